Background: an optimization exercise with open tools, aiming at small area, a short achievable clock period and few clock cycles per item. Do not read the settings as production practice. Only simulation tests tie the RTL to the original design; equivalence was not proved. Runs are listed by start time; runs that overlapped did not see each other's results, and the first one shown may already differ from the original design. Some runs may be left out. An edit can pass the tests and still lose a function that they never use. Power and IR drop assume default switching activity.

===== design/flow/design.v =====
package fftPkg;
  localparam int FFT_POINTS = 32;                           
  localparam int SAMPLE_W   = 16;                           
  localparam int MAG_W      = 20;                           
  localparam int DW    = 17;                                
  localparam int MW    = 16;                                
  function automatic logic [4:0] rev5(input logic [4:0] v);
    rev5 = {v[0], v[1], v[2], v[3], v[4]};
  endfunction
endpackage
module sampleBuffer (
  input  logic        clk,
  input  logic        wrEn,
  input  logic [4:0]  wrAddr,
  input  logic [15:0] wrData,
  input  logic [4:0]  rdAddr,
  output logic [15:0] rdData
);
  logic [15:0] mem [32];
  always_ff @(posedge clk) begin
    if (wrEn) begin
      mem[wrAddr] <= wrData;
    end
  end
  assign rdData = mem[rdAddr];
endmodule
module twiddleRom16b (
  input  logic [3:0] k,
  output logic [7:0] cOne,
  output logic [7:0] cTwo,
  output logic [7:0] cNeg,
  output logic [7:0] sOne,
  output logic [7:0] sTwo,
  output logic [7:0] sNeg
);
  always_comb begin
    case (k)
      4'd0: begin cOne = 8'h80; cTwo = 8'h00; cNeg = 8'h00; sOne = 8'h00; sTwo = 8'h00; sNeg = 8'h00; end
      4'd1: begin cOne = 8'h9b; cTwo = 8'h00; cNeg = 8'h18; sOne = 8'h62; sTwo = 8'h08; sNeg = 8'h48; end
      4'd2: begin cOne = 8'hb9; cTwo = 8'h04; cNeg = 8'h34; sOne = 8'h02; sTwo = 8'h69; sNeg = 8'h49; end
      4'd3: begin cOne = 8'hfd; cTwo = 8'h02; cNeg = 8'h45; sOne = 8'ha6; sTwo = 8'h49; sNeg = 8'ha5; end
      4'd4: begin cOne = 8'hf9; cTwo = 8'h00; cNeg = 8'h60; sOne = 8'hf9; sTwo = 8'h00; sNeg = 8'h99; end
      4'd5: begin cOne = 8'ha4; cTwo = 8'h49; cNeg = 8'h49; sOne = 8'hfd; sTwo = 8'h02; sNeg = 8'hba; end
      4'd6: begin cOne = 8'h00; cTwo = 8'h69; cNeg = 8'h21; sOne = 8'hb9; sTwo = 8'h04; sNeg = 8'h89; end
      4'd7: begin cOne = 8'h62; cTwo = 8'h08; cNeg = 8'h22; sOne = 8'h9b; sTwo = 8'h00; sNeg = 8'h83; end
      4'd8: begin cOne = 8'h00; cTwo = 8'h00; cNeg = 8'h00; sOne = 8'h80; sTwo = 8'h00; sNeg = 8'h80; end
      4'd9: begin cOne = 8'h62; cTwo = 8'h08; cNeg = 8'h48; sOne = 8'h9b; sTwo = 8'h00; sNeg = 8'h83; end
      4'd10: begin cOne = 8'h02; cTwo = 8'h69; cNeg = 8'h49; sOne = 8'hb9; sTwo = 8'h04; sNeg = 8'h89; end
      4'd11: begin cOne = 8'ha6; cTwo = 8'h49; cNeg = 8'ha5; sOne = 8'hfd; sTwo = 8'h02; sNeg = 8'hba; end
      4'd12: begin cOne = 8'hf9; cTwo = 8'h00; cNeg = 8'h99; sOne = 8'hf9; sTwo = 8'h00; sNeg = 8'h99; end
      4'd13: begin cOne = 8'hfd; cTwo = 8'h02; cNeg = 8'hba; sOne = 8'ha6; sTwo = 8'h49; sNeg = 8'ha5; end
      4'd14: begin cOne = 8'hb9; cTwo = 8'h04; cNeg = 8'h89; sOne = 8'h02; sTwo = 8'h69; sNeg = 8'h49; end
      4'd15: begin cOne = 8'h9b; cTwo = 8'h00; cNeg = 8'h83; sOne = 8'h62; sTwo = 8'h08; sNeg = 8'h48; end
      default: begin cOne = 8'h00; cTwo = 8'h00; cNeg = 8'h00; sOne = 8'h00; sTwo = 8'h00; sNeg = 8'h00; end
    endcase
  end
endmodule
module mulBooth16e (
  input  logic [15:0] m,
  input  logic [7:0] one,
  input  logic [7:0] two,
  input  logic [7:0] neg,
  output logic [30:0] x,
  output logic [30:0] y
);
  wire [16:0] row1;
  assign row1[0] = ((one[0] & m[0])) ^ neg[0];
  assign row1[1] = ((one[0] & m[1]) | (two[0] & m[0])) ^ neg[0];
  assign row1[2] = ((one[0] & m[2]) | (two[0] & m[1])) ^ neg[0];
  assign row1[3] = ((one[0] & m[3]) | (two[0] & m[2])) ^ neg[0];
  assign row1[4] = ((one[0] & m[4]) | (two[0] & m[3])) ^ neg[0];
  assign row1[5] = ((one[0] & m[5]) | (two[0] & m[4])) ^ neg[0];
  assign row1[6] = ((one[0] & m[6]) | (two[0] & m[5])) ^ neg[0];
  assign row1[7] = ((one[0] & m[7]) | (two[0] & m[6])) ^ neg[0];
  assign row1[8] = ((one[0] & m[8]) | (two[0] & m[7])) ^ neg[0];
  assign row1[9] = ((one[0] & m[9]) | (two[0] & m[8])) ^ neg[0];
  assign row1[10] = ((one[0] & m[10]) | (two[0] & m[9])) ^ neg[0];
  assign row1[11] = ((one[0] & m[11]) | (two[0] & m[10])) ^ neg[0];
  assign row1[12] = ((one[0] & m[12]) | (two[0] & m[11])) ^ neg[0];
  assign row1[13] = ((one[0] & m[13]) | (two[0] & m[12])) ^ neg[0];
  assign row1[14] = ((one[0] & m[14]) | (two[0] & m[13])) ^ neg[0];
  assign row1[15] = ((one[0] & m[15]) | (two[0] & m[14])) ^ neg[0];
  assign row1[16] = ~(((one[0] & m[15]) | (two[0] & m[15])) ^ neg[0]);
  wire [16:0] row2;
  assign row2[0] = ((one[1] & m[0])) ^ neg[1];
  assign row2[1] = ((one[1] & m[1]) | (two[1] & m[0])) ^ neg[1];
  assign row2[2] = ((one[1] & m[2]) | (two[1] & m[1])) ^ neg[1];
  assign row2[3] = ((one[1] & m[3]) | (two[1] & m[2])) ^ neg[1];
  assign row2[4] = ((one[1] & m[4]) | (two[1] & m[3])) ^ neg[1];
  assign row2[5] = ((one[1] & m[5]) | (two[1] & m[4])) ^ neg[1];
  assign row2[6] = ((one[1] & m[6]) | (two[1] & m[5])) ^ neg[1];
  assign row2[7] = ((one[1] & m[7]) | (two[1] & m[6])) ^ neg[1];
  assign row2[8] = ((one[1] & m[8]) | (two[1] & m[7])) ^ neg[1];
  assign row2[9] = ((one[1] & m[9]) | (two[1] & m[8])) ^ neg[1];
  assign row2[10] = ((one[1] & m[10]) | (two[1] & m[9])) ^ neg[1];
  assign row2[11] = ((one[1] & m[11]) | (two[1] & m[10])) ^ neg[1];
  assign row2[12] = ((one[1] & m[12]) | (two[1] & m[11])) ^ neg[1];
  assign row2[13] = ((one[1] & m[13]) | (two[1] & m[12])) ^ neg[1];
  assign row2[14] = ((one[1] & m[14]) | (two[1] & m[13])) ^ neg[1];
  assign row2[15] = ((one[1] & m[15]) | (two[1] & m[14])) ^ neg[1];
  assign row2[16] = ~(((one[1] & m[15]) | (two[1] & m[15])) ^ neg[1]);
  wire [16:0] row3;
  assign row3[0] = ((one[2] & m[0])) ^ neg[2];
  assign row3[1] = ((one[2] & m[1]) | (two[2] & m[0])) ^ neg[2];
  assign row3[2] = ((one[2] & m[2]) | (two[2] & m[1])) ^ neg[2];
  assign row3[3] = ((one[2] & m[3]) | (two[2] & m[2])) ^ neg[2];
  assign row3[4] = ((one[2] & m[4]) | (two[2] & m[3])) ^ neg[2];
  assign row3[5] = ((one[2] & m[5]) | (two[2] & m[4])) ^ neg[2];
  assign row3[6] = ((one[2] & m[6]) | (two[2] & m[5])) ^ neg[2];
  assign row3[7] = ((one[2] & m[7]) | (two[2] & m[6])) ^ neg[2];
  assign row3[8] = ((one[2] & m[8]) | (two[2] & m[7])) ^ neg[2];
  assign row3[9] = ((one[2] & m[9]) | (two[2] & m[8])) ^ neg[2];
  assign row3[10] = ((one[2] & m[10]) | (two[2] & m[9])) ^ neg[2];
  assign row3[11] = ((one[2] & m[11]) | (two[2] & m[10])) ^ neg[2];
  assign row3[12] = ((one[2] & m[12]) | (two[2] & m[11])) ^ neg[2];
  assign row3[13] = ((one[2] & m[13]) | (two[2] & m[12])) ^ neg[2];
  assign row3[14] = ((one[2] & m[14]) | (two[2] & m[13])) ^ neg[2];
  assign row3[15] = ((one[2] & m[15]) | (two[2] & m[14])) ^ neg[2];
  assign row3[16] = ~(((one[2] & m[15]) | (two[2] & m[15])) ^ neg[2]);
  wire [16:0] row4;
  assign row4[0] = ((one[3] & m[0])) ^ neg[3];
  assign row4[1] = ((one[3] & m[1]) | (two[3] & m[0])) ^ neg[3];
  assign row4[2] = ((one[3] & m[2]) | (two[3] & m[1])) ^ neg[3];
  assign row4[3] = ((one[3] & m[3]) | (two[3] & m[2])) ^ neg[3];
  assign row4[4] = ((one[3] & m[4]) | (two[3] & m[3])) ^ neg[3];
  assign row4[5] = ((one[3] & m[5]) | (two[3] & m[4])) ^ neg[3];
  assign row4[6] = ((one[3] & m[6]) | (two[3] & m[5])) ^ neg[3];
  assign row4[7] = ((one[3] & m[7]) | (two[3] & m[6])) ^ neg[3];
  assign row4[8] = ((one[3] & m[8]) | (two[3] & m[7])) ^ neg[3];
  assign row4[9] = ((one[3] & m[9]) | (two[3] & m[8])) ^ neg[3];
  assign row4[10] = ((one[3] & m[10]) | (two[3] & m[9])) ^ neg[3];
  assign row4[11] = ((one[3] & m[11]) | (two[3] & m[10])) ^ neg[3];
  assign row4[12] = ((one[3] & m[12]) | (two[3] & m[11])) ^ neg[3];
  assign row4[13] = ((one[3] & m[13]) | (two[3] & m[12])) ^ neg[3];
  assign row4[14] = ((one[3] & m[14]) | (two[3] & m[13])) ^ neg[3];
  assign row4[15] = ((one[3] & m[15]) | (two[3] & m[14])) ^ neg[3];
  assign row4[16] = ~(((one[3] & m[15]) | (two[3] & m[15])) ^ neg[3]);
  wire [16:0] row5;
  assign row5[0] = ((one[4] & m[0])) ^ neg[4];
  assign row5[1] = ((one[4] & m[1]) | (two[4] & m[0])) ^ neg[4];
  assign row5[2] = ((one[4] & m[2]) | (two[4] & m[1])) ^ neg[4];
  assign row5[3] = ((one[4] & m[3]) | (two[4] & m[2])) ^ neg[4];
  assign row5[4] = ((one[4] & m[4]) | (two[4] & m[3])) ^ neg[4];
  assign row5[5] = ((one[4] & m[5]) | (two[4] & m[4])) ^ neg[4];
  assign row5[6] = ((one[4] & m[6]) | (two[4] & m[5])) ^ neg[4];
  assign row5[7] = ((one[4] & m[7]) | (two[4] & m[6])) ^ neg[4];
  assign row5[8] = ((one[4] & m[8]) | (two[4] & m[7])) ^ neg[4];
  assign row5[9] = ((one[4] & m[9]) | (two[4] & m[8])) ^ neg[4];
  assign row5[10] = ((one[4] & m[10]) | (two[4] & m[9])) ^ neg[4];
  assign row5[11] = ((one[4] & m[11]) | (two[4] & m[10])) ^ neg[4];
  assign row5[12] = ((one[4] & m[12]) | (two[4] & m[11])) ^ neg[4];
  assign row5[13] = ((one[4] & m[13]) | (two[4] & m[12])) ^ neg[4];
  assign row5[14] = ((one[4] & m[14]) | (two[4] & m[13])) ^ neg[4];
  assign row5[15] = ((one[4] & m[15]) | (two[4] & m[14])) ^ neg[4];
  assign row5[16] = ~(((one[4] & m[15]) | (two[4] & m[15])) ^ neg[4]);
  wire [16:0] row6;
  assign row6[0] = ((one[5] & m[0])) ^ neg[5];
  assign row6[1] = ((one[5] & m[1]) | (two[5] & m[0])) ^ neg[5];
  assign row6[2] = ((one[5] & m[2]) | (two[5] & m[1])) ^ neg[5];
  assign row6[3] = ((one[5] & m[3]) | (two[5] & m[2])) ^ neg[5];
  assign row6[4] = ((one[5] & m[4]) | (two[5] & m[3])) ^ neg[5];
  assign row6[5] = ((one[5] & m[5]) | (two[5] & m[4])) ^ neg[5];
  assign row6[6] = ((one[5] & m[6]) | (two[5] & m[5])) ^ neg[5];
  assign row6[7] = ((one[5] & m[7]) | (two[5] & m[6])) ^ neg[5];
  assign row6[8] = ((one[5] & m[8]) | (two[5] & m[7])) ^ neg[5];
  assign row6[9] = ((one[5] & m[9]) | (two[5] & m[8])) ^ neg[5];
  assign row6[10] = ((one[5] & m[10]) | (two[5] & m[9])) ^ neg[5];
  assign row6[11] = ((one[5] & m[11]) | (two[5] & m[10])) ^ neg[5];
  assign row6[12] = ((one[5] & m[12]) | (two[5] & m[11])) ^ neg[5];
  assign row6[13] = ((one[5] & m[13]) | (two[5] & m[12])) ^ neg[5];
  assign row6[14] = ((one[5] & m[14]) | (two[5] & m[13])) ^ neg[5];
  assign row6[15] = ((one[5] & m[15]) | (two[5] & m[14])) ^ neg[5];
  assign row6[16] = ~(((one[5] & m[15]) | (two[5] & m[15])) ^ neg[5]);
  wire [16:0] row7;
  assign row7[0] = ((one[6] & m[0])) ^ neg[6];
  assign row7[1] = ((one[6] & m[1]) | (two[6] & m[0])) ^ neg[6];
  assign row7[2] = ((one[6] & m[2]) | (two[6] & m[1])) ^ neg[6];
  assign row7[3] = ((one[6] & m[3]) | (two[6] & m[2])) ^ neg[6];
  assign row7[4] = ((one[6] & m[4]) | (two[6] & m[3])) ^ neg[6];
  assign row7[5] = ((one[6] & m[5]) | (two[6] & m[4])) ^ neg[6];
  assign row7[6] = ((one[6] & m[6]) | (two[6] & m[5])) ^ neg[6];
  assign row7[7] = ((one[6] & m[7]) | (two[6] & m[6])) ^ neg[6];
  assign row7[8] = ((one[6] & m[8]) | (two[6] & m[7])) ^ neg[6];
  assign row7[9] = ((one[6] & m[9]) | (two[6] & m[8])) ^ neg[6];
  assign row7[10] = ((one[6] & m[10]) | (two[6] & m[9])) ^ neg[6];
  assign row7[11] = ((one[6] & m[11]) | (two[6] & m[10])) ^ neg[6];
  assign row7[12] = ((one[6] & m[12]) | (two[6] & m[11])) ^ neg[6];
  assign row7[13] = ((one[6] & m[13]) | (two[6] & m[12])) ^ neg[6];
  assign row7[14] = ((one[6] & m[14]) | (two[6] & m[13])) ^ neg[6];
  assign row7[15] = ((one[6] & m[15]) | (two[6] & m[14])) ^ neg[6];
  assign row7[16] = ~(((one[6] & m[15]) | (two[6] & m[15])) ^ neg[6]);
  wire [16:0] row8;
  assign row8[0] = ((one[7] & m[0])) ^ neg[7];
  assign row8[1] = ((one[7] & m[1]) | (two[7] & m[0])) ^ neg[7];
  assign row8[2] = ((one[7] & m[2]) | (two[7] & m[1])) ^ neg[7];
  assign row8[3] = ((one[7] & m[3]) | (two[7] & m[2])) ^ neg[7];
  assign row8[4] = ((one[7] & m[4]) | (two[7] & m[3])) ^ neg[7];
  assign row8[5] = ((one[7] & m[5]) | (two[7] & m[4])) ^ neg[7];
  assign row8[6] = ((one[7] & m[6]) | (two[7] & m[5])) ^ neg[7];
  assign row8[7] = ((one[7] & m[7]) | (two[7] & m[6])) ^ neg[7];
  assign row8[8] = ((one[7] & m[8]) | (two[7] & m[7])) ^ neg[7];
  assign row8[9] = ((one[7] & m[9]) | (two[7] & m[8])) ^ neg[7];
  assign row8[10] = ((one[7] & m[10]) | (two[7] & m[9])) ^ neg[7];
  assign row8[11] = ((one[7] & m[11]) | (two[7] & m[10])) ^ neg[7];
  assign row8[12] = ((one[7] & m[12]) | (two[7] & m[11])) ^ neg[7];
  assign row8[13] = ((one[7] & m[13]) | (two[7] & m[12])) ^ neg[7];
  assign row8[14] = ((one[7] & m[14]) | (two[7] & m[13])) ^ neg[7];
  assign row8[15] = ((one[7] & m[15]) | (two[7] & m[14])) ^ neg[7];
  assign row8[16] = ~(((one[7] & m[15]) | (two[7] & m[15])) ^ neg[7]);
  wire s9 = row1[10] ^ row2[8];
  wire c10 = row1[10] & row2[8];
  wire s11 = row1[11] ^ row2[9];
  wire c12 = row1[11] & row2[9];
  wire s13 = row1[12] ^ row2[10] ^ row3[8];
  wire c14 = (row1[12] & row2[10]) | (row1[12] & row3[8]) | (row2[10] & row3[8]);
  wire s15 = row4[6] ^ row5[4];
  wire c16 = row4[6] & row5[4];
  wire s17 = row1[13] ^ row2[11] ^ row3[9];
  wire c18 = (row1[13] & row2[11]) | (row1[13] & row3[9]) | (row2[11] & row3[9]);
  wire s19 = row4[7] ^ row5[5];
  wire c20 = row4[7] & row5[5];
  wire s21 = row1[14] ^ row2[12] ^ row3[10];
  wire c22 = (row1[14] & row2[12]) | (row1[14] & row3[10]) | (row2[12] & row3[10]);
  wire s23 = row4[8] ^ row5[6] ^ row6[4];
  wire c24 = (row4[8] & row5[6]) | (row4[8] & row6[4]) | (row5[6] & row6[4]);
  wire s25 = row7[2] ^ row8[0];
  wire c26 = row7[2] & row8[0];
  wire s27 = row1[15] ^ row2[13] ^ row3[11];
  wire c28 = (row1[15] & row2[13]) | (row1[15] & row3[11]) | (row2[13] & row3[11]);
  wire s29 = row4[9] ^ row5[7] ^ row6[5];
  wire c30 = (row4[9] & row5[7]) | (row4[9] & row6[5]) | (row5[7] & row6[5]);
  wire s31 = row7[3] ^ row8[1];
  wire c32 = row7[3] & row8[1];
  wire s33 = row1[16] ^ row2[14] ^ row3[12];
  wire c34 = (row1[16] & row2[14]) | (row1[16] & row3[12]) | (row2[14] & row3[12]);
  wire s35 = row4[10] ^ row5[8] ^ row6[6];
  wire c36 = (row4[10] & row5[8]) | (row4[10] & row6[6]) | (row5[8] & row6[6]);
  wire s37 = row7[4] ^ row8[2] ^ 1'b1;
  wire c38 = (row7[4] & row8[2]) | (row7[4] & 1'b1) | (row8[2] & 1'b1);
  wire s39 = row2[15] ^ row3[13] ^ row4[11];
  wire c40 = (row2[15] & row3[13]) | (row2[15] & row4[11]) | (row3[13] & row4[11]);
  wire s41 = row5[9] ^ row6[7] ^ row7[5];
  wire c42 = (row5[9] & row6[7]) | (row5[9] & row7[5]) | (row6[7] & row7[5]);
  wire s43 = row8[3] ^ 1'b1;
  wire c44 = row8[3] & 1'b1;
  wire s45 = row2[16] ^ row3[14] ^ row4[12];
  wire c46 = (row2[16] & row3[14]) | (row2[16] & row4[12]) | (row3[14] & row4[12]);
  wire s47 = row5[10] ^ row6[8] ^ row7[6];
  wire c48 = (row5[10] & row6[8]) | (row5[10] & row7[6]) | (row6[8] & row7[6]);
  wire s49 = row3[15] ^ row4[13] ^ row5[11];
  wire c50 = (row3[15] & row4[13]) | (row3[15] & row5[11]) | (row4[13] & row5[11]);
  wire s51 = row6[9] ^ row7[7];
  wire c52 = row6[9] & row7[7];
  wire s53 = row3[16] ^ row4[14] ^ row5[12];
  wire c54 = (row3[16] & row4[14]) | (row3[16] & row5[12]) | (row4[14] & row5[12]);
  wire s55 = row4[15] ^ row5[13];
  wire c56 = row4[15] & row5[13];
  wire s57 = row1[6] ^ row2[4];
  wire c58 = row1[6] & row2[4];
  wire s59 = row1[7] ^ row2[5];
  wire c60 = row1[7] & row2[5];
  wire s61 = row1[8] ^ row2[6] ^ row3[4];
  wire c62 = (row1[8] & row2[6]) | (row1[8] & row3[4]) | (row2[6] & row3[4]);
  wire s63 = row4[2] ^ row5[0];
  wire c64 = row4[2] & row5[0];
  wire s65 = row1[9] ^ row2[7] ^ row3[5];
  wire c66 = (row1[9] & row2[7]) | (row1[9] & row3[5]) | (row2[7] & row3[5]);
  wire s67 = row4[3] ^ row5[1];
  wire c68 = row4[3] & row5[1];
  wire s69 = s9 ^ row3[6] ^ row4[4];
  wire c70 = (s9 & row3[6]) | (s9 & row4[4]) | (row3[6] & row4[4]);
  wire s71 = row5[2] ^ row6[0] ^ neg[5];
  wire c72 = (row5[2] & row6[0]) | (row5[2] & neg[5]) | (row6[0] & neg[5]);
  wire s73 = c10 ^ s11 ^ row3[7];
  wire c74 = (c10 & s11) | (c10 & row3[7]) | (s11 & row3[7]);
  wire s75 = row4[5] ^ row5[3] ^ row6[1];
  wire c76 = (row4[5] & row5[3]) | (row4[5] & row6[1]) | (row5[3] & row6[1]);
  wire s77 = c12 ^ s13 ^ s15;
  wire c78 = (c12 & s13) | (c12 & s15) | (s13 & s15);
  wire s79 = row6[2] ^ row7[0] ^ neg[6];
  wire c80 = (row6[2] & row7[0]) | (row6[2] & neg[6]) | (row7[0] & neg[6]);
  wire s81 = c14 ^ c16 ^ s17;
  wire c82 = (c14 & c16) | (c14 & s17) | (c16 & s17);
  wire s83 = s19 ^ row6[3] ^ row7[1];
  wire c84 = (s19 & row6[3]) | (s19 & row7[1]) | (row6[3] & row7[1]);
  wire s85 = c18 ^ c20 ^ s21;
  wire c86 = (c18 & c20) | (c18 & s21) | (c20 & s21);
  wire s87 = s23 ^ s25 ^ neg[7];
  wire c88 = (s23 & s25) | (s23 & neg[7]) | (s25 & neg[7]);
  wire s89 = c22 ^ c24 ^ c26;
  wire c90 = (c22 & c24) | (c22 & c26) | (c24 & c26);
  wire s91 = s27 ^ s29 ^ s31;
  wire c92 = (s27 & s29) | (s27 & s31) | (s29 & s31);
  wire s93 = c28 ^ c30 ^ c32;
  wire c94 = (c28 & c30) | (c28 & c32) | (c30 & c32);
  wire s95 = s33 ^ s35 ^ s37;
  wire c96 = (s33 & s35) | (s33 & s37) | (s35 & s37);
  wire s97 = c34 ^ c36 ^ c38;
  wire c98 = (c34 & c36) | (c34 & c38) | (c36 & c38);
  wire s99 = s39 ^ s41 ^ s43;
  wire c100 = (s39 & s41) | (s39 & s43) | (s41 & s43);
  wire s101 = c40 ^ c42 ^ c44;
  wire c102 = (c40 & c42) | (c40 & c44) | (c42 & c44);
  wire s103 = s45 ^ s47 ^ row8[4];
  wire c104 = (s45 & s47) | (s45 & row8[4]) | (s47 & row8[4]);
  wire s105 = c46 ^ c48 ^ s49;
  wire c106 = (c46 & c48) | (c46 & s49) | (c48 & s49);
  wire s107 = s51 ^ row8[5] ^ 1'b1;
  wire c108 = (s51 & row8[5]) | (s51 & 1'b1) | (row8[5] & 1'b1);
  wire s109 = c50 ^ c52 ^ s53;
  wire c110 = (c50 & c52) | (c50 & s53) | (c52 & s53);
  wire s111 = row6[10] ^ row7[8] ^ row8[6];
  wire c112 = (row6[10] & row7[8]) | (row6[10] & row8[6]) | (row7[8] & row8[6]);
  wire s113 = c54 ^ s55 ^ row6[11];
  wire c114 = (c54 & s55) | (c54 & row6[11]) | (s55 & row6[11]);
  wire s115 = row7[9] ^ row8[7] ^ 1'b1;
  wire c116 = (row7[9] & row8[7]) | (row7[9] & 1'b1) | (row8[7] & 1'b1);
  wire s117 = c56 ^ row4[16] ^ row5[14];
  wire c118 = (c56 & row4[16]) | (c56 & row5[14]) | (row4[16] & row5[14]);
  wire s119 = row6[12] ^ row7[10] ^ row8[8];
  wire c120 = (row6[12] & row7[10]) | (row6[12] & row8[8]) | (row7[10] & row8[8]);
  wire s121 = row5[15] ^ row6[13] ^ row7[11];
  wire c122 = (row5[15] & row6[13]) | (row5[15] & row7[11]) | (row6[13] & row7[11]);
  wire s123 = row8[9] ^ 1'b1;
  wire c124 = row8[9] & 1'b1;
  wire s125 = row5[16] ^ row6[14] ^ row7[12];
  wire c126 = (row5[16] & row6[14]) | (row5[16] & row7[12]) | (row6[14] & row7[12]);
  wire s127 = row6[15] ^ row7[13];
  wire c128 = row6[15] & row7[13];
  wire s129 = row1[4] ^ row2[2];
  wire c130 = row1[4] & row2[2];
  wire s131 = row1[5] ^ row2[3];
  wire c132 = row1[5] & row2[3];
  wire s133 = s57 ^ row3[2] ^ row4[0];
  wire c134 = (s57 & row3[2]) | (s57 & row4[0]) | (row3[2] & row4[0]);
  wire s135 = c58 ^ s59 ^ row3[3];
  wire c136 = (c58 & s59) | (c58 & row3[3]) | (s59 & row3[3]);
  wire s137 = c60 ^ s61 ^ s63;
  wire c138 = (c60 & s61) | (c60 & s63) | (s61 & s63);
  wire s139 = c62 ^ c64 ^ s65;
  wire c140 = (c62 & c64) | (c62 & s65) | (c64 & s65);
  wire s141 = c66 ^ c68 ^ s69;
  wire c142 = (c66 & c68) | (c66 & s69) | (c68 & s69);
  wire s143 = c70 ^ c72 ^ s73;
  wire c144 = (c70 & c72) | (c70 & s73) | (c72 & s73);
  wire s145 = c74 ^ c76 ^ s77;
  wire c146 = (c74 & c76) | (c74 & s77) | (c76 & s77);
  wire s147 = c78 ^ c80 ^ s81;
  wire c148 = (c78 & c80) | (c78 & s81) | (c80 & s81);
  wire s149 = c82 ^ c84 ^ s85;
  wire c150 = (c82 & c84) | (c82 & s85) | (c84 & s85);
  wire s151 = c86 ^ c88 ^ s89;
  wire c152 = (c86 & c88) | (c86 & s89) | (c88 & s89);
  wire s153 = c90 ^ c92 ^ s93;
  wire c154 = (c90 & c92) | (c90 & s93) | (c92 & s93);
  wire s155 = c94 ^ c96 ^ s97;
  wire c156 = (c94 & c96) | (c94 & s97) | (c96 & s97);
  wire s157 = c98 ^ c100 ^ s101;
  wire c158 = (c98 & c100) | (c98 & s101) | (c100 & s101);
  wire s159 = c102 ^ c104 ^ s105;
  wire c160 = (c102 & c104) | (c102 & s105) | (c104 & s105);
  wire s161 = c106 ^ c108 ^ s109;
  wire c162 = (c106 & c108) | (c106 & s109) | (c108 & s109);
  wire s163 = c110 ^ c112 ^ s113;
  wire c164 = (c110 & c112) | (c110 & s113) | (c112 & s113);
  wire s165 = c114 ^ c116 ^ s117;
  wire c166 = (c114 & c116) | (c114 & s117) | (c116 & s117);
  wire s167 = c118 ^ c120 ^ s121;
  wire c168 = (c118 & c120) | (c118 & s121) | (c120 & s121);
  wire s169 = c122 ^ c124 ^ s125;
  wire c170 = (c122 & c124) | (c122 & s125) | (c124 & s125);
  wire s171 = c126 ^ s127 ^ row8[11];
  wire c172 = (c126 & s127) | (c126 & row8[11]) | (s127 & row8[11]);
  wire s173 = c128 ^ row6[16] ^ row7[14];
  wire c174 = (c128 & row6[16]) | (c128 & row7[14]) | (row6[16] & row7[14]);
  wire s175 = row7[15] ^ row8[13];
  wire c176 = row7[15] & row8[13];
  wire s177 = row1[2] ^ row2[0];
  wire c178 = row1[2] & row2[0];
  wire s179 = row1[3] ^ row2[1];
  wire c180 = row1[3] & row2[1];
  wire s181 = s129 ^ row3[0] ^ neg[2];
  wire c182 = (s129 & row3[0]) | (s129 & neg[2]) | (row3[0] & neg[2]);
  wire s183 = c130 ^ s131 ^ row3[1];
  wire c184 = (c130 & s131) | (c130 & row3[1]) | (s131 & row3[1]);
  wire s185 = c132 ^ s133 ^ neg[3];
  wire c186 = (c132 & s133) | (c132 & neg[3]) | (s133 & neg[3]);
  wire s187 = c134 ^ s135 ^ row4[1];
  wire c188 = (c134 & s135) | (c134 & row4[1]) | (s135 & row4[1]);
  wire s189 = c136 ^ s137 ^ neg[4];
  wire c190 = (c136 & s137) | (c136 & neg[4]) | (s137 & neg[4]);
  wire s191 = c138 ^ s139 ^ s67;
  wire c192 = (c138 & s139) | (c138 & s67) | (s139 & s67);
  wire s193 = c140 ^ s141 ^ s71;
  wire c194 = (c140 & s141) | (c140 & s71) | (s141 & s71);
  wire s195 = c142 ^ s143 ^ s75;
  wire c196 = (c142 & s143) | (c142 & s75) | (s143 & s75);
  wire s197 = c144 ^ s145 ^ s79;
  wire c198 = (c144 & s145) | (c144 & s79) | (s145 & s79);
  wire s199 = c146 ^ s147 ^ s83;
  wire c200 = (c146 & s147) | (c146 & s83) | (s147 & s83);
  wire s201 = c148 ^ s149 ^ s87;
  wire c202 = (c148 & s149) | (c148 & s87) | (s149 & s87);
  wire s203 = c150 ^ s151 ^ s91;
  wire c204 = (c150 & s151) | (c150 & s91) | (s151 & s91);
  wire s205 = c152 ^ s153 ^ s95;
  wire c206 = (c152 & s153) | (c152 & s95) | (s153 & s95);
  wire s207 = c154 ^ s155 ^ s99;
  wire c208 = (c154 & s155) | (c154 & s99) | (s155 & s99);
  wire s209 = c156 ^ s157 ^ s103;
  wire c210 = (c156 & s157) | (c156 & s103) | (s157 & s103);
  wire s211 = c158 ^ s159 ^ s107;
  wire c212 = (c158 & s159) | (c158 & s107) | (s159 & s107);
  wire s213 = c160 ^ s161 ^ s111;
  wire c214 = (c160 & s161) | (c160 & s111) | (s161 & s111);
  wire s215 = c162 ^ s163 ^ s115;
  wire c216 = (c162 & s163) | (c162 & s115) | (s163 & s115);
  wire s217 = c164 ^ s165 ^ s119;
  wire c218 = (c164 & s165) | (c164 & s119) | (s165 & s119);
  wire s219 = c166 ^ s167 ^ s123;
  wire c220 = (c166 & s167) | (c166 & s123) | (s167 & s123);
  wire s221 = c168 ^ s169 ^ row8[10];
  wire c222 = (c168 & s169) | (c168 & row8[10]) | (s169 & row8[10]);
  wire s223 = c170 ^ s171 ^ 1'b1;
  wire c224 = (c170 & s171) | (c170 & 1'b1) | (s171 & 1'b1);
  wire s225 = c172 ^ s173 ^ row8[12];
  wire c226 = (c172 & s173) | (c172 & row8[12]) | (s173 & row8[12]);
  wire s227 = c174 ^ s175 ^ 1'b1;
  wire c228 = (c174 & s175) | (c174 & 1'b1) | (s175 & 1'b1);
  wire s229 = c176 ^ row7[16] ^ row8[14];
  wire c230 = (c176 & row7[16]) | (c176 & row8[14]) | (row7[16] & row8[14]);
  wire s231 = row8[15] ^ 1'b1;
  wire c232 = row8[15] & 1'b1;
  assign x = {c232, c230, c228, c226, c224, c222, c220, c218, c216, c214, c212, c210, c208, c206, c204, c202, c200, c198, c196, c194, c192, c190, c188, c186, c184, c182, c180, c178, s177, row1[1], row1[0]};
  assign y = {row8[16], s231, s229, s227, s225, s223, s221, s219, s217, s215, s213, s211, s209, s207, s205, s203, s201, s199, s197, s195, s193, s191, s189, s187, s185, s183, s181, s179, neg[1], 1'b0, neg[0]};
endmodule
module mulK11585f (
  input  logic [16:0] u,
  input  logic [18:0] u5,
  output logic [30:0] x,
  output logic [30:0] y
);
  wire [18:0] row1;
  assign row1[0] = u5[0];
  assign row1[1] = u5[1];
  assign row1[2] = u5[2];
  assign row1[3] = u5[3];
  assign row1[4] = u5[4];
  assign row1[5] = u5[5];
  assign row1[6] = u5[6];
  assign row1[7] = u5[7];
  assign row1[8] = u5[8];
  assign row1[9] = u5[9];
  assign row1[10] = u5[10];
  assign row1[11] = u5[11];
  assign row1[12] = u5[12];
  assign row1[13] = u5[13];
  assign row1[14] = u5[14];
  assign row1[15] = u5[15];
  assign row1[16] = u5[16];
  assign row1[17] = u5[17];
  assign row1[18] = ~(u5[18]);
  wire [18:0] row2;
  assign row2[0] = u5[0];
  assign row2[1] = u5[1];
  assign row2[2] = u5[2];
  assign row2[3] = u5[3];
  assign row2[4] = u5[4];
  assign row2[5] = u5[5];
  assign row2[6] = u5[6];
  assign row2[7] = u5[7];
  assign row2[8] = u5[8];
  assign row2[9] = u5[9];
  assign row2[10] = u5[10];
  assign row2[11] = u5[11];
  assign row2[12] = u5[12];
  assign row2[13] = u5[13];
  assign row2[14] = u5[14];
  assign row2[15] = u5[15];
  assign row2[16] = u5[16];
  assign row2[17] = u5[17];
  assign row2[18] = ~(u5[18]);
  wire [16:0] row3;
  assign row3[0] = u[0];
  assign row3[1] = u[1];
  assign row3[2] = u[2];
  assign row3[3] = u[3];
  assign row3[4] = u[4];
  assign row3[5] = u[5];
  assign row3[6] = u[6];
  assign row3[7] = u[7];
  assign row3[8] = u[8];
  assign row3[9] = u[9];
  assign row3[10] = u[10];
  assign row3[11] = u[11];
  assign row3[12] = u[12];
  assign row3[13] = u[13];
  assign row3[14] = u[14];
  assign row3[15] = u[15];
  assign row3[16] = ~(u[16]);
  wire [16:0] row4;
  assign row4[0] = u[0];
  assign row4[1] = u[1];
  assign row4[2] = u[2];
  assign row4[3] = u[3];
  assign row4[4] = u[4];
  assign row4[5] = u[5];
  assign row4[6] = u[6];
  assign row4[7] = u[7];
  assign row4[8] = u[8];
  assign row4[9] = u[9];
  assign row4[10] = u[10];
  assign row4[11] = u[11];
  assign row4[12] = u[12];
  assign row4[13] = u[13];
  assign row4[14] = u[14];
  assign row4[15] = u[15];
  assign row4[16] = ~(u[16]);
  wire s5 = row1[5] ^ row2[8];
  wire c6 = row1[5] & row2[8];
  wire s7 = row1[6] ^ row2[9];
  wire c8 = row1[6] & row2[9];
  wire s9 = row1[7] ^ row2[10];
  wire c10 = row1[7] & row2[10];
  wire s11 = row1[8] ^ row2[11];
  wire c12 = row1[8] & row2[11];
  wire s13 = row1[9] ^ row2[12];
  wire c14 = row1[9] & row2[12];
  wire s15 = row1[10] ^ row2[13];
  wire c16 = row1[10] & row2[13];
  wire s17 = row1[0] ^ row2[3];
  wire c18 = row1[0] & row2[3];
  wire s19 = row1[1] ^ row2[4] ^ row3[6];
  wire c20 = (row1[1] & row2[4]) | (row1[1] & row3[6]) | (row2[4] & row3[6]);
  wire s21 = row1[2] ^ row2[5] ^ row3[7];
  wire c22 = (row1[2] & row2[5]) | (row1[2] & row3[7]) | (row2[5] & row3[7]);
  wire s23 = row1[3] ^ row2[6] ^ row3[8];
  wire c24 = (row1[3] & row2[6]) | (row1[3] & row3[8]) | (row2[6] & row3[8]);
  wire s25 = row1[4] ^ row2[7] ^ row3[9];
  wire c26 = (row1[4] & row2[7]) | (row1[4] & row3[9]) | (row2[7] & row3[9]);
  wire s27 = s5 ^ row3[10] ^ row4[16];
  wire c28 = (s5 & row3[10]) | (s5 & row4[16]) | (row3[10] & row4[16]);
  wire s29 = c6 ^ s7 ^ row3[11];
  wire c30 = (c6 & s7) | (c6 & row3[11]) | (s7 & row3[11]);
  wire s31 = c8 ^ s9 ^ row3[12];
  wire c32 = (c8 & s9) | (c8 & row3[12]) | (s9 & row3[12]);
  wire s33 = c10 ^ s11 ^ row3[13];
  wire c34 = (c10 & s11) | (c10 & row3[13]) | (s11 & row3[13]);
  wire s35 = c12 ^ s13 ^ row3[14];
  wire c36 = (c12 & s13) | (c12 & row3[14]) | (s13 & row3[14]);
  wire s37 = c14 ^ s15 ^ row3[15];
  wire c38 = (c14 & s15) | (c14 & row3[15]) | (s15 & row3[15]);
  wire s39 = c16 ^ row1[11] ^ row2[14];
  wire c40 = (c16 & row1[11]) | (c16 & row2[14]) | (row1[11] & row2[14]);
  wire s41 = row1[12] ^ row2[15];
  wire c42 = row1[12] & row2[15];
  wire s43 = row1[13] ^ row2[16];
  wire c44 = row1[13] & row2[16];
  wire s45 = row1[14] ^ row2[17];
  wire c46 = row1[14] & row2[17];
  wire s47 = row2[0] ^ row3[2];
  wire c48 = row2[0] & row3[2];
  wire s49 = row2[1] ^ row3[3] ^ row4[9];
  wire c50 = (row2[1] & row3[3]) | (row2[1] & row4[9]) | (row3[3] & row4[9]);
  wire s51 = row2[2] ^ row3[4] ^ row4[10];
  wire c52 = (row2[2] & row3[4]) | (row2[2] & row4[10]) | (row3[4] & row4[10]);
  wire s53 = s17 ^ row3[5] ^ row4[11];
  wire c54 = (s17 & row3[5]) | (s17 & row4[11]) | (row3[5] & row4[11]);
  wire s55 = c18 ^ s19 ^ row4[12];
  wire c56 = (c18 & s19) | (c18 & row4[12]) | (s19 & row4[12]);
  wire s57 = c20 ^ s21 ^ row4[13];
  wire c58 = (c20 & s21) | (c20 & row4[13]) | (s21 & row4[13]);
  wire s59 = c22 ^ s23 ^ row4[14];
  wire c60 = (c22 & s23) | (c22 & row4[14]) | (s23 & row4[14]);
  wire s61 = c24 ^ s25 ^ row4[15];
  wire c62 = (c24 & s25) | (c24 & row4[15]) | (s25 & row4[15]);
  wire s63 = c26 ^ s27 ^ 1'b1;
  wire c64 = (c26 & s27) | (c26 & 1'b1) | (s27 & 1'b1);
  wire s65 = c28 ^ s29 ^ 1'b1;
  wire c66 = (c28 & s29) | (c28 & 1'b1) | (s29 & 1'b1);
  wire s67 = c30 ^ s31 ^ 1'b1;
  wire c68 = (c30 & s31) | (c30 & 1'b1) | (s31 & 1'b1);
  wire s69 = c32 ^ s33 ^ 1'b1;
  wire c70 = (c32 & s33) | (c32 & 1'b1) | (s33 & 1'b1);
  wire s71 = c34 ^ s35 ^ 1'b1;
  wire c72 = (c34 & s35) | (c34 & 1'b1) | (s35 & 1'b1);
  wire s73 = c36 ^ s37 ^ 1'b1;
  wire c74 = (c36 & s37) | (c36 & 1'b1) | (s37 & 1'b1);
  wire s75 = c38 ^ s39 ^ row3[16];
  wire c76 = (c38 & s39) | (c38 & row3[16]) | (s39 & row3[16]);
  wire s77 = c40 ^ s41 ^ 1'b1;
  wire c78 = (c40 & s41) | (c40 & 1'b1) | (s41 & 1'b1);
  wire s79 = c42 ^ s43 ^ 1'b1;
  wire c80 = (c42 & s43) | (c42 & 1'b1) | (s43 & 1'b1);
  wire s81 = c44 ^ s45 ^ 1'b1;
  wire c82 = (c44 & s45) | (c44 & 1'b1) | (s45 & 1'b1);
  wire s83 = c46 ^ row1[15] ^ row2[18];
  wire c84 = (c46 & row1[15]) | (c46 & row2[18]) | (row1[15] & row2[18]);
  wire s85 = row1[16] ^ 1'b1;
  wire c86 = row1[16] & 1'b1;
  wire s87 = row1[17] ^ 1'b1;
  wire c88 = row1[17] & 1'b1;
  assign x = {1'b1, c88, c86, c84, c82, c80, c78, c76, c74, c72, c70, c68, c66, c64, c62, c60, c58, c56, c54, c52, c50, c48, s47, row3[1], row3[0], row4[5], row4[4], row4[3], row4[2], row4[1], row4[0]};
  assign y = {1'b0, row1[18], s87, s85, s83, s81, s79, s77, s75, s73, s71, s69, s67, s65, s63, s61, s59, s57, s55, s53, s51, s49, row4[8], row4[7], row4[6], 1'b0, 1'b0, 1'b0, 1'b0, 1'b0, 1'b0};
endmodule
module macS1re (
  input  logic [16:0] a,
  input  logic [16:0] b,
  input  logic [13:0] en,
  output logic [30:0] x,
  output logic [30:0] y
);
  wire [17:0] row1;
  assign row1[0] = ((en[0] & a[0])) ^ en[2];
  assign row1[1] = ((en[0] & a[1]) | (en[1] & a[0])) ^ en[2];
  assign row1[2] = ((en[0] & a[2]) | (en[1] & a[1])) ^ en[2];
  assign row1[3] = ((en[0] & a[3]) | (en[1] & a[2])) ^ en[2];
  assign row1[4] = ((en[0] & a[4]) | (en[1] & a[3])) ^ en[2];
  assign row1[5] = ((en[0] & a[5]) | (en[1] & a[4])) ^ en[2];
  assign row1[6] = ((en[0] & a[6]) | (en[1] & a[5])) ^ en[2];
  assign row1[7] = ((en[0] & a[7]) | (en[1] & a[6])) ^ en[2];
  assign row1[8] = ((en[0] & a[8]) | (en[1] & a[7])) ^ en[2];
  assign row1[9] = ((en[0] & a[9]) | (en[1] & a[8])) ^ en[2];
  assign row1[10] = ((en[0] & a[10]) | (en[1] & a[9])) ^ en[2];
  assign row1[11] = ((en[0] & a[11]) | (en[1] & a[10])) ^ en[2];
  assign row1[12] = ((en[0] & a[12]) | (en[1] & a[11])) ^ en[2];
  assign row1[13] = ((en[0] & a[13]) | (en[1] & a[12])) ^ en[2];
  assign row1[14] = ((en[0] & a[14]) | (en[1] & a[13])) ^ en[2];
  assign row1[15] = ((en[0] & a[15]) | (en[1] & a[14])) ^ en[2];
  assign row1[16] = ((en[0] & a[16]) | (en[1] & a[15])) ^ en[2];
  assign row1[17] = ~(((en[0] & a[16]) | (en[1] & a[16])) ^ en[2]);
  wire [23:0] row2;
  assign row2[0] = ((en[3] & a[0])) ^ en[5];
  assign row2[1] = ((en[3] & a[1])) ^ en[5];
  assign row2[2] = ((en[3] & a[2])) ^ en[5];
  assign row2[3] = ((en[3] & a[3])) ^ en[5];
  assign row2[4] = ((en[3] & a[4])) ^ en[5];
  assign row2[5] = ((en[3] & a[5])) ^ en[5];
  assign row2[6] = ((en[3] & a[6])) ^ en[5];
  assign row2[7] = ((en[3] & a[7]) | (en[4] & a[0])) ^ en[5];
  assign row2[8] = ((en[3] & a[8]) | (en[4] & a[1])) ^ en[5];
  assign row2[9] = ((en[3] & a[9]) | (en[4] & a[2])) ^ en[5];
  assign row2[10] = ((en[3] & a[10]) | (en[4] & a[3])) ^ en[5];
  assign row2[11] = ((en[3] & a[11]) | (en[4] & a[4])) ^ en[5];
  assign row2[12] = ((en[3] & a[12]) | (en[4] & a[5])) ^ en[5];
  assign row2[13] = ((en[3] & a[13]) | (en[4] & a[6])) ^ en[5];
  assign row2[14] = ((en[3] & a[14]) | (en[4] & a[7])) ^ en[5];
  assign row2[15] = ((en[3] & a[15]) | (en[4] & a[8])) ^ en[5];
  assign row2[16] = ((en[3] & a[16]) | (en[4] & a[9])) ^ en[5];
  assign row2[17] = ((en[3] & a[16]) | (en[4] & a[10])) ^ en[5];
  assign row2[18] = ((en[3] & a[16]) | (en[4] & a[11])) ^ en[5];
  assign row2[19] = ((en[3] & a[16]) | (en[4] & a[12])) ^ en[5];
  assign row2[20] = ((en[3] & a[16]) | (en[4] & a[13])) ^ en[5];
  assign row2[21] = ((en[3] & a[16]) | (en[4] & a[14])) ^ en[5];
  assign row2[22] = ((en[3] & a[16]) | (en[4] & a[15])) ^ en[5];
  assign row2[23] = ~(((en[3] & a[16]) | (en[4] & a[16])) ^ en[5]);
  wire [17:0] row3;
  assign row3[0] = ((en[6] & a[0])) ^ en[7];
  assign row3[1] = ((en[6] & a[1]) | (en[0] & a[0])) ^ en[7];
  assign row3[2] = ((en[6] & a[2]) | (en[0] & a[1])) ^ en[7];
  assign row3[3] = ((en[6] & a[3]) | (en[0] & a[2])) ^ en[7];
  assign row3[4] = ((en[6] & a[4]) | (en[0] & a[3])) ^ en[7];
  assign row3[5] = ((en[6] & a[5]) | (en[0] & a[4])) ^ en[7];
  assign row3[6] = ((en[6] & a[6]) | (en[0] & a[5])) ^ en[7];
  assign row3[7] = ((en[6] & a[7]) | (en[0] & a[6])) ^ en[7];
  assign row3[8] = ((en[6] & a[8]) | (en[0] & a[7])) ^ en[7];
  assign row3[9] = ((en[6] & a[9]) | (en[0] & a[8])) ^ en[7];
  assign row3[10] = ((en[6] & a[10]) | (en[0] & a[9])) ^ en[7];
  assign row3[11] = ((en[6] & a[11]) | (en[0] & a[10])) ^ en[7];
  assign row3[12] = ((en[6] & a[12]) | (en[0] & a[11])) ^ en[7];
  assign row3[13] = ((en[6] & a[13]) | (en[0] & a[12])) ^ en[7];
  assign row3[14] = ((en[6] & a[14]) | (en[0] & a[13])) ^ en[7];
  assign row3[15] = ((en[6] & a[15]) | (en[0] & a[14])) ^ en[7];
  assign row3[16] = ((en[6] & a[16]) | (en[0] & a[15])) ^ en[7];
  assign row3[17] = ~(((en[6] & a[16]) | (en[0] & a[16])) ^ en[7]);
  wire [17:0] row4;
  assign row4[0] = ((en[0] & a[0])) ^ en[8];
  assign row4[1] = ((en[0] & a[1]) | (en[6] & a[0])) ^ en[8];
  assign row4[2] = ((en[0] & a[2]) | (en[6] & a[1])) ^ en[8];
  assign row4[3] = ((en[0] & a[3]) | (en[6] & a[2])) ^ en[8];
  assign row4[4] = ((en[0] & a[4]) | (en[6] & a[3])) ^ en[8];
  assign row4[5] = ((en[0] & a[5]) | (en[6] & a[4])) ^ en[8];
  assign row4[6] = ((en[0] & a[6]) | (en[6] & a[5])) ^ en[8];
  assign row4[7] = ((en[0] & a[7]) | (en[6] & a[6])) ^ en[8];
  assign row4[8] = ((en[0] & a[8]) | (en[6] & a[7])) ^ en[8];
  assign row4[9] = ((en[0] & a[9]) | (en[6] & a[8])) ^ en[8];
  assign row4[10] = ((en[0] & a[10]) | (en[6] & a[9])) ^ en[8];
  assign row4[11] = ((en[0] & a[11]) | (en[6] & a[10])) ^ en[8];
  assign row4[12] = ((en[0] & a[12]) | (en[6] & a[11])) ^ en[8];
  assign row4[13] = ((en[0] & a[13]) | (en[6] & a[12])) ^ en[8];
  assign row4[14] = ((en[0] & a[14]) | (en[6] & a[13])) ^ en[8];
  assign row4[15] = ((en[0] & a[15]) | (en[6] & a[14])) ^ en[8];
  assign row4[16] = ((en[0] & a[16]) | (en[6] & a[15])) ^ en[8];
  assign row4[17] = ~(((en[0] & a[16]) | (en[6] & a[16])) ^ en[8]);
  wire [21:0] row5;
  assign row5[0] = ((en[0] & a[0])) ^ en[9];
  assign row5[1] = ((en[0] & a[1])) ^ en[9];
  assign row5[2] = ((en[0] & a[2])) ^ en[9];
  assign row5[3] = ((en[0] & a[3])) ^ en[9];
  assign row5[4] = ((en[0] & a[4])) ^ en[9];
  assign row5[5] = ((en[0] & a[5]) | (en[4] & a[0])) ^ en[9];
  assign row5[6] = ((en[0] & a[6]) | (en[4] & a[1])) ^ en[9];
  assign row5[7] = ((en[0] & a[7]) | (en[4] & a[2])) ^ en[9];
  assign row5[8] = ((en[0] & a[8]) | (en[4] & a[3])) ^ en[9];
  assign row5[9] = ((en[0] & a[9]) | (en[4] & a[4])) ^ en[9];
  assign row5[10] = ((en[0] & a[10]) | (en[4] & a[5])) ^ en[9];
  assign row5[11] = ((en[0] & a[11]) | (en[4] & a[6])) ^ en[9];
  assign row5[12] = ((en[0] & a[12]) | (en[4] & a[7])) ^ en[9];
  assign row5[13] = ((en[0] & a[13]) | (en[4] & a[8])) ^ en[9];
  assign row5[14] = ((en[0] & a[14]) | (en[4] & a[9])) ^ en[9];
  assign row5[15] = ((en[0] & a[15]) | (en[4] & a[10])) ^ en[9];
  assign row5[16] = ((en[0] & a[16]) | (en[4] & a[11])) ^ en[9];
  assign row5[17] = ((en[0] & a[16]) | (en[4] & a[12])) ^ en[9];
  assign row5[18] = ((en[0] & a[16]) | (en[4] & a[13])) ^ en[9];
  assign row5[19] = ((en[0] & a[16]) | (en[4] & a[14])) ^ en[9];
  assign row5[20] = ((en[0] & a[16]) | (en[4] & a[15])) ^ en[9];
  assign row5[21] = ~(((en[0] & a[16]) | (en[4] & a[16])) ^ en[9]);
  wire [16:0] row6;
  assign row6[0] = ((en[6] & a[0])) ^ en[10];
  assign row6[1] = ((en[6] & a[1])) ^ en[10];
  assign row6[2] = ((en[6] & a[2])) ^ en[10];
  assign row6[3] = ((en[6] & a[3])) ^ en[10];
  assign row6[4] = ((en[6] & a[4])) ^ en[10];
  assign row6[5] = ((en[6] & a[5])) ^ en[10];
  assign row6[6] = ((en[6] & a[6])) ^ en[10];
  assign row6[7] = ((en[6] & a[7])) ^ en[10];
  assign row6[8] = ((en[6] & a[8])) ^ en[10];
  assign row6[9] = ((en[6] & a[9])) ^ en[10];
  assign row6[10] = ((en[6] & a[10])) ^ en[10];
  assign row6[11] = ((en[6] & a[11])) ^ en[10];
  assign row6[12] = ((en[6] & a[12])) ^ en[10];
  assign row6[13] = ((en[6] & a[13])) ^ en[10];
  assign row6[14] = ((en[6] & a[14])) ^ en[10];
  assign row6[15] = ((en[6] & a[15])) ^ en[10];
  assign row6[16] = ~(((en[6] & a[16])) ^ en[10]);
  wire [17:0] row7;
  assign row7[0] = (en[3] & b[0]);
  assign row7[1] = (en[3] & b[1]) | (en[11] & b[0]);
  assign row7[2] = (en[3] & b[2]) | (en[11] & b[1]);
  assign row7[3] = (en[3] & b[3]) | (en[11] & b[2]);
  assign row7[4] = (en[3] & b[4]) | (en[11] & b[3]);
  assign row7[5] = (en[3] & b[5]) | (en[11] & b[4]);
  assign row7[6] = (en[3] & b[6]) | (en[11] & b[5]);
  assign row7[7] = (en[3] & b[7]) | (en[11] & b[6]);
  assign row7[8] = (en[3] & b[8]) | (en[11] & b[7]);
  assign row7[9] = (en[3] & b[9]) | (en[11] & b[8]);
  assign row7[10] = (en[3] & b[10]) | (en[11] & b[9]);
  assign row7[11] = (en[3] & b[11]) | (en[11] & b[10]);
  assign row7[12] = (en[3] & b[12]) | (en[11] & b[11]);
  assign row7[13] = (en[3] & b[13]) | (en[11] & b[12]);
  assign row7[14] = (en[3] & b[14]) | (en[11] & b[13]);
  assign row7[15] = (en[3] & b[15]) | (en[11] & b[14]);
  assign row7[16] = (en[3] & b[16]) | (en[11] & b[15]);
  assign row7[17] = ~((en[3] & b[16]) | (en[11] & b[16]));
  wire [23:0] row8;
  assign row8[0] = ((en[0] & b[0])) ^ en[4];
  assign row8[1] = ((en[0] & b[1])) ^ en[4];
  assign row8[2] = ((en[0] & b[2])) ^ en[4];
  assign row8[3] = ((en[0] & b[3])) ^ en[4];
  assign row8[4] = ((en[0] & b[4])) ^ en[4];
  assign row8[5] = ((en[0] & b[5])) ^ en[4];
  assign row8[6] = ((en[0] & b[6])) ^ en[4];
  assign row8[7] = ((en[0] & b[7]) | (en[4] & b[0])) ^ en[4];
  assign row8[8] = ((en[0] & b[8]) | (en[4] & b[1])) ^ en[4];
  assign row8[9] = ((en[0] & b[9]) | (en[4] & b[2])) ^ en[4];
  assign row8[10] = ((en[0] & b[10]) | (en[4] & b[3])) ^ en[4];
  assign row8[11] = ((en[0] & b[11]) | (en[4] & b[4])) ^ en[4];
  assign row8[12] = ((en[0] & b[12]) | (en[4] & b[5])) ^ en[4];
  assign row8[13] = ((en[0] & b[13]) | (en[4] & b[6])) ^ en[4];
  assign row8[14] = ((en[0] & b[14]) | (en[4] & b[7])) ^ en[4];
  assign row8[15] = ((en[0] & b[15]) | (en[4] & b[8])) ^ en[4];
  assign row8[16] = ((en[0] & b[16]) | (en[4] & b[9])) ^ en[4];
  assign row8[17] = ((en[0] & b[16]) | (en[4] & b[10])) ^ en[4];
  assign row8[18] = ((en[0] & b[16]) | (en[4] & b[11])) ^ en[4];
  assign row8[19] = ((en[0] & b[16]) | (en[4] & b[12])) ^ en[4];
  assign row8[20] = ((en[0] & b[16]) | (en[4] & b[13])) ^ en[4];
  assign row8[21] = ((en[0] & b[16]) | (en[4] & b[14])) ^ en[4];
  assign row8[22] = ((en[0] & b[16]) | (en[4] & b[15])) ^ en[4];
  assign row8[23] = ~(((en[0] & b[16]) | (en[4] & b[16])) ^ en[4]);
  wire [17:0] row9;
  assign row9[0] = ((en[12] & b[0])) ^ en[13];
  assign row9[1] = ((en[12] & b[1]) | (en[3] & b[0])) ^ en[13];
  assign row9[2] = ((en[12] & b[2]) | (en[3] & b[1])) ^ en[13];
  assign row9[3] = ((en[12] & b[3]) | (en[3] & b[2])) ^ en[13];
  assign row9[4] = ((en[12] & b[4]) | (en[3] & b[3])) ^ en[13];
  assign row9[5] = ((en[12] & b[5]) | (en[3] & b[4])) ^ en[13];
  assign row9[6] = ((en[12] & b[6]) | (en[3] & b[5])) ^ en[13];
  assign row9[7] = ((en[12] & b[7]) | (en[3] & b[6])) ^ en[13];
  assign row9[8] = ((en[12] & b[8]) | (en[3] & b[7])) ^ en[13];
  assign row9[9] = ((en[12] & b[9]) | (en[3] & b[8])) ^ en[13];
  assign row9[10] = ((en[12] & b[10]) | (en[3] & b[9])) ^ en[13];
  assign row9[11] = ((en[12] & b[11]) | (en[3] & b[10])) ^ en[13];
  assign row9[12] = ((en[12] & b[12]) | (en[3] & b[11])) ^ en[13];
  assign row9[13] = ((en[12] & b[13]) | (en[3] & b[12])) ^ en[13];
  assign row9[14] = ((en[12] & b[14]) | (en[3] & b[13])) ^ en[13];
  assign row9[15] = ((en[12] & b[15]) | (en[3] & b[14])) ^ en[13];
  assign row9[16] = ((en[12] & b[16]) | (en[3] & b[15])) ^ en[13];
  assign row9[17] = ~(((en[12] & b[16]) | (en[3] & b[16])) ^ en[13]);
  wire [17:0] row10;
  assign row10[0] = ((en[3] & b[0])) ^ en[0];
  assign row10[1] = ((en[3] & b[1]) | (en[12] & b[0])) ^ en[0];
  assign row10[2] = ((en[3] & b[2]) | (en[12] & b[1])) ^ en[0];
  assign row10[3] = ((en[3] & b[3]) | (en[12] & b[2])) ^ en[0];
  assign row10[4] = ((en[3] & b[4]) | (en[12] & b[3])) ^ en[0];
  assign row10[5] = ((en[3] & b[5]) | (en[12] & b[4])) ^ en[0];
  assign row10[6] = ((en[3] & b[6]) | (en[12] & b[5])) ^ en[0];
  assign row10[7] = ((en[3] & b[7]) | (en[12] & b[6])) ^ en[0];
  assign row10[8] = ((en[3] & b[8]) | (en[12] & b[7])) ^ en[0];
  assign row10[9] = ((en[3] & b[9]) | (en[12] & b[8])) ^ en[0];
  assign row10[10] = ((en[3] & b[10]) | (en[12] & b[9])) ^ en[0];
  assign row10[11] = ((en[3] & b[11]) | (en[12] & b[10])) ^ en[0];
  assign row10[12] = ((en[3] & b[12]) | (en[12] & b[11])) ^ en[0];
  assign row10[13] = ((en[3] & b[13]) | (en[12] & b[12])) ^ en[0];
  assign row10[14] = ((en[3] & b[14]) | (en[12] & b[13])) ^ en[0];
  assign row10[15] = ((en[3] & b[15]) | (en[12] & b[14])) ^ en[0];
  assign row10[16] = ((en[3] & b[16]) | (en[12] & b[15])) ^ en[0];
  assign row10[17] = ~(((en[3] & b[16]) | (en[12] & b[16])) ^ en[0]);
  wire [21:0] row11;
  assign row11[0] = ((en[3] & b[0])) ^ en[3];
  assign row11[1] = ((en[3] & b[1])) ^ en[3];
  assign row11[2] = ((en[3] & b[2])) ^ en[3];
  assign row11[3] = ((en[3] & b[3])) ^ en[3];
  assign row11[4] = ((en[3] & b[4])) ^ en[3];
  assign row11[5] = ((en[3] & b[5]) | (en[4] & b[0])) ^ en[3];
  assign row11[6] = ((en[3] & b[6]) | (en[4] & b[1])) ^ en[3];
  assign row11[7] = ((en[3] & b[7]) | (en[4] & b[2])) ^ en[3];
  assign row11[8] = ((en[3] & b[8]) | (en[4] & b[3])) ^ en[3];
  assign row11[9] = ((en[3] & b[9]) | (en[4] & b[4])) ^ en[3];
  assign row11[10] = ((en[3] & b[10]) | (en[4] & b[5])) ^ en[3];
  assign row11[11] = ((en[3] & b[11]) | (en[4] & b[6])) ^ en[3];
  assign row11[12] = ((en[3] & b[12]) | (en[4] & b[7])) ^ en[3];
  assign row11[13] = ((en[3] & b[13]) | (en[4] & b[8])) ^ en[3];
  assign row11[14] = ((en[3] & b[14]) | (en[4] & b[9])) ^ en[3];
  assign row11[15] = ((en[3] & b[15]) | (en[4] & b[10])) ^ en[3];
  assign row11[16] = ((en[3] & b[16]) | (en[4] & b[11])) ^ en[3];
  assign row11[17] = ((en[3] & b[16]) | (en[4] & b[12])) ^ en[3];
  assign row11[18] = ((en[3] & b[16]) | (en[4] & b[13])) ^ en[3];
  assign row11[19] = ((en[3] & b[16]) | (en[4] & b[14])) ^ en[3];
  assign row11[20] = ((en[3] & b[16]) | (en[4] & b[15])) ^ en[3];
  assign row11[21] = ~(((en[3] & b[16]) | (en[4] & b[16])) ^ en[3]);
  wire [16:0] row12;
  assign row12[0] = (en[12] & b[0]);
  assign row12[1] = (en[12] & b[1]);
  assign row12[2] = (en[12] & b[2]);
  assign row12[3] = (en[12] & b[3]);
  assign row12[4] = (en[12] & b[4]);
  assign row12[5] = (en[12] & b[5]);
  assign row12[6] = (en[12] & b[6]);
  assign row12[7] = (en[12] & b[7]);
  assign row12[8] = (en[12] & b[8]);
  assign row12[9] = (en[12] & b[9]);
  assign row12[10] = (en[12] & b[10]);
  assign row12[11] = (en[12] & b[11]);
  assign row12[12] = (en[12] & b[12]);
  assign row12[13] = (en[12] & b[13]);
  assign row12[14] = (en[12] & b[14]);
  assign row12[15] = (en[12] & b[15]);
  assign row12[16] = ~((en[12] & b[16]));
  wire s13 = row2[2] ^ row4[0];
  wire c14 = row2[2] & row4[0];
  wire s15 = row2[5] ^ row3[0] ^ en[7];
  wire c16 = (row2[5] & row3[0]) | (row2[5] & en[7]) | (row3[0] & en[7]);
  wire s17 = row4[3] ^ row5[9];
  wire c18 = row4[3] & row5[9];
  wire s19 = row2[6] ^ row3[1] ^ row4[4];
  wire c20 = (row2[6] & row3[1]) | (row2[6] & row4[4]) | (row3[1] & row4[4]);
  wire s21 = row5[10] ^ row6[11];
  wire c22 = row5[10] & row6[11];
  wire s23 = row2[7] ^ row3[2] ^ row4[5];
  wire c24 = (row2[7] & row3[2]) | (row2[7] & row4[5]) | (row3[2] & row4[5]);
  wire s25 = row5[11] ^ row6[12];
  wire c26 = row5[11] & row6[12];
  wire s27 = row1[0] ^ en[2] ^ row2[8];
  wire c28 = (row1[0] & en[2]) | (row1[0] & row2[8]) | (en[2] & row2[8]);
  wire s29 = row3[3] ^ row4[6] ^ row5[12];
  wire c30 = (row3[3] & row4[6]) | (row3[3] & row5[12]) | (row4[6] & row5[12]);
  wire s31 = row6[13] ^ row7[0] ^ row8[8];
  wire c32 = (row6[13] & row7[0]) | (row6[13] & row8[8]) | (row7[0] & row8[8]);
  wire s33 = row1[1] ^ row2[9] ^ row3[4];
  wire c34 = (row1[1] & row2[9]) | (row1[1] & row3[4]) | (row2[9] & row3[4]);
  wire s35 = row4[7] ^ row5[13] ^ row6[14];
  wire c36 = (row4[7] & row5[13]) | (row4[7] & row6[14]) | (row5[13] & row6[14]);
  wire s37 = row7[1] ^ row8[9] ^ row9[4];
  wire c38 = (row7[1] & row8[9]) | (row7[1] & row9[4]) | (row8[9] & row9[4]);
  wire s39 = row1[2] ^ row2[10] ^ row3[5];
  wire c40 = (row1[2] & row2[10]) | (row1[2] & row3[5]) | (row2[10] & row3[5]);
  wire s41 = row4[8] ^ row5[14] ^ row6[15];
  wire c42 = (row4[8] & row5[14]) | (row4[8] & row6[15]) | (row5[14] & row6[15]);
  wire s43 = row7[2] ^ row8[10] ^ row9[5];
  wire c44 = (row7[2] & row8[10]) | (row7[2] & row9[5]) | (row8[10] & row9[5]);
  wire s45 = row1[3] ^ row2[11] ^ row3[6];
  wire c46 = (row1[3] & row2[11]) | (row1[3] & row3[6]) | (row2[11] & row3[6]);
  wire s47 = row4[9] ^ row5[15] ^ row6[16];
  wire c48 = (row4[9] & row5[15]) | (row4[9] & row6[16]) | (row5[15] & row6[16]);
  wire s49 = row7[3] ^ row8[11] ^ row9[6];
  wire c50 = (row7[3] & row8[11]) | (row7[3] & row9[6]) | (row8[11] & row9[6]);
  wire s51 = row1[4] ^ row2[12] ^ row3[7];
  wire c52 = (row1[4] & row2[12]) | (row1[4] & row3[7]) | (row2[12] & row3[7]);
  wire s53 = row4[10] ^ row5[16] ^ row7[4];
  wire c54 = (row4[10] & row5[16]) | (row4[10] & row7[4]) | (row5[16] & row7[4]);
  wire s55 = row8[12] ^ row9[7];
  wire c56 = row8[12] & row9[7];
  wire s57 = row1[5] ^ row2[13] ^ row3[8];
  wire c58 = (row1[5] & row2[13]) | (row1[5] & row3[8]) | (row2[13] & row3[8]);
  wire s59 = row4[11] ^ row5[17] ^ row7[5];
  wire c60 = (row4[11] & row5[17]) | (row4[11] & row7[5]) | (row5[17] & row7[5]);
  wire s61 = row8[13] ^ row9[8];
  wire c62 = row8[13] & row9[8];
  wire s63 = row1[6] ^ row2[14] ^ row3[9];
  wire c64 = (row1[6] & row2[14]) | (row1[6] & row3[9]) | (row2[14] & row3[9]);
  wire s65 = row4[12] ^ row5[18] ^ row7[6];
  wire c66 = (row4[12] & row5[18]) | (row4[12] & row7[6]) | (row5[18] & row7[6]);
  wire s67 = row8[14] ^ row9[9];
  wire c68 = row8[14] & row9[9];
  wire s69 = row1[7] ^ row2[15] ^ row3[10];
  wire c70 = (row1[7] & row2[15]) | (row1[7] & row3[10]) | (row2[15] & row3[10]);
  wire s71 = row4[13] ^ row5[19] ^ row7[7];
  wire c72 = (row4[13] & row5[19]) | (row4[13] & row7[7]) | (row5[19] & row7[7]);
  wire s73 = row8[15] ^ row9[10];
  wire c74 = row8[15] & row9[10];
  wire s75 = row1[8] ^ row2[16] ^ row3[11];
  wire c76 = (row1[8] & row2[16]) | (row1[8] & row3[11]) | (row2[16] & row3[11]);
  wire s77 = row4[14] ^ row5[20] ^ row7[8];
  wire c78 = (row4[14] & row5[20]) | (row4[14] & row7[8]) | (row5[20] & row7[8]);
  wire s79 = row8[16] ^ row9[11];
  wire c80 = row8[16] & row9[11];
  wire s81 = row1[9] ^ row2[17] ^ row3[12];
  wire c82 = (row1[9] & row2[17]) | (row1[9] & row3[12]) | (row2[17] & row3[12]);
  wire s83 = row4[15] ^ row5[21] ^ row7[9];
  wire c84 = (row4[15] & row5[21]) | (row4[15] & row7[9]) | (row5[21] & row7[9]);
  wire s85 = row8[17] ^ row9[12];
  wire c86 = row8[17] & row9[12];
  wire s87 = row1[10] ^ row2[18] ^ row3[13];
  wire c88 = (row1[10] & row2[18]) | (row1[10] & row3[13]) | (row2[18] & row3[13]);
  wire s89 = row1[11] ^ row2[19];
  wire c90 = row1[11] & row2[19];
  wire s91 = row2[0] ^ en[5] ^ row5[4];
  wire c92 = (row2[0] & en[5]) | (row2[0] & row5[4]) | (en[5] & row5[4]);
  wire s93 = row2[1] ^ row5[5];
  wire c94 = row2[1] & row5[5];
  wire s95 = s13 ^ en[8] ^ row5[6];
  wire c96 = (s13 & en[8]) | (s13 & row5[6]) | (en[8] & row5[6]);
  wire s97 = row6[7] ^ row8[2] ^ row10[0];
  wire c98 = (row6[7] & row8[2]) | (row6[7] & row10[0]) | (row8[2] & row10[0]);
  wire s99 = c14 ^ row2[3] ^ row4[1];
  wire c100 = (c14 & row2[3]) | (c14 & row4[1]) | (row2[3] & row4[1]);
  wire s101 = row5[7] ^ row6[8] ^ row8[3];
  wire c102 = (row5[7] & row6[8]) | (row5[7] & row8[3]) | (row6[8] & row8[3]);
  wire s103 = row10[1] ^ row11[7];
  wire c104 = row10[1] & row11[7];
  wire s105 = row2[4] ^ row4[2] ^ row5[8];
  wire c106 = (row2[4] & row4[2]) | (row2[4] & row5[8]) | (row4[2] & row5[8]);
  wire s107 = row6[9] ^ row8[4] ^ row10[2];
  wire c108 = (row6[9] & row8[4]) | (row6[9] & row10[2]) | (row8[4] & row10[2]);
  wire s109 = row11[8] ^ row12[9];
  wire c110 = row11[8] & row12[9];
  wire s111 = s15 ^ s17 ^ row6[10];
  wire c112 = (s15 & s17) | (s15 & row6[10]) | (s17 & row6[10]);
  wire s113 = row8[5] ^ row9[0] ^ en[13];
  wire c114 = (row8[5] & row9[0]) | (row8[5] & en[13]) | (row9[0] & en[13]);
  wire s115 = row10[3] ^ row11[9] ^ row12[10];
  wire c116 = (row10[3] & row11[9]) | (row10[3] & row12[10]) | (row11[9] & row12[10]);
  wire s117 = c16 ^ c18 ^ s19;
  wire c118 = (c16 & c18) | (c16 & s19) | (c18 & s19);
  wire s119 = s21 ^ row8[6] ^ row9[1];
  wire c120 = (s21 & row8[6]) | (s21 & row9[1]) | (row8[6] & row9[1]);
  wire s121 = row10[4] ^ row11[10] ^ row12[11];
  wire c122 = (row10[4] & row11[10]) | (row10[4] & row12[11]) | (row11[10] & row12[11]);
  wire s123 = c20 ^ c22 ^ s23;
  wire c124 = (c20 & c22) | (c20 & s23) | (c22 & s23);
  wire s125 = s25 ^ row8[7] ^ row9[2];
  wire c126 = (s25 & row8[7]) | (s25 & row9[2]) | (row8[7] & row9[2]);
  wire s127 = row10[5] ^ row11[11] ^ row12[12];
  wire c128 = (row10[5] & row11[11]) | (row10[5] & row12[12]) | (row11[11] & row12[12]);
  wire s129 = c24 ^ c26 ^ s27;
  wire c130 = (c24 & c26) | (c24 & s27) | (c26 & s27);
  wire s131 = s29 ^ s31 ^ row9[3];
  wire c132 = (s29 & s31) | (s29 & row9[3]) | (s31 & row9[3]);
  wire s133 = row10[6] ^ row11[12] ^ row12[13];
  wire c134 = (row10[6] & row11[12]) | (row10[6] & row12[13]) | (row11[12] & row12[13]);
  wire s135 = c28 ^ c30 ^ c32;
  wire c136 = (c28 & c30) | (c28 & c32) | (c30 & c32);
  wire s137 = s33 ^ s35 ^ s37;
  wire c138 = (s33 & s35) | (s33 & s37) | (s35 & s37);
  wire s139 = row10[7] ^ row11[13] ^ row12[14];
  wire c140 = (row10[7] & row11[13]) | (row10[7] & row12[14]) | (row11[13] & row12[14]);
  wire s141 = c34 ^ c36 ^ c38;
  wire c142 = (c34 & c36) | (c34 & c38) | (c36 & c38);
  wire s143 = s39 ^ s41 ^ s43;
  wire c144 = (s39 & s41) | (s39 & s43) | (s41 & s43);
  wire s145 = row10[8] ^ row11[14] ^ row12[15];
  wire c146 = (row10[8] & row11[14]) | (row10[8] & row12[15]) | (row11[14] & row12[15]);
  wire s147 = c40 ^ c42 ^ c44;
  wire c148 = (c40 & c42) | (c40 & c44) | (c42 & c44);
  wire s149 = s45 ^ s47 ^ s49;
  wire c150 = (s45 & s47) | (s45 & s49) | (s47 & s49);
  wire s151 = row10[9] ^ row11[15] ^ row12[16];
  wire c152 = (row10[9] & row11[15]) | (row10[9] & row12[16]) | (row11[15] & row12[16]);
  wire s153 = c46 ^ c48 ^ c50;
  wire c154 = (c46 & c48) | (c46 & c50) | (c48 & c50);
  wire s155 = s51 ^ s53 ^ s55;
  wire c156 = (s51 & s53) | (s51 & s55) | (s53 & s55);
  wire s157 = row10[10] ^ row11[16] ^ 1'b1;
  wire c158 = (row10[10] & row11[16]) | (row10[10] & 1'b1) | (row11[16] & 1'b1);
  wire s159 = c52 ^ c54 ^ c56;
  wire c160 = (c52 & c54) | (c52 & c56) | (c54 & c56);
  wire s161 = s57 ^ s59 ^ s61;
  wire c162 = (s57 & s59) | (s57 & s61) | (s59 & s61);
  wire s163 = row10[11] ^ row11[17] ^ 1'b1;
  wire c164 = (row10[11] & row11[17]) | (row10[11] & 1'b1) | (row11[17] & 1'b1);
  wire s165 = c58 ^ c60 ^ c62;
  wire c166 = (c58 & c60) | (c58 & c62) | (c60 & c62);
  wire s167 = s63 ^ s65 ^ s67;
  wire c168 = (s63 & s65) | (s63 & s67) | (s65 & s67);
  wire s169 = row10[12] ^ row11[18] ^ 1'b1;
  wire c170 = (row10[12] & row11[18]) | (row10[12] & 1'b1) | (row11[18] & 1'b1);
  wire s171 = c64 ^ c66 ^ c68;
  wire c172 = (c64 & c66) | (c64 & c68) | (c66 & c68);
  wire s173 = s69 ^ s71 ^ s73;
  wire c174 = (s69 & s71) | (s69 & s73) | (s71 & s73);
  wire s175 = row10[13] ^ row11[19] ^ 1'b1;
  wire c176 = (row10[13] & row11[19]) | (row10[13] & 1'b1) | (row11[19] & 1'b1);
  wire s177 = c70 ^ c72 ^ c74;
  wire c178 = (c70 & c72) | (c70 & c74) | (c72 & c74);
  wire s179 = s75 ^ s77 ^ s79;
  wire c180 = (s75 & s77) | (s75 & s79) | (s77 & s79);
  wire s181 = row10[14] ^ row11[20] ^ 1'b1;
  wire c182 = (row10[14] & row11[20]) | (row10[14] & 1'b1) | (row11[20] & 1'b1);
  wire s183 = c76 ^ c78 ^ c80;
  wire c184 = (c76 & c78) | (c76 & c80) | (c78 & c80);
  wire s185 = s81 ^ s83 ^ s85;
  wire c186 = (s81 & s83) | (s81 & s85) | (s83 & s85);
  wire s187 = row10[15] ^ row11[21] ^ 1'b1;
  wire c188 = (row10[15] & row11[21]) | (row10[15] & 1'b1) | (row11[21] & 1'b1);
  wire s189 = c82 ^ c84 ^ c86;
  wire c190 = (c82 & c84) | (c82 & c86) | (c84 & c86);
  wire s191 = s87 ^ row4[16] ^ row7[10];
  wire c192 = (s87 & row4[16]) | (s87 & row7[10]) | (row4[16] & row7[10]);
  wire s193 = row8[18] ^ row9[13] ^ row10[16];
  wire c194 = (row8[18] & row9[13]) | (row8[18] & row10[16]) | (row9[13] & row10[16]);
  wire s195 = c88 ^ s89 ^ row3[14];
  wire c196 = (c88 & s89) | (c88 & row3[14]) | (s89 & row3[14]);
  wire s197 = row4[17] ^ row7[11] ^ row8[19];
  wire c198 = (row4[17] & row7[11]) | (row4[17] & row8[19]) | (row7[11] & row8[19]);
  wire s199 = row9[14] ^ row10[17] ^ 1'b1;
  wire c200 = (row9[14] & row10[17]) | (row9[14] & 1'b1) | (row10[17] & 1'b1);
  wire s201 = c90 ^ row1[12] ^ row2[20];
  wire c202 = (c90 & row1[12]) | (c90 & row2[20]) | (row1[12] & row2[20]);
  wire s203 = row3[15] ^ row7[12] ^ row8[20];
  wire c204 = (row3[15] & row7[12]) | (row3[15] & row8[20]) | (row7[12] & row8[20]);
  wire s205 = row1[13] ^ row2[21] ^ row3[16];
  wire c206 = (row1[13] & row2[21]) | (row1[13] & row3[16]) | (row2[21] & row3[16]);
  wire s207 = row7[13] ^ row8[21];
  wire c208 = row7[13] & row8[21];
  wire s209 = row1[14] ^ row2[22] ^ row3[17];
  wire c210 = (row1[14] & row2[22]) | (row1[14] & row3[17]) | (row2[22] & row3[17]);
  wire s211 = row7[14] ^ row8[22];
  wire c212 = row7[14] & row8[22];
  wire s213 = row5[0] ^ en[9] ^ row6[1];
  wire c214 = (row5[0] & en[9]) | (row5[0] & row6[1]) | (en[9] & row6[1]);
  wire s215 = row5[1] ^ row6[2];
  wire c216 = row5[1] & row6[2];
  wire s217 = row5[2] ^ row6[3];
  wire c218 = row5[2] & row6[3];
  wire s219 = row5[3] ^ row6[4];
  wire c220 = row5[3] & row6[4];
  wire s221 = s91 ^ row6[5] ^ row8[0];
  wire c222 = (s91 & row6[5]) | (s91 & row8[0]) | (row6[5] & row8[0]);
  wire s223 = en[4] ^ row11[4];
  wire c224 = en[4] & row11[4];
  wire s225 = c92 ^ s93 ^ row6[6];
  wire c226 = (c92 & s93) | (c92 & row6[6]) | (s93 & row6[6]);
  wire s227 = row8[1] ^ row11[5] ^ row12[6];
  wire c228 = (row8[1] & row11[5]) | (row8[1] & row12[6]) | (row11[5] & row12[6]);
  wire s229 = c94 ^ s95 ^ s97;
  wire c230 = (c94 & s95) | (c94 & s97) | (s95 & s97);
  wire s231 = en[0] ^ row11[6] ^ row12[7];
  wire c232 = (en[0] & row11[6]) | (en[0] & row12[7]) | (row11[6] & row12[7]);
  wire s233 = c96 ^ c98 ^ s99;
  wire c234 = (c96 & c98) | (c96 & s99) | (c98 & s99);
  wire s235 = s101 ^ s103 ^ row12[8];
  wire c236 = (s101 & s103) | (s101 & row12[8]) | (s103 & row12[8]);
  wire s237 = c100 ^ c102 ^ c104;
  wire c238 = (c100 & c102) | (c100 & c104) | (c102 & c104);
  wire s239 = s105 ^ s107 ^ s109;
  wire c240 = (s105 & s107) | (s105 & s109) | (s107 & s109);
  wire s241 = c106 ^ c108 ^ c110;
  wire c242 = (c106 & c108) | (c106 & c110) | (c108 & c110);
  wire s243 = s111 ^ s113 ^ s115;
  wire c244 = (s111 & s113) | (s111 & s115) | (s113 & s115);
  wire s245 = c112 ^ c114 ^ c116;
  wire c246 = (c112 & c114) | (c112 & c116) | (c114 & c116);
  wire s247 = s117 ^ s119 ^ s121;
  wire c248 = (s117 & s119) | (s117 & s121) | (s119 & s121);
  wire s249 = c118 ^ c120 ^ c122;
  wire c250 = (c118 & c120) | (c118 & c122) | (c120 & c122);
  wire s251 = s123 ^ s125 ^ s127;
  wire c252 = (s123 & s125) | (s123 & s127) | (s125 & s127);
  wire s253 = c124 ^ c126 ^ c128;
  wire c254 = (c124 & c126) | (c124 & c128) | (c126 & c128);
  wire s255 = s129 ^ s131 ^ s133;
  wire c256 = (s129 & s131) | (s129 & s133) | (s131 & s133);
  wire s257 = c130 ^ c132 ^ c134;
  wire c258 = (c130 & c132) | (c130 & c134) | (c132 & c134);
  wire s259 = s135 ^ s137 ^ s139;
  wire c260 = (s135 & s137) | (s135 & s139) | (s137 & s139);
  wire s261 = c136 ^ c138 ^ c140;
  wire c262 = (c136 & c138) | (c136 & c140) | (c138 & c140);
  wire s263 = s141 ^ s143 ^ s145;
  wire c264 = (s141 & s143) | (s141 & s145) | (s143 & s145);
  wire s265 = c142 ^ c144 ^ c146;
  wire c266 = (c142 & c144) | (c142 & c146) | (c144 & c146);
  wire s267 = s147 ^ s149 ^ s151;
  wire c268 = (s147 & s149) | (s147 & s151) | (s149 & s151);
  wire s269 = c148 ^ c150 ^ c152;
  wire c270 = (c148 & c150) | (c148 & c152) | (c150 & c152);
  wire s271 = s153 ^ s155 ^ s157;
  wire c272 = (s153 & s155) | (s153 & s157) | (s155 & s157);
  wire s273 = c154 ^ c156 ^ c158;
  wire c274 = (c154 & c156) | (c154 & c158) | (c156 & c158);
  wire s275 = s159 ^ s161 ^ s163;
  wire c276 = (s159 & s161) | (s159 & s163) | (s161 & s163);
  wire s277 = c160 ^ c162 ^ c164;
  wire c278 = (c160 & c162) | (c160 & c164) | (c162 & c164);
  wire s279 = s165 ^ s167 ^ s169;
  wire c280 = (s165 & s167) | (s165 & s169) | (s167 & s169);
  wire s281 = c166 ^ c168 ^ c170;
  wire c282 = (c166 & c168) | (c166 & c170) | (c168 & c170);
  wire s283 = s171 ^ s173 ^ s175;
  wire c284 = (s171 & s173) | (s171 & s175) | (s173 & s175);
  wire s285 = c172 ^ c174 ^ c176;
  wire c286 = (c172 & c174) | (c172 & c176) | (c174 & c176);
  wire s287 = s177 ^ s179 ^ s181;
  wire c288 = (s177 & s179) | (s177 & s181) | (s179 & s181);
  wire s289 = c178 ^ c180 ^ c182;
  wire c290 = (c178 & c180) | (c178 & c182) | (c180 & c182);
  wire s291 = s183 ^ s185 ^ s187;
  wire c292 = (s183 & s185) | (s183 & s187) | (s185 & s187);
  wire s293 = c184 ^ c186 ^ c188;
  wire c294 = (c184 & c186) | (c184 & c188) | (c186 & c188);
  wire s295 = s189 ^ s191 ^ s193;
  wire c296 = (s189 & s191) | (s189 & s193) | (s191 & s193);
  wire s297 = c190 ^ c192 ^ c194;
  wire c298 = (c190 & c192) | (c190 & c194) | (c192 & c194);
  wire s299 = s195 ^ s197 ^ s199;
  wire c300 = (s195 & s197) | (s195 & s199) | (s197 & s199);
  wire s301 = c196 ^ c198 ^ c200;
  wire c302 = (c196 & c198) | (c196 & c200) | (c198 & c200);
  wire s303 = s201 ^ s203 ^ row9[15];
  wire c304 = (s201 & s203) | (s201 & row9[15]) | (s203 & row9[15]);
  wire s305 = c202 ^ c204 ^ s205;
  wire c306 = (c202 & c204) | (c202 & s205) | (c204 & s205);
  wire s307 = s207 ^ row9[16] ^ 1'b1;
  wire c308 = (s207 & row9[16]) | (s207 & 1'b1) | (row9[16] & 1'b1);
  wire s309 = c206 ^ c208 ^ s209;
  wire c310 = (c206 & c208) | (c206 & s209) | (c208 & s209);
  wire s311 = s211 ^ row9[17] ^ 1'b1;
  wire c312 = (s211 & row9[17]) | (s211 & 1'b1) | (row9[17] & 1'b1);
  wire s313 = c210 ^ c212 ^ row1[15];
  wire c314 = (c210 & c212) | (c210 & row1[15]) | (c212 & row1[15]);
  wire s315 = row2[23] ^ row7[15] ^ row8[23];
  wire c316 = (row2[23] & row7[15]) | (row2[23] & row8[23]) | (row7[15] & row8[23]);
  wire s317 = s213 ^ row11[0];
  wire c318 = s213 & row11[0];
  wire s319 = c214 ^ s215 ^ row11[1];
  wire c320 = (c214 & s215) | (c214 & row11[1]) | (s215 & row11[1]);
  wire s321 = c216 ^ s217 ^ row11[2];
  wire c322 = (c216 & s217) | (c216 & row11[2]) | (s217 & row11[2]);
  wire s323 = c218 ^ s219 ^ row11[3];
  wire c324 = (c218 & s219) | (c218 & row11[3]) | (s219 & row11[3]);
  wire s325 = c220 ^ s221 ^ s223;
  wire c326 = (c220 & s221) | (c220 & s223) | (s221 & s223);
  wire s327 = c222 ^ c224 ^ s225;
  wire c328 = (c222 & c224) | (c222 & s225) | (c224 & s225);
  wire s329 = c226 ^ c228 ^ s229;
  wire c330 = (c226 & c228) | (c226 & s229) | (c228 & s229);
  wire s331 = c230 ^ c232 ^ s233;
  wire c332 = (c230 & c232) | (c230 & s233) | (c232 & s233);
  wire s333 = c234 ^ c236 ^ s237;
  wire c334 = (c234 & c236) | (c234 & s237) | (c236 & s237);
  wire s335 = c238 ^ c240 ^ s241;
  wire c336 = (c238 & c240) | (c238 & s241) | (c240 & s241);
  wire s337 = c242 ^ c244 ^ s245;
  wire c338 = (c242 & c244) | (c242 & s245) | (c244 & s245);
  wire s339 = c246 ^ c248 ^ s249;
  wire c340 = (c246 & c248) | (c246 & s249) | (c248 & s249);
  wire s341 = c250 ^ c252 ^ s253;
  wire c342 = (c250 & c252) | (c250 & s253) | (c252 & s253);
  wire s343 = c254 ^ c256 ^ s257;
  wire c344 = (c254 & c256) | (c254 & s257) | (c256 & s257);
  wire s345 = c258 ^ c260 ^ s261;
  wire c346 = (c258 & c260) | (c258 & s261) | (c260 & s261);
  wire s347 = c262 ^ c264 ^ s265;
  wire c348 = (c262 & c264) | (c262 & s265) | (c264 & s265);
  wire s349 = c266 ^ c268 ^ s269;
  wire c350 = (c266 & c268) | (c266 & s269) | (c268 & s269);
  wire s351 = c270 ^ c272 ^ s273;
  wire c352 = (c270 & c272) | (c270 & s273) | (c272 & s273);
  wire s353 = c274 ^ c276 ^ s277;
  wire c354 = (c274 & c276) | (c274 & s277) | (c276 & s277);
  wire s355 = c278 ^ c280 ^ s281;
  wire c356 = (c278 & c280) | (c278 & s281) | (c280 & s281);
  wire s357 = c282 ^ c284 ^ s285;
  wire c358 = (c282 & c284) | (c282 & s285) | (c284 & s285);
  wire s359 = c286 ^ c288 ^ s289;
  wire c360 = (c286 & c288) | (c286 & s289) | (c288 & s289);
  wire s361 = c290 ^ c292 ^ s293;
  wire c362 = (c290 & c292) | (c290 & s293) | (c292 & s293);
  wire s363 = c294 ^ c296 ^ s297;
  wire c364 = (c294 & c296) | (c294 & s297) | (c296 & s297);
  wire s365 = c298 ^ c300 ^ s301;
  wire c366 = (c298 & c300) | (c298 & s301) | (c300 & s301);
  wire s367 = c302 ^ c304 ^ s305;
  wire c368 = (c302 & c304) | (c302 & s305) | (c304 & s305);
  wire s369 = c306 ^ c308 ^ s309;
  wire c370 = (c306 & c308) | (c306 & s309) | (c308 & s309);
  wire s371 = c310 ^ c312 ^ s313;
  wire c372 = (c310 & c312) | (c310 & s313) | (c312 & s313);
  wire s373 = c314 ^ c316 ^ row1[16];
  wire c374 = (c314 & c316) | (c314 & row1[16]) | (c316 & row1[16]);
  wire s375 = row1[17] ^ row7[17];
  wire c376 = row1[17] & row7[17];
  wire s377 = row6[0] ^ en[10];
  wire c378 = row6[0] & en[10];
  wire s379 = s317 ^ en[3] ^ row12[1];
  wire c380 = (s317 & en[3]) | (s317 & row12[1]) | (en[3] & row12[1]);
  wire s381 = c318 ^ s319 ^ row12[2];
  wire c382 = (c318 & s319) | (c318 & row12[2]) | (s319 & row12[2]);
  wire s383 = c320 ^ s321 ^ row12[3];
  wire c384 = (c320 & s321) | (c320 & row12[3]) | (s321 & row12[3]);
  wire s385 = c322 ^ s323 ^ row12[4];
  wire c386 = (c322 & s323) | (c322 & row12[4]) | (s323 & row12[4]);
  wire s387 = c324 ^ s325 ^ row12[5];
  wire c388 = (c324 & s325) | (c324 & row12[5]) | (s325 & row12[5]);
  wire s389 = c326 ^ s327 ^ s227;
  wire c390 = (c326 & s327) | (c326 & s227) | (s327 & s227);
  wire s391 = c328 ^ s329 ^ s231;
  wire c392 = (c328 & s329) | (c328 & s231) | (s329 & s231);
  wire s393 = c330 ^ s331 ^ s235;
  wire c394 = (c330 & s331) | (c330 & s235) | (s331 & s235);
  wire s395 = c332 ^ s333 ^ s239;
  wire c396 = (c332 & s333) | (c332 & s239) | (s333 & s239);
  wire s397 = c334 ^ s335 ^ s243;
  wire c398 = (c334 & s335) | (c334 & s243) | (s335 & s243);
  wire s399 = c336 ^ s337 ^ s247;
  wire c400 = (c336 & s337) | (c336 & s247) | (s337 & s247);
  wire s401 = c338 ^ s339 ^ s251;
  wire c402 = (c338 & s339) | (c338 & s251) | (s339 & s251);
  wire s403 = c340 ^ s341 ^ s255;
  wire c404 = (c340 & s341) | (c340 & s255) | (s341 & s255);
  wire s405 = c342 ^ s343 ^ s259;
  wire c406 = (c342 & s343) | (c342 & s259) | (s343 & s259);
  wire s407 = c344 ^ s345 ^ s263;
  wire c408 = (c344 & s345) | (c344 & s263) | (s345 & s263);
  wire s409 = c346 ^ s347 ^ s267;
  wire c410 = (c346 & s347) | (c346 & s267) | (s347 & s267);
  wire s411 = c348 ^ s349 ^ s271;
  wire c412 = (c348 & s349) | (c348 & s271) | (s349 & s271);
  wire s413 = c350 ^ s351 ^ s275;
  wire c414 = (c350 & s351) | (c350 & s275) | (s351 & s275);
  wire s415 = c352 ^ s353 ^ s279;
  wire c416 = (c352 & s353) | (c352 & s279) | (s353 & s279);
  wire s417 = c354 ^ s355 ^ s283;
  wire c418 = (c354 & s355) | (c354 & s283) | (s355 & s283);
  wire s419 = c356 ^ s357 ^ s287;
  wire c420 = (c356 & s357) | (c356 & s287) | (s357 & s287);
  wire s421 = c358 ^ s359 ^ s291;
  wire c422 = (c358 & s359) | (c358 & s291) | (s359 & s291);
  wire s423 = c360 ^ s361 ^ s295;
  wire c424 = (c360 & s361) | (c360 & s295) | (s361 & s295);
  wire s425 = c362 ^ s363 ^ s299;
  wire c426 = (c362 & s363) | (c362 & s299) | (s363 & s299);
  wire s427 = c364 ^ s365 ^ s303;
  wire c428 = (c364 & s365) | (c364 & s303) | (s365 & s303);
  wire s429 = c366 ^ s367 ^ s307;
  wire c430 = (c366 & s367) | (c366 & s307) | (s367 & s307);
  wire s431 = c368 ^ s369 ^ s311;
  wire c432 = (c368 & s369) | (c368 & s311) | (s369 & s311);
  wire s433 = c370 ^ s371 ^ s315;
  wire c434 = (c370 & s371) | (c370 & s315) | (s371 & s315);
  wire s435 = c372 ^ s373 ^ row7[16];
  wire c436 = (c372 & s373) | (c372 & row7[16]) | (s373 & row7[16]);
  wire s437 = c374 ^ s375 ^ 1'b1;
  wire c438 = (c374 & s375) | (c374 & 1'b1) | (s375 & 1'b1);
  assign x = {c436, c434, c432, c430, c428, c426, c424, c422, c420, c418, c416, c414, c412, c410, c408, c406, c404, c402, c400, c398, c396, c394, c392, c390, c388, c386, c384, c382, c380, c378, s377};
  assign y = {s437, s435, s433, s431, s429, s427, s425, s423, s421, s419, s417, s415, s413, s411, s409, s407, s405, s403, s401, s399, s397, s395, s393, s391, s389, s387, s385, s383, s381, s379, row12[0]};
endmodule
module macS1reDec (
  input  logic [2:0] p,
  output logic [13:0] en
);
  assign en[0] = (p == 3'd3) | (p == 3'd5);
  assign en[1] = (p == 3'd0) | (p == 3'd1) | (p == 3'd2) | (p == 3'd6) | (p == 3'd7);
  assign en[2] = (p == 3'd5) | (p == 3'd6) | (p == 3'd7);
  assign en[3] = (p == 3'd1) | (p == 3'd7);
  assign en[4] = (p == 3'd2) | (p == 3'd6);
  assign en[5] = (p == 3'd2) | (p == 3'd7);
  assign en[6] = (p == 3'd1) | (p == 3'd2) | (p == 3'd6) | (p == 3'd7);
  assign en[7] = (p == 3'd1) | (p == 3'd2) | (p == 3'd3);
  assign en[8] = (p == 3'd1) | (p == 3'd5) | (p == 3'd6);
  assign en[9] = (p == 3'd3) | (p == 3'd6);
  assign en[10] = (p == 3'd6) | (p == 3'd7);
  assign en[11] = (p == 3'd2) | (p == 3'd3) | (p == 3'd4) | (p == 3'd5) | (p == 3'd6);
  assign en[12] = (p == 3'd2) | (p == 3'd3) | (p == 3'd5) | (p == 3'd6);
  assign en[13] = (p == 3'd1) | (p == 3'd2) | (p == 3'd3) | (p == 3'd5) | (p == 3'd6) | (p == 3'd7);
endmodule
module macS1im (
  input  logic [16:0] a,
  input  logic [16:0] b,
  input  logic [13:0] en,
  output logic [30:0] x,
  output logic [30:0] y
);
  wire [17:0] row1;
  assign row1[0] = ((en[0] & a[0])) ^ en[2];
  assign row1[1] = ((en[0] & a[1]) | (en[1] & a[0])) ^ en[2];
  assign row1[2] = ((en[0] & a[2]) | (en[1] & a[1])) ^ en[2];
  assign row1[3] = ((en[0] & a[3]) | (en[1] & a[2])) ^ en[2];
  assign row1[4] = ((en[0] & a[4]) | (en[1] & a[3])) ^ en[2];
  assign row1[5] = ((en[0] & a[5]) | (en[1] & a[4])) ^ en[2];
  assign row1[6] = ((en[0] & a[6]) | (en[1] & a[5])) ^ en[2];
  assign row1[7] = ((en[0] & a[7]) | (en[1] & a[6])) ^ en[2];
  assign row1[8] = ((en[0] & a[8]) | (en[1] & a[7])) ^ en[2];
  assign row1[9] = ((en[0] & a[9]) | (en[1] & a[8])) ^ en[2];
  assign row1[10] = ((en[0] & a[10]) | (en[1] & a[9])) ^ en[2];
  assign row1[11] = ((en[0] & a[11]) | (en[1] & a[10])) ^ en[2];
  assign row1[12] = ((en[0] & a[12]) | (en[1] & a[11])) ^ en[2];
  assign row1[13] = ((en[0] & a[13]) | (en[1] & a[12])) ^ en[2];
  assign row1[14] = ((en[0] & a[14]) | (en[1] & a[13])) ^ en[2];
  assign row1[15] = ((en[0] & a[15]) | (en[1] & a[14])) ^ en[2];
  assign row1[16] = ((en[0] & a[16]) | (en[1] & a[15])) ^ en[2];
  assign row1[17] = ~(((en[0] & a[16]) | (en[1] & a[16])) ^ en[2]);
  wire [23:0] row2;
  assign row2[0] = ((en[3] & a[0])) ^ en[5];
  assign row2[1] = ((en[3] & a[1])) ^ en[5];
  assign row2[2] = ((en[3] & a[2])) ^ en[5];
  assign row2[3] = ((en[3] & a[3])) ^ en[5];
  assign row2[4] = ((en[3] & a[4])) ^ en[5];
  assign row2[5] = ((en[3] & a[5])) ^ en[5];
  assign row2[6] = ((en[3] & a[6])) ^ en[5];
  assign row2[7] = ((en[3] & a[7]) | (en[4] & a[0])) ^ en[5];
  assign row2[8] = ((en[3] & a[8]) | (en[4] & a[1])) ^ en[5];
  assign row2[9] = ((en[3] & a[9]) | (en[4] & a[2])) ^ en[5];
  assign row2[10] = ((en[3] & a[10]) | (en[4] & a[3])) ^ en[5];
  assign row2[11] = ((en[3] & a[11]) | (en[4] & a[4])) ^ en[5];
  assign row2[12] = ((en[3] & a[12]) | (en[4] & a[5])) ^ en[5];
  assign row2[13] = ((en[3] & a[13]) | (en[4] & a[6])) ^ en[5];
  assign row2[14] = ((en[3] & a[14]) | (en[4] & a[7])) ^ en[5];
  assign row2[15] = ((en[3] & a[15]) | (en[4] & a[8])) ^ en[5];
  assign row2[16] = ((en[3] & a[16]) | (en[4] & a[9])) ^ en[5];
  assign row2[17] = ((en[3] & a[16]) | (en[4] & a[10])) ^ en[5];
  assign row2[18] = ((en[3] & a[16]) | (en[4] & a[11])) ^ en[5];
  assign row2[19] = ((en[3] & a[16]) | (en[4] & a[12])) ^ en[5];
  assign row2[20] = ((en[3] & a[16]) | (en[4] & a[13])) ^ en[5];
  assign row2[21] = ((en[3] & a[16]) | (en[4] & a[14])) ^ en[5];
  assign row2[22] = ((en[3] & a[16]) | (en[4] & a[15])) ^ en[5];
  assign row2[23] = ~(((en[3] & a[16]) | (en[4] & a[16])) ^ en[5]);
  wire [17:0] row3;
  assign row3[0] = ((en[6] & a[0])) ^ en[7];
  assign row3[1] = ((en[6] & a[1]) | (en[0] & a[0])) ^ en[7];
  assign row3[2] = ((en[6] & a[2]) | (en[0] & a[1])) ^ en[7];
  assign row3[3] = ((en[6] & a[3]) | (en[0] & a[2])) ^ en[7];
  assign row3[4] = ((en[6] & a[4]) | (en[0] & a[3])) ^ en[7];
  assign row3[5] = ((en[6] & a[5]) | (en[0] & a[4])) ^ en[7];
  assign row3[6] = ((en[6] & a[6]) | (en[0] & a[5])) ^ en[7];
  assign row3[7] = ((en[6] & a[7]) | (en[0] & a[6])) ^ en[7];
  assign row3[8] = ((en[6] & a[8]) | (en[0] & a[7])) ^ en[7];
  assign row3[9] = ((en[6] & a[9]) | (en[0] & a[8])) ^ en[7];
  assign row3[10] = ((en[6] & a[10]) | (en[0] & a[9])) ^ en[7];
  assign row3[11] = ((en[6] & a[11]) | (en[0] & a[10])) ^ en[7];
  assign row3[12] = ((en[6] & a[12]) | (en[0] & a[11])) ^ en[7];
  assign row3[13] = ((en[6] & a[13]) | (en[0] & a[12])) ^ en[7];
  assign row3[14] = ((en[6] & a[14]) | (en[0] & a[13])) ^ en[7];
  assign row3[15] = ((en[6] & a[15]) | (en[0] & a[14])) ^ en[7];
  assign row3[16] = ((en[6] & a[16]) | (en[0] & a[15])) ^ en[7];
  assign row3[17] = ~(((en[6] & a[16]) | (en[0] & a[16])) ^ en[7]);
  wire [17:0] row4;
  assign row4[0] = ((en[0] & a[0])) ^ en[8];
  assign row4[1] = ((en[0] & a[1]) | (en[6] & a[0])) ^ en[8];
  assign row4[2] = ((en[0] & a[2]) | (en[6] & a[1])) ^ en[8];
  assign row4[3] = ((en[0] & a[3]) | (en[6] & a[2])) ^ en[8];
  assign row4[4] = ((en[0] & a[4]) | (en[6] & a[3])) ^ en[8];
  assign row4[5] = ((en[0] & a[5]) | (en[6] & a[4])) ^ en[8];
  assign row4[6] = ((en[0] & a[6]) | (en[6] & a[5])) ^ en[8];
  assign row4[7] = ((en[0] & a[7]) | (en[6] & a[6])) ^ en[8];
  assign row4[8] = ((en[0] & a[8]) | (en[6] & a[7])) ^ en[8];
  assign row4[9] = ((en[0] & a[9]) | (en[6] & a[8])) ^ en[8];
  assign row4[10] = ((en[0] & a[10]) | (en[6] & a[9])) ^ en[8];
  assign row4[11] = ((en[0] & a[11]) | (en[6] & a[10])) ^ en[8];
  assign row4[12] = ((en[0] & a[12]) | (en[6] & a[11])) ^ en[8];
  assign row4[13] = ((en[0] & a[13]) | (en[6] & a[12])) ^ en[8];
  assign row4[14] = ((en[0] & a[14]) | (en[6] & a[13])) ^ en[8];
  assign row4[15] = ((en[0] & a[15]) | (en[6] & a[14])) ^ en[8];
  assign row4[16] = ((en[0] & a[16]) | (en[6] & a[15])) ^ en[8];
  assign row4[17] = ~(((en[0] & a[16]) | (en[6] & a[16])) ^ en[8]);
  wire [21:0] row5;
  assign row5[0] = ((en[0] & a[0])) ^ en[9];
  assign row5[1] = ((en[0] & a[1])) ^ en[9];
  assign row5[2] = ((en[0] & a[2])) ^ en[9];
  assign row5[3] = ((en[0] & a[3])) ^ en[9];
  assign row5[4] = ((en[0] & a[4])) ^ en[9];
  assign row5[5] = ((en[0] & a[5]) | (en[4] & a[0])) ^ en[9];
  assign row5[6] = ((en[0] & a[6]) | (en[4] & a[1])) ^ en[9];
  assign row5[7] = ((en[0] & a[7]) | (en[4] & a[2])) ^ en[9];
  assign row5[8] = ((en[0] & a[8]) | (en[4] & a[3])) ^ en[9];
  assign row5[9] = ((en[0] & a[9]) | (en[4] & a[4])) ^ en[9];
  assign row5[10] = ((en[0] & a[10]) | (en[4] & a[5])) ^ en[9];
  assign row5[11] = ((en[0] & a[11]) | (en[4] & a[6])) ^ en[9];
  assign row5[12] = ((en[0] & a[12]) | (en[4] & a[7])) ^ en[9];
  assign row5[13] = ((en[0] & a[13]) | (en[4] & a[8])) ^ en[9];
  assign row5[14] = ((en[0] & a[14]) | (en[4] & a[9])) ^ en[9];
  assign row5[15] = ((en[0] & a[15]) | (en[4] & a[10])) ^ en[9];
  assign row5[16] = ((en[0] & a[16]) | (en[4] & a[11])) ^ en[9];
  assign row5[17] = ((en[0] & a[16]) | (en[4] & a[12])) ^ en[9];
  assign row5[18] = ((en[0] & a[16]) | (en[4] & a[13])) ^ en[9];
  assign row5[19] = ((en[0] & a[16]) | (en[4] & a[14])) ^ en[9];
  assign row5[20] = ((en[0] & a[16]) | (en[4] & a[15])) ^ en[9];
  assign row5[21] = ~(((en[0] & a[16]) | (en[4] & a[16])) ^ en[9]);
  wire [16:0] row6;
  assign row6[0] = ((en[6] & a[0])) ^ en[10];
  assign row6[1] = ((en[6] & a[1])) ^ en[10];
  assign row6[2] = ((en[6] & a[2])) ^ en[10];
  assign row6[3] = ((en[6] & a[3])) ^ en[10];
  assign row6[4] = ((en[6] & a[4])) ^ en[10];
  assign row6[5] = ((en[6] & a[5])) ^ en[10];
  assign row6[6] = ((en[6] & a[6])) ^ en[10];
  assign row6[7] = ((en[6] & a[7])) ^ en[10];
  assign row6[8] = ((en[6] & a[8])) ^ en[10];
  assign row6[9] = ((en[6] & a[9])) ^ en[10];
  assign row6[10] = ((en[6] & a[10])) ^ en[10];
  assign row6[11] = ((en[6] & a[11])) ^ en[10];
  assign row6[12] = ((en[6] & a[12])) ^ en[10];
  assign row6[13] = ((en[6] & a[13])) ^ en[10];
  assign row6[14] = ((en[6] & a[14])) ^ en[10];
  assign row6[15] = ((en[6] & a[15])) ^ en[10];
  assign row6[16] = ~(((en[6] & a[16])) ^ en[10]);
  wire [17:0] row7;
  assign row7[0] = ((en[3] & b[0])) ^ en[12];
  assign row7[1] = ((en[3] & b[1]) | (en[11] & b[0])) ^ en[12];
  assign row7[2] = ((en[3] & b[2]) | (en[11] & b[1])) ^ en[12];
  assign row7[3] = ((en[3] & b[3]) | (en[11] & b[2])) ^ en[12];
  assign row7[4] = ((en[3] & b[4]) | (en[11] & b[3])) ^ en[12];
  assign row7[5] = ((en[3] & b[5]) | (en[11] & b[4])) ^ en[12];
  assign row7[6] = ((en[3] & b[6]) | (en[11] & b[5])) ^ en[12];
  assign row7[7] = ((en[3] & b[7]) | (en[11] & b[6])) ^ en[12];
  assign row7[8] = ((en[3] & b[8]) | (en[11] & b[7])) ^ en[12];
  assign row7[9] = ((en[3] & b[9]) | (en[11] & b[8])) ^ en[12];
  assign row7[10] = ((en[3] & b[10]) | (en[11] & b[9])) ^ en[12];
  assign row7[11] = ((en[3] & b[11]) | (en[11] & b[10])) ^ en[12];
  assign row7[12] = ((en[3] & b[12]) | (en[11] & b[11])) ^ en[12];
  assign row7[13] = ((en[3] & b[13]) | (en[11] & b[12])) ^ en[12];
  assign row7[14] = ((en[3] & b[14]) | (en[11] & b[13])) ^ en[12];
  assign row7[15] = ((en[3] & b[15]) | (en[11] & b[14])) ^ en[12];
  assign row7[16] = ((en[3] & b[16]) | (en[11] & b[15])) ^ en[12];
  assign row7[17] = ~(((en[3] & b[16]) | (en[11] & b[16])) ^ en[12]);
  wire [23:0] row8;
  assign row8[0] = ((en[0] & b[0])) ^ en[0];
  assign row8[1] = ((en[0] & b[1])) ^ en[0];
  assign row8[2] = ((en[0] & b[2])) ^ en[0];
  assign row8[3] = ((en[0] & b[3])) ^ en[0];
  assign row8[4] = ((en[0] & b[4])) ^ en[0];
  assign row8[5] = ((en[0] & b[5])) ^ en[0];
  assign row8[6] = ((en[0] & b[6])) ^ en[0];
  assign row8[7] = ((en[0] & b[7]) | (en[4] & b[0])) ^ en[0];
  assign row8[8] = ((en[0] & b[8]) | (en[4] & b[1])) ^ en[0];
  assign row8[9] = ((en[0] & b[9]) | (en[4] & b[2])) ^ en[0];
  assign row8[10] = ((en[0] & b[10]) | (en[4] & b[3])) ^ en[0];
  assign row8[11] = ((en[0] & b[11]) | (en[4] & b[4])) ^ en[0];
  assign row8[12] = ((en[0] & b[12]) | (en[4] & b[5])) ^ en[0];
  assign row8[13] = ((en[0] & b[13]) | (en[4] & b[6])) ^ en[0];
  assign row8[14] = ((en[0] & b[14]) | (en[4] & b[7])) ^ en[0];
  assign row8[15] = ((en[0] & b[15]) | (en[4] & b[8])) ^ en[0];
  assign row8[16] = ((en[0] & b[16]) | (en[4] & b[9])) ^ en[0];
  assign row8[17] = ((en[0] & b[16]) | (en[4] & b[10])) ^ en[0];
  assign row8[18] = ((en[0] & b[16]) | (en[4] & b[11])) ^ en[0];
  assign row8[19] = ((en[0] & b[16]) | (en[4] & b[12])) ^ en[0];
  assign row8[20] = ((en[0] & b[16]) | (en[4] & b[13])) ^ en[0];
  assign row8[21] = ((en[0] & b[16]) | (en[4] & b[14])) ^ en[0];
  assign row8[22] = ((en[0] & b[16]) | (en[4] & b[15])) ^ en[0];
  assign row8[23] = ~(((en[0] & b[16]) | (en[4] & b[16])) ^ en[0]);
  wire [17:0] row9;
  assign row9[0] = (en[13] & b[0]);
  assign row9[1] = (en[13] & b[1]) | (en[3] & b[0]);
  assign row9[2] = (en[13] & b[2]) | (en[3] & b[1]);
  assign row9[3] = (en[13] & b[3]) | (en[3] & b[2]);
  assign row9[4] = (en[13] & b[4]) | (en[3] & b[3]);
  assign row9[5] = (en[13] & b[5]) | (en[3] & b[4]);
  assign row9[6] = (en[13] & b[6]) | (en[3] & b[5]);
  assign row9[7] = (en[13] & b[7]) | (en[3] & b[6]);
  assign row9[8] = (en[13] & b[8]) | (en[3] & b[7]);
  assign row9[9] = (en[13] & b[9]) | (en[3] & b[8]);
  assign row9[10] = (en[13] & b[10]) | (en[3] & b[9]);
  assign row9[11] = (en[13] & b[11]) | (en[3] & b[10]);
  assign row9[12] = (en[13] & b[12]) | (en[3] & b[11]);
  assign row9[13] = (en[13] & b[13]) | (en[3] & b[12]);
  assign row9[14] = (en[13] & b[14]) | (en[3] & b[13]);
  assign row9[15] = (en[13] & b[15]) | (en[3] & b[14]);
  assign row9[16] = (en[13] & b[16]) | (en[3] & b[15]);
  assign row9[17] = ~((en[13] & b[16]) | (en[3] & b[16]));
  wire [17:0] row10;
  assign row10[0] = ((en[3] & b[0])) ^ en[6];
  assign row10[1] = ((en[3] & b[1]) | (en[13] & b[0])) ^ en[6];
  assign row10[2] = ((en[3] & b[2]) | (en[13] & b[1])) ^ en[6];
  assign row10[3] = ((en[3] & b[3]) | (en[13] & b[2])) ^ en[6];
  assign row10[4] = ((en[3] & b[4]) | (en[13] & b[3])) ^ en[6];
  assign row10[5] = ((en[3] & b[5]) | (en[13] & b[4])) ^ en[6];
  assign row10[6] = ((en[3] & b[6]) | (en[13] & b[5])) ^ en[6];
  assign row10[7] = ((en[3] & b[7]) | (en[13] & b[6])) ^ en[6];
  assign row10[8] = ((en[3] & b[8]) | (en[13] & b[7])) ^ en[6];
  assign row10[9] = ((en[3] & b[9]) | (en[13] & b[8])) ^ en[6];
  assign row10[10] = ((en[3] & b[10]) | (en[13] & b[9])) ^ en[6];
  assign row10[11] = ((en[3] & b[11]) | (en[13] & b[10])) ^ en[6];
  assign row10[12] = ((en[3] & b[12]) | (en[13] & b[11])) ^ en[6];
  assign row10[13] = ((en[3] & b[13]) | (en[13] & b[12])) ^ en[6];
  assign row10[14] = ((en[3] & b[14]) | (en[13] & b[13])) ^ en[6];
  assign row10[15] = ((en[3] & b[15]) | (en[13] & b[14])) ^ en[6];
  assign row10[16] = ((en[3] & b[16]) | (en[13] & b[15])) ^ en[6];
  assign row10[17] = ~(((en[3] & b[16]) | (en[13] & b[16])) ^ en[6]);
  wire [21:0] row11;
  assign row11[0] = ((en[3] & b[0])) ^ en[4];
  assign row11[1] = ((en[3] & b[1])) ^ en[4];
  assign row11[2] = ((en[3] & b[2])) ^ en[4];
  assign row11[3] = ((en[3] & b[3])) ^ en[4];
  assign row11[4] = ((en[3] & b[4])) ^ en[4];
  assign row11[5] = ((en[3] & b[5]) | (en[4] & b[0])) ^ en[4];
  assign row11[6] = ((en[3] & b[6]) | (en[4] & b[1])) ^ en[4];
  assign row11[7] = ((en[3] & b[7]) | (en[4] & b[2])) ^ en[4];
  assign row11[8] = ((en[3] & b[8]) | (en[4] & b[3])) ^ en[4];
  assign row11[9] = ((en[3] & b[9]) | (en[4] & b[4])) ^ en[4];
  assign row11[10] = ((en[3] & b[10]) | (en[4] & b[5])) ^ en[4];
  assign row11[11] = ((en[3] & b[11]) | (en[4] & b[6])) ^ en[4];
  assign row11[12] = ((en[3] & b[12]) | (en[4] & b[7])) ^ en[4];
  assign row11[13] = ((en[3] & b[13]) | (en[4] & b[8])) ^ en[4];
  assign row11[14] = ((en[3] & b[14]) | (en[4] & b[9])) ^ en[4];
  assign row11[15] = ((en[3] & b[15]) | (en[4] & b[10])) ^ en[4];
  assign row11[16] = ((en[3] & b[16]) | (en[4] & b[11])) ^ en[4];
  assign row11[17] = ((en[3] & b[16]) | (en[4] & b[12])) ^ en[4];
  assign row11[18] = ((en[3] & b[16]) | (en[4] & b[13])) ^ en[4];
  assign row11[19] = ((en[3] & b[16]) | (en[4] & b[14])) ^ en[4];
  assign row11[20] = ((en[3] & b[16]) | (en[4] & b[15])) ^ en[4];
  assign row11[21] = ~(((en[3] & b[16]) | (en[4] & b[16])) ^ en[4]);
  wire [16:0] row12;
  assign row12[0] = ((en[13] & b[0])) ^ en[13];
  assign row12[1] = ((en[13] & b[1])) ^ en[13];
  assign row12[2] = ((en[13] & b[2])) ^ en[13];
  assign row12[3] = ((en[13] & b[3])) ^ en[13];
  assign row12[4] = ((en[13] & b[4])) ^ en[13];
  assign row12[5] = ((en[13] & b[5])) ^ en[13];
  assign row12[6] = ((en[13] & b[6])) ^ en[13];
  assign row12[7] = ((en[13] & b[7])) ^ en[13];
  assign row12[8] = ((en[13] & b[8])) ^ en[13];
  assign row12[9] = ((en[13] & b[9])) ^ en[13];
  assign row12[10] = ((en[13] & b[10])) ^ en[13];
  assign row12[11] = ((en[13] & b[11])) ^ en[13];
  assign row12[12] = ((en[13] & b[12])) ^ en[13];
  assign row12[13] = ((en[13] & b[13])) ^ en[13];
  assign row12[14] = ((en[13] & b[14])) ^ en[13];
  assign row12[15] = ((en[13] & b[15])) ^ en[13];
  assign row12[16] = ~(((en[13] & b[16])) ^ en[13]);
  wire s13 = row1[0] ^ en[2];
  wire c14 = row1[0] & en[2];
  wire s15 = row2[2] ^ row4[0];
  wire c16 = row2[2] & row4[0];
  wire s17 = row2[5] ^ row3[0] ^ en[7];
  wire c18 = (row2[5] & row3[0]) | (row2[5] & en[7]) | (row3[0] & en[7]);
  wire s19 = row2[6] ^ row3[1] ^ row4[4];
  wire c20 = (row2[6] & row3[1]) | (row2[6] & row4[4]) | (row3[1] & row4[4]);
  wire s21 = row2[7] ^ row3[2] ^ row4[5];
  wire c22 = (row2[7] & row3[2]) | (row2[7] & row4[5]) | (row3[2] & row4[5]);
  wire s23 = s13 ^ row2[8] ^ row3[3];
  wire c24 = (s13 & row2[8]) | (s13 & row3[3]) | (row2[8] & row3[3]);
  wire s25 = row4[6] ^ row5[12] ^ row6[13];
  wire c26 = (row4[6] & row5[12]) | (row4[6] & row6[13]) | (row5[12] & row6[13]);
  wire s27 = row7[0] ^ en[12];
  wire c28 = row7[0] & en[12];
  wire s29 = c14 ^ row1[1] ^ row2[9];
  wire c30 = (c14 & row1[1]) | (c14 & row2[9]) | (row1[1] & row2[9]);
  wire s31 = row3[4] ^ row4[7] ^ row5[13];
  wire c32 = (row3[4] & row4[7]) | (row3[4] & row5[13]) | (row4[7] & row5[13]);
  wire s33 = row6[14] ^ row7[1] ^ row8[9];
  wire c34 = (row6[14] & row7[1]) | (row6[14] & row8[9]) | (row7[1] & row8[9]);
  wire s35 = row9[4] ^ row10[7];
  wire c36 = row9[4] & row10[7];
  wire s37 = row1[2] ^ row2[10] ^ row3[5];
  wire c38 = (row1[2] & row2[10]) | (row1[2] & row3[5]) | (row2[10] & row3[5]);
  wire s39 = row4[8] ^ row5[14] ^ row6[15];
  wire c40 = (row4[8] & row5[14]) | (row4[8] & row6[15]) | (row5[14] & row6[15]);
  wire s41 = row7[2] ^ row8[10] ^ row9[5];
  wire c42 = (row7[2] & row8[10]) | (row7[2] & row9[5]) | (row8[10] & row9[5]);
  wire s43 = row10[8] ^ row11[14];
  wire c44 = row10[8] & row11[14];
  wire s45 = row1[3] ^ row2[11] ^ row3[6];
  wire c46 = (row1[3] & row2[11]) | (row1[3] & row3[6]) | (row2[11] & row3[6]);
  wire s47 = row4[9] ^ row5[15] ^ row6[16];
  wire c48 = (row4[9] & row5[15]) | (row4[9] & row6[16]) | (row5[15] & row6[16]);
  wire s49 = row7[3] ^ row8[11] ^ row9[6];
  wire c50 = (row7[3] & row8[11]) | (row7[3] & row9[6]) | (row8[11] & row9[6]);
  wire s51 = row10[9] ^ row11[15];
  wire c52 = row10[9] & row11[15];
  wire s53 = row1[4] ^ row2[12] ^ row3[7];
  wire c54 = (row1[4] & row2[12]) | (row1[4] & row3[7]) | (row2[12] & row3[7]);
  wire s55 = row4[10] ^ row5[16] ^ row7[4];
  wire c56 = (row4[10] & row5[16]) | (row4[10] & row7[4]) | (row5[16] & row7[4]);
  wire s57 = row8[12] ^ row9[7] ^ row10[10];
  wire c58 = (row8[12] & row9[7]) | (row8[12] & row10[10]) | (row9[7] & row10[10]);
  wire s59 = row1[5] ^ row2[13] ^ row3[8];
  wire c60 = (row1[5] & row2[13]) | (row1[5] & row3[8]) | (row2[13] & row3[8]);
  wire s61 = row4[11] ^ row5[17] ^ row7[5];
  wire c62 = (row4[11] & row5[17]) | (row4[11] & row7[5]) | (row5[17] & row7[5]);
  wire s63 = row8[13] ^ row9[8];
  wire c64 = row8[13] & row9[8];
  wire s65 = row1[6] ^ row2[14] ^ row3[9];
  wire c66 = (row1[6] & row2[14]) | (row1[6] & row3[9]) | (row2[14] & row3[9]);
  wire s67 = row4[12] ^ row5[18] ^ row7[6];
  wire c68 = (row4[12] & row5[18]) | (row4[12] & row7[6]) | (row5[18] & row7[6]);
  wire s69 = row8[14] ^ row9[9];
  wire c70 = row8[14] & row9[9];
  wire s71 = row1[7] ^ row2[15] ^ row3[10];
  wire c72 = (row1[7] & row2[15]) | (row1[7] & row3[10]) | (row2[15] & row3[10]);
  wire s73 = row4[13] ^ row5[19] ^ row7[7];
  wire c74 = (row4[13] & row5[19]) | (row4[13] & row7[7]) | (row5[19] & row7[7]);
  wire s75 = row8[15] ^ row9[10];
  wire c76 = row8[15] & row9[10];
  wire s77 = row1[8] ^ row2[16] ^ row3[11];
  wire c78 = (row1[8] & row2[16]) | (row1[8] & row3[11]) | (row2[16] & row3[11]);
  wire s79 = row4[14] ^ row5[20] ^ row7[8];
  wire c80 = (row4[14] & row5[20]) | (row4[14] & row7[8]) | (row5[20] & row7[8]);
  wire s81 = row8[16] ^ row9[11];
  wire c82 = row8[16] & row9[11];
  wire s83 = row1[9] ^ row2[17] ^ row3[12];
  wire c84 = (row1[9] & row2[17]) | (row1[9] & row3[12]) | (row2[17] & row3[12]);
  wire s85 = row4[15] ^ row5[21] ^ row7[9];
  wire c86 = (row4[15] & row5[21]) | (row4[15] & row7[9]) | (row5[21] & row7[9]);
  wire s87 = row8[17] ^ row9[12];
  wire c88 = row8[17] & row9[12];
  wire s89 = row1[10] ^ row2[18] ^ row3[13];
  wire c90 = (row1[10] & row2[18]) | (row1[10] & row3[13]) | (row2[18] & row3[13]);
  wire s91 = row1[11] ^ row2[19];
  wire c92 = row1[11] & row2[19];
  wire s93 = row2[0] ^ en[5] ^ row5[4];
  wire c94 = (row2[0] & en[5]) | (row2[0] & row5[4]) | (en[5] & row5[4]);
  wire s95 = row2[1] ^ row5[5];
  wire c96 = row2[1] & row5[5];
  wire s97 = s15 ^ en[8] ^ row5[6];
  wire c98 = (s15 & en[8]) | (s15 & row5[6]) | (en[8] & row5[6]);
  wire s99 = row6[7] ^ row8[2] ^ row10[0];
  wire c100 = (row6[7] & row8[2]) | (row6[7] & row10[0]) | (row8[2] & row10[0]);
  wire s101 = c16 ^ row2[3] ^ row4[1];
  wire c102 = (c16 & row2[3]) | (c16 & row4[1]) | (row2[3] & row4[1]);
  wire s103 = row5[7] ^ row6[8] ^ row8[3];
  wire c104 = (row5[7] & row6[8]) | (row5[7] & row8[3]) | (row6[8] & row8[3]);
  wire s105 = row10[1] ^ row11[7];
  wire c106 = row10[1] & row11[7];
  wire s107 = row2[4] ^ row4[2] ^ row5[8];
  wire c108 = (row2[4] & row4[2]) | (row2[4] & row5[8]) | (row4[2] & row5[8]);
  wire s109 = row6[9] ^ row8[4] ^ row10[2];
  wire c110 = (row6[9] & row8[4]) | (row6[9] & row10[2]) | (row8[4] & row10[2]);
  wire s111 = row11[8] ^ row12[9];
  wire c112 = row11[8] & row12[9];
  wire s113 = s17 ^ row4[3] ^ row5[9];
  wire c114 = (s17 & row4[3]) | (s17 & row5[9]) | (row4[3] & row5[9]);
  wire s115 = row6[10] ^ row8[5] ^ row9[0];
  wire c116 = (row6[10] & row8[5]) | (row6[10] & row9[0]) | (row8[5] & row9[0]);
  wire s117 = row10[3] ^ row11[9] ^ row12[10];
  wire c118 = (row10[3] & row11[9]) | (row10[3] & row12[10]) | (row11[9] & row12[10]);
  wire s119 = c18 ^ s19 ^ row5[10];
  wire c120 = (c18 & s19) | (c18 & row5[10]) | (s19 & row5[10]);
  wire s121 = row6[11] ^ row8[6] ^ row9[1];
  wire c122 = (row6[11] & row8[6]) | (row6[11] & row9[1]) | (row8[6] & row9[1]);
  wire s123 = row10[4] ^ row11[10] ^ row12[11];
  wire c124 = (row10[4] & row11[10]) | (row10[4] & row12[11]) | (row11[10] & row12[11]);
  wire s125 = c20 ^ s21 ^ row5[11];
  wire c126 = (c20 & s21) | (c20 & row5[11]) | (s21 & row5[11]);
  wire s127 = row6[12] ^ row8[7] ^ row9[2];
  wire c128 = (row6[12] & row8[7]) | (row6[12] & row9[2]) | (row8[7] & row9[2]);
  wire s129 = row10[5] ^ row11[11] ^ row12[12];
  wire c130 = (row10[5] & row11[11]) | (row10[5] & row12[12]) | (row11[11] & row12[12]);
  wire s131 = c22 ^ s23 ^ s25;
  wire c132 = (c22 & s23) | (c22 & s25) | (s23 & s25);
  wire s133 = s27 ^ row8[8] ^ row9[3];
  wire c134 = (s27 & row8[8]) | (s27 & row9[3]) | (row8[8] & row9[3]);
  wire s135 = row10[6] ^ row11[12] ^ row12[13];
  wire c136 = (row10[6] & row11[12]) | (row10[6] & row12[13]) | (row11[12] & row12[13]);
  wire s137 = c24 ^ c26 ^ c28;
  wire c138 = (c24 & c26) | (c24 & c28) | (c26 & c28);
  wire s139 = s29 ^ s31 ^ s33;
  wire c140 = (s29 & s31) | (s29 & s33) | (s31 & s33);
  wire s141 = s35 ^ row11[13] ^ row12[14];
  wire c142 = (s35 & row11[13]) | (s35 & row12[14]) | (row11[13] & row12[14]);
  wire s143 = c30 ^ c32 ^ c34;
  wire c144 = (c30 & c32) | (c30 & c34) | (c32 & c34);
  wire s145 = c36 ^ s37 ^ s39;
  wire c146 = (c36 & s37) | (c36 & s39) | (s37 & s39);
  wire s147 = s41 ^ s43 ^ row12[15];
  wire c148 = (s41 & s43) | (s41 & row12[15]) | (s43 & row12[15]);
  wire s149 = c38 ^ c40 ^ c42;
  wire c150 = (c38 & c40) | (c38 & c42) | (c40 & c42);
  wire s151 = c44 ^ s45 ^ s47;
  wire c152 = (c44 & s45) | (c44 & s47) | (s45 & s47);
  wire s153 = s49 ^ s51 ^ row12[16];
  wire c154 = (s49 & s51) | (s49 & row12[16]) | (s51 & row12[16]);
  wire s155 = c46 ^ c48 ^ c50;
  wire c156 = (c46 & c48) | (c46 & c50) | (c48 & c50);
  wire s157 = c52 ^ s53 ^ s55;
  wire c158 = (c52 & s53) | (c52 & s55) | (s53 & s55);
  wire s159 = s57 ^ row11[16] ^ 1'b1;
  wire c160 = (s57 & row11[16]) | (s57 & 1'b1) | (row11[16] & 1'b1);
  wire s161 = c54 ^ c56 ^ c58;
  wire c162 = (c54 & c56) | (c54 & c58) | (c56 & c58);
  wire s163 = s59 ^ s61 ^ s63;
  wire c164 = (s59 & s61) | (s59 & s63) | (s61 & s63);
  wire s165 = row10[11] ^ row11[17] ^ 1'b1;
  wire c166 = (row10[11] & row11[17]) | (row10[11] & 1'b1) | (row11[17] & 1'b1);
  wire s167 = c60 ^ c62 ^ c64;
  wire c168 = (c60 & c62) | (c60 & c64) | (c62 & c64);
  wire s169 = s65 ^ s67 ^ s69;
  wire c170 = (s65 & s67) | (s65 & s69) | (s67 & s69);
  wire s171 = row10[12] ^ row11[18] ^ 1'b1;
  wire c172 = (row10[12] & row11[18]) | (row10[12] & 1'b1) | (row11[18] & 1'b1);
  wire s173 = c66 ^ c68 ^ c70;
  wire c174 = (c66 & c68) | (c66 & c70) | (c68 & c70);
  wire s175 = s71 ^ s73 ^ s75;
  wire c176 = (s71 & s73) | (s71 & s75) | (s73 & s75);
  wire s177 = row10[13] ^ row11[19] ^ 1'b1;
  wire c178 = (row10[13] & row11[19]) | (row10[13] & 1'b1) | (row11[19] & 1'b1);
  wire s179 = c72 ^ c74 ^ c76;
  wire c180 = (c72 & c74) | (c72 & c76) | (c74 & c76);
  wire s181 = s77 ^ s79 ^ s81;
  wire c182 = (s77 & s79) | (s77 & s81) | (s79 & s81);
  wire s183 = row10[14] ^ row11[20] ^ 1'b1;
  wire c184 = (row10[14] & row11[20]) | (row10[14] & 1'b1) | (row11[20] & 1'b1);
  wire s185 = c78 ^ c80 ^ c82;
  wire c186 = (c78 & c80) | (c78 & c82) | (c80 & c82);
  wire s187 = s83 ^ s85 ^ s87;
  wire c188 = (s83 & s85) | (s83 & s87) | (s85 & s87);
  wire s189 = row10[15] ^ row11[21] ^ 1'b1;
  wire c190 = (row10[15] & row11[21]) | (row10[15] & 1'b1) | (row11[21] & 1'b1);
  wire s191 = c84 ^ c86 ^ c88;
  wire c192 = (c84 & c86) | (c84 & c88) | (c86 & c88);
  wire s193 = s89 ^ row4[16] ^ row7[10];
  wire c194 = (s89 & row4[16]) | (s89 & row7[10]) | (row4[16] & row7[10]);
  wire s195 = row8[18] ^ row9[13] ^ row10[16];
  wire c196 = (row8[18] & row9[13]) | (row8[18] & row10[16]) | (row9[13] & row10[16]);
  wire s197 = c90 ^ s91 ^ row3[14];
  wire c198 = (c90 & s91) | (c90 & row3[14]) | (s91 & row3[14]);
  wire s199 = row4[17] ^ row7[11] ^ row8[19];
  wire c200 = (row4[17] & row7[11]) | (row4[17] & row8[19]) | (row7[11] & row8[19]);
  wire s201 = row9[14] ^ row10[17] ^ 1'b1;
  wire c202 = (row9[14] & row10[17]) | (row9[14] & 1'b1) | (row10[17] & 1'b1);
  wire s203 = c92 ^ row1[12] ^ row2[20];
  wire c204 = (c92 & row1[12]) | (c92 & row2[20]) | (row1[12] & row2[20]);
  wire s205 = row3[15] ^ row7[12] ^ row8[20];
  wire c206 = (row3[15] & row7[12]) | (row3[15] & row8[20]) | (row7[12] & row8[20]);
  wire s207 = row1[13] ^ row2[21] ^ row3[16];
  wire c208 = (row1[13] & row2[21]) | (row1[13] & row3[16]) | (row2[21] & row3[16]);
  wire s209 = row7[13] ^ row8[21];
  wire c210 = row7[13] & row8[21];
  wire s211 = row1[14] ^ row2[22] ^ row3[17];
  wire c212 = (row1[14] & row2[22]) | (row1[14] & row3[17]) | (row2[22] & row3[17]);
  wire s213 = row7[14] ^ row8[22];
  wire c214 = row7[14] & row8[22];
  wire s215 = row5[0] ^ en[9] ^ row6[1];
  wire c216 = (row5[0] & en[9]) | (row5[0] & row6[1]) | (en[9] & row6[1]);
  wire s217 = row5[1] ^ row6[2];
  wire c218 = row5[1] & row6[2];
  wire s219 = row5[2] ^ row6[3];
  wire c220 = row5[2] & row6[3];
  wire s221 = row5[3] ^ row6[4];
  wire c222 = row5[3] & row6[4];
  wire s223 = s93 ^ row6[5] ^ row8[0];
  wire c224 = (s93 & row6[5]) | (s93 & row8[0]) | (row6[5] & row8[0]);
  wire s225 = en[0] ^ row11[4];
  wire c226 = en[0] & row11[4];
  wire s227 = c94 ^ s95 ^ row6[6];
  wire c228 = (c94 & s95) | (c94 & row6[6]) | (s95 & row6[6]);
  wire s229 = row8[1] ^ row11[5] ^ row12[6];
  wire c230 = (row8[1] & row11[5]) | (row8[1] & row12[6]) | (row11[5] & row12[6]);
  wire s231 = c96 ^ s97 ^ s99;
  wire c232 = (c96 & s97) | (c96 & s99) | (s97 & s99);
  wire s233 = en[6] ^ row11[6] ^ row12[7];
  wire c234 = (en[6] & row11[6]) | (en[6] & row12[7]) | (row11[6] & row12[7]);
  wire s235 = c98 ^ c100 ^ s101;
  wire c236 = (c98 & c100) | (c98 & s101) | (c100 & s101);
  wire s237 = s103 ^ s105 ^ row12[8];
  wire c238 = (s103 & s105) | (s103 & row12[8]) | (s105 & row12[8]);
  wire s239 = c102 ^ c104 ^ c106;
  wire c240 = (c102 & c104) | (c102 & c106) | (c104 & c106);
  wire s241 = s107 ^ s109 ^ s111;
  wire c242 = (s107 & s109) | (s107 & s111) | (s109 & s111);
  wire s243 = c108 ^ c110 ^ c112;
  wire c244 = (c108 & c110) | (c108 & c112) | (c110 & c112);
  wire s245 = s113 ^ s115 ^ s117;
  wire c246 = (s113 & s115) | (s113 & s117) | (s115 & s117);
  wire s247 = c114 ^ c116 ^ c118;
  wire c248 = (c114 & c116) | (c114 & c118) | (c116 & c118);
  wire s249 = s119 ^ s121 ^ s123;
  wire c250 = (s119 & s121) | (s119 & s123) | (s121 & s123);
  wire s251 = c120 ^ c122 ^ c124;
  wire c252 = (c120 & c122) | (c120 & c124) | (c122 & c124);
  wire s253 = s125 ^ s127 ^ s129;
  wire c254 = (s125 & s127) | (s125 & s129) | (s127 & s129);
  wire s255 = c126 ^ c128 ^ c130;
  wire c256 = (c126 & c128) | (c126 & c130) | (c128 & c130);
  wire s257 = s131 ^ s133 ^ s135;
  wire c258 = (s131 & s133) | (s131 & s135) | (s133 & s135);
  wire s259 = c132 ^ c134 ^ c136;
  wire c260 = (c132 & c134) | (c132 & c136) | (c134 & c136);
  wire s261 = s137 ^ s139 ^ s141;
  wire c262 = (s137 & s139) | (s137 & s141) | (s139 & s141);
  wire s263 = c138 ^ c140 ^ c142;
  wire c264 = (c138 & c140) | (c138 & c142) | (c140 & c142);
  wire s265 = s143 ^ s145 ^ s147;
  wire c266 = (s143 & s145) | (s143 & s147) | (s145 & s147);
  wire s267 = c144 ^ c146 ^ c148;
  wire c268 = (c144 & c146) | (c144 & c148) | (c146 & c148);
  wire s269 = s149 ^ s151 ^ s153;
  wire c270 = (s149 & s151) | (s149 & s153) | (s151 & s153);
  wire s271 = c150 ^ c152 ^ c154;
  wire c272 = (c150 & c152) | (c150 & c154) | (c152 & c154);
  wire s273 = s155 ^ s157 ^ s159;
  wire c274 = (s155 & s157) | (s155 & s159) | (s157 & s159);
  wire s275 = c156 ^ c158 ^ c160;
  wire c276 = (c156 & c158) | (c156 & c160) | (c158 & c160);
  wire s277 = s161 ^ s163 ^ s165;
  wire c278 = (s161 & s163) | (s161 & s165) | (s163 & s165);
  wire s279 = c162 ^ c164 ^ c166;
  wire c280 = (c162 & c164) | (c162 & c166) | (c164 & c166);
  wire s281 = s167 ^ s169 ^ s171;
  wire c282 = (s167 & s169) | (s167 & s171) | (s169 & s171);
  wire s283 = c168 ^ c170 ^ c172;
  wire c284 = (c168 & c170) | (c168 & c172) | (c170 & c172);
  wire s285 = s173 ^ s175 ^ s177;
  wire c286 = (s173 & s175) | (s173 & s177) | (s175 & s177);
  wire s287 = c174 ^ c176 ^ c178;
  wire c288 = (c174 & c176) | (c174 & c178) | (c176 & c178);
  wire s289 = s179 ^ s181 ^ s183;
  wire c290 = (s179 & s181) | (s179 & s183) | (s181 & s183);
  wire s291 = c180 ^ c182 ^ c184;
  wire c292 = (c180 & c182) | (c180 & c184) | (c182 & c184);
  wire s293 = s185 ^ s187 ^ s189;
  wire c294 = (s185 & s187) | (s185 & s189) | (s187 & s189);
  wire s295 = c186 ^ c188 ^ c190;
  wire c296 = (c186 & c188) | (c186 & c190) | (c188 & c190);
  wire s297 = s191 ^ s193 ^ s195;
  wire c298 = (s191 & s193) | (s191 & s195) | (s193 & s195);
  wire s299 = c192 ^ c194 ^ c196;
  wire c300 = (c192 & c194) | (c192 & c196) | (c194 & c196);
  wire s301 = s197 ^ s199 ^ s201;
  wire c302 = (s197 & s199) | (s197 & s201) | (s199 & s201);
  wire s303 = c198 ^ c200 ^ c202;
  wire c304 = (c198 & c200) | (c198 & c202) | (c200 & c202);
  wire s305 = s203 ^ s205 ^ row9[15];
  wire c306 = (s203 & s205) | (s203 & row9[15]) | (s205 & row9[15]);
  wire s307 = c204 ^ c206 ^ s207;
  wire c308 = (c204 & c206) | (c204 & s207) | (c206 & s207);
  wire s309 = s209 ^ row9[16] ^ 1'b1;
  wire c310 = (s209 & row9[16]) | (s209 & 1'b1) | (row9[16] & 1'b1);
  wire s311 = c208 ^ c210 ^ s211;
  wire c312 = (c208 & c210) | (c208 & s211) | (c210 & s211);
  wire s313 = s213 ^ row9[17] ^ 1'b1;
  wire c314 = (s213 & row9[17]) | (s213 & 1'b1) | (row9[17] & 1'b1);
  wire s315 = c212 ^ c214 ^ row1[15];
  wire c316 = (c212 & c214) | (c212 & row1[15]) | (c214 & row1[15]);
  wire s317 = row2[23] ^ row7[15] ^ row8[23];
  wire c318 = (row2[23] & row7[15]) | (row2[23] & row8[23]) | (row7[15] & row8[23]);
  wire s319 = row6[0] ^ en[10];
  wire c320 = row6[0] & en[10];
  wire s321 = s215 ^ row11[0] ^ en[4];
  wire c322 = (s215 & row11[0]) | (s215 & en[4]) | (row11[0] & en[4]);
  wire s323 = c216 ^ s217 ^ row11[1];
  wire c324 = (c216 & s217) | (c216 & row11[1]) | (s217 & row11[1]);
  wire s325 = c218 ^ s219 ^ row11[2];
  wire c326 = (c218 & s219) | (c218 & row11[2]) | (s219 & row11[2]);
  wire s327 = c220 ^ s221 ^ row11[3];
  wire c328 = (c220 & s221) | (c220 & row11[3]) | (s221 & row11[3]);
  wire s329 = c222 ^ s223 ^ s225;
  wire c330 = (c222 & s223) | (c222 & s225) | (s223 & s225);
  wire s331 = c224 ^ c226 ^ s227;
  wire c332 = (c224 & c226) | (c224 & s227) | (c226 & s227);
  wire s333 = c228 ^ c230 ^ s231;
  wire c334 = (c228 & c230) | (c228 & s231) | (c230 & s231);
  wire s335 = c232 ^ c234 ^ s235;
  wire c336 = (c232 & c234) | (c232 & s235) | (c234 & s235);
  wire s337 = c236 ^ c238 ^ s239;
  wire c338 = (c236 & c238) | (c236 & s239) | (c238 & s239);
  wire s339 = c240 ^ c242 ^ s243;
  wire c340 = (c240 & c242) | (c240 & s243) | (c242 & s243);
  wire s341 = c244 ^ c246 ^ s247;
  wire c342 = (c244 & c246) | (c244 & s247) | (c246 & s247);
  wire s343 = c248 ^ c250 ^ s251;
  wire c344 = (c248 & c250) | (c248 & s251) | (c250 & s251);
  wire s345 = c252 ^ c254 ^ s255;
  wire c346 = (c252 & c254) | (c252 & s255) | (c254 & s255);
  wire s347 = c256 ^ c258 ^ s259;
  wire c348 = (c256 & c258) | (c256 & s259) | (c258 & s259);
  wire s349 = c260 ^ c262 ^ s263;
  wire c350 = (c260 & c262) | (c260 & s263) | (c262 & s263);
  wire s351 = c264 ^ c266 ^ s267;
  wire c352 = (c264 & c266) | (c264 & s267) | (c266 & s267);
  wire s353 = c268 ^ c270 ^ s271;
  wire c354 = (c268 & c270) | (c268 & s271) | (c270 & s271);
  wire s355 = c272 ^ c274 ^ s275;
  wire c356 = (c272 & c274) | (c272 & s275) | (c274 & s275);
  wire s357 = c276 ^ c278 ^ s279;
  wire c358 = (c276 & c278) | (c276 & s279) | (c278 & s279);
  wire s359 = c280 ^ c282 ^ s283;
  wire c360 = (c280 & c282) | (c280 & s283) | (c282 & s283);
  wire s361 = c284 ^ c286 ^ s287;
  wire c362 = (c284 & c286) | (c284 & s287) | (c286 & s287);
  wire s363 = c288 ^ c290 ^ s291;
  wire c364 = (c288 & c290) | (c288 & s291) | (c290 & s291);
  wire s365 = c292 ^ c294 ^ s295;
  wire c366 = (c292 & c294) | (c292 & s295) | (c294 & s295);
  wire s367 = c296 ^ c298 ^ s299;
  wire c368 = (c296 & c298) | (c296 & s299) | (c298 & s299);
  wire s369 = c300 ^ c302 ^ s303;
  wire c370 = (c300 & c302) | (c300 & s303) | (c302 & s303);
  wire s371 = c304 ^ c306 ^ s307;
  wire c372 = (c304 & c306) | (c304 & s307) | (c306 & s307);
  wire s373 = c308 ^ c310 ^ s311;
  wire c374 = (c308 & c310) | (c308 & s311) | (c310 & s311);
  wire s375 = c312 ^ c314 ^ s315;
  wire c376 = (c312 & c314) | (c312 & s315) | (c314 & s315);
  wire s377 = c316 ^ c318 ^ row1[16];
  wire c378 = (c316 & c318) | (c316 & row1[16]) | (c318 & row1[16]);
  wire s379 = row1[17] ^ row7[17];
  wire c380 = row1[17] & row7[17];
  wire s381 = s319 ^ row12[0];
  wire c382 = s319 & row12[0];
  wire s383 = c320 ^ s321 ^ row12[1];
  wire c384 = (c320 & s321) | (c320 & row12[1]) | (s321 & row12[1]);
  wire s385 = c322 ^ s323 ^ row12[2];
  wire c386 = (c322 & s323) | (c322 & row12[2]) | (s323 & row12[2]);
  wire s387 = c324 ^ s325 ^ row12[3];
  wire c388 = (c324 & s325) | (c324 & row12[3]) | (s325 & row12[3]);
  wire s389 = c326 ^ s327 ^ row12[4];
  wire c390 = (c326 & s327) | (c326 & row12[4]) | (s327 & row12[4]);
  wire s391 = c328 ^ s329 ^ row12[5];
  wire c392 = (c328 & s329) | (c328 & row12[5]) | (s329 & row12[5]);
  wire s393 = c330 ^ s331 ^ s229;
  wire c394 = (c330 & s331) | (c330 & s229) | (s331 & s229);
  wire s395 = c332 ^ s333 ^ s233;
  wire c396 = (c332 & s333) | (c332 & s233) | (s333 & s233);
  wire s397 = c334 ^ s335 ^ s237;
  wire c398 = (c334 & s335) | (c334 & s237) | (s335 & s237);
  wire s399 = c336 ^ s337 ^ s241;
  wire c400 = (c336 & s337) | (c336 & s241) | (s337 & s241);
  wire s401 = c338 ^ s339 ^ s245;
  wire c402 = (c338 & s339) | (c338 & s245) | (s339 & s245);
  wire s403 = c340 ^ s341 ^ s249;
  wire c404 = (c340 & s341) | (c340 & s249) | (s341 & s249);
  wire s405 = c342 ^ s343 ^ s253;
  wire c406 = (c342 & s343) | (c342 & s253) | (s343 & s253);
  wire s407 = c344 ^ s345 ^ s257;
  wire c408 = (c344 & s345) | (c344 & s257) | (s345 & s257);
  wire s409 = c346 ^ s347 ^ s261;
  wire c410 = (c346 & s347) | (c346 & s261) | (s347 & s261);
  wire s411 = c348 ^ s349 ^ s265;
  wire c412 = (c348 & s349) | (c348 & s265) | (s349 & s265);
  wire s413 = c350 ^ s351 ^ s269;
  wire c414 = (c350 & s351) | (c350 & s269) | (s351 & s269);
  wire s415 = c352 ^ s353 ^ s273;
  wire c416 = (c352 & s353) | (c352 & s273) | (s353 & s273);
  wire s417 = c354 ^ s355 ^ s277;
  wire c418 = (c354 & s355) | (c354 & s277) | (s355 & s277);
  wire s419 = c356 ^ s357 ^ s281;
  wire c420 = (c356 & s357) | (c356 & s281) | (s357 & s281);
  wire s421 = c358 ^ s359 ^ s285;
  wire c422 = (c358 & s359) | (c358 & s285) | (s359 & s285);
  wire s423 = c360 ^ s361 ^ s289;
  wire c424 = (c360 & s361) | (c360 & s289) | (s361 & s289);
  wire s425 = c362 ^ s363 ^ s293;
  wire c426 = (c362 & s363) | (c362 & s293) | (s363 & s293);
  wire s427 = c364 ^ s365 ^ s297;
  wire c428 = (c364 & s365) | (c364 & s297) | (s365 & s297);
  wire s429 = c366 ^ s367 ^ s301;
  wire c430 = (c366 & s367) | (c366 & s301) | (s367 & s301);
  wire s431 = c368 ^ s369 ^ s305;
  wire c432 = (c368 & s369) | (c368 & s305) | (s369 & s305);
  wire s433 = c370 ^ s371 ^ s309;
  wire c434 = (c370 & s371) | (c370 & s309) | (s371 & s309);
  wire s435 = c372 ^ s373 ^ s313;
  wire c436 = (c372 & s373) | (c372 & s313) | (s373 & s313);
  wire s437 = c374 ^ s375 ^ s317;
  wire c438 = (c374 & s375) | (c374 & s317) | (s375 & s317);
  wire s439 = c376 ^ s377 ^ row7[16];
  wire c440 = (c376 & s377) | (c376 & row7[16]) | (s377 & row7[16]);
  wire s441 = c378 ^ s379 ^ 1'b1;
  wire c442 = (c378 & s379) | (c378 & 1'b1) | (s379 & 1'b1);
  assign x = {c440, c438, c436, c434, c432, c430, c428, c426, c424, c422, c420, c418, c416, c414, c412, c410, c408, c406, c404, c402, c400, c398, c396, c394, c392, c390, c388, c386, c384, c382, s381};
  assign y = {s441, s439, s437, s435, s433, s431, s429, s427, s425, s423, s421, s419, s417, s415, s413, s411, s409, s407, s405, s403, s401, s399, s397, s395, s393, s391, s389, s387, s385, s383, en[13]};
endmodule
module macS1imDec (
  input  logic [2:0] p,
  output logic [13:0] en
);
  assign en[0] = (p == 3'd3) | (p == 3'd5);
  assign en[1] = (p == 3'd0) | (p == 3'd1) | (p == 3'd2) | (p == 3'd6) | (p == 3'd7);
  assign en[2] = (p == 3'd5) | (p == 3'd6) | (p == 3'd7);
  assign en[3] = (p == 3'd1) | (p == 3'd7);
  assign en[4] = (p == 3'd2) | (p == 3'd6);
  assign en[5] = (p == 3'd2) | (p == 3'd7);
  assign en[6] = (p == 3'd1) | (p == 3'd2) | (p == 3'd6) | (p == 3'd7);
  assign en[7] = (p == 3'd1) | (p == 3'd2) | (p == 3'd3);
  assign en[8] = (p == 3'd1) | (p == 3'd5) | (p == 3'd6);
  assign en[9] = (p == 3'd3) | (p == 3'd6);
  assign en[10] = (p == 3'd6) | (p == 3'd7);
  assign en[11] = (p == 3'd2) | (p == 3'd3) | (p == 3'd4) | (p == 3'd5) | (p == 3'd6);
  assign en[12] = (p == 3'd1) | (p == 3'd2) | (p == 3'd3) | (p == 3'd4) | (p == 3'd5) | (p == 3'd6) | (p == 3'd7);
  assign en[13] = (p == 3'd2) | (p == 3'd3) | (p == 3'd5) | (p == 3'd6);
endmodule
module sdfStage0 (
  input  logic               clk,
  input  logic               rst,
  input  logic               vIn,
  input  logic signed [15:0] x,
  output logic               vOut,
  output logic signed [16:0] yRe,
  output logic signed [16:0] yIm
);
  logic [4:0]         idx;
  logic [4:0]         idxNext;
  logic [16*16-1:0]   sr;
  logic signed [15:0] dout;
  logic signed [16:0] sum;
  logic signed [16:0] dif;
  logic [7:0]         cOne, cTwo, cNeg, sOne, sTwo, sNeg;
  logic [7:0]         cOneR, cTwoR, cNegR, sOneR, sTwoR, sNegR;
  logic [30:0]        xRe, yRe_, xIm, yIm_;
  logic [30:0]        xReR, yReR, xImR, yImR;
  logic signed [15:0] topR;
  logic               selTop;
  logic               vA;
  logic [30:0]        pRe;
  logic [30:0]        pIm;
  assign dout    = sr[16*16-1 -: 16];
  assign sum     = dout + x;
  assign dif     = dout - x;
  assign idxNext = idx + 1'b1;
  twiddleRom16b rom (.k(rst ? 4'd0 : idxNext[3:0]),
                     .cOne, .cTwo, .cNeg, .sOne, .sTwo, .sNeg);
  mulBooth16e mulRe (.m(dout), .one(cOneR), .two(cTwoR), .neg(cNegR), .x(xRe), .y(yRe_));
  mulBooth16e mulIm (.m(dout), .one(sOneR), .two(sTwoR), .neg(sNegR), .x(xIm), .y(yIm_));
  assign pRe = xReR + yReR;
  assign pIm = xImR + yImR;
  always_ff @(posedge clk) begin
    if (rst) begin
      idx  <= '0;
      vA   <= 1'b0;
      vOut <= 1'b0;
    end else begin
      if (vIn) begin
        idx <= idxNext;
      end
      vA   <= vIn;
      vOut <= vA;
    end
  end
  always_ff @(posedge clk) begin
    if (vIn || rst) begin
      cOneR <= cOne;
      cTwoR <= cTwo;
      cNegR <= cNeg;
      sOneR <= sOne;
      sTwoR <= sTwo;
      sNegR <= sNeg;
    end
    if (vIn) begin
      sr <= {sr[16*15-1:0], (idx[4] ? dif[16:1] : x)};
    end
    xReR   <= xRe;
    yReR   <= yRe_;
    xImR   <= xIm;
    yImR   <= yIm_;
    topR   <= sum[16:1];
    selTop <= idx[4];
    yRe    <= selTop ? 17'(topR) : pRe[30:14];
    yIm    <= selTop ? 17'sd0 : pIm[30:14];
  end
endmodule
module sdfStage1 (
  input  logic               clk,
  input  logic               rst,
  input  logic               vIn,
  input  logic signed [16:0] xRe,
  input  logic signed [16:0] xIm,
  output logic               vOut,
  output logic signed [16:0] yRe,
  output logic signed [16:0] yIm
);
  logic [3:0]         idx;
  logic [3:0]         idxNext;
  logic [8*34-1:0]    sr;
  logic signed [16:0] dRe;
  logic signed [16:0] dIm;
  logic signed [17:0] sumRe;
  logic signed [17:0] sumIm;
  logic signed [17:0] difRe;
  logic signed [17:0] difIm;
  logic [13:0]        enRe;
  logic [13:0]        enIm;
  logic [13:0]        enReNext;
  logic [13:0]        enImNext;
  logic [30:0]        aRe, bRe, aIm, bIm;
  logic [30:0]        aReR, bReR, aImR, bImR;
  logic signed [16:0] topRe;
  logic signed [16:0] topIm;
  logic               selTop;
  logic               vA;
  logic [30:0]        pRe;
  logic [30:0]        pIm;
  assign dRe     = sr[8*34-1 -: 17];
  assign dIm     = sr[8*34-18 -: 17];
  assign sumRe   = dRe + xRe;
  assign sumIm   = dIm + xIm;
  assign difRe   = dRe - xRe;
  assign difIm   = dIm - xIm;
  assign idxNext = idx + 1'b1;
  macS1reDec decRe (.p(rst ? 3'd0 : idxNext[2:0]), .en(enReNext));
  macS1imDec decIm (.p(rst ? 3'd0 : idxNext[2:0]), .en(enImNext));
  macS1re macRe (.a(dRe), .b(dIm), .en(enRe), .x(aRe), .y(bRe));
  macS1im macIm (.a(dIm), .b(dRe), .en(enIm), .x(aIm), .y(bIm));
  assign pRe = aReR + bReR;
  assign pIm = aImR + bImR;
  always_ff @(posedge clk) begin
    if (rst) begin
      idx  <= '0;
      vA   <= 1'b0;
      vOut <= 1'b0;
    end else begin
      if (vIn) begin
        idx <= idxNext;
      end
      vA   <= vIn;
      vOut <= vA;
    end
  end
  always_ff @(posedge clk) begin
    if (vIn || rst) begin
      enRe <= enReNext;
      enIm <= enImNext;
    end
    if (vIn) begin
      sr <= {sr[7*34-1:0], (idx[3] ? {difRe[17:1], difIm[17:1]} : {xRe, xIm})};
    end
    aReR   <= aRe;
    bReR   <= bRe;
    aImR   <= aIm;
    bImR   <= bIm;
    topRe  <= sumRe[17:1];
    topIm  <= sumIm[17:1];
    selTop <= idx[3];
    yRe    <= selTop ? topRe : pRe[30:14];
    yIm    <= selTop ? topIm : pIm[30:14];
  end
endmodule
module sdfStage2 (
  input  logic               clk,
  input  logic               rst,
  input  logic               vIn,
  input  logic signed [16:0] xRe,
  input  logic signed [16:0] xIm,
  output logic               vOut,
  output logic signed [16:0] yRe,
  output logic signed [16:0] yIm
);
  logic [2:0]         idx;
  logic [2:0]         idxNext;
  logic [4*34-1:0]    sr;
  logic signed [16:0] dRe;
  logic signed [16:0] dIm;
  logic signed [16:0] eRe;
  logic signed [16:0] eIm;
  logic [2:0]         idxNext2;
  logic signed [16:0] u1Re;
  logic signed [16:0] u1Im;
  logic signed [17:0] sumRe;
  logic signed [17:0] sumIm;
  logic signed [17:0] difRe;
  logic signed [17:0] difIm;
  logic signed [16:0] s1;
  logic signed [16:0] s2;
  logic signed [16:0] s3;
  logic signed [16:0] uReN;
  logic signed [16:0] uImN;
  logic signed [16:0] uRe;
  logic signed [16:0] uIm;
  logic signed [18:0] u5Re;
  logic signed [18:0] u5Im;
  logic [30:0]        aRe, bRe, aIm, bIm;
  logic               selTop, selMul, selNegJ, selOne;
  logic [30:0]        pRe;
  logic [30:0]        pIm;
  assign dRe     = sr[4*34-1 -: 17];
  assign dIm     = sr[4*34-18 -: 17];
  assign eRe     = sr[2*34-1 -: 17];
  assign eIm     = sr[2*34-18 -: 17];
  assign sumRe   = dRe + xRe;
  assign sumIm   = dIm + xIm;
  assign difRe   = dRe - xRe;
  assign difIm   = dIm - xIm;
  assign idxNext = idx + 1'b1;
  assign idxNext2 = idx + 2'd2;
  assign s1 = eRe + eIm;
  assign s2 = eIm - eRe;
  assign s3 = -eRe - eIm;
  assign uReN = idxNext2[1] ? s2 : s1;
  assign uImN = idxNext2[1] ? s3 : s2;
  mulK11585f mulRe (.u(uRe), .u5(u5Re), .x(aRe), .y(bRe));
  mulK11585f mulIm (.u(uIm), .u5(u5Im), .x(aIm), .y(bIm));
  assign selTop  = idx[2];
  assign selMul  = !idx[2] && idx[0];
  assign selNegJ = !idx[2] && !idx[0] && idx[1];
  assign selOne  = !idx[2] && !idx[0] && !idx[1];
  assign pRe = aRe + bRe;
  assign pIm = aIm + bIm;
  always_ff @(posedge clk) begin
    if (rst) begin
      idx  <= '0;
      vOut <= 1'b0;
    end else begin
      if (vIn) begin
        idx <= idxNext;
      end
      vOut <= vIn;
    end
  end
  always_ff @(posedge clk) begin
    if (vIn) begin
      sr  <= {sr[3*34-1:0], (idx[2] ? {difRe[17:1], difIm[17:1]} : {xRe, xIm})};
      u1Re <= uReN;
      u1Im <= uImN;
      uRe  <= u1Re;
      uIm  <= u1Im;
      u5Re <= 19'(u1Re) + (19'(u1Re) <<< 2);
      u5Im <= 19'(u1Im) + (19'(u1Im) <<< 2);
    end
    yRe <= ({17{selTop}} & sumRe[17:1]) | ({17{selMul}} & pRe[30:14])
         | ({17{selNegJ}} & dIm) | ({17{selOne}} & dRe);
    yIm <= ({17{selTop}} & sumIm[17:1]) | ({17{selMul}} & pIm[30:14])
         | ({17{selNegJ}} & 17'(-dRe)) | ({17{selOne}} & dIm);
  end
endmodule
module sdfStage3 (
  input  logic               clk,
  input  logic               rst,
  input  logic               vIn,
  input  logic signed [16:0] xRe,
  input  logic signed [16:0] xIm,
  output logic               vOut,
  output logic signed [16:0] yRe,
  output logic signed [16:0] yIm
);
  logic [1:0]         idx;
  logic [2*34-1:0]    sr;
  logic signed [16:0] dRe;
  logic signed [16:0] dIm;
  logic signed [17:0] sumRe;
  logic signed [17:0] sumIm;
  logic signed [17:0] difRe;
  logic signed [17:0] difIm;
  assign dRe   = sr[2*34-1 -: 17];
  assign dIm   = sr[2*34-18 -: 17];
  assign sumRe = dRe + xRe;
  assign sumIm = dIm + xIm;
  assign difRe = dRe - xRe;
  assign difIm = dIm - xIm;
  always_ff @(posedge clk) begin
    if (rst) begin
      idx  <= '0;
      vOut <= 1'b0;
    end else begin
      if (vIn) begin
        idx <= idx + 1'b1;
      end
      vOut <= vIn;
    end
  end
  always_ff @(posedge clk) begin
    if (vIn) begin
      sr <= {sr[34-1:0], (idx[1] ? {difRe[17:1], difIm[17:1]} : {xRe, xIm})};
    end
    if (idx[1]) begin
      yRe <= sumRe[17:1];
      yIm <= sumIm[17:1];
    end else if (idx[0]) begin
      yRe <= dIm;
      yIm <= -dRe;
    end else begin
      yRe <= dRe;
      yIm <= dIm;
    end
  end
endmodule
module sdfStage4 (
  input  logic               clk,
  input  logic               rst,
  input  logic               vIn,
  input  logic signed [16:0] xRe,
  input  logic signed [16:0] xIm,
  output logic               vOut,
  output logic signed [16:0] yRe,
  output logic signed [16:0] yIm
);
  logic               idx;
  logic signed [16:0] dRe;
  logic signed [16:0] dIm;
  logic signed [17:0] sumRe;
  logic signed [17:0] sumIm;
  logic signed [17:0] difRe;
  logic signed [17:0] difIm;
  assign sumRe = dRe + xRe;
  assign sumIm = dIm + xIm;
  assign difRe = dRe - xRe;
  assign difIm = dIm - xIm;
  always_ff @(posedge clk) begin
    if (rst) begin
      idx  <= 1'b0;
      vOut <= 1'b0;
    end else begin
      if (vIn) begin
        idx <= !idx;
      end
      vOut <= vIn;
    end
  end
  always_ff @(posedge clk) begin
    if (vIn) begin
      dRe <= idx ? difRe[17:1] : xRe;
      dIm <= idx ? difIm[17:1] : xIm;
    end
    yRe <= idx ? sumRe[17:1] : dRe;
    yIm <= idx ? sumIm[17:1] : dIm;
  end
endmodule
module magnitudeUnit (
  input  logic               clk,
  input  logic signed [16:0] re,
  input  logic signed [16:0] im,
  output logic [15:0]        mag
);
  logic [15:0] absRe;
  logic [15:0] absIm;
  logic [15:0] larger;
  logic [15:0] smaller;
  assign absRe = re[16] ? 16'(-re) : re[15:0];
  assign absIm = im[16] ? 16'(-im) : im[15:0];
  always_ff @(posedge clk) begin
    larger  <= (absRe >= absIm) ? absRe : absIm;
    smaller <= (absRe >= absIm) ? absIm : absRe;
  end
  assign mag = larger + {2'b00, smaller[15:2]};
endmodule
module fftController #(
  parameter int LAT = 8                                      
) (
  input  logic        clk,
  input  logic        rst,
  input  logic [15:0] sampleIn,
  input  logic        sampleValid,
  output logic        sampleReady,
  output logic [19:0] magOut,
  output logic        magValid,
  input  logic        magReady,
  output logic        adv,
  output logic [15:0] x,
  input  logic        vLast,                                 
  output logic        wrEn,
  output logic [4:0]  wrAddr,
  output logic [4:0]  rdAddr,
  input  logic [15:0] rdData,
  input  logic [15:0] wrData
);
  logic [4:0]     slot;
  logic           isZero;                                    
  logic           is31;                                      
  logic           curReal;                                   
  logic           lastReal;                                  
  logic           headV;
  logic [15:0]    headD;
  logic           skV;
  logic [15:0]    skD;
  logic [5:0]     occ;
  logic           advR;
  logic [LAT-1:0] realPipe;
  logic           wph;
  logic [4:0]     wslot;
  logic           rph;
  logic [4:0]     rslot;
  logic [15:0]    magR;
  logic [4:0]     rdAddrR;
  logic [4:0]     nRslot;
  logic           nRph;
  logic           emergeReal;
  logic           takeReal;
  logic           consume;
  logic           accept;
  logic           assign1;
  logic           avail;
  logic           canLoad;
  logic           rdTake;
  logic           rdBypass;
  logic [4:0]     nSlot;
  logic           nIsZero;
  logic           nIs31;
  logic           nCurReal;
  logic           nLastReal;
  logic           nHeadV;
  logic [5:0]     nOcc;
  logic           nEmergeReal;
  logic           nWant;
  logic           nAdv;
  assign adv        = advR;
  assign emergeReal = (isZero || is31) ? curReal : lastReal;
  assign takeReal   = isZero ? headV : curReal;
  assign consume    = advR & takeReal;
  assign assign1    = advR & emergeReal;
  assign sampleReady = !skV;
  assign accept      = sampleValid && !skV;
  assign x           = headD;
  assign wrEn   = vLast & realPipe[LAT-1];
  assign wrAddr = wph ? fftPkg::rev5(wslot) : wslot;
  assign rdBypass = wrEn && (rph == wph) && (wslot == fftPkg::rev5(rslot));
  assign avail    = (rph != wph) || (wslot > fftPkg::rev5(rslot)) || rdBypass;
  assign canLoad  = !magValid || magReady;
  assign rdTake   = canLoad && avail;
  assign rdAddr   = rdAddrR;
  assign nRslot   = rdTake ? rslot + 1'b1 : rslot;
  assign nRph     = (rdTake && rslot == 5'd31) ? !rph : rph;
  assign magOut = {4'b0000, magR};
  assign nSlot     = advR ? slot + 1'b1 : slot;
  assign nIsZero   = advR ? (slot == 5'd31) : isZero;
  assign nIs31     = advR ? (slot == 5'd30) : is31;
  assign nCurReal  = (advR && isZero) ? headV : curReal;
  assign nLastReal = (advR && isZero) ? curReal : lastReal;
  assign nHeadV    = consume ? (skV | accept) : (headV | accept);
  assign nOcc      = occ + 6'(assign1) - 6'(rdTake);
  assign nEmergeReal = (nIsZero || nIs31) ? nCurReal : nLastReal;
  assign nWant       = nIsZero ? (nHeadV | nCurReal) : (nCurReal ? nHeadV : 1'b1);
  assign nAdv        = nWant & (!nEmergeReal | !nOcc[5]);
  always_ff @(posedge clk) begin
    if (rst) begin
      slot     <= '0;
      isZero   <= 1'b1;
      is31     <= 1'b0;
      curReal  <= 1'b0;
      lastReal <= 1'b0;
      headV    <= 1'b0;
      skV      <= 1'b0;
      occ      <= '0;
      advR     <= 1'b0;
      realPipe <= '0;
      wph      <= 1'b0;
      wslot    <= '0;
      rph      <= 1'b0;
      rslot    <= '0;
      rdAddrR  <= '0;
      magValid <= 1'b0;
    end else begin
      slot     <= nSlot;
      isZero   <= nIsZero;
      is31     <= nIs31;
      curReal  <= nCurReal;
      lastReal <= nLastReal;
      headV    <= nHeadV;
      skV      <= consume ? 1'b0 : (skV | (accept & headV));
      occ      <= nOcc;
      advR     <= nAdv;
      realPipe <= {realPipe[LAT-2:0], assign1};
      if (wrEn) begin
        wslot <= wslot + 1'b1;
        if (wslot == 5'd31) begin
          wph <= !wph;
        end
      end
      if (canLoad) begin
        magValid <= avail;
      end
      rslot   <= nRslot;
      rph     <= nRph;
      rdAddrR <= nRph ? nRslot : fftPkg::rev5(nRslot);
    end
  end
  always_ff @(posedge clk) begin
    if (consume) begin
      headD <= skV ? skD : sampleIn;
    end else if (!headV) begin
      headD <= sampleIn;
    end
    if (accept && headV && !consume) begin
      skD <= sampleIn;
    end
    if (rdTake) begin
      magR <= rdBypass ? wrData : rdData;
    end
  end
endmodule
`timescale 1ns/1ps
module spectrumAnalyzer (
  input  logic        clk,
  input  logic        rst,
  input  logic [15:0] sampleIn,
  input  logic        sampleValid,
  output logic        sampleReady,
  output logic [19:0] magOut,
  output logic        magValid,
  input  logic        magReady
);
  localparam int LAT = 8;
  logic               adv;
  logic [15:0]        x;
  logic               wrEn;
  logic [4:0]         wrAddr;
  logic [4:0]         rdAddr;
  logic [15:0]        rdData;
  logic [15:0]        mag;
  logic               v0, v1, v2, v3, v4, vM;
  logic signed [16:0] y0Re, y0Im;
  logic signed [16:0] y1Re, y1Im;
  logic signed [16:0] y2Re, y2Im;
  logic signed [16:0] y3Re, y3Im;
  logic signed [16:0] y4Re, y4Im;
  fftController #(.LAT(LAT)) ctrl (
    .clk, .rst,
    .sampleIn, .sampleValid, .sampleReady,
    .magOut, .magValid, .magReady,
    .adv, .x, .vLast(vM),
    .wrEn, .wrAddr, .rdAddr, .rdData, .wrData(mag)
  );
  sdfStage0 st0 (.clk, .rst, .vIn(adv), .x(x), .vOut(v0), .yRe(y0Re), .yIm(y0Im));
  sdfStage1 st1 (.clk, .rst, .vIn(v0), .xRe(y0Re), .xIm(y0Im), .vOut(v1), .yRe(y1Re), .yIm(y1Im));
  sdfStage2 st2 (.clk, .rst, .vIn(v1), .xRe(y1Re), .xIm(y1Im), .vOut(v2), .yRe(y2Re), .yIm(y2Im));
  sdfStage3 st3 (.clk, .rst, .vIn(v2), .xRe(y2Re), .xIm(y2Im), .vOut(v3), .yRe(y3Re), .yIm(y3Im));
  sdfStage4 st4 (.clk, .rst, .vIn(v3), .xRe(y3Re), .xIm(y3Im), .vOut(v4), .yRe(y4Re), .yIm(y4Im));
  always_ff @(posedge clk) begin
    if (rst) begin
      vM <= 1'b0;
    end else begin
      vM <= v4;
    end
  end
  magnitudeUnit magU (.clk, .re(y4Re), .im(y4Im), .mag(mag));
  sampleBuffer rob (
    .clk, .wrEn, .wrAddr, .wrData(mag), .rdAddr, .rdData
  );
endmodule

===== design/flow/run.sh =====
#!/bin/bash
# synth_recipe.tcl (not shown) runs the flow's synth.tcl, then flattens the netlist and writes it again
# the make line also repeats each setting of config.mk as NAME=value (left out here)
make -C /OpenROAD-flow-scripts/flow DESIGN_CONFIG=/design/flow/config.mk WORK_HOME=/design/flow/orfs CLKGATE_MAP_FILE= SYNTH_SCRIPT=/design/flow/synth_recipe.tcl finish

===== design/flow/config.mk =====
export PLATFORM = sky130hd
export DESIGN_NAME = spectrumAnalyzer
export DESIGN_NICKNAME = spectrumAnalyzer
export VERILOG_FILES = /design/flow/design.v
export SDC_FILE = /design/flow/constraint.sdc
export NUM_CORES = 4
export LEC_CHECK = 0
export CAP_MARGIN = 20
export CORE_MARGIN = 2
export CORE_UTILIZATION = 40
export SETUP_SLACK_MARGIN = 5
export SLEW_MARGIN = 20

===== design/flow/constraint.sdc =====
create_clock -name core_clock -period 10.0 [get_ports {clk}]
set_input_delay 2.0000 -clock core_clock [delete_from_list [all_inputs] [get_ports {clk}]]
set_output_delay 2.0000 -clock core_clock [all_outputs]
set_load 0.01 [all_outputs]

==> flow_summary_export.csv, run 1 <==
group,metric,value,unit
place,gp_congestion,0.931,
floorplan,rows,199,
timing,min_period,4.81,ns
final_layout,fin_nets,11555,
pwr,leakage,50.7,nW
clocking,cts.repair.resized,0,
floorplan,pin_count,42,
clocking,ctsHoldBuffers,0,
timing,setup_slack,5.19,ns
pwr,comb_power_share,52.3,%
timing,setup_viol,0,
pwr,power.internal,25.5,mW
place,place_ws,4.95,ns
synthesis,yosysSeqAreaShare,46.9,%
clocking,cts_tree,"done",
clocking,clkSinkCount,2035,
timing,slew_headroom,17.0,%
pwr,vdd_ir_drop_max,0.000265,V
final_layout,drive_above_1_share,7.74,%
drt,totalWireLength,311000,µm
timing,hold_ws,0.326,ns
place,place_hpwl,216000,µm
synthesis,syn_avg_cell_area,11.5,µm²
critical_path,cp-end-kind,"flip-flop",
outcome,status,"finished clean",
synthesis,synthCells,10275,
critical_path,worstSetupPathType,"reg2reg",
clocking,numCtsBuffers,222,
synthesis,ys_ff_latch,2035,
clocking,cts_root_buffer,"clkbuf_16",
timing,rsz0062_at_grt,"no",
timing,final_max_slew_viol_count,0,
pwr,powerDensity,335,mW/mm²
synthesis,synth_edf_count,1473,
floorplan,die_h,548,µm
synthesis,yosysWarnings,10,
global_routing,grt_pass1_vias,77952,
timing,fmax,0.208,GHz
clocking,cts_buffer_depth,4,
drt,via_count,77197,
place,place_area,0.123,mm²
pwr,swShare,41.7,%
drt,first_pass_iters,7,
timing,fin_crit_sh,48.1,%
final_layout,mostFrequentLayoutCells,"1473 x edfxtp_1, 1158 x inv_1, 746 x ha_1",
global_routing,antenna_found_initial,18,
timing,final-hold-violation-count,0,
final_layout,final_cells,14313,
synthesis,ys.flop_type,"edfxtp_1",
drt,drc_errors,0,
floorplan,dieWidth,548,µm
floorplan,core,0.294,mm²
drt,wl_per_cell,21.7,µm
critical_path,cp.required,10.71,ns
final_layout,final_area,0.131,mm²
critical_path,cp-start-kind,"flip-flop",
timing,worstMarginPinSlew,1.23,ns
clocking,path_clk_slew,0.06,ns
global_routing,track_usage,20.4,%
pwr,power.total,43.8,mW
global_routing,grt_max_degree,158,
clocking,post-cts-setup-buffers,0,
clocking,clkLatencyLatePin,0.96,ns
synthesis,netlist_area,0.118,mm²
timing,fin_worst_skew,0.155,ns
floorplan,start_util,40.2,%
pwr,power.share.clock,18.8,%
final_layout,area_delta_synth_final,10.4,%
clocking,htreeDepth,4,
floorplan,die-area,0.300,mm²
synthesis,yosysUniqueCellTypes,95,
critical_path,cp.arrival,5.51,ns
final_layout,fin_util,44.4,%
critical_path,crit_path_max_fanout,74,
timing,setup_tns,0,ns
final_layout,final_common_cell,"edfxtp_1",
flow_run,max-cap-violations,0,
drt,antenna_left,0,
place,dp.cells,13898,
pwr,p_sw,18.2,mW
drt,avgViaCountPerCell,5.39,
place,io_buffers,37,
hold_path,hold_path_class,"reg2reg",
synthesis,async_reset_ff_share,0,%
global_routing,grt_pass1_wl,476000,µm
global_routing,grt_overflow_total,0,
drt,drt_iter0_markers,6911,
pwr,p_seq_share,28.9,%
## critical path, cell delays in order (launching register included)
cell and delay, ns:
edfxtp_1 0.59, buf_6 0.55, inv_2 0.43, nor2_1 0.56, nand2_1 0.09, o21ai_0 0.12
ha_1 0.28, fa_1 0.48, inv_1 0.06, fa_1 0.41, fa_1 0.52, inv_1 0.05
fa_1 0.45
## kinds of logic (layout without fill, tap and decap cells)
kind of cell | count (synthesis) | count (layout) | synth area share, %
buffers and inverters | 1682 | 1796 | 5.36
other | 1 | 6 | 0.00317
adder cells (fa/ha/maj) | 1331 | 1331 | 17.8
multiplexers | 281 | 281 | 4.10
XOR/XNOR | 1001 | 1001 | 7.41
AND/OR/NAND/NOR | 1945 | 1945 | 7.66
flip-flops | 2035 | 2035 | 46.9
AO/OA/AOI/OAI | 1999 | 1999 | 10.8
## power by group through the flow
stage | clock network, mW | registers, mW | logic [mW]
2_1_floorplan | 0 | 12.6 | 16.0
3_3_place_gp | 0 | 12.8 | 22.4
3_5_place_dp | 0 | 12.8 | 22.9
4_1_cts | 8.46 | 12.7 | 23.2
5_1_grt | 8.75 | 12.8 | 26.4
6_report | 8.23 | 12.7 | 22.9
## cells in the mapped netlist, types with 35 or more instances
cell type,n,area (µm²)
edfxtp_1,1473,44200
inv_1,1158,4350
ha_1,747,9350
nand2_1,682,2560
xnor2_1,632,5540
a21oi_1,590,2950
fa_1,584,11700
dfxtp_1,562,11300
nor2_1,516,1940
o21ai_0,468,2340
clkbuf_1,406,1520
xor2_1,369,3230
a22oi_1,217,1630
mux4_2,160,3600
nor2b_1,131,820
nor3_1,115,576
buf_1,106,398
nand3_1,93,465
mux2i_1,91,911
a21o_1,87,653
and2_1,84,526
a211oi_1,82,616
nand2b_1,71,444
o21bai_1,69,518
or3_1,65,407
o31ai_1,59,443
o21a_1,48,360
nand3b_1,39,293
a31oi_1,37,231
a311oi_1,35,307
## layout make-up
cell class	instances	area [µm²]
tap	3919	4900
multi-input combinational	6561	56600
timing repair buffer	221	1780
clock inverter	108	1050
clock buffer	304	6300
sequential	2035	55500
inverter	1163	4370
fill	26753	163000
antenna	2	5.00
## state kept, by name, summed over array words and instances (netlist names), 18 cells and up, named ones only
| name | count |
|---|---|
| st1.sr | 272 |
| st0.yReR | 29 |
| st0.sr | 256 |
| st1.bImR | 31 |
| st2.sr | 136 |
| st1.aImR | 31 |
| st3.sr | 68 |
| rob.mem | 512 |
| st2.u5Re | 18 |
| st0.yImR | 29 |
| st0.xReR | 31 |
| st1.bReR | 31 |
| st2.u5Im | 19 |
| st1.aReR | 31 |
| st0.xImR | 31 |
## path summary, 6_finish.rpt
kind	start	to	slack [ns]	cells past startpoint
hold / removal	st1.sr[135]$_DFFE_PP_	st1.sr[169]$_DFFE_PP_	0.33	0
setup reg to reg	st1.enIm[0]$_DFFE_PP_	st1.bImR[23]$_DFF_P_	5.19	12
hold reg to reg	st1.sr[135]$_DFFE_PP_	st1.sr[169]$_DFFE_PP_	0.33	0
setup / recovery	st1.enIm[0]$_DFFE_PP_	st1.bImR[23]$_DFF_P_	5.19	12
## per-layer routing
metal,up-vias,track usage [%],share of wire [%]
met5,-,0,0.011
met2,2514,33.2,47
met1,38573,28.4,44
met4,6,6.38,3.2
met3,541,2.51,6.2
li1,35563,-,-
Testbench counts, summed over its fixed seeds: cycles 3,568, frames 96.
## Run 2: large edit since run 1, in outline
design/flow/design.v: 2546 -> 2158 lines; modules unchanged: 7
  macU1re: new, 470 lines, not shown
  macU1reDec: new, 16 lines
  macU1im: new, 470 lines, shown in part
  macU1imDec: new, 17 lines
  sdfStage1: edited, 76 -> 84 lines
  sdfStage2: edited, 87 -> 87 lines
  magnitudeUnit: edited, 18 -> 24 lines
  fftController: edited, 144 -> 175 lines
  spectrumAnalyzer: edited, 48 -> 48 lines
  removed: macS1re, macS1reDec, macS1im, macS1imDec
==> module macU1reDec as of run 2 <==
module macU1reDec (
  input  logic [2:0] p,
  output logic [10:0] en
);
  assign en[0] = (p == 3'd0) | (p == 3'd1) | (p == 3'd7);
  assign en[1] = (p == 3'd3) | (p == 3'd4) | (p == 3'd5);
  assign en[2] = (p == 3'd2) | (p == 3'd6);
  assign en[3] = (p == 3'd7);
  assign en[4] = (p == 3'd3) | (p == 3'd5);
  assign en[5] = (p == 3'd1) | (p == 3'd7);
  assign en[6] = (p == 3'd2) | (p == 3'd5) | (p == 3'd6);
  assign en[7] = (p == 3'd1) | (p == 3'd2) | (p == 3'd3) | (p == 3'd6) | (p == 3'd7);
  assign en[8] = (p == 3'd1) | (p == 3'd3) | (p == 3'd5);
  assign en[9] = (p == 3'd5);
  assign en[10] = (p == 3'd1) | (p == 3'd3) | (p == 3'd7);
endmodule
==> module macU1im as of run 2, first 30 of 470 lines <==
module macU1im (
  input  logic [16:0] a,
  input  logic [16:0] b,
  input  logic [16:0] u,
  input  logic [11:0] en,
  output logic [30:0] x,
  output logic [30:0] y
);
  wire [16:0] row1;
  assign row1[0] = ((en[0] & a[0]) | (en[1] & b[0]) | (en[2] & u[0])) ^ en[3];
  assign row1[1] = ((en[0] & a[1]) | (en[1] & b[1]) | (en[2] & u[1])) ^ en[3];
  assign row1[2] = ((en[0] & a[2]) | (en[1] & b[2]) | (en[2] & u[2])) ^ en[3];
  assign row1[3] = ((en[0] & a[3]) | (en[1] & b[3]) | (en[2] & u[3])) ^ en[3];
  assign row1[4] = ((en[0] & a[4]) | (en[1] & b[4]) | (en[2] & u[4])) ^ en[3];
  assign row1[5] = ((en[0] & a[5]) | (en[1] & b[5]) | (en[2] & u[5])) ^ en[3];
  assign row1[6] = ((en[0] & a[6]) | (en[1] & b[6]) | (en[2] & u[6])) ^ en[3];
  assign row1[7] = ((en[0] & a[7]) | (en[1] & b[7]) | (en[2] & u[7])) ^ en[3];
  assign row1[8] = ((en[0] & a[8]) | (en[1] & b[8]) | (en[2] & u[8])) ^ en[3];
  assign row1[9] = ((en[0] & a[9]) | (en[1] & b[9]) | (en[2] & u[9])) ^ en[3];
  assign row1[10] = ((en[0] & a[10]) | (en[1] & b[10]) | (en[2] & u[10])) ^ en[3];
  assign row1[11] = ((en[0] & a[11]) | (en[1] & b[11]) | (en[2] & u[11])) ^ en[3];
  assign row1[12] = ((en[0] & a[12]) | (en[1] & b[12]) | (en[2] & u[12])) ^ en[3];
  assign row1[13] = ((en[0] & a[13]) | (en[1] & b[13]) | (en[2] & u[13])) ^ en[3];
  assign row1[14] = ((en[0] & a[14]) | (en[1] & b[14]) | (en[2] & u[14])) ^ en[3];
  assign row1[15] = ((en[0] & a[15]) | (en[1] & b[15]) | (en[2] & u[15])) ^ en[3];
  assign row1[16] = ~(((en[0] & a[16]) | (en[1] & b[16]) | (en[2] & u[16])) ^ en[3]);
  wire [17:0] row2;
  assign row2[0] = ((en[2] & u[0])) ^ en[6];
  assign row2[1] = ((en[4] & a[0]) | (en[5] & b[0]) | (en[2] & u[1])) ^ en[6];
  assign row2[2] = ((en[4] & a[1]) | (en[5] & b[1]) | (en[2] & u[2])) ^ en[6];
==> module macU1imDec as of run 2 <==
module macU1imDec (
  input  logic [2:0] p,
  output logic [11:0] en
);
  assign en[0] = (p == 3'd0) | (p == 3'd1) | (p == 3'd7);
  assign en[1] = (p == 3'd3) | (p == 3'd4) | (p == 3'd5);
  assign en[2] = (p == 3'd2) | (p == 3'd6);
  assign en[3] = (p == 3'd3) | (p == 3'd4) | (p == 3'd5) | (p == 3'd7);
  assign en[4] = (p == 3'd3) | (p == 3'd5);
  assign en[5] = (p == 3'd1) | (p == 3'd7);
  assign en[6] = (p == 3'd1) | (p == 3'd2) | (p == 3'd5) | (p == 3'd6) | (p == 3'd7);
  assign en[7] = (p == 3'd2) | (p == 3'd3) | (p == 3'd6);
  assign en[8] = (p == 3'd1);
  assign en[9] = (p == 3'd1) | (p == 3'd5) | (p == 3'd7);
  assign en[10] = (p == 3'd3) | (p == 3'd5) | (p == 3'd7);
  assign en[11] = (p == 3'd3);
endmodule
==> module sdfStage1 as of run 2 <==
module sdfStage1 (
  input  logic               clk,
  input  logic               rst,
  input  logic               vIn,
  input  logic signed [16:0] xRe,
  input  logic signed [16:0] xIm,
  output logic               vOut,
  output logic signed [16:0] yRe,
  output logic signed [16:0] yIm
);
  logic [3:0]         idx;
  logic [3:0]         idxNext;
  logic [8*34-1:0]    sr;
  logic signed [16:0] dRe;
  logic signed [16:0] dIm;
  logic signed [17:0] sumRe;
  logic signed [17:0] sumIm;
  logic signed [17:0] difRe;
  logic signed [17:0] difIm;
  logic [10:0]        enRe;
  logic [11:0]        enIm;
  logic [10:0]        enReNext;
  logic [11:0]        enImNext;
  logic signed [16:0] eRe;
  logic signed [16:0] eIm;
  logic signed [16:0] uRe;
  logic signed [16:0] uIm;
  logic [30:0]        aRe, bRe, aIm, bIm;
  logic [30:0]        aReR, bReR, aImR, bImR;
  logic signed [16:0] topRe;
  logic signed [16:0] topIm;
  logic               selTop;
  logic               vA;
  logic [30:0]        pRe;
  logic [30:0]        pIm;
  assign dRe     = sr[8*34-1 -: 17];
  assign dIm     = sr[8*34-18 -: 17];
  assign sumRe   = dRe + xRe;
  assign sumIm   = dIm + xIm;
  assign difRe   = dRe - xRe;
  assign difIm   = dIm - xIm;
  assign idxNext = idx + 1'b1;
  assign eRe     = sr[7*34-1 -: 17];
  assign eIm     = sr[7*34-18 -: 17];
  macU1reDec decRe (.p(rst ? 3'd0 : idxNext[2:0]), .en(enReNext));
  macU1imDec decIm (.p(rst ? 3'd0 : idxNext[2:0]), .en(enImNext));
  macU1re macRe (.a(dRe), .b(dIm), .u(uRe), .en(enRe), .x(aRe), .y(bRe));
  macU1im macIm (.a(dIm), .b(dRe), .u(uIm), .en(enIm), .x(aIm), .y(bIm));
  assign pRe = aReR + bReR;
  assign pIm = aImR + bImR;
  always_ff @(posedge clk) begin
    if (rst) begin
      idx  <= '0;
      vA   <= 1'b0;
      vOut <= 1'b0;
    end else begin
      if (vIn) begin
        idx <= idxNext;
      end
      vA   <= vIn;
      vOut <= vA;
    end
  end
  always_ff @(posedge clk) begin
    if (vIn || rst) begin
      enRe <= enReNext;
      enIm <= enImNext;
    end
    if (vIn) begin
      sr  <= {sr[7*34-1:0], (idx[3] ? {difRe[17:1], difIm[17:1]} : {xRe, xIm})};
      uRe <= idxNext[2] ? 17'(eIm - eRe) : 17'(eRe + eIm);
      uIm <= idxNext[2] ? 17'(-eRe - eIm) : 17'(eIm - eRe);
    end
    aReR   <= aRe;
    bReR   <= bRe;
    aImR   <= aIm;
    bImR   <= bIm;
    topRe  <= sumRe[17:1];
    topIm  <= sumIm[17:1];
    selTop <= idx[3];
    yRe    <= selTop ? topRe : pRe[30:14];
    yIm    <= selTop ? topIm : pIm[30:14];
  end
endmodule
==> module sdfStage2 as of run 2 <==
module sdfStage2 (
  input  logic               clk,
  input  logic               rst,
  input  logic               vIn,
  input  logic signed [16:0] xRe,
  input  logic signed [16:0] xIm,
  output logic               vOut,
  output logic signed [16:0] yRe,
  output logic signed [16:0] yIm
);
  logic [2:0]         idx;
  logic [2:0]         idxNext;
  logic [2:0]         idxNext3;
  logic [4*34-1:0]    sr;
  logic signed [16:0] dRe;
  logic signed [16:0] dIm;
  logic signed [16:0] eRe;
  logic signed [16:0] eIm;
  logic signed [17:0] sumRe;
  logic signed [17:0] sumIm;
  logic signed [17:0] difRe;
  logic signed [17:0] difIm;
  logic signed [16:0] s1;
  logic signed [16:0] s2;
  logic signed [16:0] s3;
  logic signed [16:0] u1Re;
  logic signed [16:0] u1Im;
  logic signed [16:0] uRe;
  logic signed [16:0] uIm;
  logic signed [18:0] u5Re;
  logic signed [18:0] u5Im;
  logic [30:0]        aRe, bRe, aIm, bIm;
  logic [30:0]        pRe;
  logic [30:0]        pIm;
  logic signed [16:0] prodRe;
  logic signed [16:0] prodIm;
  logic               selTop, selMul, selNegJ, selOne;
  assign dRe      = sr[4*34-1 -: 17];
  assign dIm      = sr[4*34-18 -: 17];
  assign eRe      = sr[34-1 -: 17];                          
  assign eIm      = sr[34-18 -: 17];
  assign sumRe    = dRe + xRe;
  assign sumIm    = dIm + xIm;
  assign difRe    = dRe - xRe;
  assign difIm    = dIm - xIm;
  assign idxNext  = idx + 1'b1;
  assign idxNext3 = idx + 2'd3;                              
  assign s1 = eRe + eIm;
  assign s2 = eIm - eRe;
  assign s3 = -eRe - eIm;
  mulK11585f mulRe (.u(uRe), .u5(u5Re), .x(aRe), .y(bRe));
  mulK11585f mulIm (.u(uIm), .u5(u5Im), .x(aIm), .y(bIm));
  assign pRe = aRe + bRe;
  assign pIm = aIm + bIm;
  assign selTop  = idx[2];
  assign selMul  = !idx[2] && idx[0];
  assign selNegJ = !idx[2] && !idx[0] && idx[1];
  assign selOne  = !idx[2] && !idx[0] && !idx[1];
  always_ff @(posedge clk) begin
    if (rst) begin
      idx  <= '0;
      vOut <= 1'b0;
    end else begin
      if (vIn) begin
        idx <= idxNext;
      end
      vOut <= vIn;
    end
  end
  always_ff @(posedge clk) begin
    if (vIn) begin
      sr     <= {sr[3*34-1:0], (idx[2] ? {difRe[17:1], difIm[17:1]} : {xRe, xIm})};
      u1Re   <= idxNext3[1] ? s2 : s1;
      u1Im   <= idxNext3[1] ? s3 : s2;
      uRe    <= u1Re;
      uIm    <= u1Im;
      u5Re   <= 19'(u1Re) + (19'(u1Re) <<< 2);
      u5Im   <= 19'(u1Im) + (19'(u1Im) <<< 2);
      prodRe <= pRe[30:14];
      prodIm <= pIm[30:14];
    end
    yRe <= ({17{selTop}} & sumRe[17:1]) | ({17{selMul}} & prodRe)
         | ({17{selNegJ}} & dIm) | ({17{selOne}} & dRe);
    yIm <= ({17{selTop}} & sumIm[17:1]) | ({17{selMul}} & prodIm)
         | ({17{selNegJ}} & 17'(-dRe)) | ({17{selOne}} & dIm);
  end
endmodule
==> module magnitudeUnit as of run 2 <==
module magnitudeUnit (
  input  logic               clk,
  input  logic signed [16:0] re,
  input  logic signed [16:0] im,
  output logic [15:0]        mag
);
  logic [15:0] absReN;
  logic [15:0] absImN;
  logic [15:0] absRe;
  logic [15:0] absIm;
  logic        reGe;
  logic [15:0] larger;
  logic [15:0] smaller;
  assign absReN = re[16] ? 16'(-re) : re[15:0];
  assign absImN = im[16] ? 16'(-im) : im[15:0];
  always_ff @(posedge clk) begin
    absRe <= absReN;
    absIm <= absImN;
    reGe  <= (absReN >= absImN);
  end
  assign larger  = reGe ? absRe : absIm;
  assign smaller = reGe ? absIm : absRe;
  assign mag     = larger + {2'b00, smaller[15:2]};
endmodule
==> module fftController, changes in run 2 <==
@@ -12,6 +12,7 @@
   output logic        adv,
   output logic [15:0] x,
   input  logic        vLast,                                 
+  input  logic        vPre,                                  
   output logic        wrEn,
   output logic [4:0]  wrAddr,
   output logic [4:0]  rdAddr,
@@ -36,6 +37,15 @@
   logic [4:0]     rslot;
   logic [15:0]    magR;
   logic [4:0]     rdAddrR;
+  logic           availR;
+  logic           bypR;
+  logic           wrEnNext;
+  logic [4:0]     nWslot;
+  logic           nWph;
+  logic [4:0]     rs1;
+  logic           rph1;
+  logic [5:0]     occA;
+  logic           nOccFull;
   logic [4:0]     nRslot;
   logic           nRph;
   logic           emergeReal;
@@ -67,8 +77,21 @@
   assign x           = headD;
   assign wrEn   = vLast & realPipe[LAT-1];
   assign wrAddr = wph ? fftPkg::rev5(wslot) : wslot;
-  assign rdBypass = wrEn && (rph == wph) && (wslot == fftPkg::rev5(rslot));
-  assign avail    = (rph != wph) || (wslot > fftPkg::rev5(rslot)) || rdBypass;
+  assign rdBypass = bypR;
+  assign avail    = availR;
+  function automatic logic bypOf(input logic [4:0] rs, input logic rp, input logic we,
+                                 input logic [4:0] ws, input logic wp);
+    bypOf = we && (rp == wp) && (ws == fftPkg::rev5(rs));
+  endfunction
+  function automatic logic availOf(input logic [4:0] rs, input logic rp, input logic we,
+                                   input logic [4:0] ws, input logic wp);
+    availOf = (rp != wp) || (ws > fftPkg::rev5(rs)) || bypOf(rs, rp, we, ws, wp);
+  endfunction
+  assign wrEnNext = vPre & realPipe[LAT-2];
+  assign nWslot   = wrEn ? wslot + 1'b1 : wslot;
+  assign nWph     = (wrEn && wslot == 5'd31) ? !wph : wph;
+  assign rs1      = rslot + 1'b1;
+  assign rph1     = (rslot == 5'd31) ? !rph : rph;
   assign canLoad  = !magValid || magReady;
   assign rdTake   = canLoad && avail;
   assign rdAddr   = rdAddrR;
@@ -82,9 +105,11 @@
   assign nLastReal = (advR && isZero) ? curReal : lastReal;
   assign nHeadV    = consume ? (skV | accept) : (headV | accept);
   assign nOcc      = occ + 6'(assign1) - 6'(rdTake);
+  assign occA      = occ + 6'(assign1);
+  assign nOccFull  = rdTake ? (occA > 6'd32) : (occA > 6'd31);
   assign nEmergeReal = (nIsZero || nIs31) ? nCurReal : nLastReal;
   assign nWant       = nIsZero ? (nHeadV | nCurReal) : (nCurReal ? nHeadV : 1'b1);
-  assign nAdv        = nWant & (!nEmergeReal | !nOcc[5]);
+  assign nAdv        = nWant & (!nEmergeReal | !nOccFull);
   always_ff @(posedge clk) begin
     if (rst) begin
       slot     <= '0;
@@ -102,6 +127,8 @@
       rph      <= 1'b0;
       rslot    <= '0;
       rdAddrR  <= '0;
+      availR   <= 1'b0;
+      bypR     <= 1'b0;
       magValid <= 1'b0;
     end else begin
       slot     <= nSlot;
@@ -126,6 +153,10 @@
       rslot   <= nRslot;
       rph     <= nRph;
       rdAddrR <= nRph ? nRslot : fftPkg::rev5(nRslot);
+      availR  <= rdTake ? availOf(rs1, rph1, wrEnNext, nWslot, nWph)
+                        : availOf(rslot, rph, wrEnNext, nWslot, nWph);
+      bypR    <= rdTake ? bypOf(rs1, rph1, wrEnNext, nWslot, nWph)
+                        : bypOf(rslot, rph, wrEnNext, nWslot, nWph);
     end
   end
   always_ff @(posedge clk) begin
==> module spectrumAnalyzer, changes in run 2 <==
@@ -26,7 +26,7 @@
     .clk, .rst,
     .sampleIn, .sampleValid, .sampleReady,
     .magOut, .magValid, .magReady,
-    .adv, .x, .vLast(vM),
+    .adv, .x, .vLast(vM), .vPre(v4),
     .wrEn, .wrAddr, .rdAddr, .rdData, .wrData(mag)
   );
   sdfStage0 st0 (.clk, .rst, .vIn(adv), .x(x), .vOut(v0), .yRe(y0Re), .yIm(y0Im));
==> run 2 against run 1 <==
Sequential power is 6% lower. Clock skew down 0.076 ns. Count of clock-buffer cells in the layout up 7. Utilization up 0.13 points. Die area fell by 1.1%. Synthesized area decreased by 1.1%. Via count down 4.9%. Cell count down 2.7%. Largest power group unchanged. Largest cell class is now sequential cells. Sequential cell count is 75 higher. Maximum frequency is 0.28% higher. First-iteration DRC count shrank 15%.
==> flow_summary_export.csv, run 2 <==
group,metric,value,unit
synthesis,ys_top_cells_by_area,"edfxtp_1 40%, dfxtp_1 9.7%, ha_1 8.6%, fa_1 7.9%, xnor2_1 5.2%",
pwr,power.internal,21.6,mW
clocking,numCtsBuffers,231,
drt,drt_iter0_markers,5894,
pwr,swShare,36.6,%
timing,hold_ws,0.377,ns
final_layout,drive_above_1_share,8.14,%
pwr,p_seq_share,34.8,%
critical_path,cp.required,10.79,ns
pwr,vdd_ir_drop_max,0.000250,V
floorplan,core,0.291,mm²
critical_path,cp.arrival,5.59,ns
synthesis,synth_edf_count,1543,
floorplan,rows,198,
synthesis,ys.flop_type,"edfxtp_1",
clocking,ctsHoldBuffers,0,
timing,fmax,0.209,GHz
final_layout,area_delta_synth_final,10.7,%
global_routing,grt_pass1_vias,74749,
drt,drc_errors,0,
global_routing,met3_usage,2.42,%
pwr,p_sw,12.5,mW
synthesis,synth_top_area_cell,"edfxtp_1",
synthesis,netlist_area,0.117,mm²
pwr,power.total,34.1,mW
flow_run,max-cap-violations,0,
final_layout,seqCellArea,0.0577,mm²
global_routing,met2_usage,32.4,%
hold_path,hold_path_class,"reg2reg",
timing,slew_headroom,18.7,%
clocking,cts.repair.resized,0,
final_layout,fillerInstances,26433,
synthesis,syn_avg_cell_area,11.9,µm²
timing,worstMarginPinSlew,1.22,ns
clocking,cts_root_buffer,"clkbuf_16",
timing,setup_tns,0,ns
clocking,cts_buffer_depth,4,
drt,first_pass_iters,8,
timing,setup_viol,0,
timing,rsz0062_at_grt,"no",
synthesis,yosysWarnings,10,
timing,fin_worst_skew,0.0786,ns
critical_path,crit_path_max_fanout,34,
floorplan,start_util,40.2,%
place,dp.cells,13506,
pwr,leakage,50.0,nW
final_layout,mostFrequentLayoutCells,"1543 x edfxtp_1, 1058 x inv_1, 798 x ha_1",
floorplan,die-area,0.297,mm²
place,io_buffers,37,
global_routing,antenna_found_initial,8,
final_layout,final_cells,13933,
synthesis,yosysUniqueCellTypes,86,
synthesis,async_reset_ff_share,0,%
place,gp_congestion,0.941,
drt,totalWireLength,286000,µm
clocking,htreeDepth,4,
synthesis,ys_ff_latch,2110,
drt,avgViaCountPerCell,5.27,
critical_path,critPathMaxStageDelay,0.91,ns
global_routing,grt_pass1_wl,440000,µm
final_layout,largest_reg_flops,512,
final_layout,fin_util,44.5,%
timing,min_period,4.79,ns
final_layout,multiInputGateArea,0.0538,mm²
global_routing,grtUsageMet1,25.4,%
floorplan,die_h,545,µm
synthesis,synthCells,9861,
drt,wl_per_cell,20.5,µm
final_layout,regMostFlops,"rob.mem",
pwr,comb_power_share,40.1,%
global_routing,grt_max_degree,173,
synthesis,yosysSeqAreaShare,49.3,%
final_layout,fin_nets,11120,
final_layout,reg_top3,"rob.mem: 512 flops, st1.sr: 272 flops, st0.sr: 256 flops",
floorplan,dieWidth,545,µm
timing,final-hold-violation-count,0,
drt,via_count,73402,
floorplan,pin_count,42,
clocking,path_clk_slew,0.06,ns
pwr,power.share.clock,25.0,%
critical_path,cp_slowest_cell,"a22oi_1",
critical_path,cp-end-kind,"flip-flop",
synthesis,ys_top_cells_by_count,"1543 x edfxtp_1, 1058 x inv_1, 800 x ha_1, 697 x xnor2_1, 572 x nand2_1",
clocking,clkSinkCount,2110,
clocking,clkLatencyLatePin,0.92,ns
drt,antenna_left,0,
pwr,powerDensity,263,mW/mm²
final_layout,final_common_cell,"edfxtp_1",
place,place_hpwl,204000,µm
synthesis,synth_most_common_cell,"edfxtp_1",
timing,final_max_slew_viol_count,0,
global_routing,track_usage,19.1,%
critical_path,path_cells,"a22oi_1 -> nand2_1 -> xor2_1 -> fa_1 -> fa_1 -> inv_1 -> fa_1 -> fa_1 -> inv_1 -> fa_1",
critical_path,cp-start-kind,"flip-flop",
critical_path,crit_top_cell,"fa_1",
global_routing,grt_overflow_total,0,
clocking,cts_tree,"done",
clocking,post-cts-setup-buffers,0,
synthesis,netlist.area_leader.share,39.6,%
critical_path,worstSetupPathType,"reg2reg",
timing,fin_crit_sh,47.9,%
outcome,status,"finished clean",
global_routing,busiest_layer,"met2",
## run 2: cell count changes in the layout (fill, tap and decap cells not counted), moves of 53 or more
cell      delta
fa_1       -125
xnor2_1     +65
o21ai_0     -90
edfxtp_1    +70
inv_1      -100
nand2_1    -109
a21oi_1    -101
and2_1      -61
nor2_1      +53
## run 2: path summary, 6_finish.rpt
| path | startpoint | to | slack (ns) | cells after the start |
|---|---|---|---|---|
| worst min-delay path | st2.sr[34]$_DFFE_PP_ | st2.sr[68]$_DFFE_PP_ | 0.38 | 0 |
| worst max-delay path | st1.enIm[5]$_DFFE_PP_ | st1.bImR[17]$_DFF_P_ | 5.21 | 10 |
| worst max register to register | st1.enIm[5]$_DFFE_PP_ | st1.bImR[17]$_DFF_P_ | 5.21 | 10 |
| worst min register to register | st2.sr[34]$_DFFE_PP_ | st2.sr[68]$_DFFE_PP_ | 0.38 | 0 |
## run 2: power groups by stage
stage                     combinational (mW)  sequential (mW)  clock, mW
after floorplan                         9.81             11.7          0
after global placement                  13.4             12.1          0
after detailed placement                13.8             12.1          0
after CTS                               13.9             11.9       8.73
after global routing                    15.8             12.0       9.08
final                                   13.7             11.9       8.53
## run 2: cell families after synthesis
group                    count (synthesis)  share of synthesized area (%)
XOR/XNOR                              1027                           7.69
flip-flops                            2110                           49.3
AO/OA/AOI/OAI                         1737                           9.54
buffers and inverters                 1510                           4.87
AND/OR/NAND/NOR                       1865                           7.38
multiplexers                           352                           4.79
adder cells (fa/ha/maj)               1259                           16.4
other                                    1                        0.00321
## run 2: area by class of cell
| type | count | area share (%) |
|---|---|---|
| Antenna cell | 3 | 0.00580 |
| Clock buffer | 311 | 5.01 |
| Clock inverter | 111 | 0.866 |
| Inverter | 1069 | 3.10 |
| Multi-Input combinational cell | 6244 | 41.5 |
| Sequential cell | 2110 | 44.6 |
| Tap cell | 3900 | 3.77 |
| Timing Repair Buffer | 185 | 1.18 |
## run 2: per-layer routing
metal	vias up	routed length, µm
li1	34434	-
met1	36556	125000
met2	1924	138000
met3	486	14300
met4	2	8630
met5	-	13
## run 2: worst max-delay path: cells and delay by family, from the launching register on
kind	cells	cell delay, ns
AO/OA/AOI/OAI	1	0.91
XOR/XNOR	1	0.27
adder cells (fa/ha/maj)	5	2.35
buffers and inverters	2	0.11
flip-flops	1	0.86
AND/OR/NAND/NOR	1	0.22
## run 2: metrics by stage
step	setup WS, ns	instance area, µm²
after floorplan	5.03	117000
after global placement	5.25	122000
after detailed placement	5.25	122000
after CTS	5.33	129000
after global routing	5.09	130000
final	5.21	130000
Testbench counts for the RTL of run 2, summed over its fixed seeds: cycles 3,568, frames 96.
==> inputs of run 3 (changes only) <==
--- a/design/flow/design.v
+++ b/design/flow/design.v
@@ -1576,6 +1576,695 @@
   assign en[10] = (p == 3'd3) | (p == 3'd5) | (p == 3'd7);
   assign en[11] = (p == 3'd3);
 endmodule
+module addBK17 (
+  input  logic [16:0] a,
+  input  logic [16:0] b,
+  input  logic        ci,
+  output logic [16:0] s
+);
+  logic [16:0] g0;
+  logic [16:0] p0;
+  assign g0 = a & b;
+  assign p0 = a ^ b;
+  logic gc0;
+  assign gc0 = g0[0] | (p0[0] & ci);
+  logic gg1;
+  assign gg1 = g0[1] | (p0[1] & gc0);
+  logic pp1;
+  assign pp1 = p0[1] & p0[0];
+  logic gg2;
+  assign gg2 = g0[3] | (p0[3] & g0[2]);
+  logic pp2;
+  assign pp2 = p0[3] & p0[2];
+  logic gg3;
+  assign gg3 = g0[5] | (p0[5] & g0[4]);
+  logic pp3;
+  assign pp3 = p0[5] & p0[4];
+  logic gg4;
+  assign gg4 = g0[7] | (p0[7] & g0[6]);
+  logic pp4;
+  assign pp4 = p0[7] & p0[6];
+  logic gg5;
+  assign gg5 = g0[9] | (p0[9] & g0[8]);
+  logic pp5;
+  assign pp5 = p0[9] & p0[8];
+  logic gg6;
+  assign gg6 = g0[11] | (p0[11] & g0[10]);
+  logic pp6;
+  assign pp6 = p0[11] & p0[10];
+  logic gg7;
+  assign gg7 = g0[13] | (p0[13] & g0[12]);
+  logic pp7;
+  assign pp7 = p0[13] & p0[12];
+  logic gg8;
+  assign gg8 = g0[15] | (p0[15] & g0[14]);
+  logic pp8;
+  assign pp8 = p0[15] & p0[14];
+  logic gg9;
+  assign gg9 = gg2 | (pp2 & gg1);
+  logic pp9;
+  assign pp9 = pp2 & pp1;
+  logic gg10;
+  assign gg10 = gg4 | (pp4 & gg3);
+  logic pp10;
+  assign pp10 = pp4 & pp3;
+  logic gg11;
+  assign gg11 = gg6 | (pp6 & gg5);
+  logic pp11;
+  assign pp11 = pp6 & pp5;
+  logic gg12;
+  assign gg12 = gg8 | (pp8 & gg7);
+  logic pp12;
+  assign pp12 = pp8 & pp7;
+  logic gg13;
+  assign gg13 = gg10 | (pp10 & gg9);
+  logic pp13;
+  assign pp13 = pp10 & pp9;
+  logic gg14;
+  assign gg14 = gg12 | (pp12 & gg11);
+  logic pp14;
+  assign pp14 = pp12 & pp11;
+  logic gg15;
+  assign gg15 = gg14 | (pp14 & gg13);
+  logic pp15;
+  assign pp15 = pp14 & pp13;
+  logic gg16;
+  assign gg16 = gg11 | (pp11 & gg13);
+  logic pp16;
+  assign pp16 = pp11 & pp13;
+  logic gg17;
+  assign gg17 = gg3 | (pp3 & gg9);
+  logic pp17;
+  assign pp17 = pp3 & pp9;
+  logic gg18;
+  assign gg18 = gg5 | (pp5 & gg13);
+  logic pp18;
+  assign pp18 = pp5 & pp13;
+  logic gg19;
+  assign gg19 = gg7 | (pp7 & gg16);
+  logic pp19;
+  assign pp19 = pp7 & pp16;
+  logic gg20;
+  assign gg20 = g0[2] | (p0[2] & gg1);
+  logic pp20;
+  assign pp20 = p0[2] & pp1;
+  logic gg21;
+  assign gg21 = g0[4] | (p0[4] & gg9);
+  logic pp21;
+  assign pp21 = p0[4] & pp9;
+  logic gg22;
+  assign gg22 = g0[6] | (p0[6] & gg17);
+  logic pp22;
+  assign pp22 = p0[6] & pp17;
+  logic gg23;
+  assign gg23 = g0[8] | (p0[8] & gg13);
+  logic pp23;
+  assign pp23 = p0[8] & pp13;
+  logic gg24;
+  assign gg24 = g0[10] | (p0[10] & gg18);
+  logic pp24;
+  assign pp24 = p0[10] & pp18;
+  logic gg25;
+  assign gg25 = g0[12] | (p0[12] & gg16);
+  logic pp25;
+  assign pp25 = p0[12] & pp16;
+  logic gg26;
+  assign gg26 = g0[14] | (p0[14] & gg19);
+  logic pp26;
+  assign pp26 = p0[14] & pp19;
+  logic gg27;
+  assign gg27 = g0[16] | (p0[16] & gg15);
+  logic pp27;
+  assign pp27 = p0[16] & pp15;
+  assign s[0] = p0[0] ^ ci;
+  assign s[1] = p0[1] ^ gc0;
+  assign s[2] = p0[2] ^ gg1;
+  assign s[3] = p0[3] ^ gg20;
+  assign s[4] = p0[4] ^ gg9;
+  assign s[5] = p0[5] ^ gg21;
+  assign s[6] = p0[6] ^ gg17;
+  assign s[7] = p0[7] ^ gg22;
+  assign s[8] = p0[8] ^ gg13;
+  assign s[9] = p0[9] ^ gg23;
+  assign s[10] = p0[10] ^ gg18;
+  assign s[11] = p0[11] ^ gg24;
+  assign s[12] = p0[12] ^ gg16;
+  assign s[13] = p0[13] ^ gg25;
+  assign s[14] = p0[14] ^ gg19;
+  assign s[15] = p0[15] ^ gg26;
+  assign s[16] = p0[16] ^ gg15;
+endmodule
+module addBK18 (
+  input  logic [17:0] a,
+  input  logic [17:0] b,
+  input  logic        ci,
+  output logic [17:0] s
+);
+  logic [17:0] g0;
+  logic [17:0] p0;
+  assign g0 = a & b;
+  assign p0 = a ^ b;
+  logic gc0;
+  assign gc0 = g0[0] | (p0[0] & ci);
+  logic gg1;
+  assign gg1 = g0[1] | (p0[1] & gc0);
+  logic pp1;
+  assign pp1 = p0[1] & p0[0];
+  logic gg2;
+  assign gg2 = g0[3] | (p0[3] & g0[2]);
+  logic pp2;
+  assign pp2 = p0[3] & p0[2];
+  logic gg3;
+  assign gg3 = g0[5] | (p0[5] & g0[4]);
+  logic pp3;
+  assign pp3 = p0[5] & p0[4];
+  logic gg4;
+  assign gg4 = g0[7] | (p0[7] & g0[6]);
+  logic pp4;
+  assign pp4 = p0[7] & p0[6];
+  logic gg5;
+  assign gg5 = g0[9] | (p0[9] & g0[8]);
+  logic pp5;
+  assign pp5 = p0[9] & p0[8];
+  logic gg6;
+  assign gg6 = g0[11] | (p0[11] & g0[10]);
+  logic pp6;
+  assign pp6 = p0[11] & p0[10];
+  logic gg7;
+  assign gg7 = g0[13] | (p0[13] & g0[12]);
+  logic pp7;
+  assign pp7 = p0[13] & p0[12];
+  logic gg8;
+  assign gg8 = g0[15] | (p0[15] & g0[14]);
+  logic pp8;
+  assign pp8 = p0[15] & p0[14];
+  logic gg9;
+  assign gg9 = g0[17] | (p0[17] & g0[16]);
+  logic pp9;
+  assign pp9 = p0[17] & p0[16];
+  logic gg10;
+  assign gg10 = gg2 | (pp2 & gg1);
+  logic pp10;
+  assign pp10 = pp2 & pp1;
+  logic gg11;
+  assign gg11 = gg4 | (pp4 & gg3);
+  logic pp11;
+  assign pp11 = pp4 & pp3;
+  logic gg12;
+  assign gg12 = gg6 | (pp6 & gg5);
+  logic pp12;
+  assign pp12 = pp6 & pp5;
+  logic gg13;
+  assign gg13 = gg8 | (pp8 & gg7);
+  logic pp13;
+  assign pp13 = pp8 & pp7;
+  logic gg14;
+  assign gg14 = gg11 | (pp11 & gg10);
+  logic pp14;
+  assign pp14 = pp11 & pp10;
+  logic gg15;
+  assign gg15 = gg13 | (pp13 & gg12);
+  logic pp15;
+  assign pp15 = pp13 & pp12;
+  logic gg16;
+  assign gg16 = gg15 | (pp15 & gg14);
+  logic pp16;
+  assign pp16 = pp15 & pp14;
+  logic gg17;
+  assign gg17 = gg12 | (pp12 & gg14);
+  logic pp17;
+  assign pp17 = pp12 & pp14;
+  logic gg18;
+  assign gg18 = gg3 | (pp3 & gg10);
+  logic pp18;
+  assign pp18 = pp3 & pp10;
+  logic gg19;
+  assign gg19 = gg5 | (pp5 & gg14);
+  logic pp19;
+  assign pp19 = pp5 & pp14;
+  logic gg20;
+  assign gg20 = gg7 | (pp7 & gg17);
+  logic pp20;
+  assign pp20 = pp7 & pp17;
+  logic gg21;
+  assign gg21 = gg9 | (pp9 & gg16);
+  logic pp21;
+  assign pp21 = pp9 & pp16;
+  logic gg22;
+  assign gg22 = g0[2] | (p0[2] & gg1);
+  logic pp22;
+  assign pp22 = p0[2] & pp1;
+  logic gg23;
+  assign gg23 = g0[4] | (p0[4] & gg10);
+  logic pp23;
+  assign pp23 = p0[4] & pp10;
+  logic gg24;
+  assign gg24 = g0[6] | (p0[6] & gg18);
+  logic pp24;
+  assign pp24 = p0[6] & pp18;
+  logic gg25;
+  assign gg25 = g0[8] | (p0[8] & gg14);
+  logic pp25;
+  assign pp25 = p0[8] & pp14;
+  logic gg26;
+  assign gg26 = g0[10] | (p0[10] & gg19);
+  logic pp26;
+  assign pp26 = p0[10] & pp19;
+  logic gg27;
+  assign gg27 = g0[12] | (p0[12] & gg17);
+  logic pp27;
+  assign pp27 = p0[12] & pp17;
+  logic gg28;
+  assign gg28 = g0[14] | (p0[14] & gg20);
+  logic pp28;
+  assign pp28 = p0[14] & pp20;
+  logic gg29;
+  assign gg29 = g0[16] | (p0[16] & gg16);
+  logic pp29;
+  assign pp29 = p0[16] & pp16;
+  assign s[0] = p0[0] ^ ci;
+  assign s[1] = p0[1] ^ gc0;
+  assign s[2] = p0[2] ^ gg1;
+  assign s[3] = p0[3] ^ gg22;
+  assign s[4] = p0[4] ^ gg10;
+  assign s[5] = p0[5] ^ gg23;
+  assign s[6] = p0[6] ^ gg18;
+  assign s[7] = p0[7] ^ gg24;
+  assign s[8] = p0[8] ^ gg14;
+  assign s[9] = p0[9] ^ gg25;
+  assign s[10] = p0[10] ^ gg19;
+  assign s[11] = p0[11] ^ gg26;
+  assign s[12] = p0[12] ^ gg17;
+  assign s[13] = p0[13] ^ gg27;
+  assign s[14] = p0[14] ^ gg20;
+  assign s[15] = p0[15] ^ gg28;
+  assign s[16] = p0[16] ^ gg16;
+  assign s[17] = p0[17] ^ gg29;
+endmodule
+module addBK19 (
+  input  logic [18:0] a,
+  input  logic [18:0] b,
+  input  logic        ci,
+  output logic [18:0] s
+);
+  logic [18:0] g0;
+  logic [18:0] p0;
+  assign g0 = a & b;
+  assign p0 = a ^ b;
+  logic gc0;
+  assign gc0 = g0[0] | (p0[0] & ci);
+  logic gg1;
+  assign gg1 = g0[1] | (p0[1] & gc0);
+  logic pp1;
+  assign pp1 = p0[1] & p0[0];
+  logic gg2;
+  assign gg2 = g0[3] | (p0[3] & g0[2]);
+  logic pp2;
+  assign pp2 = p0[3] & p0[2];
+  logic gg3;
+  assign gg3 = g0[5] | (p0[5] & g0[4]);
+  logic pp3;
+  assign pp3 = p0[5] & p0[4];
+  logic gg4;
+  assign gg4 = g0[7] | (p0[7] & g0[6]);
+  logic pp4;
+  assign pp4 = p0[7] & p0[6];
+  logic gg5;
+  assign gg5 = g0[9] | (p0[9] & g0[8]);
+  logic pp5;
+  assign pp5 = p0[9] & p0[8];
+  logic gg6;
+  assign gg6 = g0[11] | (p0[11] & g0[10]);
+  logic pp6;
+  assign pp6 = p0[11] & p0[10];
+  logic gg7;
+  assign gg7 = g0[13] | (p0[13] & g0[12]);
+  logic pp7;
+  assign pp7 = p0[13] & p0[12];
+  logic gg8;
+  assign gg8 = g0[15] | (p0[15] & g0[14]);
+  logic pp8;
+  assign pp8 = p0[15] & p0[14];
+  logic gg9;
+  assign gg9 = g0[17] | (p0[17] & g0[16]);
+  logic pp9;
+  assign pp9 = p0[17] & p0[16];
+  logic gg10;
+  assign gg10 = gg2 | (pp2 & gg1);
+  logic pp10;
+  assign pp10 = pp2 & pp1;
+  logic gg11;
+  assign gg11 = gg4 | (pp4 & gg3);
+  logic pp11;
+  assign pp11 = pp4 & pp3;
+  logic gg12;
+  assign gg12 = gg6 | (pp6 & gg5);
+  logic pp12;
+  assign pp12 = pp6 & pp5;
+  logic gg13;
+  assign gg13 = gg8 | (pp8 & gg7);
+  logic pp13;
+  assign pp13 = pp8 & pp7;
+  logic gg14;
+  assign gg14 = gg11 | (pp11 & gg10);
+  logic pp14;
+  assign pp14 = pp11 & pp10;
+  logic gg15;
+  assign gg15 = gg13 | (pp13 & gg12);
+  logic pp15;
+  assign pp15 = pp13 & pp12;
+  logic gg16;
+  assign gg16 = gg15 | (pp15 & gg14);
+  logic pp16;
+  assign pp16 = pp15 & pp14;
+  logic gg17;
+  assign gg17 = gg12 | (pp12 & gg14);
+  logic pp17;
+  assign pp17 = pp12 & pp14;
+  logic gg18;
+  assign gg18 = gg3 | (pp3 & gg10);
+  logic pp18;
+  assign pp18 = pp3 & pp10;
+  logic gg19;
+  assign gg19 = gg5 | (pp5 & gg14);
+  logic pp19;
+  assign pp19 = pp5 & pp14;
+  logic gg20;
+  assign gg20 = gg7 | (pp7 & gg17);
+  logic pp20;
+  assign pp20 = pp7 & pp17;
+  logic gg21;
+  assign gg21 = gg9 | (pp9 & gg16);
+  logic pp21;
+  assign pp21 = pp9 & pp16;
+  logic gg22;
+  assign gg22 = g0[2] | (p0[2] & gg1);
+  logic pp22;
+  assign pp22 = p0[2] & pp1;
+  logic gg23;
+  assign gg23 = g0[4] | (p0[4] & gg10);
+  logic pp23;
+  assign pp23 = p0[4] & pp10;
+  logic gg24;
+  assign gg24 = g0[6] | (p0[6] & gg18);
+  logic pp24;
+  assign pp24 = p0[6] & pp18;
+  logic gg25;
+  assign gg25 = g0[8] | (p0[8] & gg14);
+  logic pp25;
+  assign pp25 = p0[8] & pp14;
+  logic gg26;
+  assign gg26 = g0[10] | (p0[10] & gg19);
+  logic pp26;
+  assign pp26 = p0[10] & pp19;
+  logic gg27;
+  assign gg27 = g0[12] | (p0[12] & gg17);
+  logic pp27;
+  assign pp27 = p0[12] & pp17;
+  logic gg28;
+  assign gg28 = g0[14] | (p0[14] & gg20);
+  logic pp28;
+  assign pp28 = p0[14] & pp20;
+  logic gg29;
+  assign gg29 = g0[16] | (p0[16] & gg16);
+  logic pp29;
+  assign pp29 = p0[16] & pp16;
+  logic gg30;
+  assign gg30 = g0[18] | (p0[18] & gg21);
+  logic pp30;
+  assign pp30 = p0[18] & pp21;
+  assign s[0] = p0[0] ^ ci;
+  assign s[1] = p0[1] ^ gc0;
+  assign s[2] = p0[2] ^ gg1;
+  assign s[3] = p0[3] ^ gg22;
+  assign s[4] = p0[4] ^ gg10;
+  assign s[5] = p0[5] ^ gg23;
+  assign s[6] = p0[6] ^ gg18;
+  assign s[7] = p0[7] ^ gg24;
+  assign s[8] = p0[8] ^ gg14;
+  assign s[9] = p0[9] ^ gg25;
+  assign s[10] = p0[10] ^ gg19;
+  assign s[11] = p0[11] ^ gg26;
+  assign s[12] = p0[12] ^ gg17;
+  assign s[13] = p0[13] ^ gg27;
+  assign s[14] = p0[14] ^ gg20;
+  assign s[15] = p0[15] ^ gg28;
+  assign s[16] = p0[16] ^ gg16;
+  assign s[17] = p0[17] ^ gg29;
+  assign s[18] = p0[18] ^ gg21;
+endmodule
+module addBK31 (
+  input  logic [30:0] a,
+  input  logic [30:0] b,
+  input  logic        ci,
+  output logic [30:0] s
+);
+  logic [30:0] g0;
+  logic [30:0] p0;
+  assign g0 = a & b;
+  assign p0 = a ^ b;
+  logic gc0;
+  assign gc0 = g0[0] | (p0[0] & ci);
+  logic gg1;
+  assign gg1 = g0[1] | (p0[1] & gc0);
+  logic pp1;
+  assign pp1 = p0[1] & p0[0];
+  logic gg2;
+  assign gg2 = g0[3] | (p0[3] & g0[2]);
+  logic pp2;
+  assign pp2 = p0[3] & p0[2];
+  logic gg3;
+  assign gg3 = g0[5] | (p0[5] & g0[4]);
+  logic pp3;
+  assign pp3 = p0[5] & p0[4];
+  logic gg4;
+  assign gg4 = g0[7] | (p0[7] & g0[6]);
+  logic pp4;
+  assign pp4 = p0[7] & p0[6];
+  logic gg5;
+  assign gg5 = g0[9] | (p0[9] & g0[8]);
+  logic pp5;
+  assign pp5 = p0[9] & p0[8];
+  logic gg6;
+  assign gg6 = g0[11] | (p0[11] & g0[10]);
+  logic pp6;
+  assign pp6 = p0[11] & p0[10];
+  logic gg7;
+  assign gg7 = g0[13] | (p0[13] & g0[12]);
+  logic pp7;
+  assign pp7 = p0[13] & p0[12];
+  logic gg8;
+  assign gg8 = g0[15] | (p0[15] & g0[14]);
+  logic pp8;
+  assign pp8 = p0[15] & p0[14];
+  logic gg9;
+  assign gg9 = g0[17] | (p0[17] & g0[16]);
+  logic pp9;
+  assign pp9 = p0[17] & p0[16];
+  logic gg10;
+  assign gg10 = g0[19] | (p0[19] & g0[18]);
+  logic pp10;
+  assign pp10 = p0[19] & p0[18];
+  logic gg11;
+  assign gg11 = g0[21] | (p0[21] & g0[20]);
+  logic pp11;
+  assign pp11 = p0[21] & p0[20];
+  logic gg12;
+  assign gg12 = g0[23] | (p0[23] & g0[22]);
+  logic pp12;
+  assign pp12 = p0[23] & p0[22];
+  logic gg13;
+  assign gg13 = g0[25] | (p0[25] & g0[24]);
+  logic pp13;
+  assign pp13 = p0[25] & p0[24];
+  logic gg14;
+  assign gg14 = g0[27] | (p0[27] & g0[26]);
+  logic pp14;
+  assign pp14 = p0[27] & p0[26];
+  logic gg15;
+  assign gg15 = g0[29] | (p0[29] & g0[28]);
+  logic pp15;
+  assign pp15 = p0[29] & p0[28];
+  logic gg16;
+  assign gg16 = gg2 | (pp2 & gg1);
+  logic pp16;
+  assign pp16 = pp2 & pp1;
+  logic gg17;
+  assign gg17 = gg4 | (pp4 & gg3);
+  logic pp17;
+  assign pp17 = pp4 & pp3;
+  logic gg18;
+  assign gg18 = gg6 | (pp6 & gg5);
+  logic pp18;
+  assign pp18 = pp6 & pp5;
+  logic gg19;
+  assign gg19 = gg8 | (pp8 & gg7);
+  logic pp19;
+  assign pp19 = pp8 & pp7;
+  logic gg20;
+  assign gg20 = gg10 | (pp10 & gg9);
+  logic pp20;
+  assign pp20 = pp10 & pp9;
+  logic gg21;
+  assign gg21 = gg12 | (pp12 & gg11);
+  logic pp21;
+  assign pp21 = pp12 & pp11;
+  logic gg22;
+  assign gg22 = gg14 | (pp14 & gg13);
+  logic pp22;
+  assign pp22 = pp14 & pp13;
+  logic gg23;
+  assign gg23 = gg17 | (pp17 & gg16);
+  logic pp23;
+  assign pp23 = pp17 & pp16;
+  logic gg24;
+  assign gg24 = gg19 | (pp19 & gg18);
+  logic pp24;
+  assign pp24 = pp19 & pp18;
+  logic gg25;
+  assign gg25 = gg21 | (pp21 & gg20);
+  logic pp25;
+  assign pp25 = pp21 & pp20;
+  logic gg26;
+  assign gg26 = gg24 | (pp24 & gg23);
+  logic pp26;
+  assign pp26 = pp24 & pp23;
+  logic gg27;
+  assign gg27 = gg25 | (pp25 & gg26);
+  logic pp27;
+  assign pp27 = pp25 & pp26;
+  logic gg28;
+  assign gg28 = gg18 | (pp18 & gg23);
+  logic pp28;
+  assign pp28 = pp18 & pp23;
+  logic gg29;
+  assign gg29 = gg20 | (pp20 & gg26);
+  logic pp29;
+  assign pp29 = pp20 & pp26;
+  logic gg30;
+  assign gg30 = gg22 | (pp22 & gg27);
+  logic pp30;
+  assign pp30 = pp22 & pp27;
+  logic gg31;
+  assign gg31 = gg3 | (pp3 & gg16);
+  logic pp31;
+  assign pp31 = pp3 & pp16;
+  logic gg32;
+  assign gg32 = gg5 | (pp5 & gg23);
+  logic pp32;
+  assign pp32 = pp5 & pp23;
+  logic gg33;
+  assign gg33 = gg7 | (pp7 & gg28);
+  logic pp33;
+  assign pp33 = pp7 & pp28;
+  logic gg34;
+  assign gg34 = gg9 | (pp9 & gg26);
+  logic pp34;
+  assign pp34 = pp9 & pp26;
+  logic gg35;
+  assign gg35 = gg11 | (pp11 & gg29);
+  logic pp35;
+  assign pp35 = pp11 & pp29;
+  logic gg36;
+  assign gg36 = gg13 | (pp13 & gg27);
+  logic pp36;
+  assign pp36 = pp13 & pp27;
+  logic gg37;
+  assign gg37 = gg15 | (pp15 & gg30);
+  logic pp37;
+  assign pp37 = pp15 & pp30;
+  logic gg38;
+  assign gg38 = g0[2] | (p0[2] & gg1);
+  logic pp38;
+  assign pp38 = p0[2] & pp1;
+  logic gg39;
+  assign gg39 = g0[4] | (p0[4] & gg16);
+  logic pp39;
+  assign pp39 = p0[4] & pp16;
+  logic gg40;
+  assign gg40 = g0[6] | (p0[6] & gg31);
+  logic pp40;
+  assign pp40 = p0[6] & pp31;
+  logic gg41;
+  assign gg41 = g0[8] | (p0[8] & gg23);
+  logic pp41;
+  assign pp41 = p0[8] & pp23;
+  logic gg42;
+  assign gg42 = g0[10] | (p0[10] & gg32);
+  logic pp42;
+  assign pp42 = p0[10] & pp32;
+  logic gg43;
+  assign gg43 = g0[12] | (p0[12] & gg28);
+  logic pp43;
+  assign pp43 = p0[12] & pp28;
+  logic gg44;
+  assign gg44 = g0[14] | (p0[14] & gg33);
+  logic pp44;
+  assign pp44 = p0[14] & pp33;
+  logic gg45;
+  assign gg45 = g0[16] | (p0[16] & gg26);
+  logic pp45;
+  assign pp45 = p0[16] & pp26;
+  logic gg46;
+  assign gg46 = g0[18] | (p0[18] & gg34);
+  logic pp46;
+  assign pp46 = p0[18] & pp34;
+  logic gg47;
+  assign gg47 = g0[20] | (p0[20] & gg29);
+  logic pp47;
+  assign pp47 = p0[20] & pp29;
+  logic gg48;
+  assign gg48 = g0[22] | (p0[22] & gg35);
+  logic pp48;
+  assign pp48 = p0[22] & pp35;
+  logic gg49;
+  assign gg49 = g0[24] | (p0[24] & gg27);
+  logic pp49;
+  assign pp49 = p0[24] & pp27;
+  logic gg50;
+  assign gg50 = g0[26] | (p0[26] & gg36);
+  logic pp50;
+  assign pp50 = p0[26] & pp36;
+  logic gg51;
+  assign gg51 = g0[28] | (p0[28] & gg30);
+  logic pp51;
+  assign pp51 = p0[28] & pp30;
+  logic gg52;
+  assign gg52 = g0[30] | (p0[30] & gg37);
+  logic pp52;
+  assign pp52 = p0[30] & pp37;
+  assign s[0] = p0[0] ^ ci;
+  assign s[1] = p0[1] ^ gc0;
+  assign s[2] = p0[2] ^ gg1;
+  assign s[3] = p0[3] ^ gg38;
+  assign s[4] = p0[4] ^ gg16;
+  assign s[5] = p0[5] ^ gg39;
+  assign s[6] = p0[6] ^ gg31;
+  assign s[7] = p0[7] ^ gg40;
+  assign s[8] = p0[8] ^ gg23;
+  assign s[9] = p0[9] ^ gg41;
+  assign s[10] = p0[10] ^ gg32;
+  assign s[11] = p0[11] ^ gg42;
+  assign s[12] = p0[12] ^ gg28;
+  assign s[13] = p0[13] ^ gg43;
+  assign s[14] = p0[14] ^ gg33;
+  assign s[15] = p0[15] ^ gg44;
+  assign s[16] = p0[16] ^ gg26;
+  assign s[17] = p0[17] ^ gg45;
+  assign s[18] = p0[18] ^ gg34;
+  assign s[19] = p0[19] ^ gg46;
+  assign s[20] = p0[20] ^ gg29;
+  assign s[21] = p0[21] ^ gg47;
+  assign s[22] = p0[22] ^ gg35;
+  assign s[23] = p0[23] ^ gg48;
+  assign s[24] = p0[24] ^ gg27;
+  assign s[25] = p0[25] ^ gg49;
+  assign s[26] = p0[26] ^ gg36;
+  assign s[27] = p0[27] ^ gg50;
+  assign s[28] = p0[28] ^ gg30;
+  assign s[29] = p0[29] ^ gg51;
+  assign s[30] = p0[30] ^ gg37;
+endmodule
 module sdfStage0 (
   input  logic               clk,
   input  logic               rst,
@@ -1601,15 +2290,15 @@
   logic [30:0]        pRe;
   logic [30:0]        pIm;
   assign dout    = sr[16*16-1 -: 16];
-  assign sum     = dout + x;
-  assign dif     = dout - x;
+  addBK17 addSum (.a({dout[15], dout}), .b({x[15], x}), .ci(1'b0), .s(sum));
+  addBK17 addDif (.a({dout[15], dout}), .b(~{x[15], x}), .ci(1'b1), .s(dif));
   assign idxNext = idx + 1'b1;
   twiddleRom16b rom (.k(rst ? 4'd0 : idxNext[3:0]),
                      .cOne, .cTwo, .cNeg, .sOne, .sTwo, .sNeg);
   mulBooth16e mulRe (.m(dout), .one(cOneR), .two(cTwoR), .neg(cNegR), .x(xRe), .y(yRe_));
   mulBooth16e mulIm (.m(dout), .one(sOneR), .two(sTwoR), .neg(sNegR), .x(xIm), .y(yIm_));
-  assign pRe = xReR + yReR;
-  assign pIm = xImR + yImR;
+  addBK31 addPRe (.a(xReR), .b(yReR), .ci(1'b0), .s(pRe));
+  addBK31 addPIm (.a(xImR), .b(yImR), .ci(1'b0), .s(pIm));
   always_ff @(posedge clk) begin
     if (rst) begin
       idx  <= '0;
@@ -1682,10 +2371,10 @@
   logic [30:0]        pIm;
   assign dRe     = sr[8*34-1 -: 17];
   assign dIm     = sr[8*34-18 -: 17];
-  assign sumRe   = dRe + xRe;
-  assign sumIm   = dIm + xIm;
-  assign difRe   = dRe - xRe;
-  assign difIm   = dIm - xIm;
+  addBK18 addSumRe (.a({dRe[16], dRe}), .b({xRe[16], xRe}), .ci(1'b0), .s(sumRe));
+  addBK18 addSumIm (.a({dIm[16], dIm}), .b({xIm[16], xIm}), .ci(1'b0), .s(sumIm));
+  addBK18 addDifRe (.a({dRe[16], dRe}), .b(~{xRe[16], xRe}), .ci(1'b1), .s(difRe));
+  addBK18 addDifIm (.a({dIm[16], dIm}), .b(~{xIm[16], xIm}), .ci(1'b1), .s(difIm));
   assign idxNext = idx + 1'b1;
   assign eRe     = sr[7*34-1 -: 17];
   assign eIm     = sr[7*34-18 -: 17];
@@ -1693,8 +2382,8 @@
   macU1imDec decIm (.p(rst ? 3'd0 : idxNext[2:0]), .en(enImNext));
   macU1re macRe (.a(dRe), .b(dIm), .u(uRe), .en(enRe), .x(aRe), .y(bRe));
   macU1im macIm (.a(dIm), .b(dRe), .u(uIm), .en(enIm), .x(aIm), .y(bIm));
-  assign pRe = aReR + bReR;
-  assign pIm = aImR + bImR;
+  addBK31 addPRe (.a(aReR), .b(bReR), .ci(1'b0), .s(pRe));
+  addBK31 addPIm (.a(aImR), .b(bImR), .ci(1'b0), .s(pIm));
   always_ff @(posedge clk) begin
     if (rst) begin
       idx  <= '0;
@@ -1760,6 +2449,8 @@
   logic signed [16:0] uIm;
   logic signed [18:0] u5Re;
   logic signed [18:0] u5Im;
+  logic [18:0]        u5ReN;
+  logic [18:0]        u5ImN;
   logic [30:0]        aRe, bRe, aIm, bIm;
   logic [30:0]        pRe;
   logic [30:0]        pIm;
@@ -1770,15 +2461,17 @@
   assign dIm      = sr[4*34-18 -: 17];
   assign eRe      = sr[34-1 -: 17];                          
   assign eIm      = sr[34-18 -: 17];
-  assign sumRe    = dRe + xRe;
-  assign sumIm    = dIm + xIm;
-  assign difRe    = dRe - xRe;
-  assign difIm    = dIm - xIm;
+  addBK18 addSumRe (.a({dRe[16], dRe}), .b({xRe[16], xRe}), .ci(1'b0), .s(sumRe));
+  addBK18 addSumIm (.a({dIm[16], dIm}), .b({xIm[16], xIm}), .ci(1'b0), .s(sumIm));
+  addBK18 addDifRe (.a({dRe[16], dRe}), .b(~{xRe[16], xRe}), .ci(1'b1), .s(difRe));
+  addBK18 addDifIm (.a({dIm[16], dIm}), .b(~{xIm[16], xIm}), .ci(1'b1), .s(difIm));
   assign idxNext  = idx + 1'b1;
   assign idxNext3 = idx + 2'd3;                              
-  assign s1 = eRe + eIm;
-  assign s2 = eIm - eRe;
+  addBK17 addS1 (.a(eRe), .b(eIm), .ci(1'b0), .s(s1));
+  addBK17 addS2 (.a(eIm), .b(~eRe), .ci(1'b1), .s(s2));
   assign s3 = -eRe - eIm;
+  addBK19 addU5Re (.a(19'(u1Re)), .b(19'(u1Re) <<< 2), .ci(1'b0), .s(u5ReN));
+  addBK19 addU5Im (.a(19'(u1Im)), .b(19'(u1Im) <<< 2), .ci(1'b0), .s(u5ImN));
   mulK11585f mulRe (.u(uRe), .u5(u5Re), .x(aRe), .y(bRe));
   mulK11585f mulIm (.u(uIm), .u5(u5Im), .x(aIm), .y(bIm));
   assign pRe = aRe + bRe;
@@ -1805,8 +2498,8 @@
       u1Im   <= idxNext3[1] ? s3 : s2;
       uRe    <= u1Re;
       uIm    <= u1Im;
-      u5Re   <= 19'(u1Re) + (19'(u1Re) <<< 2);
-      u5Im   <= 19'(u1Im) + (19'(u1Im) <<< 2);
+      u5Re   <= u5ReN;
+      u5Im   <= u5ImN;
       prodRe <= pRe[30:14];
       prodIm <= pIm[30:14];
     end
@@ -1836,10 +2529,10 @@
   logic signed [17:0] difIm;
   assign dRe   = sr[2*34-1 -: 17];
   assign dIm   = sr[2*34-18 -: 17];
-  assign sumRe = dRe + xRe;
-  assign sumIm = dIm + xIm;
-  assign difRe = dRe - xRe;
-  assign difIm = dIm - xIm;
+  addBK18 addSumRe (.a({dRe[16], dRe}), .b({xRe[16], xRe}), .ci(1'b0), .s(sumRe));
+  addBK18 addSumIm (.a({dIm[16], dIm}), .b({xIm[16], xIm}), .ci(1'b0), .s(sumIm));
+  addBK18 addDifRe (.a({dRe[16], dRe}), .b(~{xRe[16], xRe}), .ci(1'b1), .s(difRe));
+  addBK18 addDifIm (.a({dIm[16], dIm}), .b(~{xIm[16], xIm}), .ci(1'b1), .s(difIm));
   always_ff @(posedge clk) begin
     if (rst) begin
       idx  <= '0;
@@ -1884,10 +2577,10 @@
   logic signed [17:0] sumIm;
   logic signed [17:0] difRe;
   logic signed [17:0] difIm;
-  assign sumRe = dRe + xRe;
-  assign sumIm = dIm + xIm;
-  assign difRe = dRe - xRe;
-  assign difIm = dIm - xIm;
+  addBK18 addSumRe (.a({dRe[16], dRe}), .b({xRe[16], xRe}), .ci(1'b0), .s(sumRe));
+  addBK18 addSumIm (.a({dIm[16], dIm}), .b({xIm[16], xIm}), .ci(1'b0), .s(sumIm));
+  addBK18 addDifRe (.a({dRe[16], dRe}), .b(~{xRe[16], xRe}), .ci(1'b1), .s(difRe));
+  addBK18 addDifIm (.a({dIm[16], dIm}), .b(~{xIm[16], xIm}), .ci(1'b1), .s(difIm));
   always_ff @(posedge clk) begin
     if (rst) begin
       idx  <= 1'b0;
==> design/flow/flow/run.sh (new file) <==
#!/bin/bash
set -euo pipefail
W=$(pwd)
cp config.mk config_own.mk
echo 'export SETUP_SLACK_MARGIN = 6.2' >> config_own.mk
sed "s#DESIGN_CONFIG=[^ ]*#DESIGN_CONFIG=$W/config_own.mk#" standard.sh > standard_own.sh
grep -q "DESIGN_CONFIG=$W/config_own.mk" standard_own.sh
bash standard_own.sh > standard_own.log 2>&1
test -f out/final.def
==> design/flow/standard.sh (new file) <==
#!/bin/bash
# synth_recipe.tcl (not shown) runs the flow's synth.tcl, then flattens the netlist and writes it again
# the make line also repeats each setting of config.mk as NAME=value (left out here)
make -C /OpenROAD-flow-scripts/flow DESIGN_CONFIG=/design/flow/config.mk WORK_HOME=/design/flow/orfs CLKGATE_MAP_FILE= SYNTH_SCRIPT=/design/flow/synth_recipe.tcl "${@:-finish}"
--- a/design/flow/config.mk
+++ b/design/flow/config.mk
@@ -8,5 +8,4 @@
 export CAP_MARGIN = 20
 export CORE_MARGIN = 2
 export CORE_UTILIZATION = 40
-export SETUP_SLACK_MARGIN = 5
 export SLEW_MARGIN = 20
removed: design/flow/run.sh
==> run 3 against run 2 <==
Combinational power decreased by 21%. Largest cell class unchanged. Cell count decreased by 5.0%. Hold slack got worse by 0.053 ns. Sequential power decreased by 3%. Die area decreased by 1.5%. Critical path depth increased by 1. Register-to-register slack improved by 0.99 ns. Largest power group is now sequential cells. Sequential cell count unchanged. Power decreased by 9.6%. Setup slack improved by 0.99 ns.
==> flow_summary_export.csv, run 3 <==
group,metric,value,unit
synthesis,ys_ff_latch,2110,
final_layout,final_cells,13233,
floorplan,pin_count,42,
global_routing,grt_pass1_wl,433000,µm
critical_path,cp.required,10.76,ns
timing,final_max_slew_viol_count,0,
global_routing,track_usage,19.2,%
timing,hold_ws,0.323,ns
clocking,clkSinkCount,2110,
floorplan,dieWidth,541,µm
synthesis,synth_edf_count,1543,
pwr,leakage,50.8,nW
pwr,powerDensity,237,mW/mm²
floorplan,die_h,541,µm
pwr,power.total,30.8,mW
final_layout,multiInputGateArea,0.0534,mm²
clocking,clkLatencyLatePin,0.90,ns
timing,rsz0062_at_grt,"yes",
synthesis,netlist.area_leader.share,40.2,%
final_layout,fillerInstances,25474,
drt,drc_errors,0,
synthesis,ys.flop_type,"edfxtp_1",
timing,setup_viol,0,
clocking,htreeDepth,4,
synthesis,synth_most_common_cell,"edfxtp_1",
timing,fin_worst_skew,0.127,ns
global_routing,grt_max_degree,177,
synthesis,synthCells,9105,
critical_path,r2r_cells,11,
synthesis,async_reset_ff_share,0,%
drt,totalWireLength,285000,µm
final_layout,area_delta_synth_final,13.0,%
timing,fmax,0.263,GHz
place,place_area,0.120,mm²
timing,worstMarginPinSlew,1.14,ns
place,dp.cells,12674,
final_layout,drive_above_1_share,12.3,%
clocking,cts_root_buffer,"clkbuf_16",
pwr,vdd_ir_drop_max,0.000162,V
hold_path,hold_depth,0,
synthesis,yosysWarnings,10,
floorplan,rows,197,
place,place_hpwl,197000,µm
place,io_buffers,37,
flow_run,max-cap-violations,0,
drt,drt_iter0_markers,5964,
timing,slew_headroom,23.9,%
place,gp_congestion,0.958,
synthesis,ys_top_cells_by_count,"1543 x edfxtp_1, 1078 x inv_1, 763 x ha_1, 667 x fa_1, 592 x xnor2_1",
drt,wl_per_cell,21.5,µm
final_layout,fin_util,45.3,%
final_layout,mostFrequentLayoutCells,"1543 x edfxtp_1, 1059 x inv_1, 748 x ha_1",
clocking,ctsHoldBuffers,0,
timing,min_period,3.80,ns
global_routing,antenna_found_initial,14,
drt,avgViaCountPerCell,5.25,
final_layout,final_area,0.130,mm²
clocking,numCtsBuffers,231,
synthesis,syn_avg_cell_area,12.6,µm²
drt,antenna_left,0,
clocking,cts_tree,"done",
synthesis,yosysSeqAreaShare,50.1,%
synthesis,yosysUniqueCellTypes,79,
critical_path,cp-start-kind,"flip-flop",
final_layout,seqCellArea,0.0577,mm²
outcome,status,"finished clean",
floorplan,core,0.287,mm²
critical_path,cp-end-kind,"flip-flop",
hold_path,hold_path_class,"reg2reg",
critical_path,cp.arrival,4.56,ns
synthesis,netlist_area,0.115,mm²
critical_path,worstSetupPathType,"reg2reg",
final_layout,largest_reg_flops,512,
final_layout,reg_top3,"rob.mem: 512 flops, st1.sr: 272 flops, st0.sr: 256 flops",
global_routing,grt_pass1_vias,71559,
floorplan,start_util,40.1,%
timing,setup_tns,0,ns
global_routing,grt_overflow_total,0,
drt,first_pass_iters,10,
synthesis,synth_top_area_cell,"edfxtp_1",
final_layout,final_common_cell,"edfxtp_1",
clocking,path_clk_slew,0.07,ns
timing,setup_slack,6.20,ns
timing,final-hold-violation-count,0,
drt,via_count,69470,
synthesis,ys_top_cells_by_area,"edfxtp_1 40%, fa_1 12%, dfxtp_1 9.9%, ha_1 8.3%, xnor2_1 4.5%",
place,place_ws,5.38,ns
final_layout,regMostFlops,"rob.mem",
floorplan,die-area,0.292,mm²
final_layout,fin_nets,10710,
clocking,cts_buffer_depth,4,
timing,fin_crit_sh,38.0,%
critical_path,crit_path_max_fanout,8,
run 3: changes by cell type in the layout (fill, tap and decap cells not counted), moves of 34 or more:
cell,previous run,this run
buf_4,145,223
mux2i_1,133,99
ha_1,798,748
fa_1,459,648
xor2_1,325,270
a21oi_1,489,296
o21ai_0,376,297
xnor2_1,688,567
nand3_1,99,51
a211oi_1,77,35
nor2_1,568,417
run 3: layout make-up:
cell class | count | area share [%]
sequential | 2110 | 44.3
antenna | 2 | 0.00384
clock buffer | 300 | 4.90
timing repair buffer | 294 | 2.05
tap | 3781 | 3.63
multi-input combinational | 5537 | 41.0
inverter | 1086 | 3.14
clock inverter | 123 | 0.944
run 3: per-layer routing:
layer / part of all wire [%] / wire (µm) / GRT usage, %
met1: 43 / 122000 / 25.8
met2: 48 / 136000 / 32.0
met3: 5.9 / 16900 / 2.70
met4: 3.3 / 9360 / 5.97
met5: 0.0095 / 27 / 0
run 3: final timing paths:
kind | endpoint | start | slack, ns
setup / recovery | st1.bReR[17]$_DFF_P_ | st1.enIm[5]$_DFFE_PP_ | 6.20
hold / removal | st0.sr[210]$_DFFE_PP_ | st0.sr[194]$_DFFE_PP_ | 0.32
setup reg to reg | st1.bReR[17]$_DFF_P_ | st1.enIm[5]$_DFFE_PP_ | 6.20
hold reg to reg | st0.sr[210]$_DFFE_PP_ | st0.sr[194]$_DFFE_PP_ | 0.32
run 3: critical path, stage by stage, from the launching register on:
cell and delay, ns:
edfxtp_1 0.45, clkbuf_16 0.21, a22oi_2 0.33, nand2_2 0.13, xor2_2 0.18, fa_1 0.53
fa_1 0.40, inv_1 0.09, fa_1 0.41, fa_1 0.52, inv_1 0.05, fa_1 0.42
run 3: repair_timing:
item	4_1_cts	5_1_grt
gates resized for setup	124	172
setup endpoints to repair	274	253
pin swaps	31	100
setup buffers	43	78
cloned	8	3
hold endpoints to repair	0	0
run 3: power by group:
| part | leakage, nW | internal (mW) | switching, mW |
|---|---|---|---|
| Clock | 3.71 | 5.03 | 3.54 |
| Combinational | 28.1 | 4.46 | 6.30 |
| Sequential | 19.0 | 10.7 | 0.776 |
| Total | 50.8 | 20.2 | 10.6 |
run 3: cells by family (layout without fill, tap and decap cells):
logic type,count (synthesis),in the layout,synth area share (%)
AOI/OAI and AO/OA,1359,1360,7.74
xor gates and xnor gates,873,874,6.64
adders and majority gates,1430,1430,19.9
buffers and inverters,1465,1803,4.81
DFF,2110,2110,50.1
muxes,350,350,4.88
other,1,6,0.00326
and+or+nand+nor,1517,1519,5.96
Testbench counts for the RTL of run 3, summed over its fixed seeds: cycles 3,568, frames 96.
==> inputs of run 4 (changes only) <==
--- a/design/flow/design.v
+++ b/design/flow/design.v
@@ -2281,7 +2281,6 @@
   logic signed [16:0] sum;
   logic signed [16:0] dif;
   logic [7:0]         cOne, cTwo, cNeg, sOne, sTwo, sNeg;
-  logic [7:0]         cOneR, cTwoR, cNegR, sOneR, sTwoR, sNegR;
   logic [30:0]        xRe, yRe_, xIm, yIm_;
   logic [30:0]        xReR, yReR, xImR, yImR;
   logic signed [15:0] topR;
@@ -2293,10 +2292,9 @@
   addBK17 addSum (.a({dout[15], dout}), .b({x[15], x}), .ci(1'b0), .s(sum));
   addBK17 addDif (.a({dout[15], dout}), .b(~{x[15], x}), .ci(1'b1), .s(dif));
   assign idxNext = idx + 1'b1;
-  twiddleRom16b rom (.k(rst ? 4'd0 : idxNext[3:0]),
-                     .cOne, .cTwo, .cNeg, .sOne, .sTwo, .sNeg);
-  mulBooth16e mulRe (.m(dout), .one(cOneR), .two(cTwoR), .neg(cNegR), .x(xRe), .y(yRe_));
-  mulBooth16e mulIm (.m(dout), .one(sOneR), .two(sTwoR), .neg(sNegR), .x(xIm), .y(yIm_));
+  twiddleRom16b rom (.k(idx[3:0]), .cOne, .cTwo, .cNeg, .sOne, .sTwo, .sNeg);
+  mulBooth16e mulRe (.m(dout), .one(cOne), .two(cTwo), .neg(cNeg), .x(xRe), .y(yRe_));
+  mulBooth16e mulIm (.m(dout), .one(sOne), .two(sTwo), .neg(sNeg), .x(xIm), .y(yIm_));
   addBK31 addPRe (.a(xReR), .b(yReR), .ci(1'b0), .s(pRe));
   addBK31 addPIm (.a(xImR), .b(yImR), .ci(1'b0), .s(pIm));
   always_ff @(posedge clk) begin
@@ -2313,14 +2311,6 @@
     end
   end
   always_ff @(posedge clk) begin
-    if (vIn || rst) begin
-      cOneR <= cOne;
-      cTwoR <= cTwo;
-      cNegR <= cNeg;
-      sOneR <= sOne;
-      sTwoR <= sTwo;
-      sNegR <= sNeg;
-    end
     if (vIn) begin
       sr <= {sr[16*15-1:0], (idx[4] ? dif[16:1] : x)};
     end
--- a/design/flow/config.mk
+++ b/design/flow/config.mk
@@ -7,5 +7,5 @@
 export LEC_CHECK = 0
 export CAP_MARGIN = 20
 export CORE_MARGIN = 2
-export CORE_UTILIZATION = 40
+export CORE_UTILIZATION = 60
 export SLEW_MARGIN = 20
==> run 4 against run 3 <==
Still clean. Cell count shrank 11%. Synthesized cell count shrank 2.0%. Maximum frequency shrank 4.5%. Design area shrank 1.6%. Setup slack lost 0.18 ns. Die area shrank 34%. Wire length shrank 4.3%. Power grew 3.8%. Highest routed layer unchanged.
==> flow_summary_export.csv, run 4 <==
group,metric,value,unit
pwr,powerDensity,250,mW/mm²
timing,fmax,0.251,GHz
clocking,ctsHoldBuffers,0,
clocking,clkSinkCount,2110,
place,gp_congestion,0.949,
final_layout,fin_nets,10594,
synthesis,async_reset_ff_share,0,%
floorplan,pin_count,42,
critical_path,cp.arrival,4.56,ns
drt,totalWireLength,272000,µm
timing,final_max_slew_viol_count,0,
synthesis,ys_top_cells_by_area,"edfxtp_1 40%, fa_1 12%, dfxtp_1 11%, ha_1 8.4%, xnor2_1 4.6%",
floorplan,rows,159,
clocking,cts_tree,"done",
clocking,path_clk_slew,0.07,ns
final_layout,final_common_cell,"edfxtp_1",
critical_path,crit_buf_inv,3,
floorplan,die_h,440,µm
critical_path,r2r_start,"st2.uRe[6]$_DFFE_PP_",
synthesis,yosysSeqAreaShare,50.4,%
pwr,leakage,50.6,nW
drt,antenna_left,0,
global_routing,grt_pass1_vias,69473,
drt,wl_per_cell,23.0,µm
global_routing,antenna_found_initial,14,
global_routing,grt_max_degree,204,
timing,fin_crit_sh,39.8,%
clocking,htreeDepth,4,
place,place_ws,5.09,ns
timing,final-hold-violation-count,0,
critical_path,cp_slowest_cell,"fa_1",
final_layout,fillerInstances,13724,
final_layout,mostFrequentLayoutCells,"1511 x edfxtp_1, 1067 x inv_1, 748 x ha_1",
place,io_buffers,37,
critical_path,crit_start,"st2.uRe[6]$_DFFE_PP_",
timing,hold_ws,0.353,ns
clocking,cts_root_buffer,"clkbuf_16",
timing,setup_slack,6.02,ns
timing,rsz0062_at_grt,"yes",
timing,setup_viol,0,
synthesis,ys_top_cells_by_count,"1511 x edfxtp_1, 1096 x inv_1, 763 x ha_1, 667 x fa_1, 599 x dfxtp_1",
critical_path,critPathCapture,"st2.prodRe[13]$_DFFE_PP_",
final_layout,drive_above_1_share,13.9,%
floorplan,die-area,0.193,mm²
global_routing,track_usage,28.3,%
critical_path,cp-end-kind,"flip-flop",
critical_path,r2r_setup_slack,6.02,ns
place,place_hpwl,189000,µm
clocking,cts_buffer_depth,3,
synthesis,syn_avg_cell_area,12.8,µm²
clocking,numCtsBuffers,214,
critical_path,crit_family,"compound AO/OA/AOI/OAI gates",
timing,setup_tns,0,ns
synthesis,netlist_area,0.114,mm²
final_layout,largest_reg_flops,512,
clocking,clkLatencyLatePin,0.88,ns
final_layout,reg_top3,"rob.mem: 512 flops, st1.sr: 272 flops, st0.sr: 256 flops",
floorplan,core,0.188,mm²
synthesis,ys.flop_type,"edfxtp_1",
critical_path,crit_top_cell,"fa_1",
pwr,vdd_ir_drop_max,0.000214,V
synthesis,synth_top_area_cell,"edfxtp_1",
drt,via_count,68033,
timing,slew_headroom,23.9,%
global_routing,grt_overflow_total,0,
drt,avgViaCountPerCell,5.75,
critical_path,crit_path_max_fanout,3,
final_layout,regMostFlops,"rob.mem",
hold_path,hold_path_class,"reg2reg",
outcome,status,"finished clean",
synthesis,synth_edf_count,1511,
drt,drt_iter0_markers,5369,
critical_path,r2r_cells,15,
critical_path,cp-start-kind,"flip-flop",
flow_run,max-cap-violations,0,
floorplan,start_util,60.5,%
synthesis,yosysUniqueCellTypes,82,
timing,fin_worst_skew,0.0681,ns
drt,first_pass_iters,9,
critical_path,worstSetupPathType,"reg2reg",
critical_path,path_cells,"fa_1 -> inv_1 -> fa_1 -> inv_2 -> ha_4 -> o2111a_1 -> a211oi_2 -> a2bb2oi_2 -> o21ai_2 -> o21ai_4 -> o22ai_4 -> o41ai_4 -> o21bai_1 -> buf_4 -> xor2_2",
synthesis,ys_ff_latch,2110,
floorplan,dieWidth,440,µm
timing,min_period,3.98,ns
global_routing,grt_pass1_wl,414000,µm
critical_path,path_depth,15,
drt,drc_errors,0,
synthesis,netlist.area_leader.share,39.9,%
pwr,power.total,32.0,mW
synthesis,synth_most_common_cell,"edfxtp_1",
synthesis,synthCells,8923,
synthesis,yosysWarnings,10,
critical_path,critPathMaxStageDelay,0.56,ns
final_layout,area_delta_synth_final,12.5,%
timing,worstMarginPinSlew,1.14,ns
critical_path,rr_endpoint,"st2.prodRe[13]$_DFFE_PP_",
critical_path,cp.required,10.58,ns
==> run 4: cell types whose count changed in the layout (fill, tap and decap cells not counted), moves of 21 or more <==
cell,previous run,this run
nand2_1,555,523
a21o_1,98,77
nor2_1,417,370
nor3_1,114,42
edfxtp_1,1543,1511
buf_4,223,291
dfxtp_1,550,577
==> run 4: cells by family (layout without fill, tap and decap cells) <==
| family | count (synthesis) | after routing | share of synthesized area (%) |
|---|---|---|---|
| AOI/OAI and AO/OA | 1385 | 1385 | 7.92 |
| xor gates and xnor gates | 881 | 883 | 6.78 |
| adders and majority gates | 1430 | 1430 | 20.1 |
| buffers and inverters | 1474 | 1877 | 4.89 |
| DFF | 2110 | 2110 | 50.4 |
| muxes | 330 | 330 | 4.76 |
| other | 1 | 6 | 0.00329 |
| and+or+nand+nor | 1312 | 1315 | 5.14 |
==> run 4: area by class of cell <==
type                    instances  area (µm²)  area share (%)
diodes                          2        5.00         0.00391
repair buffers                365        3260            2.54
multi-input cells            5347       52800            41.2
clock buffers                 287        6040            4.71
repair inverters                1        8.76         0.00684
well taps                    2495        3120            2.44
flip-flops and latches       2110       57400            44.8
inverters                    1105        4170            3.25
clock inverters               119        1330            1.04
==> run 4: worst min path at each step <==
stage	depth (start not counted)	startpoint	end
final	0	st0.sr[61]$_DFFE_PP_	st0.sr[77]$_DFFE_PP_
after global routing	0	st0.sr[126]$_DFFE_PP_	st0.sr[142]$_DFFE_PP_
after CTS	0	st0.sr[61]$_DFFE_PP_	st0.sr[77]$_DFFE_PP_
after detailed placement	0	st4.yRe[0]$_DFF_P_	magU.absRe[0]$_DFF_P_
after global placement	0	st4.yRe[0]$_DFF_P_	magU.absRe[0]$_DFF_P_
after floorplan	0	st0.idx[4]$_SDFFE_PP0P_	st0.selTop$_DFF_P_
==> run 4: per-layer routing <==
metal	vias up	wire, µm	global-route usage, %
met5	-	37	0
met4	6	8930	9.00
met3	472	15900	3.79
met2	2031	130000	45.9
met1	34360	118000	39.8
li1	31164	-	-
==> run 4: report_power, final <==
part / switching [mW] / internal (mW) / total, mW
sequential: 0.883 / 11.0 / 11.9
clock: 3.48 / 4.74 / 8.22
combinational: 6.93 / 4.95 / 11.9
total: 11.3 / 20.7 / 32.0
==> run 4: metrics by stage <==
stage | area [µm²] | cells | utilization, %
6_report | 128000 | 11831 | 68.1
5_1_grt | 128000 | 11829 | 68.1
4_1_cts | 126000 | 11738 | 67.2
3_5_place_dp | 117000 | 11214 | 62.3
3_3_place_gp | 117000 | 11213 | 62.3
2_1_floorplan | 114000 | 8926 | -
==> run 4: what timing repair did <==
| item | in CTS | in global routing |
|---|---|---|
| setup endpoints to repair | 419 | 371 |
| pin swaps | 94 | 158 |
| cloned | 9 | 7 |
| setup buffers | 109 | 83 |
| resized for setup | 201 | 214 |
Testbench counts for the RTL of run 4, summed over its fixed seeds: cycles 3,568, frames 96.

[re-timing with driven ports]
The results above use ideal ports. As a check the final layouts listed here were re-extracted and re-timed, cells and wires unchanged. Step 1, drivers: a clkbuf_16 drives clk and a buf_2 each remaining input, both assumed. Step 2 also shifts input and output timing later by t, the mid clock arrival at the registers, as if the neighbouring blocks saw the same clock. Three values: ideal, step 1, step 2; two values: the first two.
run | t, ns | setup slack, ns | cell pins on the clock port's net
run 1 | 0.978 | 5.194 / 5.194 / 5.045 | 1
run 2 | 0.970 | 5.207 / 5.207 / 5.207 | 1
run 3 | 0.935 | 6.202 / 6.197 / 5.514 | 1
run 4 | 0.929 | 6.022 / 6.022 / 5.545 | 1
After both steps every run listed still meets setup and hold. For run 3, which loses most, drivers alone change the setup slack by -0.005 ns; drivers and shift together by -0.688 ns.
